From an optimization exercise on the open Yosys and OpenROAD flow, aimed at small area; shortcuts taken in it are not production practice. RTL that was checked went through simulation tests only; none was proved equivalent to the original. Order is by start time. A run may have started before the one above it ended, and the first run may already hold edits. Some runs may be left out. An edit can pass the tests and still lose a function that they never use. The RTL of runs 3, 4, 11 and 13 to 15 was laid out without a check of its function.

`run.sh`:
```
#!/bin/bash
# synth_recipe.tcl (not shown) runs the flow's synth.tcl, then flattens the netlist and writes it again
# the make line also repeats each setting of config.mk as NAME=value (left out here)
make -C /OpenROAD-flow-scripts/flow DESIGN_CONFIG=/design/flow/config.mk WORK_HOME=/design/flow/orfs CLKGATE_MAP_FILE= SYNTH_SCRIPT=/design/flow/synth_recipe.tcl finish
```
`config.mk`:
```
export PLATFORM = sky130hd
export DESIGN_NAME = aurora_lane
export DESIGN_NICKNAME = aurora_lane
export VERILOG_FILES = /design/flow/design.v
export SDC_FILE = /design/flow/constraint.sdc
export NUM_CORES = 4
export LEC_CHECK = 0
export CAP_MARGIN = 20
export CORE_MARGIN = 2
export CORE_UTILIZATION = 40
export SLEW_MARGIN = 20
```
`constraint.sdc`:
```
create_clock -name core_clock -period 6.25 [get_ports {clk160}]
set_input_delay 1.2500 -clock core_clock [delete_from_list [all_inputs] [get_ports {clk160}]]
set_output_delay 1.2500 -clock core_clock [all_outputs]
set_load 0.01 [all_outputs]
```
`design.v`:
```
`default_nettype none
package aurora_pkg;
    localparam int PAYLOAD_W  = 64;
    localparam int HDR_W      = 2;
    localparam int BLOCK_W    = PAYLOAD_W + HDR_W;
    localparam int WORD_W     = 32;
    localparam int BYTE_W     = 8;
    localparam int WORD_BEATS = WORD_W / BYTE_W;
    typedef enum logic [HDR_W-1:0] {
        SH_BAD0 = 2'b00,
        SH_DATA = 2'b01,
        SH_CTRL = 2'b10,
        SH_BAD3 = 2'b11
    } sync_hdr_e;
    typedef enum logic {
        BS_SEARCH = 1'b0,
        BS_LOCKED = 1'b1
    } bsync_state_e;
endpackage
`default_nettype wire
`timescale 1ns/1ps
`default_nettype none
import aurora_pkg::*;
module tx_lane
(
    input  logic                 clk160,
    input  logic                 rst,
    input  logic [aurora_pkg::PAYLOAD_W-1:0] data_i,
    input  aurora_pkg::sync_hdr_e            sync_i,
    output logic                 data_next_o,
    output logic [aurora_pkg::BYTE_W-1:0]    byte_o
);
    localparam int CAT_W  = BLOCK_W + WORD_W;
    localparam int FILL_W = $clog2(CAT_W + 1);
    localparam int BEAT_W = $clog2(WORD_BEATS);
    logic [BEAT_W-1:0] beat_q;
    logic              slot;
    logic              need_blk;
    logic [BLOCK_W-1:0] bits_q;
    logic [FILL_W-1:0]  fill_q;
    logic [CAT_W-1:0]   cat;
    logic [FILL_W-1:0]  cat_fill;
    logic [WORD_W-1:0]  shreg_q;
    assign slot     = (beat_q == BEAT_W'(WORD_BEATS - 1));
    assign need_blk = slot && (fill_q < FILL_W'(WORD_W));
    always_comb begin
        cat      = {{WORD_W{1'b0}}, bits_q};
        cat_fill = fill_q;
        if (need_blk) begin
            cat      = cat | ({{WORD_W{1'b0}}, data_i, sync_i} << fill_q);
            cat_fill = fill_q + FILL_W'(BLOCK_W);
        end
    end
    assign data_next_o = need_blk;
    always_ff @(posedge clk160) begin
        if (rst) begin
            beat_q  <= '0;
            fill_q  <= '0;
            bits_q  <= '0;
            shreg_q <= '0;
        end else begin
            if (slot) begin
                beat_q <= '0;
            end else begin
                beat_q <= beat_q + 1'b1;
            end
            if (slot) begin
                bits_q  <= cat[CAT_W-1:WORD_W];
                fill_q  <= cat_fill - FILL_W'(WORD_W);
                shreg_q <= cat[WORD_W-1:0];
            end else begin
                shreg_q <= shreg_q >> BYTE_W;
            end
        end
    end
    assign byte_o = shreg_q[BYTE_W-1:0];
endmodule
`default_nettype wire
`timescale 1ns/1ps
`default_nettype none
import aurora_pkg::*;
module rx_gearbox
(
    input  logic               clk160,
    input  logic               rst,
    input  logic [aurora_pkg::BYTE_W-1:0]  byte_i,
    input  logic               slip_i,
    output logic [aurora_pkg::BLOCK_W-1:0] block_o,
    output logic               block_valid_o
);
    localparam int CAT_W  = BLOCK_W + WORD_W;
    localparam int FILL_W = $clog2(CAT_W + 1);
    localparam int BEAT_W = $clog2(WORD_BEATS);
    logic [BEAT_W-1:0] beat_q;
    logic [WORD_W-1:0] word_q;
    logic [WORD_W-1:0] word_full;
    logic              word_done;
    logic [CAT_W-1:0]  buf_q;
    logic [FILL_W-1:0] fill_q;
    logic              emit;
    logic [CAT_W-1:0]  rem_buf;
    logic [FILL_W-1:0] rem_fill;
    logic [CAT_W-1:0]  cat_buf;
    logic [FILL_W-1:0] cat_fill;
    logic              slip_pend_q;
    logic              slip_req;
    logic              slip_go;
    assign word_done = (beat_q == BEAT_W'(WORD_BEATS - 1));
    assign word_full = {byte_i, word_q[WORD_W-1:BYTE_W]};
    assign emit = (fill_q >= FILL_W'(BLOCK_W));
    always_comb begin
        rem_buf  = buf_q;
        rem_fill = fill_q;
        if (emit) begin
            rem_buf  = buf_q >> BLOCK_W;
            rem_fill = fill_q - FILL_W'(BLOCK_W);
        end
        cat_buf  = rem_buf;
        cat_fill = rem_fill;
        if (word_done) begin
            cat_buf  = rem_buf | ({{BLOCK_W{1'b0}}, word_full} << rem_fill);
            cat_fill = rem_fill + FILL_W'(WORD_W);
        end
        slip_req = slip_i || slip_pend_q;
        slip_go  = slip_req && (cat_fill != '0);
    end
    always_ff @(posedge clk160) begin
        if (rst) begin
            beat_q        <= '0;
            buf_q         <= '0;
            fill_q        <= '0;
            slip_pend_q   <= 1'b0;
            block_valid_o <= 1'b0;
        end else begin
            if (word_done) begin
                beat_q <= '0;
            end else begin
                beat_q <= beat_q + 1'b1;
            end
            if (slip_go) begin
                buf_q  <= cat_buf >> 1;
                fill_q <= cat_fill - 1'b1;
            end else begin
                buf_q  <= cat_buf;
                fill_q <= cat_fill;
            end
            slip_pend_q   <= slip_req && !slip_go;
            block_valid_o <= emit;
        end
    end
    always_ff @(posedge clk160) begin
        word_q <= word_full;
        if (emit) begin
            block_o <= buf_q[BLOCK_W-1:0];
        end
    end
endmodule
`default_nettype wire
`timescale 1ns/1ps
`default_nettype none
import aurora_pkg::*;
module block_sync
#(
    parameter int SH_CNT_MAX     = 64,
    parameter int SH_INVALID_MAX = 16
) (
    input  logic      clk160,
    input  logic      rst,
    input  aurora_pkg::sync_hdr_e hdr_i,
    input  logic      hdr_valid_i,
    output logic      slip_o,
    output logic      lock_o
);
    localparam int CNT_W = $clog2(SH_CNT_MAX + 1);
    localparam int INV_W = $clog2(SH_INVALID_MAX + 1);
    aurora_pkg::bsync_state_e     state_q;
    logic [CNT_W-1:0] sh_cnt_q;
    logic [INV_W-1:0] inv_cnt_q;
    logic [INV_W-1:0] inv_cnt_nxt;
    logic             skip_q;
    logic             hdr_ok;
    logic             window_end;
    assign hdr_ok      = (hdr_i == SH_DATA) || (hdr_i == SH_CTRL);
    assign window_end  = (sh_cnt_q == CNT_W'(SH_CNT_MAX - 1));
    assign inv_cnt_nxt = inv_cnt_q + INV_W'(!hdr_ok);
    always_ff @(posedge clk160) begin
        if (rst) begin
            state_q   <= BS_SEARCH;
            sh_cnt_q  <= '0;
            inv_cnt_q <= '0;
            skip_q    <= 1'b0;
            slip_o    <= 1'b0;
        end else begin
            slip_o <= 1'b0;
            if (hdr_valid_i) begin
                if (skip_q) begin
                    skip_q <= 1'b0;
                end else begin
                    case (state_q)
                        BS_SEARCH: begin
                            if (!hdr_ok) begin
                                slip_o   <= 1'b1;
                                skip_q   <= 1'b1;
                                sh_cnt_q <= '0;
                            end else if (window_end) begin
                                state_q   <= BS_LOCKED;
                                sh_cnt_q  <= '0;
                                inv_cnt_q <= '0;
                            end else begin
                                sh_cnt_q <= sh_cnt_q + 1'b1;
                            end
                        end
                        BS_LOCKED: begin
                            if (inv_cnt_nxt == INV_W'(SH_INVALID_MAX)) begin
                                state_q   <= BS_SEARCH;
                                slip_o    <= 1'b1;
                                skip_q    <= 1'b1;
                                sh_cnt_q  <= '0;
                                inv_cnt_q <= '0;
                            end else if (window_end) begin
                                sh_cnt_q  <= '0;
                                inv_cnt_q <= '0;
                            end else begin
                                sh_cnt_q  <= sh_cnt_q + 1'b1;
                                inv_cnt_q <= inv_cnt_nxt;
                            end
                        end
                        default: state_q <= BS_SEARCH;
                    endcase
                end
            end
        end
    end
    assign lock_o = (state_q == BS_LOCKED);
endmodule
`default_nettype wire
`timescale 1ns/1ps
`default_nettype none
import aurora_pkg::*;
module aurora_lane
#(
    parameter int SH_CNT_MAX     = 64,
    parameter int SH_INVALID_MAX = 16
) (
    input  logic                 clk160,
    input  logic                 rst,
    input  logic [aurora_pkg::PAYLOAD_W-1:0] tx_data_i,
    input  aurora_pkg::sync_hdr_e            tx_sync_i,
    output logic                 tx_data_next_o,
    output logic [aurora_pkg::BYTE_W-1:0]    tx_byte_o,
    input  logic [aurora_pkg::BYTE_W-1:0]    rx_byte_i,
    output logic [aurora_pkg::PAYLOAD_W-1:0] rx_data_o,
    output aurora_pkg::sync_hdr_e            rx_sync_o,
    output logic                 rx_valid_o,
    output logic                 block_lock_o
);
    logic [BLOCK_W-1:0] rx_block;
    logic               rx_block_valid;
    logic               slip;
    tx_lane u_tx_lane (
        .clk160      (clk160),
        .rst         (rst),
        .data_i      (tx_data_i),
        .sync_i      (tx_sync_i),
        .data_next_o (tx_data_next_o),
        .byte_o      (tx_byte_o)
    );
    rx_gearbox u_rx_gearbox (
        .clk160        (clk160),
        .rst           (rst),
        .byte_i        (rx_byte_i),
        .slip_i        (slip),
        .block_o       (rx_block),
        .block_valid_o (rx_block_valid)
    );
    assign rx_sync_o = aurora_pkg::sync_hdr_e'(rx_block[HDR_W-1:0]);
    assign rx_data_o = rx_block[BLOCK_W-1:HDR_W];
    block_sync #(
        .SH_CNT_MAX     (SH_CNT_MAX),
        .SH_INVALID_MAX (SH_INVALID_MAX)
    ) u_block_sync (
        .clk160      (clk160),
        .rst         (rst),
        .hdr_i       (rx_sync_o),
        .hdr_valid_i (rx_block_valid),
        .slip_o      (slip),
        .lock_o      (block_lock_o)
    );
    assign rx_valid_o = rx_block_valid && block_lock_o;
endmodule
`default_nettype wire
```
==> results of run 1 <==
[logic make-up after synthesis]
group,Yosys count,synth area share
XOR/XNOR,7,0.003273
multiplexers,236,0.1623
AND/OR/NAND/NOR,746,0.1723
adder cells (fa/ha/maj),7,0.004676
flip-flops,320,0.3773
buffers and inverters,213,0.04830
AO/OA/AOI/OAI,633,0.2319
[cells in the mapped netlist, types with 47 or more instances]
cell type / instances / area, sq um
sky130_fd_sc_hd__a21oi_1: 169 / 845.8
sky130_fd_sc_hd__o21ai_0: 74 / 370.4
sky130_fd_sc_hd__nand2_1: 209 / 784.5
sky130_fd_sc_hd__mux2i_1: 138 / 1381
sky130_fd_sc_hd__nor2_1: 342 / 1284
sky130_fd_sc_hd__nor3_1: 62 / 310.3
sky130_fd_sc_hd__edfxtp_1: 66 / 1982
sky130_fd_sc_hd__a211oi_1: 113 / 848.3
sky130_fd_sc_hd__mux2_2: 47 / 529.3
sky130_fd_sc_hd__mux4_2: 47 / 1059
sky130_fd_sc_hd__clkbuf_1: 134 / 503.0
sky130_fd_sc_hd__dfxtp_1: 254 / 5085
sky130_fd_sc_hd__a22oi_1: 50 / 375.4
[worst max-delay path by stage]
| stage | startpoint | to | slack [ns] | depth (start not counted) |
|---|---|---|---|---|
| 6_report | u_rx_gearbox.fill_q[6]$_SDFF_PP0_ | u_rx_gearbox.buf_q[74]$_SDFF_PP0_ | 1.27 | 12 |
| 3_5_place_dp | u_rx_gearbox.fill_q[6]$_SDFF_PP0_ | u_rx_gearbox.buf_q[26]$_SDFF_PP0_ | 1.61 | 12 |
| 5_1_grt | u_rx_gearbox.fill_q[6]$_SDFF_PP0_ | u_rx_gearbox.buf_q[10]$_SDFF_PP0_ | 1.11 | 12 |
| 3_3_place_gp | u_rx_gearbox.fill_q[6]$_SDFF_PP0_ | u_rx_gearbox.buf_q[63]$_SDFF_PP0_ | 1.69 | 12 |
| 4_1_cts | u_rx_gearbox.fill_q[6]$_SDFF_PP0_ | u_rx_gearbox.buf_q[26]$_SDFF_PP0_ | 1.59 | 12 |
| 2_1_floorplan | u_rx_gearbox.fill_q[1]$_SDFF_PP0_ | u_rx_gearbox.buf_q[8]$_SDFF_PP0_ | 1.35 | 15 |
[stage by stage]
| stage | instances | hold WS [ns] | setup slack [ns] | util | area, sq um |
|---|---|---|---|---|---|
| after floorplan | 2162 | 0.3422 | 1.352 | - | 18730 |
| after global placement | 2789 | 0.3558 | 1.689 | 0.4478 | 20760 |
| after detailed placement | 2789 | 0.3536 | 1.609 | 0.4478 | 20760 |
| after CTS | 2861 | 0.3486 | 1.587 | 0.4770 | 22120 |
| after global routing | 2861 | 0.3645 | 1.109 | 0.4770 | 22120 |
| final | 2861 | 0.3545 | 1.266 | 0.4770 | 22120 |
[layout make-up]
| class | count | area [sq um] |
|---|---|---|
| Timing Repair Buffer | 219 | 2063 |
| Tap cell | 607 | 759.5 |
| Clock buffer | 54 | 1166 |
| Fill cell | 4489 | 24240 |
| Clock inverter | 18 | 187.7 |
| Sequential cell | 320 | 7083 |
| Inverter | 14 | 55.05 |
| Multi-Input combinational cell | 1629 | 10800 |
[state kept, by name (all words and copies together) (netlist names)]
| register | cells |
|---|---|
| u_rx_gearbox.buf_q | 98 |
| u_rx_gearbox.block_o | 66 |
| u_tx_lane.bits_q | 66 |
| u_tx_lane.shreg_q | 32 |
| u_rx_gearbox.word_q | 24 |
| u_block_sync.sh_cnt_q | 7 |
| u_rx_gearbox.fill_q | 7 |
| u_tx_lane.fill_q | 6 |
| u_block_sync.inv_cnt_q | 5 |
| u_rx_gearbox.beat_q | 2 |
| u_tx_lane.beat_q | 2 |
| u_block_sync.skip_q | 1 |
| u_block_sync.slip_o | 1 |
| u_block_sync.state_q | 1 |
| u_rx_gearbox.block_valid_o | 1 |
| u_rx_gearbox.slip_pend_q | 1 |
[worst register-to-register path, delay by kind of cell, from the launching register on]
| family | cells | cell delay, ns |
|---|---|---|
| and+or+nand+nor | 3 | 0.81 |
| AOI/OAI and AO/OA | 4 | 2.02 |
| muxes | 2 | 0.46 |
| DFF | 1 | 0.81 |
| buffers and inverters | 3 | 0.81 |
[cells in the final DEF, fill, tap and decap left out, drive strengths merged, types with 9 or more instances in the layout]
cell type / count
a211oi: 115
a21o: 10
a21oi: 170
a221o: 15
a221oi: 24
a22o: 9
a22oi: 51
a32oi: 13
and2: 23
and3: 13
buf: 68
clkbuf: 54
clkdlybuf4s50: 151
clkinv: 11
dfxtp: 254
edfxtp: 66
inv: 17
mux2: 48
mux2i: 141
mux4: 47
nand2: 210
nand2b: 9
nand3: 37
nor2: 342
nor2b: 14
nor3: 62
o211ai: 27
o21ai: 80
o221ai: 17
o22ai: 35
or3: 9
[routing by layer]
metal	wire length, microns	vias to the layer above
met5	0	-
met4	3243	0
met3	5765	183
met2	31520	908
met1	31690	8613
li1	-	8194
==> run summary, run 1 <==
H-tree Lvls=2; Critical R2R Capture=u_rx_gearbox.buf_q[74]$_SDFF_PP0_; antenna viol nets, final=0; kind of cell with the highest combined delay on the critical path=compound AO/OA/AOI/OAI gates; global routing usage on met3=0.05498; final worst path period share=0.7975; # resized after CTS=0; initial antenna violation count=0; total I/O pin count=153; routed len/inst=25.24 microns; hold violation count in the final report=0; gr usage total=0.2953; Final Net Count=2,306; met2 usage in global routing=0.4401; maximum capacitance violations=0; DRC violation count after routing=0; library cell contributing the largest single delay on the critical path=sky130_fd_sc_hd__a21oi_1; Die Wd=220.4 microns; maximum clock insertion buffer count=3; Syn Area/Cell=8.663 sq um; worst-case headroom to the max-slew limit=0.1597; number of buffers created by CTS=39; total of buffers placed on input and output ports=152; Tightest Pin Transition=1.261 ns; overall die area=0.04857 sq mm; fraction of layout cells with a size suffix above 1=0.1202; total nets after synthesis=2,245; drt initial violations=1,943; CTS hold repair buffers=0; element type at the critical path start=register; final worst clock skew=0.03586 ns; largest net degree at the start of global routing=122; final weighted congestion in routability-driven placement=1.031; DPL Wire Length=52.31 mm; Core Region=0.04636 sq mm; final setup violation count=0; peak fanout along the critical path=22; clock latency on the worst-skew pair=0.59 ns; # diodes=0; worst reg-to-reg path cell count=12; Required @ worst endpoint=6.74 ns; cell occurring most often along the worst timing path=sky130_fd_sc_hd__nor2_1; number of slew-limit violations in the final report=0; HP Class=reg2reg; clk slew on worst S/H paths=0.07 ns; RSZ-0062 raised after global routing=false; met1 Track Usage GR=0.4181; Starting Density=0.4040; setup TNS after final layout=0 ns; Area growth syn-to-layout=18.07%; Clock Tree Root=sky130_fd_sc_hd__clkbuf_16; per-cell via count in the routed design=6.256; run status=complete, no violations; setup bufs post-CTS=0; worst min-delay path startpoint=u_rx_gearbox.word_q[17]$_DFF_P_; fin crit period=4.984 ns; critical path endpoint category=register; busiest grt layer=met2; WHS Endpoint=u_rx_gearbox.word_q[9]$_DFF_P_; wire length of the first global-routing pass=108.2 mm; Distinct cells, synth=88; clock sinks=320; cell area after technology mapping=0.01873 sq mm; Largest stage delay, worst path=1.00 ns; post-synthesis cell count=2,162; vertical die dimension=220.4 microns; via count of the first global-routing pass=16,761; worst-path cell chain=clkinv_1 > nor2_1 > a21oi_4 > inv_4 > a21o_1 > buf_12 > mux2i_1 > mux2i_4 > a21oi_1 > a221o_1 > nor2_1 > nor3_1; proportion of register bits with asynchronous set or reset after synthesis=0; Setup CP Type=reg2reg; clock tree from TritonCTS=done; total vias in the final route=17,898; sequential area share after synthesis=0.3773; launch point of the worst reg-to-reg path=u_rx_gearbox.fill_q[6]$_SDFF_PP0_; residual overflow from global routing=0; number of cell rows=79; critical path buffer and inverter count=3; wire length after detailed routing=72.22 mm; most used flip-flop cell after synthesis=sky130_fd_sc_hd__dfxtp_1; arrival time of data at the critical path endpoint=5.48 ns; number of cells on the worst hold path=0; count of flip-flops with a built-in enable after synthesis=66; f_max=200.6 MHz; number of register bits inferred by synthesis=320; total number of yosys warnings=3; first-pass iteration count of the detailed router=6; flop-to-flop setup slack=1.27 ns
Power of run 1 is not shown: the default activity estimate is doubtful for this run.
==> run 2: changes to the inputs <==
--- a/design.v
+++ b/design.v
@@ -30,50 +30,66 @@
     output logic                 data_next_o,
     output logic [aurora_pkg::BYTE_W-1:0]    byte_o
 );
-    localparam int CAT_W  = BLOCK_W + WORD_W;
-    localparam int FILL_W = $clog2(CAT_W + 1);
-    localparam int BEAT_W = $clog2(WORD_BEATS);
-    logic [BEAT_W-1:0] beat_q;
-    logic              slot;
-    logic              need_blk;
-    logic [BLOCK_W-1:0] bits_q;
-    logic [FILL_W-1:0]  fill_q;
+    localparam int TAIL_W = 30;                  
+    localparam int CAT_W  = BLOCK_W + TAIL_W;    
+    logic [1:0]         beat_q;
+    logic [5:0]         rd2_q;       
+    logic               run_q;       
+    logic               need_blk;
+    logic [BLOCK_W-1:0] hold_q;
+    logic [TAIL_W-1:0]  tail_q;
     logic [CAT_W-1:0]   cat;
-    logic [FILL_W-1:0]  cat_fill;
-    logic [WORD_W-1:0]  shreg_q;
-    assign slot     = (beat_q == BEAT_W'(WORD_BEATS - 1));
-    assign need_blk = slot && (fill_q < FILL_W'(WORD_W));
+    logic [3:0]         rd_byte;
+    logic [13:0]        win;
+    logic [7:0]         line;
+    assign need_blk    = (beat_q == 2'd3) && (rd2_q > 6'd28);
+    assign data_next_o = need_blk;
+    always_ff @(posedge clk160) begin
+        if (rst) begin
+            beat_q <= '0;
+            rd2_q  <= 6'd32;
+            run_q  <= 1'b0;
+        end else begin
+            beat_q <= beat_q + 1'b1;
+            if (need_blk) begin
+                rd2_q <= rd2_q - 6'd29;
+                run_q <= 1'b1;
+            end else begin
+                rd2_q <= rd2_q + 6'd4;
+            end
+        end
+    end
+    always_ff @(posedge clk160) begin
+        if (need_blk) begin
+            hold_q <= {data_i, sync_i};
+            tail_q <= hold_q[BLOCK_W-1:BLOCK_W-TAIL_W];
+        end
+    end
+    assign cat     = {hold_q, tail_q};
+    assign rd_byte = rd2_q[5:2];
     always_comb begin
-        cat      = {{WORD_W{1'b0}}, bits_q};
-        cat_fill = fill_q;
-        if (need_blk) begin
-            cat      = cat | ({{WORD_W{1'b0}}, data_i, sync_i} << fill_q);
-            cat_fill = fill_q + FILL_W'(BLOCK_W);
-        end
-    end
-    assign data_next_o = need_blk;
-    always_ff @(posedge clk160) begin
-        if (rst) begin
-            beat_q  <= '0;
-            fill_q  <= '0;
-            bits_q  <= '0;
-            shreg_q <= '0;
-        end else begin
-            if (slot) begin
-                beat_q <= '0;
-            end else begin
-                beat_q <= beat_q + 1'b1;
-            end
-            if (slot) begin
-                bits_q  <= cat[CAT_W-1:WORD_W];
-                fill_q  <= cat_fill - FILL_W'(WORD_W);
-                shreg_q <= cat[WORD_W-1:0];
-            end else begin
-                shreg_q <= shreg_q >> BYTE_W;
-            end
-        end
-    end
-    assign byte_o = shreg_q[BYTE_W-1:0];
+        case (rd_byte)
+            4'd0:  win = cat[0  +: 14];
+            4'd1:  win = cat[8  +: 14];
+            4'd2:  win = cat[16 +: 14];
+            4'd3:  win = cat[24 +: 14];
+            4'd4:  win = cat[32 +: 14];
+            4'd5:  win = cat[40 +: 14];
+            4'd6:  win = cat[48 +: 14];
+            4'd7:  win = cat[56 +: 14];
+            4'd8:  win = cat[64 +: 14];
+            4'd9:  win = cat[72 +: 14];
+            4'd10: win = cat[80 +: 14];
+            default: win = {6'b0, cat[88 +: 8]};
+        endcase
+        case (rd2_q[1:0])
+            2'd0: line = win[0 +: 8];
+            2'd1: line = win[2 +: 8];
+            2'd2: line = win[4 +: 8];
+            default: line = win[6 +: 8];
+        endcase
+    end
+    assign byte_o = run_q ? line : '0;
 endmodule
 `default_nettype wire
 `timescale 1ns/1ps
@@ -88,72 +104,47 @@
     output logic [aurora_pkg::BLOCK_W-1:0] block_o,
     output logic               block_valid_o
 );
-    localparam int CAT_W  = BLOCK_W + WORD_W;
-    localparam int FILL_W = $clog2(CAT_W + 1);
-    localparam int BEAT_W = $clog2(WORD_BEATS);
-    logic [BEAT_W-1:0] beat_q;
-    logic [WORD_W-1:0] word_q;
-    logic [WORD_W-1:0] word_full;
+    localparam int SR_W   = 105;
+    localparam int FILL_W = 7;
+    logic [1:0]        beat_q;
+    logic [SR_W-1:0]   sr_q;
+    logic [FILL_W-1:0] fill_q;
+    logic [4:0]        pos_q;
     logic              word_done;
-    logic [CAT_W-1:0]  buf_q;
-    logic [FILL_W-1:0] fill_q;
     logic              emit;
-    logic [CAT_W-1:0]  rem_buf;
     logic [FILL_W-1:0] rem_fill;
-    logic [CAT_W-1:0]  cat_buf;
     logic [FILL_W-1:0] cat_fill;
     logic              slip_pend_q;
     logic              slip_req;
     logic              slip_go;
-    assign word_done = (beat_q == BEAT_W'(WORD_BEATS - 1));
-    assign word_full = {byte_i, word_q[WORD_W-1:BYTE_W]};
-    assign emit = (fill_q >= FILL_W'(BLOCK_W));
+    logic [96:0]       win;
+    assign word_done = (beat_q == 2'd3);
+    assign emit      = (fill_q >= FILL_W'(BLOCK_W));
     always_comb begin
-        rem_buf  = buf_q;
-        rem_fill = fill_q;
-        if (emit) begin
-            rem_buf  = buf_q >> BLOCK_W;
-            rem_fill = fill_q - FILL_W'(BLOCK_W);
-        end
-        cat_buf  = rem_buf;
-        cat_fill = rem_fill;
-        if (word_done) begin
-            cat_buf  = rem_buf | ({{BLOCK_W{1'b0}}, word_full} << rem_fill);
-            cat_fill = rem_fill + FILL_W'(WORD_W);
-        end
+        rem_fill = emit ? fill_q - FILL_W'(BLOCK_W) : fill_q;
+        cat_fill = word_done ? rem_fill + FILL_W'(WORD_W) : rem_fill;
         slip_req = slip_i || slip_pend_q;
         slip_go  = slip_req && (cat_fill != '0);
     end
     always_ff @(posedge clk160) begin
         if (rst) begin
             beat_q        <= '0;
-            buf_q         <= '0;
             fill_q        <= '0;
             slip_pend_q   <= 1'b0;
             block_valid_o <= 1'b0;
         end else begin
-            if (word_done) begin
-                beat_q <= '0;
-            end else begin
-                beat_q <= beat_q + 1'b1;
-            end
-            if (slip_go) begin
-                buf_q  <= cat_buf >> 1;
-                fill_q <= cat_fill - 1'b1;
-            end else begin
-                buf_q  <= cat_buf;
-                fill_q <= cat_fill;
-            end
+            beat_q        <= beat_q + 1'b1;
+            fill_q        <= slip_go ? cat_fill - 1'b1 : cat_fill;
             slip_pend_q   <= slip_req && !slip_go;
             block_valid_o <= emit;
         end
     end
     always_ff @(posedge clk160) begin
-        word_q <= word_full;
-        if (emit) begin
-            block_o <= buf_q[BLOCK_W-1:0];
-        end
-    end
+        sr_q  <= {byte_i, sr_q[SR_W-1:BYTE_W]};
+        pos_q <= 5'(7'd97 - fill_q);
+    end
+    assign win     = sr_q[96:0];
+    assign block_o = BLOCK_W'(win >> pos_q);
 endmodule
 `default_nettype wire
 `timescale 1ns/1ps
@@ -171,18 +162,16 @@
     output logic      slip_o,
     output logic      lock_o
 );
-    localparam int CNT_W = $clog2(SH_CNT_MAX + 1);
-    localparam int INV_W = $clog2(SH_INVALID_MAX + 1);
+    localparam int CNT_W = $clog2(SH_CNT_MAX);
+    localparam int INV_W = $clog2(SH_INVALID_MAX);
     aurora_pkg::bsync_state_e     state_q;
     logic [CNT_W-1:0] sh_cnt_q;
     logic [INV_W-1:0] inv_cnt_q;
-    logic [INV_W-1:0] inv_cnt_nxt;
     logic             skip_q;
     logic             hdr_ok;
     logic             window_end;
     assign hdr_ok      = (hdr_i == SH_DATA) || (hdr_i == SH_CTRL);
     assign window_end  = (sh_cnt_q == CNT_W'(SH_CNT_MAX - 1));
-    assign inv_cnt_nxt = inv_cnt_q + INV_W'(!hdr_ok);
     always_ff @(posedge clk160) begin
         if (rst) begin
             state_q   <= BS_SEARCH;
@@ -211,7 +200,7 @@
                             end
                         end
                         BS_LOCKED: begin
-                            if (inv_cnt_nxt == INV_W'(SH_INVALID_MAX)) begin
+                            if (!hdr_ok && inv_cnt_q == INV_W'(SH_INVALID_MAX - 1)) begin
                                 state_q   <= BS_SEARCH;
                                 slip_o    <= 1'b1;
                                 skip_q    <= 1'b1;
@@ -222,7 +211,7 @@
                                 inv_cnt_q <= '0;
                             end else begin
                                 sh_cnt_q  <= sh_cnt_q + 1'b1;
-                                inv_cnt_q <= inv_cnt_nxt;
+                                inv_cnt_q <= inv_cnt_q + INV_W'(!hdr_ok);
                             end
                         end
                         default: state_q <= BS_SEARCH;
--- a/config.mk
+++ b/config.mk
@@ -5,6 +5,7 @@
 export SDC_FILE = /design/flow/constraint.sdc
 export NUM_CORES = 4
 export LEC_CHECK = 0
+export ABC_AREA = 1
 export CAP_MARGIN = 20
 export CORE_MARGIN = 2
 export CORE_UTILIZATION = 40
==> run 2 against run 1 <==
- core utilization rose by 1.2 points
- clock skew fell by 0.00087 ns
- synthesized cell count fell by 21%
- largest cell class unchanged
- highest routed layer unchanged
==> run summary, run 2 <==
arrival time of data at the critical path endpoint=3.86 ns (was 5.48 ns); via count of the first global-routing pass=11,635 (was 16,761); Placement Setup Slack=1.765 ns (was 1.609 ns); HP Class=reg2reg (unchanged); wire length of the first global-routing pass=62.04 mm (was 108.2 mm); clock tree from TritonCTS=done (unchanged); clk slew on worst S/H paths=0.06 ns (was 0.07 ns); fin crit period=5.114 ns (was 4.984 ns); total vias in the final route=12,330 (was 17,898); Starting Density=0.4037 (was 0.4040); post-synthesis cell count=1,709 (was 2,162); Area after DPL=0.01482 sq mm (was 0.02076 sq mm); H-tree Lvls=1 (was 2); antenna viol nets, final=0 (unchanged); per-cell via count in the routed design=5.439 (was 6.256); total I/O pin count=153 (unchanged); total number of yosys warnings=3 (unchanged); # resized after CTS=0 (unchanged); run status=complete, no violations (unchanged); most used cells in the layout excluding fill and tap cells=sky130_fd_sc_hd__nand2_1, sky130_fd_sc_hd__nand3_1, sky130_fd_sc_hd__o21ai_0, sky130_fd_sc_hd__clkdlybuf4s50_1, sky130_fd_sc_hd__dfxtp_1 (was sky130_fd_sc_hd__nor2_1, sky130_fd_sc_hd__dfxtp_1, sky130_fd_sc_hd__nand2_1, sky130_fd_sc_hd__a21oi_1, sky130_fd_sc_hd__clkdlybuf4s50_1); Clock Tree Root=sky130_fd_sc_hd__clkbuf_16 (unchanged); Final Net Count=1,898 (was 2,306); Core Region=0.03237 sq mm (was 0.04636 sq mm); Area growth syn-to-layout=21.25% (was 18.07%); library cell contributing the largest single delay on the critical path=sky130_fd_sc_hd__nor2_1 (was sky130_fd_sc_hd__a21oi_1); Die Wd=184.7 microns (was 220.4 microns); initial antenna violation count=0 (unchanged); most used flip-flop cell after synthesis=sky130_fd_sc_hd__dfxtp_1 (unchanged); overall die area=0.03413 sq mm (was 0.04857 sq mm); Setup CP Type=reg2out (was reg2reg); largest net degree at the start of global routing=97 (was 122); number of slew-limit violations in the final report=0 (unchanged); DRC violation count after routing=0 (unchanged); wire length after detailed routing=39.24 mm (was 72.22 mm); routed len/inst=17.31 microns (was 25.24 microns); Distinct cells, synth=44 (was 88); worst-path cell chain=inv_1 > ha_1 > inv_1 > nor2_1 > inv_1 > nand3_1 > inv_1 > nand3_2 > clkinv_2 > nand2_1 > nand2_1 > nor2_1 > nor2_1 > nor2_1 > clkdlybuf4s50_1 (was clkinv_1 > nor2_1 > a21oi_4 > inv_4 > a21o_1 > buf_12 > mux2i_1 > mux2i_4 > a21oi_1 > a221o_1 > nor2_1 > nor3_1); final worst clock skew=0.03499 ns (was 0.03586 ns); setup bufs post-CTS=0 (unchanged); gr usage total=0.2282 (was 0.2953); flip-flop count of the largest register, all copies and words added=105 (was 98); count of flip-flops with a built-in enable after synthesis=96 (was 66); final worst path period share=0.8183 (was 0.7975); number of buffers created by CTS=26 (was 39); critical path buffer and inverter count=6 (was 3); fraction of layout cells with a size suffix above 1=0.05041 (was 0.1202); worst setup slack after layout=1.136 ns (was 1.266 ns); Largest stage delay, worst path=0.69 ns (was 1.00 ns); sequential area share after synthesis=0.4397 (was 0.3773); most common cell after layout, fill and taps aside=sky130_fd_sc_hd__nand2_1 (was sky130_fd_sc_hd__nor2_1); final setup violation count=0 (unchanged); f_max=195.5 MHz (was 200.6 MHz); hold violation count in the final report=0 (unchanged); drt initial violations=1,251 (was 1,943); dominant cell by count in the synthesized netlist=sky130_fd_sc_hd__nand2_1 (was sky130_fd_sc_hd__nor2_1); Non-Filler Cell Area, Final=0.01584 sq mm (was 0.02212 sq mm); maximum capacitance violations=0 (unchanged); # diodes=0 (unchanged); RSZ-0062 raised after global routing=false (unchanged); DPL Wire Length=28.95 mm (was 52.31 mm); CTS hold repair buffers=0 (unchanged); maximum clock insertion buffer count=3 (unchanged); clock latency on the worst-skew pair=0.56 ns (was 0.59 ns); worst-case headroom to the max-slew limit=0.3598 (was 0.1597); Tightest Pin Transition=0.9602 ns (was 1.261 ns); critical path endpoint category=output pin (was register); clock sinks=239 (was 320); number of register bits inferred by synthesis=239 (was 320); kind of cell with the highest combined delay on the critical path=simple AND/OR/NAND/NOR gates (was compound AO/OA/AOI/OAI gates); registers with the highest flip-flop counts=u_rx_gearbox.sr_q x105, u_tx_lane.hold_q x66, u_tx_lane.tail_q x30 (was u_rx_gearbox.buf_q x98, u_rx_gearbox.block_o x66, u_tx_lane.bits_q x66); peak fanout along the critical path=13 (was 22); total nets after synthesis=1,802 (was 2,245); Required @ worst endpoint=5.00 ns (was 6.74 ns); residual overflow from global routing=0 (unchanged); number of cell rows=66 (was 79); final weighted congestion in routability-driven placement=0.9169 (was 1.031); first-pass iteration count of the detailed router=6 (unchanged); fraction of synthesized cell area taken by the top area cell type=0.2206 (was 0.2715); total of buffers placed on input and output ports=152 (unchanged); element type at the critical path start=register (unchanged); proportion of register bits with asynchronous set or reset after synthesis=0 (unchanged); vertical die dimension=184.7 microns (was 220.4 microns); cell area after technology mapping=0.01307 sq mm (was 0.01873 sq mm); most area-hungry cell type in the Yosys netlist=sky130_fd_sc_hd__edfxtp_1 (was sky130_fd_sc_hd__dfxtp_1); leading cell types by count after synthesis=sky130_fd_sc_hd__nand2_1, sky130_fd_sc_hd__nand3_1, sky130_fd_sc_hd__o21ai_0 (was sky130_fd_sc_hd__nor2_1, sky130_fd_sc_hd__dfxtp_1, sky130_fd_sc_hd__nand2_1); Most flops, register=u_rx_gearbox.sr_q (was u_rx_gearbox.buf_q); setup TNS after final layout=0 ns (unchanged); Syn Area/Cell=7.646 sq um (was 8.663 sq um); cells taking the most area after synthesis=sky130_fd_sc_hd__edfxtp_1, sky130_fd_sc_hd__dfxtp_1, sky130_fd_sc_hd__nand2_1 (was sky130_fd_sc_hd__dfxtp_1, sky130_fd_sc_hd__edfxtp_1, sky130_fd_sc_hd__mux2i_1)
==> run 2: cell types whose count changed in the layout (fill, tap and decap cells not counted), sizes merged, moves of 48 or more <==
| cell | change |
|---|---|
| dfxtp | -111 |
| mux2i | -58 |
| nand2 | +238 |
| o21ai | +78 |
| buf | -54 |
| a21oi | -113 |
| nand3 | +241 |
| inv | +103 |
| mux2 | -48 |
| nor2 | -247 |
| a211oi | -111 |
| nor3 | -50 |
==> run 2: path summary, 6_finish.rpt <==
check,from,endpoint,slack [ns],depth (start not counted)
setup / recovery,u_tx_lane.rd2_q[3]$_SDFF_PP0_,tx_byte_o[7],1.14,15
hold reg to reg,u_rx_gearbox.sr_q[97]$_DFF_P_,u_rx_gearbox.sr_q[89]$_DFF_P_,0.32,0
setup reg to reg,u_rx_gearbox.pos_q[0]$_DFF_P_,u_block_sync.inv_cnt_q[1]$_SDFFE_PP0P_,2.72,16
hold / removal,u_rx_gearbox.sr_q[97]$_DFF_P_,u_rx_gearbox.sr_q[89]$_DFF_P_,0.32,0
==> run 2: logic make-up after synthesis <==
logic type | Yosys count | synth area share
fa+ha+maj | 17 | 0.01628
simple gates | 844 | 0.2772
buf+inv | 222 | 0.06951
compound gates | 291 | 0.1250
mux | 83 | 0.06358
flops | 239 | 0.4397
xor+xnor | 13 | 0.008713
==> run 2: area by class of cell <==
cell class                      count  area, sq um
Clock inverter                     10        162.7
Clock buffer                       38        862.1
Tap cell                          442        553.0
Multi-Input combinational cell   1248         6419
Inverter                          124        469.2
Timing Repair Buffer              166         1627
Sequential cell                   239         5752
Fill cell                        3166        16530
==> run 2: layer usage <==
metal | GRT usage | routed length (microns)
met1 | 0.3117 | 17380
met2 | 0.3737 | 18000
met3 | 0.03102 | 2796
met4 | 0.07365 | 1064
met5 | 0 | 0
==> run 2: per-stage QoR <==
stage          cells    util  hold WS [ns]
2_1_floorplan   1709       -        0.3096
3_3_place_gp    2219  0.4578        0.3112
3_5_place_dp    2219  0.4578        0.3121
4_1_cts         2267  0.4894        0.3248
5_1_grt         2267  0.4894        0.3302
6_report        2267  0.4894        0.3223
Power of run 2 is not shown: the default activity estimate is doubtful for this run.
==> run 3: changes to the inputs <==
--- a/design.v
+++ b/design.v
@@ -109,7 +109,15 @@
     logic [1:0]        beat_q;
     logic [SR_W-1:0]   sr_q;
     logic [FILL_W-1:0] fill_q;
-    logic [4:0]        pos_q;
+    logic [2:0]        sel_a_q;
+    logic [2:0]        sel_b_q;
+    logic [1:0]        sel_c_q;
+    logic [1:0]        sel_d_q;
+    logic [4:0]        pos;
+    logic [3:0]        pos_lo;
+    logic [76:0]       st1;
+    logic [68:0]       st2;
+    logic [66:0]       st3;
     logic              word_done;
     logic              emit;
     logic [FILL_W-1:0] rem_fill;
@@ -117,7 +125,7 @@
     logic              slip_pend_q;
     logic              slip_req;
     logic              slip_go;
-    logic [96:0]       win;
+    logic [100:0]      win;
     assign word_done = (beat_q == 2'd3);
     assign emit      = (fill_q >= FILL_W'(BLOCK_W));
     always_comb begin
@@ -141,10 +149,26 @@
     end
     always_ff @(posedge clk160) begin
         sr_q  <= {byte_i, sr_q[SR_W-1:BYTE_W]};
-        pos_q <= 5'(7'd97 - fill_q);
-    end
-    assign win     = sr_q[96:0];
-    assign block_o = BLOCK_W'(win >> pos_q);
+        sel_a_q <= {pos >= 5'd24, pos >= 5'd12 && pos < 5'd24, pos < 5'd12};
+        sel_b_q <= {pos_lo >= 4'd8, pos_lo >= 4'd4 && pos_lo < 4'd8, pos_lo < 4'd4};
+        sel_c_q <= {pos_lo[1], !pos_lo[1]};
+        sel_d_q <= {pos_lo[0], !pos_lo[0]};
+    end
+    always_comb begin
+        pos    = 5'(7'd97 - fill_q);
+        pos_lo = (pos >= 5'd24) ? 4'(pos - 5'd24) : (pos >= 5'd12) ? 4'(pos - 5'd12) : pos[3:0];
+    end
+    assign win = sr_q[100:0];
+    always_comb begin
+        for (int k = 0; k < 77; k++)
+            st1[k] = (sel_a_q[0] & win[k]) | (sel_a_q[1] & win[k+12]) | (sel_a_q[2] & win[k+24]);
+        for (int k = 0; k < 69; k++)
+            st2[k] = (sel_b_q[0] & st1[k]) | (sel_b_q[1] & st1[k+4]) | (sel_b_q[2] & st1[k+8]);
+        for (int k = 0; k < 67; k++)
+            st3[k] = (sel_c_q[0] & st2[k]) | (sel_c_q[1] & st2[k+2]);
+        for (int k = 0; k < 66; k++)
+            block_o[k] = (sel_d_q[0] & st3[k]) | (sel_d_q[1] & st3[k+1]);
+    end
 endmodule
 `default_nettype wire
 `timescale 1ns/1ps
--- a/config.mk
+++ b/config.mk
@@ -5,8 +5,9 @@
 export SDC_FILE = /design/flow/constraint.sdc
 export NUM_CORES = 4
 export LEC_CHECK = 0
-export ABC_AREA = 1
 export CAP_MARGIN = 20
 export CORE_MARGIN = 2
 export CORE_UTILIZATION = 40
+export CTS_BUF_LIST = sky130_fd_sc_hd__clkbuf_2 sky130_fd_sc_hd__clkbuf_4
+export CTS_CLUSTER_SIZE = 30
 export SLEW_MARGIN = 20
==> run 3 against run 2 <==
- design area is 7.5% lower
- register-to-register slack got worse by 0.69 ns
- largest cell class is now flip-flops and latches
- synthesized cell count decreased by 26%
- via count fell by 12%
- routed wire length down 10%
- core utilization up 0.38 points
- count of clock-buffer cells in the layout rose by 44
- global-route usage down 1.0 points
==> run summary, run 3 <==
dominant cell by count in the synthesized netlist=sky130_fd_sc_hd__nand2_1 (unchanged); fin cells=1,827 (was 2,267); via count of the first global-routing pass=10,011 (was 11,635); Core Region=0.02972 sq mm (was 0.03237 sq mm); largest net degree at the start of global routing=69 (was 97); Most flops, register=u_rx_gearbox.sr_q (unchanged); per-cell via count in the routed design=5.968 (was 5.439); total I/O pin count=153 (unchanged); DRC violation count after routing=0 (unchanged); met2 usage in global routing=0.3324 (was 0.3737); Starting Density=0.4074 (was 0.4037); clock latency on the worst-skew pair=0.70 ns (was 0.56 ns); overall die area=0.03167 sq mm (was 0.03413 sq mm); final setup violation count=0 (unchanged); final weighted congestion in routability-driven placement=0.9086 (was 0.9169); fraction of synthesized cell area taken by the top area cell type=0.2447 (was 0.2206); final worst path period share=0.8295 (was 0.8183); global routing usage on met3=0.03794 (was 0.03102); setup TNS after final layout=0 ns (unchanged); drt initial violations=1,256 (was 1,251); leading cell types by count after synthesis=sky130_fd_sc_hd__nand2_1, sky130_fd_sc_hd__a22oi_1, sky130_fd_sc_hd__dfxtp_1 (was sky130_fd_sc_hd__nand2_1, sky130_fd_sc_hd__nand3_1, sky130_fd_sc_hd__o21ai_0); maximum clock insertion buffer count=3 (unchanged); most used flip-flop cell after synthesis=sky130_fd_sc_hd__dfxtp_1 (unchanged); met1 Track Usage GR=0.3218 (was 0.3117); Cell Count Post-Placement=1,714 (was 2,219); hold violation count in the final report=0 (unchanged); wire length of the first global-routing pass=54.99 mm (was 62.04 mm); most common cell after layout, fill and taps aside=sky130_fd_sc_hd__nand2_1 (unchanged); Die Wd=178.0 microns (was 184.7 microns); Critical R2R Capture=u_block_sync.inv_cnt_q[1]$_SDFFE_PP0P_ (unchanged); clock tree from TritonCTS=done (unchanged); fin crit period=5.184 ns (was 5.114 ns); wire length after detailed routing=35.26 mm (was 39.24 mm); count of flip-flops with a built-in enable after synthesis=96 (unchanged); final worst clock skew=0.05709 ns (was 0.03499 ns); # resized after CTS=0 (unchanged); post-layout util=0.4932 (was 0.4894); most used cells in the layout excluding fill and tap cells=sky130_fd_sc_hd__nand2_1, sky130_fd_sc_hd__a22oi_1, sky130_fd_sc_hd__clkdlybuf4s50_1, sky130_fd_sc_hd__dfxtp_1, sky130_fd_sc_hd__a22o_1 (was sky130_fd_sc_hd__nand2_1, sky130_fd_sc_hd__nand3_1, sky130_fd_sc_hd__o21ai_0, sky130_fd_sc_hd__clkdlybuf4s50_1, sky130_fd_sc_hd__dfxtp_1); arrival time of data at the critical path endpoint=3.93 ns (was 3.86 ns); Tightest Pin Transition=0.9345 ns (was 0.9602 ns); initial antenna violation count=2 (was 0); worst reg-to-reg path cell count=12 (was 16); gr usage total=0.2180 (was 0.2282); Largest stage delay, worst path=0.51 ns (was 0.69 ns); RSZ-0062 raised after global routing=false (unchanged); proportion of register bits with asynchronous set or reset after synthesis=0 (unchanged); HP Class=reg2reg (unchanged); post-synthesis cell count=1,265 (was 1,709); number of cells on the worst hold path=0 (unchanged); clk slew on worst S/H paths=0.07 ns (was 0.06 ns); Required @ worst endpoint=5.00 ns (about the same); element type at the critical path start=register (unchanged); DPL Wire Length=24.29 mm (was 28.95 mm); Clock Tree Root=sky130_fd_sc_hd__clkbuf_4 (was sky130_fd_sc_hd__clkbuf_16); worst-path cell chain=inv_1 > ha_1 > and3b_1 > a22o_1 > a221oi_1 > nand3_1 > a221o_1 > a222oi_1 > a211oi_1 > clkdlybuf4s50_1 (was inv_1 > ha_1 > inv_1 > nor2_1 > inv_1 > nand3_1 > inv_1 > nand3_2 > clkinv_2 > nand2_1 > nand2_1 > nor2_1 > nor2_1 > nor2_1 > clkdlybuf4s50_1); f_max=192.9 MHz (was 195.5 MHz); worst-case headroom to the max-slew limit=0.3770 (was 0.3598); launch point of the worst reg-to-reg path=u_rx_gearbox.sel_a_q[2]$_DFF_P_ (was u_rx_gearbox.pos_q[0]$_DFF_P_); routed len/inst=19.30 microns (was 17.31 microns); H-tree Lvls=2 (was 1); clock sinks=244 (was 239); library cell contributing the largest single delay on the critical path=sky130_fd_sc_hd__clkdlybuf4s50_1 (was sky130_fd_sc_hd__nor2_1); setup bufs post-CTS=0 (unchanged); antenna viol nets, final=0 (unchanged); flip-flop count of the largest register, all copies and words added=105 (unchanged); critical path endpoint category=output pin (unchanged); first-pass iteration count of the detailed router=8 (was 6); number of slew-limit violations in the final report=0 (unchanged); residual overflow from global routing=0 (unchanged); total of buffers placed on input and output ports=152 (unchanged); Setup CP Type=reg2out (unchanged); flop-to-flop setup slack=2.03 ns (was 2.72 ns); busiest grt layer=met2 (unchanged); WHS Endpoint=u_rx_gearbox.sr_q[95]$_DFF_P_ (was u_rx_gearbox.sr_q[89]$_DFF_P_); CTS hold repair buffers=0 (unchanged); cell area after technology mapping=0.01211 sq mm (was 0.01307 sq mm); fraction of layout cells with a size suffix above 1=0.09123 (was 0.05041); maximum capacitance violations=0 (unchanged); run status=complete, no violations (unchanged); Area growth syn-to-layout=21.07% (was 21.25%); vertical die dimension=178.0 microns (was 184.7 microns); number of cell rows=63 (was 66); cells taking the most area after synthesis=sky130_fd_sc_hd__dfxtp_1, sky130_fd_sc_hd__edfxtp_1, sky130_fd_sc_hd__a22oi_1 (was sky130_fd_sc_hd__edfxtp_1, sky130_fd_sc_hd__dfxtp_1, sky130_fd_sc_hd__nand2_1); sequential area share after synthesis=0.4828 (was 0.4397); peak fanout along the critical path=14 (was 13); worst min-delay path startpoint=u_rx_gearbox.sr_q[103]$_DFF_P_ (was u_rx_gearbox.sr_q[97]$_DFF_P_); most area-hungry cell type in the Yosys netlist=sky130_fd_sc_hd__dfxtp_1 (was sky130_fd_sc_hd__edfxtp_1); number of buffers created by CTS=60 (was 26); Final Net Count=1,481 (was 1,898); Syn Area/Cell=9.570 sq um (was 7.646 sq um); registers with the highest flip-flop counts=u_rx_gearbox.sr_q x105, u_tx_lane.hold_q x66, u_tx_lane.tail_q x30 (unchanged); total number of yosys warnings=3 (unchanged); number of register bits inferred by synthesis=244 (was 239); total nets after synthesis=1,360 (was 1,802); Distinct cells, synth=63 (was 44); total vias in the final route=10,903 (was 12,330)
-- run 3: cell types whose count changed after synthesis, moves of 80 or more --
cell / change
sky130_fd_sc_hd__nand3_1: -257
sky130_fd_sc_hd__nand2_1: -173
sky130_fd_sc_hd__a22oi_1: +160
sky130_fd_sc_hd__a22o_1: +130
sky130_fd_sc_hd__o21ai_0: -129
sky130_fd_sc_hd__inv_1: -99
sky130_fd_sc_hd__mux2i_1: -80
-- run 3: metrics by stage --
step | hold WS, ns | setup WS [ns] | instance area [sq um]
floorplan | 0.3096 | 1.043 | 12110
global placement | 0.3111 | 1.952 | 13830
detailed placement | 0.3121 | 1.902 | 13830
CTS | 0.3165 | 1.124 | 14650
global route | 0.3392 | 0.8929 | 14660
finish | 0.3135 | 1.066 | 14660
-- run 3: worst max-delay path by stage --
stage               cells after the start        endpoint                           from  slack (ns)
finish                                 10    tx_byte_o[2]  u_tx_lane.rd2_q[2]$_SDFF_PP0_        1.07
global route                           10    tx_byte_o[2]  u_tx_lane.rd2_q[2]$_SDFF_PP0_        0.89
CTS                                    10    tx_byte_o[2]  u_tx_lane.rd2_q[2]$_SDFF_PP0_        1.12
detailed placement                     10    tx_byte_o[2]  u_tx_lane.rd2_q[2]$_SDFF_PP0_        1.90
global placement                       10    tx_byte_o[2]  u_tx_lane.rd2_q[2]$_SDFF_PP0_        1.95
floorplan                               6  tx_data_next_o  u_tx_lane.rd2_q[4]$_SDFF_PP0_        1.04
-- run 3: cell families (layout without fill, tap and decap cells) --
group,after synthesis,count (layout),share of synthesized area
AO/OA/AOI/OAI,445,445,0.2915
AND/OR/NAND/NOR,405,405,0.1479
flip-flops,244,244,0.4828
buffers and inverters,130,301,0.04185
adder cells (fa/ha/maj),19,19,0.01964
XOR/XNOR,19,19,0.01375
multiplexers,3,3,0.002480
other,0,1,0
-- run 3: cell type report --
type                    count  area [sq um]
inverters                  20         77.57
well taps                 390         488.0
clock inverters            30         202.7
multi-input cells         891          5762
repair buffers            169          1649
flip-flops and latches    244          5861
clock buffers              82         615.6
diodes                      1         2.502
fillers                  2770         15060
-- run 3: critical path, delay by kind of cell, from the launching register on --
family                   cells  cell delay, ns
flip-flops                   1            0.43
adder cells (fa/ha/maj)      1            0.25
AO/OA/AOI/OAI                5            1.38
buffers and inverters        2            0.61
AND/OR/NAND/NOR              2            0.56
-- run 3: layer usage --
layer / wire length, microns / vias to the layer above
met1: 16320 / 5207
met3: 2915 / 57
met4: 469 / 2
met2: 15540 / 511
met5: 13 / -
li1: - / 5126
Power of run 3 is not shown: the default activity estimate is doubtful for this run.
==> run 4: changes to the inputs <==
--- a/config.mk
+++ b/config.mk
@@ -8,6 +8,5 @@
 export CAP_MARGIN = 20
 export CORE_MARGIN = 2
 export CORE_UTILIZATION = 40
-export CTS_BUF_LIST = sky130_fd_sc_hd__clkbuf_2 sky130_fd_sc_hd__clkbuf_4
-export CTS_CLUSTER_SIZE = 30
+export CTS_BUF_LIST = sky130_fd_sc_hd__clkbuf_4
 export SLEW_MARGIN = 20
==> run 4 against run 3 <==
- critical path type unchanged
- synthesized cell count is the same
- critical path depth unchanged
- setup slack did not move
- via count did not move
- design area is the same
- register-to-register slack is essentially flat
- global-route usage is the same
- still clean on timing, DRC and antenna
- routed wire length stayed put
- clock skew unchanged
- worst hold slack is the same
- core utilization stayed put
- first-iteration DRC count did not move
==> run summary, run 4 <==
run status=complete, no violations (unchanged); final worst path period share=0.8295 (unchanged); Critical R2R Capture=u_block_sync.inv_cnt_q[1]$_SDFFE_PP0P_ (unchanged); critical path buffer and inverter count=2 (unchanged); maximum clock insertion buffer count=3 (unchanged); wire length of the first global-routing pass=54.99 mm (unchanged); dominant cell by count in the synthesized netlist=sky130_fd_sc_hd__nand2_1 (unchanged); residual overflow from global routing=0 (unchanged); flip-flop count of the largest register, all copies and words added=105 (unchanged); total of buffers placed on input and output ports=152 (unchanged); Distinct cells, synth=63 (unchanged); gr usage total=0.2180 (unchanged); CTS hold repair buffers=0 (unchanged); largest net degree at the start of global routing=69 (unchanged); overall die area=0.03167 sq mm (unchanged); clock latency on the worst-skew pair=0.70 ns (about the same); most used flip-flop cell after synthesis=sky130_fd_sc_hd__dfxtp_1 (unchanged); wire length after detailed routing=35.26 mm (unchanged); final weighted congestion in routability-driven placement=0.9086 (unchanged); most area-hungry cell type in the Yosys netlist=sky130_fd_sc_hd__dfxtp_1 (unchanged); number of cells on the worst hold path=0 (unchanged); number of slew-limit violations in the final report=0 (unchanged); Tightest Pin Transition=0.9345 ns (unchanged); first-pass iteration count of the detailed router=8 (unchanged); fraction of layout cells with a size suffix above 1=0.09123 (unchanged); worst-path cell chain=inv_1 > ha_1 > and3b_1 > a22o_1 > a221oi_1 > nand3_1 > a221o_1 > a222oi_1 > a211oi_1 > clkdlybuf4s50_1 (unchanged); registers with the highest flip-flop counts=u_rx_gearbox.sr_q x105, u_tx_lane.hold_q x66, u_tx_lane.tail_q x30 (unchanged); cells taking the most area after synthesis=sky130_fd_sc_hd__dfxtp_1, sky130_fd_sc_hd__edfxtp_1, sky130_fd_sc_hd__a22oi_1 (unchanged); Placement Setup Slack=1.902 ns (unchanged); drt initial violations=1,256 (unchanged); Clock Tree Root=sky130_fd_sc_hd__clkbuf_4 (unchanged); final setup violation count=0 (unchanged); Setup crit start=u_tx_lane.rd2_q[2]$_SDFF_PP0_ (unchanged); critical path endpoint category=output pin (unchanged); DPL Wire Length=24.29 mm (unchanged); launch point of the worst reg-to-reg path=u_rx_gearbox.sel_a_q[2]$_DFF_P_ (unchanged); clk slew on worst S/H paths=0.07 ns (about the same); antenna viol nets, final=0 (unchanged); WHS Endpoint=u_rx_gearbox.sr_q[95]$_DFF_P_ (unchanged); setup TNS after final layout=0 ns (unchanged); cell area after technology mapping=0.01211 sq mm (unchanged); clock sinks=244 (unchanged); Area growth syn-to-layout=21.07% (unchanged); final worst clock skew=0.05709 ns (unchanged); Setup CP Type=reg2out (unchanged); Syn Area/Cell=9.570 sq um (unchanged); total vias in the final route=10,903 (unchanged); per-cell via count in the routed design=5.968 (unchanged); fin crit period=5.184 ns (unchanged); worst min-delay path startpoint=u_rx_gearbox.sr_q[103]$_DFF_P_ (unchanged); flop-to-flop setup slack=2.03 ns (about the same); Most flops, register=u_rx_gearbox.sr_q (unchanged); Die Wd=178.0 microns (unchanged); count of flip-flops with a built-in enable after synthesis=96 (unchanged); Largest stage delay, worst path=0.51 ns (about the same); total nets after synthesis=1,360 (unchanged); initial antenna violation count=2 (unchanged); routed len/inst=19.30 microns (unchanged); Core Region=0.02972 sq mm (unchanged); H-tree Lvls=2 (unchanged); library cell contributing the largest single delay on the critical path=sky130_fd_sc_hd__clkdlybuf4s50_1 (unchanged); number of register bits inferred by synthesis=244 (unchanged); fill cell total of the finished layout=2,770 (unchanged); worst setup slack after layout=1.066 ns (unchanged); worst reg-to-reg path cell count=12 (unchanged); arrival time of data at the critical path endpoint=3.93 ns (about the same); Starting Density=0.4074 (unchanged); worst hold slack across all endpoints=0.3135 ns (unchanged); sequential area share after synthesis=0.4828 (unchanged); setup bufs post-CTS=0 (unchanged); peak fanout along the critical path=14 (unchanged); RSZ-0062 raised after global routing=false (unchanged); via count of the first global-routing pass=10,011 (unchanged); proportion of register bits with asynchronous set or reset after synthesis=0 (unchanged); leading cell types by count after synthesis=sky130_fd_sc_hd__nand2_1, sky130_fd_sc_hd__a22oi_1, sky130_fd_sc_hd__dfxtp_1 (unchanged); f_max=192.9 MHz (unchanged); number of buffers created by CTS=60 (unchanged); vertical die dimension=178.0 microns (unchanged); most used cells in the layout excluding fill and tap cells=sky130_fd_sc_hd__nand2_1, sky130_fd_sc_hd__a22oi_1, sky130_fd_sc_hd__clkdlybuf4s50_1, sky130_fd_sc_hd__dfxtp_1, sky130_fd_sc_hd__a22o_1 (unchanged); post-synthesis cell count=1,265 (unchanged); clock tree from TritonCTS=done (unchanged); hold violation count in the final report=0 (unchanged); HP Class=reg2reg (unchanged); worst-case headroom to the max-slew limit=0.3770 (unchanged); DRC violation count after routing=0 (unchanged); most common cell after layout, fill and taps aside=sky130_fd_sc_hd__nand2_1 (unchanged); # resized after CTS=0 (unchanged); Final Net Count=1,481 (unchanged); total number of yosys warnings=3 (unchanged); fraction of synthesized cell area taken by the top area cell type=0.2447 (unchanged); number of cell rows=63 (unchanged); kind of cell with the highest combined delay on the critical path=compound AO/OA/AOI/OAI gates (unchanged); maximum capacitance violations=0 (unchanged); total I/O pin count=153 (unchanged); Required @ worst endpoint=5.00 ns (about the same); element type at the critical path start=register (unchanged)
[run 4: metrics by stage]
step           std cells  instance area (sq um)    util
2_1_floorplan       1265                  12110       -
5_1_grt             1827                  14660  0.4932
3_3_place_gp        1714                  13830  0.4655
4_1_cts             1826                  14650  0.4931
3_5_place_dp        1714                  13830  0.4655
6_report            1827                  14660  0.4932
[run 4: layout make-up]
type,instances,area [sq um],area share
timing repair buffer,169,1649,0.1125
inverter,20,77.57,0.005292
sequential,244,5861,0.3998
multi-input combinational,891,5762,0.3931
clock inverter,30,202.7,0.01383
clock buffer,82,615.6,0.04200
antenna,1,2.502,0.0001707
tap,390,488.0,0.03329
[run 4: how the worst max path moves through the flow]
stage,end,slack (ns),cells past startpoint
6_report,tx_byte_o[2],1.07,10
5_1_grt,tx_byte_o[2],0.89,10
3_5_place_dp,tx_byte_o[2],1.90,10
4_1_cts,tx_byte_o[2],1.12,10
2_1_floorplan,tx_data_next_o,1.04,6
3_3_place_gp,tx_byte_o[2],1.95,10
[run 4: routing by layer]
metal | vias to the layer above | wire length, microns | GRT usage
met5 | - | 13 | 0
met4 | 2 | 469 | 0.04952
met3 | 57 | 2915 | 0.03794
met2 | 511 | 15540 | 0.3324
met1 | 5207 | 16320 | 0.3218
li1 | 5126 | - | -
[run 4: cell families after synthesis]
family / after synthesis / synth area share
buffers and inverters: 130 / 0.04185
DFF: 244 / 0.4828
xor gates and xnor gates: 19 / 0.01375
adders and majority gates: 19 / 0.01964
AOI/OAI and AO/OA: 445 / 0.2915
and+or+nand+nor: 405 / 0.1479
muxes: 3 / 0.002480
Power of run 4 is not shown: the default activity estimate is doubtful for this run.
==> run 5: changes to the inputs <==
--- a/design.v
+++ b/design.v
@@ -67,29 +67,29 @@
     end
     assign cat     = {hold_q, tail_q};
     assign rd_byte = rd2_q[5:2];
+    logic [11:0]  q_hot;
+    logic [3:0]   s_hot;
+    logic [103:0] catx;
+    logic [3:0]   grp_n [14];
+    logic [1:0]   half_n [8];
+    assign catx = {8'b0, cat};
     always_comb begin
-        case (rd_byte)
-            4'd0:  win = cat[0  +: 14];
-            4'd1:  win = cat[8  +: 14];
-            4'd2:  win = cat[16 +: 14];
-            4'd3:  win = cat[24 +: 14];
-            4'd4:  win = cat[32 +: 14];
-            4'd5:  win = cat[40 +: 14];
-            4'd6:  win = cat[48 +: 14];
-            4'd7:  win = cat[56 +: 14];
-            4'd8:  win = cat[64 +: 14];
-            4'd9:  win = cat[72 +: 14];
-            4'd10: win = cat[80 +: 14];
-            default: win = {6'b0, cat[88 +: 8]};
-        endcase
-        case (rd2_q[1:0])
-            2'd0: line = win[0 +: 8];
-            2'd1: line = win[2 +: 8];
-            2'd2: line = win[4 +: 8];
-            default: line = win[6 +: 8];
-        endcase
+        for (int i = 0; i < 12; i++) q_hot[i] = (rd_byte == 4'(i));
+        for (int i = 0; i < 4; i++)  s_hot[i] = run_q && (rd2_q[1:0] == 2'(i));
+        for (int k = 0; k < 14; k++) begin
+            for (int g = 0; g < 4; g++)
+                grp_n[k][g] = ~((q_hot[3*g]   & catx[8*(3*g)+k]) |
+                                (q_hot[3*g+1] & catx[8*(3*g+1)+k]) |
+                                (q_hot[3*g+2] & catx[8*(3*g+2)+k]));
+            win[k] = ~&grp_n[k];
+        end
+        for (int b = 0; b < 8; b++) begin
+            half_n[b][0] = ~((s_hot[0] & win[b])   | (s_hot[1] & win[b+2]));
+            half_n[b][1] = ~((s_hot[2] & win[b+4]) | (s_hot[3] & win[b+6]));
+            line[b] = ~&half_n[b];
+        end
     end
-    assign byte_o = run_q ? line : '0;
+    assign byte_o = line;
 endmodule
 `default_nettype wire
 `timescale 1ns/1ps
@@ -115,9 +115,9 @@
     logic [1:0]        sel_d_q;
     logic [4:0]        pos;
     logic [3:0]        pos_lo;
-    logic [76:0]       st1;
+    logic [76:0]       st1n;
     logic [68:0]       st2;
-    logic [66:0]       st3;
+    logic [66:0]       st3n;
     logic              word_done;
     logic              emit;
     logic [FILL_W-1:0] rem_fill;
@@ -161,13 +161,13 @@
     assign win = sr_q[100:0];
     always_comb begin
         for (int k = 0; k < 77; k++)
-            st1[k] = (sel_a_q[0] & win[k]) | (sel_a_q[1] & win[k+12]) | (sel_a_q[2] & win[k+24]);
+            st1n[k] = ~((sel_a_q[0] & win[k]) | (sel_a_q[1] & win[k+12]) | (sel_a_q[2] & win[k+24]));
         for (int k = 0; k < 69; k++)
-            st2[k] = (sel_b_q[0] & st1[k]) | (sel_b_q[1] & st1[k+4]) | (sel_b_q[2] & st1[k+8]);
+            st2[k] = ~((sel_b_q[0] & st1n[k]) | (sel_b_q[1] & st1n[k+4]) | (sel_b_q[2] & st1n[k+8]));
         for (int k = 0; k < 67; k++)
-            st3[k] = (sel_c_q[0] & st2[k]) | (sel_c_q[1] & st2[k+2]);
+            st3n[k] = ~((sel_c_q[0] & st2[k]) | (sel_c_q[1] & st2[k+2]));
         for (int k = 0; k < 66; k++)
-            block_o[k] = (sel_d_q[0] & st3[k]) | (sel_d_q[1] & st3[k+1]);
+            block_o[k] = ~((sel_d_q[0] & st3n[k]) | (sel_d_q[1] & st3n[k+1]));
     end
 endmodule
 `default_nettype wire
--- a/config.mk
+++ b/config.mk
@@ -8,5 +8,7 @@
 export CAP_MARGIN = 20
 export CORE_MARGIN = 2
 export CORE_UTILIZATION = 40
-export CTS_BUF_LIST = sky130_fd_sc_hd__clkbuf_4
+export CTS_BUF_LIST = sky130_fd_sc_hd__clkbuf_16
+export CTS_CLUSTER_DIAMETER = 80
+export CTS_CLUSTER_SIZE = 25
 export SLEW_MARGIN = 20
==> run 5 against run 4 <==
- sequential share of layout area increased by 3.2 points
- critical endpoint is now rx_data_o[60]
- critical path depth down 3
- fmax up 6.5%
- non-clock buffer count is 6 lower
- die area fell by 5.2%
- via count decreased by 10%
- flip-flop and latch count did not move
- still clean on timing, DRC and antenna
==> run summary, run 5 <==
Setup CP Type=reg2out (unchanged); total number of yosys warnings=5 (was 3); setup bufs post-CTS=0 (unchanged); worst min-delay path startpoint=u_rx_gearbox.sr_q[102]$_DFF_P_ (was u_rx_gearbox.sr_q[103]$_DFF_P_); registers with the highest flip-flop counts=u_rx_gearbox.sr_q x105, u_tx_lane.hold_q x66, u_tx_lane.tail_q x30 (unchanged); # resized after CTS=0 (unchanged); CTS hold repair buffers=0 (unchanged); number of buffers created by CTS=14 (was 60); gr usage total=0.2161 (was 0.2180); H-tree Lvls=1 (was 2); maximum capacitance violations=0 (unchanged); total of buffers placed on input and output ports=152 (unchanged); RSZ-0062 raised after global routing=false (unchanged); Most flops, register=u_rx_gearbox.sr_q (unchanged); f_max=205.4 MHz (was 192.9 MHz); worst-case headroom to the max-slew limit=0.3321 (was 0.3770); most common cell after layout, fill and taps aside=sky130_fd_sc_hd__a22oi_1 (was sky130_fd_sc_hd__nand2_1); cells taking the most area after synthesis=sky130_fd_sc_hd__dfxtp_1, sky130_fd_sc_hd__edfxtp_1, sky130_fd_sc_hd__a22oi_1 (unchanged); clock sinks=244 (unchanged); critical path endpoint category=output pin (unchanged); Die Wd=173.3 microns (was 178.0 microns); total vias in the final route=9,775 (was 10,903); per-cell via count in the routed design=6.427 (was 5.968); arrival time of data at the critical path endpoint=3.62 ns (was 3.93 ns); fraction of synthesized cell area taken by the top area cell type=0.2584 (was 0.2447); WHS Endpoint=u_rx_gearbox.sr_q[94]$_DFF_P_ (was u_rx_gearbox.sr_q[95]$_DFF_P_); run status=complete, no violations (unchanged); count of flip-flops with a built-in enable after synthesis=96 (unchanged); Distinct cells, synth=53 (was 63); fraction of layout cells with a size suffix above 1=0.04024 (was 0.09123); final worst clock skew=0.01981 ns (was 0.05709 ns); total I/O pin count=153 (unchanged); leading cell types by count after synthesis=sky130_fd_sc_hd__a22oi_1, sky130_fd_sc_hd__dfxtp_1, sky130_fd_sc_hd__edfxtp_1 (was sky130_fd_sc_hd__nand2_1, sky130_fd_sc_hd__a22oi_1, sky130_fd_sc_hd__dfxtp_1); Area after DPL=0.01315 sq mm (was 0.01383 sq mm); most used flip-flop cell after synthesis=sky130_fd_sc_hd__dfxtp_1 (unchanged); DPL Wire Length=23.36 mm (was 24.29 mm); most area-hungry cell type in the Yosys netlist=sky130_fd_sc_hd__dfxtp_1 (unchanged); launch point of the worst reg-to-reg path=u_rx_gearbox.sel_a_q[0]$_DFF_P_ (was u_rx_gearbox.sel_a_q[2]$_DFF_P_); final worst path period share=0.7790 (was 0.8295); Starting Density=0.4093 (was 0.4074); antenna viol nets, final=0 (unchanged); final weighted congestion in routability-driven placement=0.8933 (was 0.9086); Non-Filler Cell Area, Final=0.01359 sq mm (was 0.01466 sq mm); vertical die dimension=173.3 microns (was 178.0 microns); cell area after technology mapping=0.01147 sq mm (was 0.01211 sq mm); wire length after detailed routing=33.67 mm (was 35.26 mm); drt initial violations=1,636 (was 1,256); first-pass iteration count of the detailed router=10 (was 8); proportion of register bits with asynchronous set or reset after synthesis=0 (unchanged); clk slew on worst S/H paths=0.09 ns (was 0.07 ns); sequential area share after synthesis=0.5098 (was 0.4828); fill cell total of the finished layout=2,567 (was 2,770); wire length of the first global-routing pass=52.84 mm (was 54.99 mm); via count of the first global-routing pass=9,098 (was 10,011); most used cells in the layout excluding fill and tap cells=sky130_fd_sc_hd__a22oi_1, sky130_fd_sc_hd__clkdlybuf4s50_1, sky130_fd_sc_hd__dfxtp_1, sky130_fd_sc_hd__edfxtp_1, sky130_fd_sc_hd__a22o_1 (was sky130_fd_sc_hd__nand2_1, sky130_fd_sc_hd__a22oi_1, sky130_fd_sc_hd__clkdlybuf4s50_1, sky130_fd_sc_hd__dfxtp_1, sky130_fd_sc_hd__a22o_1); element type at the critical path start=register (unchanged); post-synthesis cell count=1,066 (was 1,265); Tightest Pin Transition=1.002 ns (was 0.9345 ns); flip-flop count of the largest register, all copies and words added=105 (unchanged); maximum clock insertion buffer count=3 (unchanged); routed len/inst=22.13 microns (was 19.30 microns); overall die area=0.03003 sq mm (was 0.03167 sq mm); Required @ worst endpoint=5.00 ns (about the same); Final Net Count=1,233 (was 1,481); number of slew-limit violations in the final report=0 (unchanged); peak fanout along the critical path=52 (was 14); number of cells on the worst hold path=0 (unchanged); residual overflow from global routing=0 (unchanged); area of all sequential standard cells=0.005866 sq mm (was 0.005861 sq mm); final setup violation count=0 (unchanged); clock tree from TritonCTS=done (unchanged); flop-to-flop setup slack=2.33 ns (was 2.03 ns); Clock Tree Root=sky130_fd_sc_hd__clkbuf_16 (was sky130_fd_sc_hd__clkbuf_4); initial antenna violation count=0 (was 2); dominant cell by count in the synthesized netlist=sky130_fd_sc_hd__a22oi_1 (was sky130_fd_sc_hd__nand2_1); hold violation count in the final report=0 (unchanged); Core Region=0.02801 sq mm (was 0.02972 sq mm); fin crit period=4.869 ns (was 5.184 ns); # diodes=0 (was 1); HP Class=reg2reg (unchanged); number of cell rows=61 (was 63); total nets after synthesis=1,162 (was 1,360); setup TNS after final layout=0 ns (unchanged); multi-input gate area in the final layout=0.005135 sq mm (was 0.005762 sq mm); clock latency on the worst-skew pair=0.49 ns (was 0.70 ns); DRC violation count after routing=0 (unchanged); largest net degree at the start of global routing=69 (unchanged); Critical R2R Capture=u_block_sync.inv_cnt_q[3]$_SDFFE_PP0P_ (was u_block_sync.inv_cnt_q[1]$_SDFFE_PP0P_); worst reg-to-reg path cell count=11 (was 12); Syn Area/Cell=10.76 sq um (was 9.570 sq um); Area growth syn-to-layout=18.50% (was 21.07%); number of register bits inferred by synthesis=244 (unchanged)
run 5: critical path, stage by stage (launching register included):
cell and delay, ns:
sky130_fd_sc_hd__dfxtp_2 1.00, sky130_fd_sc_hd__buf_4 0.43, sky130_fd_sc_hd__a222oi_1 0.18, sky130_fd_sc_hd__a22o_1 0.27
sky130_fd_sc_hd__a21oi_1 0.23, sky130_fd_sc_hd__a22oi_1 0.18, sky130_fd_sc_hd__a22oi_1 0.26, sky130_fd_sc_hd__clkdlybuf4s50_1 0.58
run 5: kinds of logic (layout without fill, tap and decap cells):
family,after synthesis,in the layout,share of synthesized area
and+or+nand+nor,155,155,0.07006
AOI/OAI and AO/OA,500,500,0.3397
DFF,244,244,0.5098
buffers and inverters,127,204,0.04299
adders and majority gates,20,20,0.02182
xor gates and xnor gates,17,17,0.01299
muxes,3,3,0.002619
run 5: area by class of cell:
| class | instances | area share |
|---|---|---|
| sequential | 244 | 0.4317 |
| tap | 378 | 0.03481 |
| clock inverter | 7 | 0.003684 |
| multi-input combinational | 695 | 0.3779 |
| inverter | 19 | 0.005249 |
| timing repair buffer | 163 | 0.1190 |
| clock buffer | 15 | 0.02763 |
run 5: stage by stage:
step	util	setup slack, ns	hold slack, ns	cells
2_1_floorplan	-	0.8343	0.3096	1066
3_3_place_gp	0.4689	1.931	0.3114	1498
3_5_place_dp	0.4696	1.910	0.3132	1499
4_1_cts	0.4848	1.381	0.3358	1521
5_1_grt	0.4851	1.174	0.3386	1521
6_report	0.4851	1.381	0.3335	1521
run 5: worst max path at each step:
stage,slack [ns],cells past startpoint,startpoint,end
2_1_floorplan,0.83,7,u_tx_lane.rd2_q[5]$_SDFF_PP1_,tx_data_next_o
3_3_place_gp,1.93,6,u_rx_gearbox.sel_a_q[1]$_DFF_P_,rx_data_o[7]
3_5_place_dp,1.91,7,u_rx_gearbox.sel_a_q[2]$_DFF_P_,rx_data_o[60]
4_1_cts,1.38,7,u_rx_gearbox.sel_a_q[2]$_DFF_P_,rx_data_o[60]
5_1_grt,1.17,7,u_rx_gearbox.sel_a_q[2]$_DFF_P_,rx_data_o[60]
6_report,1.38,7,u_rx_gearbox.sel_a_q[2]$_DFF_P_,rx_data_o[60]
run 5: layer usage:
layer | share of wire | wire (microns) | GRT usage | vias to the layer above
met2 | 0.44 | 14800 | 0.3295 | 485
li1 | - | - | - | 4521
met4 | 0.016 | 544 | 0.04520 | 0
met3 | 0.085 | 2855 | 0.04342 | 39
met1 | 0.46 | 15470 | 0.3168 | 4730
met5 | 0 | 0 | 0 | -
Power of run 5 is not shown: the default activity estimate is doubtful for this run.
==> run 6: changes to the inputs <==
==> flow/run.sh (new file) <==
#!/bin/bash
# Own layout flow: the standard flow, with three changes.
#  1. After the standard synthesis, the combinational cells are mapped again by
#     ABC for area with a few scripts, keeping the smallest result; flip-flops
#     are left exactly as the standard synthesis made them.
#  2. Port buffers are the smallest buffer cell.
#  3. CTS without dummy loads.
# Every tool writes its full output to a log of its own in this folder.
set -euo pipefail
W=$PWD
R=$W/orfs/results/$FLOW_PLATFORM/aurora_lane/base
LIB=$FLOW_HOME/platforms/$FLOW_PLATFORM/lib/sky130_fd_sc_hd__tt_025C_1v80.lib

export CTS_ARGS="-sink_clustering_enable -repair_clock_nets -dont_use_dummy_load -buf_list sky130_fd_sc_hd__clkbuf_16 -sink_clustering_size 25 -sink_clustering_max_diameter 80"
export BUFFER_PORTS_ARGS="-buffer_cell sky130_fd_sc_hd__buf_1"

bash standard.sh synth > $W/log_1_standard_synth.txt 2>&1
cp $R/1_2_yosys.v $W/std_1_2_yosys.v

DU=""
for c in $(cat $W/flow/dont_use.txt); do DU="$DU -dont_use $c"; done
FLOPS=$(grep -oE "sky130_fd_sc_hd__[a-z0-9_]+" $W/std_1_2_yosys.v | sort -u | grep -E "__(df|edf|sdf|dl)" | tr '\n' ' ')
best=""
best_area=""
for s in $W/flow/abc_*.abc; do
  n=$(basename $s .abc)
  cat > $W/remap_$n.ys <<EOF
read_liberty -ignore_miss_func $LIB
read_verilog $W/std_1_2_yosys.v
hierarchy -top $FLOW_TOP
setattr -mod -set keep_hierarchy 1 $FLOPS
flatten
opt_clean
abc -script $s -liberty $LIB $DU
opt_clean -purge
blackbox $FLOPS
hilomap -singleton -hicell sky130_fd_sc_hd__conb_1 HI -locell sky130_fd_sc_hd__conb_1 LO
insbuf -buf sky130_fd_sc_hd__buf_4 A X
splitnets
opt_clean -purge
tee -o $W/remap_$n.stat stat -liberty $LIB
write_verilog -noattr -nohex -nodec $W/remap_$n.v
EOF
  if yosys -s $W/remap_$n.ys > $W/log_2_remap_$n.txt 2>&1; then
    a=$(grep "Chip area for module" $W/remap_$n.stat | head -1 | awk '{print $NF}')
    echo "$n $a" >> $W/remap_areas.txt
    if [[ -z "$best_area" ]] || awk -v a="$a" -v b="$best_area" 'BEGIN{exit !(a<b)}'; then
      best=$n; best_area=$a
    fi
  fi
done
echo "best $best $best_area" >> $W/remap_areas.txt
cp $W/remap_$best.v $R/1_2_yosys.v
rm -f $R/1_synth.odb $R/1_synth.sdc
bash standard.sh > $W/log_3_standard_layout.txt 2>&1
==> flow/abc_1.abc (new file) <==
strash
&get -n
&fraig -x
&put
scorr
dc2
strash
dch -f
amap
==> flow/abc_2.abc (new file) <==
strash
&get -n
&nf -a
&put
==> flow/abc_3.abc (new file) <==
strash
dch -f
amap
==> flow/abc_4.abc (new file) <==
strash
&get -n
&dch -f
&nf -a -R 1000
&put
==> flow/abc_5.abc (new file) <==
strash
&get -n
&fraig -x
&put
scorr
dc2
strash
&get -n
&dch -f
&nf
&put
==> flow/dont_use.txt (new file) <==
sky130_fd_sc_hd__lpflow_bleeder_1
sky130_fd_sc_hd__lpflow_clkbufkapwr_1
sky130_fd_sc_hd__lpflow_clkbufkapwr_16
sky130_fd_sc_hd__lpflow_clkbufkapwr_2
sky130_fd_sc_hd__lpflow_clkbufkapwr_4
sky130_fd_sc_hd__lpflow_clkbufkapwr_8
sky130_fd_sc_hd__lpflow_clkinvkapwr_1
sky130_fd_sc_hd__lpflow_clkinvkapwr_16
sky130_fd_sc_hd__lpflow_clkinvkapwr_2
sky130_fd_sc_hd__lpflow_clkinvkapwr_4
sky130_fd_sc_hd__lpflow_clkinvkapwr_8
sky130_fd_sc_hd__lpflow_decapkapwr_12
sky130_fd_sc_hd__lpflow_decapkapwr_3
sky130_fd_sc_hd__lpflow_decapkapwr_4
sky130_fd_sc_hd__lpflow_decapkapwr_6
sky130_fd_sc_hd__lpflow_decapkapwr_8
sky130_fd_sc_hd__lpflow_inputiso0n_1
sky130_fd_sc_hd__lpflow_inputiso0p_1
sky130_fd_sc_hd__lpflow_inputiso1n_1
sky130_fd_sc_hd__lpflow_inputiso1p_1
sky130_fd_sc_hd__lpflow_inputisolatch_1
sky130_fd_sc_hd__lpflow_isobufsrc_1
sky130_fd_sc_hd__lpflow_isobufsrc_16
sky130_fd_sc_hd__lpflow_isobufsrc_2
sky130_fd_sc_hd__lpflow_isobufsrc_4
sky130_fd_sc_hd__lpflow_isobufsrc_8
sky130_fd_sc_hd__lpflow_isobufsrckapwr_16
sky130_fd_sc_hd__lpflow_lsbuf_lh_hl_isowell_tap_1
sky130_fd_sc_hd__lpflow_lsbuf_lh_hl_isowell_tap_2
sky130_fd_sc_hd__lpflow_lsbuf_lh_hl_isowell_tap_4
sky130_fd_sc_hd__lpflow_lsbuf_lh_isowell_4
sky130_fd_sc_hd__lpflow_lsbuf_lh_isowell_tap_1
sky130_fd_sc_hd__lpflow_lsbuf_lh_isowell_tap_2
sky130_fd_sc_hd__lpflow_lsbuf_lh_isowell_tap_4
sky130_fd_sc_hd__probe_p_8
sky130_fd_sc_hd__probec_p_8
sky130_fd_sc_hd__a222oi_1
==> standard.sh (new file) <==
#!/bin/bash
# synth_recipe.tcl (not shown) runs the flow's synth.tcl, then flattens the netlist and writes it again
# the make line also repeats each setting of config.mk as NAME=value (left out here)
make -C /OpenROAD-flow-scripts/flow DESIGN_CONFIG=/design/flow/config.mk WORK_HOME=/design/flow/orfs CLKGATE_MAP_FILE= SYNTH_SCRIPT=/design/flow/synth_recipe.tcl "${@:-finish}"
--- a/config.mk
+++ b/config.mk
@@ -8,7 +8,4 @@
 export CAP_MARGIN = 20
 export CORE_MARGIN = 2
 export CORE_UTILIZATION = 40
-export CTS_BUF_LIST = sky130_fd_sc_hd__clkbuf_16
-export CTS_CLUSTER_DIAMETER = 80
-export CTS_CLUSTER_SIZE = 25
 export SLEW_MARGIN = 20
removed: run.sh
==> run 6 against run 5 <==
- largest cell class unchanged
- first-iteration DRC count shrank 49%
- critical path depth grew 4
- still clean on timing, DRC and antenna
- sequential share of layout area grew 4.1 points
- die area shrank 5.1%
- area after synthesis shrank 5.3%
- via count is the same
- critical endpoint is now tx_byte_o[5]
- non-clock buffer count grew 5
- final cell count grew 1.2%
- highest routed layer unchanged
- worst hold slack lost 0.0073 ns
- register-to-register slack gained 0.10 ns
==> run summary, run 6 <==
most common cell after layout, fill and taps aside=sky130_fd_sc_hd__a21oi_1 (was sky130_fd_sc_hd__a22oi_1); RSZ-0062 raised after global routing=false (unchanged); Tightest Pin Transition=1.059 ns (was 1.002 ns); DRT met1 WL=13.75 mm (was 15.47 mm); Die Wd=168.8 microns (was 173.3 microns); clock latency on the worst-skew pair=0.50 ns (was 0.49 ns); clock sinks=244 (unchanged); total vias in the final route=9,775 (unchanged); Final Net Count=1,276 (was 1,233); clk slew on worst S/H paths=0.09 ns (about the same); total nets after synthesis=1,090 (was 1,162); met2 wire length=14.25 mm (was 14.80 mm); arrival time of data at the critical path endpoint=3.50 ns (was 3.62 ns); maximum capacitance violations=0 (unchanged); Required @ worst endpoint=5.00 ns (about the same); Largest stage delay, worst path=0.70 ns (was 1.00 ns); drt initial violations=840 (was 1,636); largest net degree at the start of global routing=70 (was 69); Starting Density=0.4053 (was 0.4093); final worst clock skew=0.03806 ns (was 0.01981 ns); registers with the highest flip-flop counts=u_rx_gearbox.sr_q x105, u_tx_lane.hold_q x66, u_tx_lane.tail_q x30 (unchanged); maximum clock insertion buffer count=3 (unchanged); Clock Tree Root=sky130_fd_sc_hd__clkbuf_16 (unchanged); run status=complete, no violations (unchanged); number of slew-limit violations in the final report=0 (unchanged); Core Region=0.02680 sq mm (was 0.02801 sq mm); antenna viol nets, final=0 (unchanged); routed len/inst=20.11 microns (was 22.13 microns); final setup violation count=0 (unchanged); critical path endpoint category=output pin (unchanged); H-tree Lvls=1 (unchanged); worst-case headroom to the max-slew limit=0.2911 (was 0.3321); first-pass iteration count of the detailed router=7 (was 10); hold violation count in the final report=0 (unchanged); element type at the critical path start=register (unchanged); final weighted congestion in routability-driven placement=0.9200 (was 0.8933); clock tree from TritonCTS=done (unchanged); vertical die dimension=168.8 microns (was 173.3 microns); cell area after technology mapping=0.01086 sq mm (was 0.01147 sq mm); via count of the first global-routing pass=9,058 (was 9,098); fraction of layout cells with a size suffix above 1=0.03756 (was 0.04024); initial antenna violation count=0 (unchanged); peak fanout along the critical path=12 (was 52); fin crit period=4.751 ns (was 4.869 ns); library cell contributing the largest single delay on the critical path=sky130_fd_sc_hd__nor2_1 (was sky130_fd_sc_hd__dfxtp_2); total I/O pin count=153 (unchanged); CTS hold repair buffers=0 (unchanged); # resized after CTS=0 (unchanged); wire length after detailed routing=30.95 mm (was 33.67 mm); # diodes=0 (unchanged); Area growth syn-to-layout=14.35% (was 18.50%); gr usage total=0.2069 (was 0.2161); wire length of the first global-routing pass=48.27 mm (was 52.84 mm); most used cells in the layout excluding fill and tap cells=sky130_fd_sc_hd__a21oi_1, sky130_fd_sc_hd__a22oi_1, sky130_fd_sc_hd__buf_1, sky130_fd_sc_hd__a22o_1, sky130_fd_sc_hd__dfxtp_1 (was sky130_fd_sc_hd__a22oi_1, sky130_fd_sc_hd__clkdlybuf4s50_1, sky130_fd_sc_hd__dfxtp_1, sky130_fd_sc_hd__edfxtp_1, sky130_fd_sc_hd__a22o_1); final worst path period share=0.7602 (was 0.7790); total number of yosys warnings=5 (unchanged); DRC violation count after routing=0 (unchanged); setup bufs post-CTS=0 (unchanged); residual overflow from global routing=0 (unchanged); worst-path cell chain=nor2b_1 > nand2b_1 > nor2_1 > a22oi_1 > nand4_1 > a221oi_1 > o21ai_0 > clkinv_1 > o22ai_1 > o21a_1 > buf_1 (was buf_4 > a222oi_1 > a22o_1 > a21oi_1 > a22oi_1 > a22oi_1 > clkdlybuf4s50_1); flip-flop count of the largest register, all copies and words added=105 (unchanged); DPL Wire Length=21.26 mm (was 23.36 mm); HP Class=reg2reg (unchanged); detailed route wirelength on metal3=2.131 mm (was 2.855 mm); per-cell via count in the routed design=6.352 (was 6.427); Syn Area/Cell=10.71 sq um (was 10.76 sq um); uppermost layer routed=met4 (unchanged); overall die area=0.02849 sq mm (was 0.03003 sq mm); Setup CP Type=reg2out (unchanged); Most flops, register=u_rx_gearbox.sr_q (unchanged); number of buffers created by CTS=16 (was 14); fill cell total of the finished layout=2,550 (was 2,567); total of buffers placed on input and output ports=152 (unchanged); number of cell rows=60 (was 61); f_max=210.5 MHz (was 205.4 MHz); post-synthesis cell count=1,014 (was 1,066); setup TNS after final layout=0 ns (unchanged)
-- run 6: layout make-up --
| cell class | instances | area (sq um) | share of cell area |
|---|---|---|---|
| flip-flops and latches | 244 | 5868 | 0.4724 |
| multi-input cells | 762 | 5006 | 0.4030 |
| repair buffers | 168 | 690.7 | 0.05560 |
| well taps | 341 | 426.7 | 0.03435 |
| clock buffers | 16 | 400.4 | 0.03223 |
| inverters | 8 | 30.03 | 0.002417 |
-- run 6: worst paths after layout --
path | from | to | slack, ns | cells after the start
worst min-delay path | u_rx_gearbox.sr_q[80]$_DFF_P_ | u_rx_gearbox.sr_q[72]$_DFF_P_ | 0.33 | 0
worst max register to register | u_rx_gearbox.sel_a_q[1]$_DFF_P_ | u_block_sync.sh_cnt_q[2]$_SDFFE_PP0P_ | 2.43 | 11
worst max-delay path | u_tx_lane.rd2_q[4]$_SDFF_PP0_ | tx_byte_o[5] | 1.50 | 11
worst min register to register | u_rx_gearbox.sr_q[80]$_DFF_P_ | u_rx_gearbox.sr_q[72]$_DFF_P_ | 0.33 | 0
-- run 6: worst max-delay path, delay by kind of cell (launching register included) --
kind,cells,cell delay (ns)
AOI/OAI and AO/OA,5,0.77
DFF,1,0.57
buffers and inverters,2,0.31
and+or+nand+nor,4,1.34
-- run 6: routing by layer --
metal,vias up,track usage
met4,0,0.05435
met2,400,0.3391
met5,-,0
li1,4571,-
met3,59,0.03320
met1,4745,0.2860
-- run 6: stage by stage --
stage | cells | setup WS, ns | util | hold WS (ns) | instance area (sq um)
3_3_place_gp | 1523 | 2.159 | 0.4480 | 0.3107 | 12010
3_5_place_dp | 1523 | 2.078 | 0.4480 | 0.3154 | 12010
6_report | 1539 | 1.499 | 0.4635 | 0.3262 | 12420
4_1_cts | 1539 | 1.531 | 0.4629 | 0.3307 | 12410
5_1_grt | 1539 | 1.211 | 0.4635 | 0.3398 | 12420
2_1_floorplan | 1014 | 1.820 | - | 0.3096 | 10860
Power of run 6 is not shown: the default activity estimate is doubtful for this run.
==> run 7: changes to the inputs <==
--- a/flow/dont_use.txt
+++ b/flow/dont_use.txt
@@ -34,4 +34,3 @@
 sky130_fd_sc_hd__lpflow_lsbuf_lh_isowell_tap_4
 sky130_fd_sc_hd__probe_p_8
 sky130_fd_sc_hd__probec_p_8
-sky130_fd_sc_hd__a222oi_1
--- a/config.mk
+++ b/config.mk
@@ -6,6 +6,8 @@
 export NUM_CORES = 4
 export LEC_CHECK = 0
 export CAP_MARGIN = 20
+export CELL_PAD_IN_SITES_DETAIL_PLACEMENT = 1
+export CELL_PAD_IN_SITES_GLOBAL_PLACEMENT = 2
 export CORE_MARGIN = 2
 export CORE_UTILIZATION = 40
 export SLEW_MARGIN = 20
==> run 7 against run 6 <==
- still clean on timing, DRC and antenna
- first-iteration DRC count is 55% higher
- setup slack better by 0.11 ns
- worst hold slack gained 0.0038 ns
- fmax rose by 2.4%
- count of clock-buffer cells in the layout decreased by 1
- non-clock buffer count stayed put
- routed wire length rose by 11%
- design area decreased by 3.2%
- via count down 2.7%
- die area is 3.4% lower
- area after synthesis fell by 3.5%
==> run summary, run 7 <==
Die Wd=165.9 microns (was 168.8 microns); Syn Area/Cell=11.46 sq um (was 10.71 sq um); final worst clock skew=0.03446 ns (was 0.03806 ns); flop-to-flop setup slack=2.35 ns (was 2.43 ns); Tightest Pin Transition=1.007 ns (was 1.059 ns); Non-Filler Cell Area, Final=0.01202 sq mm (was 0.01242 sq mm); overall die area=0.02752 sq mm (was 0.02849 sq mm); most used cells in the layout excluding fill and tap cells=sky130_fd_sc_hd__a22oi_1, sky130_fd_sc_hd__buf_1, sky130_fd_sc_hd__dfxtp_1, sky130_fd_sc_hd__edfxtp_1, sky130_fd_sc_hd__a222oi_1 (was sky130_fd_sc_hd__a21oi_1, sky130_fd_sc_hd__a22oi_1, sky130_fd_sc_hd__buf_1, sky130_fd_sc_hd__a22o_1, sky130_fd_sc_hd__dfxtp_1); post-synthesis cell count=915 (was 1,014); setup TNS after final layout=0 ns (unchanged); Starting Density=0.4047 (was 0.4053); wire length of the first global-routing pass=54.10 mm (was 48.27 mm); clock sinks=244 (unchanged); number of cells on the worst hold path=0 (unchanged); flip-flop count of the largest register, all copies and words added=105 (unchanged); RSZ-0062 raised after global routing=false (unchanged); Core Region=0.02591 sq mm (was 0.02680 sq mm); Clock Tree Root=sky130_fd_sc_hd__clkbuf_16 (unchanged); final worst path period share=0.7423 (was 0.7602); launch point of the worst reg-to-reg path=u_rx_gearbox.sel_a_q[1]$_DFF_P_ (unchanged); CTS hold repair buffers=0 (unchanged); f_max=215.6 MHz (was 210.5 MHz); drt initial violations=1,304 (was 840); worst min-delay path startpoint=u_rx_gearbox.sr_q[11]$_DFF_P_ (was u_rx_gearbox.sr_q[80]$_DFF_P_); worst-case headroom to the max-slew limit=0.3284 (was 0.2911); # resized after CTS=0 (unchanged); hold violation count in the final report=0 (unchanged); worst reg-to-reg path cell count=9 (was 11); Setup CP Type=reg2out (unchanged); gr usage total=0.2413 (was 0.2069); Required @ worst endpoint=5.00 ns (about the same); DRC violation count after routing=0 (unchanged); initial antenna violation count=0 (unchanged); total number of yosys warnings=5 (unchanged); HP Class=reg2reg (unchanged); Area after DPL=0.01163 sq mm (was 0.01201 sq mm); maximum clock insertion buffer count=3 (unchanged); clock latency on the worst-skew pair=0.49 ns (was 0.50 ns); total vias in the final route=9,507 (was 9,775); most common cell after layout, fill and taps aside=sky130_fd_sc_hd__a22oi_1 (was sky130_fd_sc_hd__a21oi_1); maximum capacitance violations=0 (unchanged); per-cell via count in the routed design=6.634 (was 6.352); H-tree Lvls=1 (unchanged); WHS Endpoint=u_rx_gearbox.sr_q[3]$_DFF_P_ (was u_rx_gearbox.sr_q[72]$_DFF_P_); # diodes=0 (unchanged); final weighted congestion in routability-driven placement=0.8812 (was 0.9200); total nets after synthesis=991 (was 1,090); number of slew-limit violations in the final report=0 (unchanged); total of buffers placed on input and output ports=152 (unchanged); critical path endpoint category=output pin (unchanged); fill cell total of the finished layout=2,852 (was 2,550); multi-input gate area in the final layout=0.004633 sq mm (was 0.005006 sq mm); setup bufs post-CTS=0 (unchanged); clock tree from TritonCTS=done (unchanged); first-pass iteration count of the detailed router=10 (was 7); fin crit period=4.639 ns (was 4.751 ns); largest net degree at the start of global routing=69 (was 70); number of cell rows=59 (was 60); Critical R2R Capture=u_block_sync.sh_cnt_q[2]$_SDFFE_PP0P_ (unchanged); element type at the critical path start=register (unchanged); vertical die dimension=165.9 microns (was 168.8 microns); registers with the highest flip-flop counts=u_rx_gearbox.sr_q x105, u_tx_lane.hold_q x66, u_tx_lane.tail_q x30 (unchanged); via count of the first global-routing pass=9,226 (was 9,058); DPL Wire Length=24.13 mm (was 21.26 mm); total I/O pin count=153 (unchanged); peak fanout along the critical path=13 (was 12); Final Net Count=1,176 (was 1,276); cell area after technology mapping=0.01049 sq mm (was 0.01086 sq mm); fraction of layout cells with a size suffix above 1=0.04372 (was 0.03756); clk slew on worst S/H paths=0.09 ns (about the same); run status=complete, no violations (unchanged); antenna viol nets, final=0 (unchanged); Most flops, register=u_rx_gearbox.sr_q (unchanged); Area growth syn-to-layout=14.67% (was 14.35%); routed len/inst=23.89 microns (was 20.11 microns); area of all sequential standard cells=0.005863 sq mm (was 0.005868 sq mm); wire length after detailed routing=34.23 mm (was 30.95 mm); number of buffers created by CTS=15 (was 16); final setup violation count=0 (unchanged); arrival time of data at the critical path endpoint=3.39 ns (was 3.50 ns); residual overflow from global routing=0 (unchanged)
==> run 7: changes by cell type in the layout (fill, tap and decap cells not counted), sizes merged, moves of 6 or more <==
cell,before,now
nor2,66,47
a221oi,18,12
a32oi,2,8
a222oi,0,92
a22o,151,64
a211oi,11,1
a21oi,163,83
==> run 7: through the flow <==
stage | hold slack [ns] | utilization | worst slack [ns] | instances
global route | 0.3313 | 0.4640 | 1.322 | 1433
CTS | 0.3290 | 0.4634 | 1.442 | 1433
global placement | 0.3102 | 0.4487 | 1.962 | 1418
finish | 0.3300 | 0.4640 | 1.611 | 1433
detailed placement | 0.3136 | 0.4489 | 1.998 | 1418
floorplan | 0.3096 | - | 1.900 | 915
==> run 7: critical path: stages (launching register included) <==
cell and delay (ns):
sky130_fd_sc_hd__dfxtp_1 0.55, sky130_fd_sc_hd__nand2b_1 0.34, sky130_fd_sc_hd__nor2_1 0.14, sky130_fd_sc_hd__buf_4 0.23, sky130_fd_sc_hd__a22o_1 0.25, sky130_fd_sc_hd__a221oi_1 0.28
sky130_fd_sc_hd__nand4_1 0.14, sky130_fd_sc_hd__a221oi_1 0.44, sky130_fd_sc_hd__o221ai_1 0.18, sky130_fd_sc_hd__o21a_1 0.21, sky130_fd_sc_hd__buf_1 0.13
==> run 7: how the worst max path moves through the flow <==
stage	startpoint	end	slack (ns)	depth (start not counted)
detailed placement	u_tx_lane.rd2_q[5]$_SDFF_PP1_	tx_byte_o[1]	2.00	8
global route	u_tx_lane.rd2_q[5]$_SDFF_PP1_	tx_byte_o[6]	1.32	10
floorplan	u_tx_lane.rd2_q[0]$_SDFFE_PP0P_	tx_data_next_o	1.90	3
global placement	u_tx_lane.rd2_q[5]$_SDFF_PP1_	tx_byte_o[1]	1.96	8
finish	u_tx_lane.rd2_q[5]$_SDFF_PP1_	tx_byte_o[4]	1.61	10
CTS	u_tx_lane.rd2_q[5]$_SDFF_PP1_	tx_byte_o[1]	1.44	8
==> run 7: layout make-up <==
type | count | share of cell area
Tap cell | 335 | 0.03486
Clock buffer | 15 | 0.03122
Multi-Input combinational cell | 660 | 0.3854
Sequential cell | 244 | 0.4877
Timing Repair Buffer | 168 | 0.05745
Inverter | 11 | 0.003434
==> run 7: per-layer routing <==
metal	track usage	up-vias	share of wire
met5	0	-	0
met1	0.3741	4776	0.49
met4	0.04423	0	0.016
met3	0.03265	30	0.059
li1	-	4375	-
met2	0.3617	326	0.44
Power of run 7 is not shown: the default activity estimate is doubtful for this run.
==> run 8: changes to the inputs <==
--- a/flow/run.sh
+++ b/flow/run.sh
@@ -11,7 +11,7 @@
 R=$W/orfs/results/$FLOW_PLATFORM/aurora_lane/base
 LIB=$FLOW_HOME/platforms/$FLOW_PLATFORM/lib/sky130_fd_sc_hd__tt_025C_1v80.lib
 
-export CTS_ARGS="-sink_clustering_enable -repair_clock_nets -dont_use_dummy_load -buf_list sky130_fd_sc_hd__clkbuf_16 -sink_clustering_size 25 -sink_clustering_max_diameter 80"
+export CTS_ARGS="-sink_clustering_enable -repair_clock_nets -dont_use_dummy_load -buf_list sky130_fd_sc_hd__clkbuf_8 -sink_clustering_size 15 -sink_clustering_max_diameter 60"
 export BUFFER_PORTS_ARGS="-buffer_cell sky130_fd_sc_hd__buf_1"
 
 bash standard.sh synth > $W/log_1_standard_synth.txt 2>&1
==> run 8 against run 7 <==
- die area is the same
- count of clock-buffer cells in the layout grew 12
- core utilization is essentially flat
- critical path type unchanged
- largest cell class unchanged
- still clean
- sequential share of layout area is essentially flat
- design area is essentially flat
==> run summary, run 8 <==
hold violation count in the final report=0 (unchanged); fraction of layout cells with a size suffix above 1=0.05405 (was 0.04372); number of slew-limit violations in the final report=0 (unchanged); most used cells in the layout excluding fill and tap cells=sky130_fd_sc_hd__a22oi_1, sky130_fd_sc_hd__buf_1, sky130_fd_sc_hd__dfxtp_1, sky130_fd_sc_hd__edfxtp_1, sky130_fd_sc_hd__a222oi_1 (unchanged); Die Wd=165.9 microns (unchanged); via count of the first global-routing pass=9,314 (was 9,226); flop-to-flop setup slack=2.38 ns (was 2.35 ns); final weighted congestion in routability-driven placement=0.8812 (unchanged); overall die area=0.02752 sq mm (unchanged); fin crit period=4.720 ns (was 4.639 ns); cell area after technology mapping=0.01049 sq mm (unchanged); H-tree Lvls=1 (unchanged); clock sinks=244 (unchanged); Syn Area/Cell=11.46 sq um (unchanged); Tightest Pin Transition=1.028 ns (was 1.007 ns); initial antenna violation count=0 (unchanged); total number of yosys warnings=5 (unchanged); CTS hold repair buffers=0 (unchanged); Clock Tree Root=sky130_fd_sc_hd__clkbuf_8 (was sky130_fd_sc_hd__clkbuf_16); worst-case headroom to the max-slew limit=0.3149 (was 0.3284); wire length after detailed routing=34.42 mm (was 34.23 mm); f_max=211.9 MHz (was 215.6 MHz); arrival time of data at the critical path endpoint=3.47 ns (was 3.39 ns); total vias in the final route=9,580 (was 9,507); clk slew on worst S/H paths=0.09 ns (about the same); antenna viol nets, final=0 (unchanged); final worst clock skew=0.06394 ns (was 0.03446 ns); DRC violation count after routing=0 (unchanged); # diodes=0 (unchanged); run status=complete, no violations (unchanged); element type at the critical path start=register (unchanged); Critical R2R Capture=u_block_sync.sh_cnt_q[2]$_SDFFE_PP0P_ (unchanged); Area growth syn-to-layout=14.63% (was 14.67%); library cell contributing the largest single delay on the critical path=sky130_fd_sc_hd__dfxtp_1 (unchanged); Most flops, register=u_rx_gearbox.sr_q (unchanged); drt initial violations=1,350 (was 1,304); most common cell after layout, fill and taps aside=sky130_fd_sc_hd__a22oi_1 (unchanged); launch point of the worst reg-to-reg path=u_rx_gearbox.sel_a_q[1]$_DFF_P_ (unchanged); total nets after synthesis=991 (unchanged); RSZ-0062 raised after global routing=false (unchanged); number of cells on the worst hold path=0 (unchanged); worst-path cell chain=nand2b_1 > nor2_1 > buf_4 > a22o_1 > a221oi_1 > nand4_1 > a221oi_1 > o221ai_1 > o21a_1 > buf_1 (unchanged); setup bufs post-CTS=0 (unchanged); final worst path period share=0.7552 (was 0.7423); number of buffers created by CTS=27 (was 15); WHS Endpoint=u_rx_gearbox.sr_q[93]$_DFF_P_ (was u_rx_gearbox.sr_q[3]$_DFF_P_); clock latency on the worst-skew pair=0.58 ns (was 0.49 ns); Setup CP Type=reg2out (unchanged); registers with the highest flip-flop counts=u_rx_gearbox.sr_q x105, u_tx_lane.hold_q x66, u_tx_lane.tail_q x30 (unchanged); largest net degree at the start of global routing=69 (unchanged); vertical die dimension=165.9 microns (unchanged); residual overflow from global routing=0 (unchanged); gr usage total=0.2422 (was 0.2413); Required @ worst endpoint=5.00 ns (about the same); Non-Filler Cell Area, Final=0.01202 sq mm (about the same); Starting Density=0.4047 (unchanged); Cell Count Post-Placement=1,418 (unchanged); post-layout util=0.4639 (was 0.4640); Area after DPL=0.01163 sq mm (unchanged); DPL Wire Length=24.13 mm (unchanged); Final Net Count=1,188 (was 1,176); wire length of the first global-routing pass=54.32 mm (was 54.10 mm); Core Region=0.02591 sq mm (unchanged); total of buffers placed on input and output ports=152 (unchanged); clock tree from TritonCTS=done (unchanged); post-synthesis cell count=915 (unchanged); per-cell via count in the routed design=6.630 (was 6.634); first-pass iteration count of the detailed router=10 (unchanged); # resized after CTS=0 (unchanged); worst min-delay path startpoint=u_rx_gearbox.sr_q[101]$_DFF_P_ (was u_rx_gearbox.sr_q[11]$_DFF_P_); routed len/inst=23.82 microns (was 23.89 microns); maximum clock insertion buffer count=3 (unchanged); cell occurring most often along the worst timing path=sky130_fd_sc_hd__a221oi_1 (unchanged); total I/O pin count=153 (unchanged); fill cell total of the finished layout=2,868 (was 2,852); critical path endpoint category=output pin (unchanged); fin cells=1,445 (was 1,433); maximum capacitance violations=0 (unchanged); setup TNS after final layout=0 ns (unchanged); final setup violation count=0 (unchanged); number of cell rows=59 (unchanged); Largest stage delay, worst path=0.55 ns (about the same); flip-flop count of the largest register, all copies and words added=105 (unchanged); peak fanout along the critical path=13 (unchanged); worst reg-to-reg path cell count=9 (unchanged); HP Class=reg2reg (unchanged)
-- run 8: through the flow --
step | hold slack [ns] | setup WS (ns)
after global routing | 0.3076 | 1.296
after CTS | 0.3020 | 1.408
after global placement | 0.3102 | 1.962
after floorplan | 0.3096 | 1.900
final | 0.3057 | 1.530
after detailed placement | 0.3136 | 1.998
-- run 8: worst max path at each step --
stage	start	end	slack [ns]	depth (start not counted)
floorplan	u_tx_lane.rd2_q[0]$_SDFFE_PP0P_	tx_data_next_o	1.90	3
global placement	u_tx_lane.rd2_q[5]$_SDFF_PP1_	tx_byte_o[1]	1.96	8
detailed placement	u_tx_lane.rd2_q[5]$_SDFF_PP1_	tx_byte_o[1]	2.00	8
CTS	u_tx_lane.rd2_q[5]$_SDFF_PP1_	tx_byte_o[1]	1.41	8
global route	u_tx_lane.rd2_q[5]$_SDFF_PP1_	tx_byte_o[6]	1.30	10
finish	u_tx_lane.rd2_q[5]$_SDFF_PP1_	tx_byte_o[4]	1.53	10
-- run 8: critical path: cells and delay by family (launching register included) --
family          cells  cell delay, ns
flops               1            0.55
buf+inv             2            0.37
compound gates      5            1.38
simple gates        3            0.64
-- run 8: area by class of cell --
cell class | instances | area (sq um) | share of cell area
clock buffer | 27 | 371.6 | 0.03092
multi-input combinational | 660 | 4633 | 0.3855
sequential | 244 | 5863 | 0.4878
inverter | 11 | 41.29 | 0.003435
tap | 335 | 419.2 | 0.03487
timing repair buffer | 168 | 690.7 | 0.05746
-- run 8: metal layers --
layer,global-route usage,wire length [microns]
met5,0,0
met2,0.3628,15080
met3,0.03694,2243
met4,0.04726,494
met1,0.3719,16610
Power of run 8 is not shown: the default activity estimate is doubtful for this run.
==> run 9: changes to the inputs <==
--- a/flow/run.sh
+++ b/flow/run.sh
@@ -11,7 +11,7 @@
 R=$W/orfs/results/$FLOW_PLATFORM/aurora_lane/base
 LIB=$FLOW_HOME/platforms/$FLOW_PLATFORM/lib/sky130_fd_sc_hd__tt_025C_1v80.lib
 
-export CTS_ARGS="-sink_clustering_enable -repair_clock_nets -dont_use_dummy_load -buf_list sky130_fd_sc_hd__clkbuf_8 -sink_clustering_size 15 -sink_clustering_max_diameter 60"
+export CTS_ARGS="-sink_clustering_enable -repair_clock_nets -dont_use_dummy_load -buf_list sky130_fd_sc_hd__clkbuf_16 -sink_clustering_size 35 -sink_clustering_max_diameter 100"
 export BUFFER_PORTS_ARGS="-buffer_cell sky130_fd_sc_hd__buf_1"
 
 bash standard.sh synth > $W/log_1_standard_synth.txt 2>&1
==> run 9 against run 8 <==
- worst hold slack improved by 0.0026 ns
- die area stayed put
- sequential share of layout area increased by 0.39 points
- non-clock buffer count unchanged
- clock skew shrank 0.019 ns
- register-to-register slack got worse by 0.07 ns
- critical path depth did not move
- first-iteration DRC count rose by 1.9%
- largest cell class unchanged
==> run summary, run 9 <==
run status=complete, no violations (unchanged); CTS hold repair buffers=0 (unchanged); wire length of the first global-routing pass=53.99 mm (was 54.32 mm); final worst clock skew=0.04511 ns (was 0.06394 ns); clock tree from TritonCTS=done (unchanged); drt initial violations=1,375 (was 1,350); library cell contributing the largest single delay on the critical path=sky130_fd_sc_hd__dfxtp_1 (unchanged); fraction of layout cells with a size suffix above 1=0.04022 (was 0.05405); worst-path cell chain=nand2b_1 > nor2_1 > buf_4 > a22o_1 > a221oi_1 > nand4_1 > a221oi_1 > o221ai_1 > o21a_1 > buf_1 (unchanged); wire length after detailed routing=34.19 mm (was 34.42 mm); DRC violation count after routing=0 (unchanged); number of slew-limit violations in the final report=0 (unchanged); WHS Endpoint=u_rx_gearbox.sr_q[3]$_DFF_P_ (was u_rx_gearbox.sr_q[93]$_DFF_P_); most common cell after layout, fill and taps aside=sky130_fd_sc_hd__a22oi_1 (unchanged); f_max=214.0 MHz (was 211.9 MHz); number of buffers created by CTS=11 (was 27); via count of the first global-routing pass=9,208 (was 9,314); setup TNS after final layout=0 ns (unchanged); clock latency on the worst-skew pair=0.49 ns (was 0.58 ns); # resized after CTS=0 (unchanged); Most flops, register=u_rx_gearbox.sr_q (unchanged); fin crit period=4.672 ns (was 4.720 ns); critical path endpoint category=output pin (unchanged); per-cell via count in the routed design=6.625 (was 6.630); Area growth syn-to-layout=13.71% (was 14.63%); flop-to-flop setup slack=2.31 ns (was 2.38 ns); cell occurring most often along the worst timing path=sky130_fd_sc_hd__a221oi_1 (unchanged); Largest stage delay, worst path=0.57 ns (was 0.55 ns); routed len/inst=23.93 microns (was 23.82 microns); gr usage total=0.2406 (was 0.2422); hold violation count in the final report=0 (unchanged); arrival time of data at the critical path endpoint=3.42 ns (was 3.47 ns); multi-input gate area in the final layout=0.004633 sq mm (unchanged); Die Wd=165.9 microns (unchanged); area of all sequential standard cells=0.005863 sq mm (unchanged); vertical die dimension=165.9 microns (unchanged); # diodes=0 (unchanged); number of cells on the worst hold path=0 (unchanged); initial antenna violation count=0 (unchanged); worst reg-to-reg path cell count=9 (unchanged); post-synthesis cell count=915 (unchanged); total vias in the final route=9,467 (was 9,580); largest net degree at the start of global routing=69 (unchanged); fill cell total of the finished layout=2,859 (was 2,868); H-tree Lvls=1 (unchanged); setup bufs post-CTS=0 (unchanged); DPL Wire Length=24.13 mm (unchanged); worst-case headroom to the max-slew limit=0.3178 (was 0.3149); final worst path period share=0.7475 (was 0.7552); first-pass iteration count of the detailed router=12 (was 10); peak fanout along the critical path=13 (unchanged); Tightest Pin Transition=1.023 ns (was 1.028 ns); maximum clock insertion buffer count=3 (unchanged); critical path buffer and inverter count=2 (unchanged); number of cell rows=59 (unchanged); kind of cell with the highest combined delay on the critical path=compound AO/OA/AOI/OAI gates (unchanged); most used cells in the layout excluding fill and tap cells=sky130_fd_sc_hd__a22oi_1, sky130_fd_sc_hd__buf_1, sky130_fd_sc_hd__dfxtp_1, sky130_fd_sc_hd__edfxtp_1, sky130_fd_sc_hd__a222oi_1 (unchanged); antenna viol nets, final=0 (unchanged); element type at the critical path start=register (unchanged); total number of yosys warnings=5 (unchanged); total nets after synthesis=991 (unchanged); worst hold slack across all endpoints=0.3084 ns (was 0.3057 ns); residual overflow from global routing=0 (unchanged); Core Region=0.02591 sq mm (unchanged); flip-flop count of the largest register, all copies and words added=105 (unchanged); HP Class=reg2reg (unchanged); Starting Density=0.4047 (unchanged); clk slew on worst S/H paths=0.12 ns (was 0.09 ns); final setup violation count=0 (unchanged); total of buffers placed on input and output ports=152 (unchanged); RSZ-0062 raised after global routing=false (unchanged); total I/O pin count=153 (unchanged); overall die area=0.02752 sq mm (unchanged); launch point of the worst reg-to-reg path=u_rx_gearbox.sel_a_q[1]$_DFF_P_ (unchanged); maximum capacitance violations=0 (unchanged); registers with the highest flip-flop counts=u_rx_gearbox.sr_q x105, u_tx_lane.hold_q x66, u_tx_lane.tail_q x30 (unchanged); Critical R2R Capture=u_block_sync.sh_cnt_q[2]$_SDFFE_PP0P_ (unchanged); Setup CP Type=reg2out (unchanged); Final Net Count=1,172 (was 1,188); cell area after technology mapping=0.01049 sq mm (unchanged); final weighted congestion in routability-driven placement=0.8812 (unchanged); Syn Area/Cell=11.46 sq um (unchanged); worst min-delay path startpoint=u_rx_gearbox.sr_q[11]$_DFF_P_ (was u_rx_gearbox.sr_q[101]$_DFF_P_); clock sinks=244 (unchanged); Clock Tree Root=sky130_fd_sc_hd__clkbuf_16 (was sky130_fd_sc_hd__clkbuf_8); Required @ worst endpoint=5.00 ns (about the same)
[run 9: cell count changes in the layout (fill, tap and decap cells not counted), sizes merged]
cell | previous run | this run
clkbuf | 27 | 11
[run 9: worst reg2reg max path, cell delays in order, from the launching register on]
cell and delay, ns:
sky130_fd_sc_hd__dfxtp_2 0.78, sky130_fd_sc_hd__buf_4 0.52, sky130_fd_sc_hd__a222oi_1 0.21, sky130_fd_sc_hd__a22oi_1 0.32, sky130_fd_sc_hd__nand3_1 0.21, sky130_fd_sc_hd__a2111oi_0 0.63, sky130_fd_sc_hd__a31oi_1 0.24, sky130_fd_sc_hd__a31oi_1 0.55
sky130_fd_sc_hd__nand2_1 0.14, sky130_fd_sc_hd__o32ai_1 0.26
[run 9: stage by stage]
| step | cell area (sq um) | instances | utilization | setup slack (ns) |
|---|---|---|---|---|
| finish | 11920 | 1429 | 0.4601 | 1.578 |
| global route | 11920 | 1429 | 0.4601 | 1.318 |
| CTS | 11910 | 1429 | 0.4595 | 1.441 |
| detailed placement | 11630 | 1418 | 0.4489 | 1.998 |
| global placement | 11630 | 1418 | 0.4487 | 1.962 |
| floorplan | 10490 | 915 | - | 1.900 |
[run 9: final cells by class]
| class | count | area share |
|---|---|---|
| flip-flops and latches | 244 | 0.4918 |
| multi-input cells | 660 | 0.3886 |
| repair buffers | 168 | 0.05793 |
| well taps | 335 | 0.03516 |
| clock buffers | 11 | 0.02309 |
| inverters | 11 | 0.003463 |
[run 9: worst max-delay path by stage]
stage | from | end | slack (ns) | depth (start not counted)
finish | u_tx_lane.rd2_q[5]$_SDFF_PP1_ | tx_byte_o[4] | 1.58 | 10
global route | u_tx_lane.rd2_q[5]$_SDFF_PP1_ | tx_byte_o[6] | 1.32 | 10
CTS | u_tx_lane.rd2_q[5]$_SDFF_PP1_ | tx_byte_o[1] | 1.44 | 8
detailed placement | u_tx_lane.rd2_q[5]$_SDFF_PP1_ | tx_byte_o[1] | 2.00 | 8
global placement | u_tx_lane.rd2_q[5]$_SDFF_PP1_ | tx_byte_o[1] | 1.96 | 8
floorplan | u_tx_lane.rd2_q[0]$_SDFFE_PP0P_ | tx_data_next_o | 1.90 | 3
[run 9: layer usage]
layer,vias to the layer above,share of wire,GRT usage
met4,0,0.017,0.04499
met1,4777,0.49,0.3766
met5,-,0,0
met2,292,0.44,0.3587
met3,29,0.051,0.02908
li1,4369,-,-
Power of run 9 is not shown: the default activity estimate is doubtful for this run.
==> run 10: changes to the inputs <==
--- a/design.v
+++ b/design.v
@@ -28,7 +28,8 @@
     input  logic [aurora_pkg::PAYLOAD_W-1:0] data_i,
     input  aurora_pkg::sync_hdr_e            sync_i,
     output logic                 data_next_o,
-    output logic [aurora_pkg::BYTE_W-1:0]    byte_o
+    output logic [aurora_pkg::BYTE_W-1:0]    byte_o,
+    output logic [1:0]                       beat_o    
 );
     localparam int TAIL_W = 30;                  
     localparam int CAT_W  = BLOCK_W + TAIL_W;    
@@ -44,6 +45,7 @@
     logic [7:0]         line;
     assign need_blk    = (beat_q == 2'd3) && (rd2_q > 6'd28);
     assign data_next_o = need_blk;
+    assign beat_o      = beat_q;
     always_ff @(posedge clk160) begin
         if (rst) begin
             beat_q <= '0;
@@ -99,6 +101,7 @@
 (
     input  logic               clk160,
     input  logic               rst,
+    input  logic [1:0]         beat_i,      
     input  logic [aurora_pkg::BYTE_W-1:0]  byte_i,
     input  logic               slip_i,
     output logic [aurora_pkg::BLOCK_W-1:0] block_o,
@@ -106,57 +109,66 @@
 );
     localparam int SR_W   = 105;
     localparam int FILL_W = 7;
-    logic [1:0]        beat_q;
     logic [SR_W-1:0]   sr_q;
     logic [FILL_W-1:0] fill_q;
-    logic [2:0]        sel_a_q;
-    logic [2:0]        sel_b_q;
-    logic [1:0]        sel_c_q;
-    logic [1:0]        sel_d_q;
-    logic [4:0]        pos;
-    logic [3:0]        pos_lo;
-    logic [76:0]       st1n;
-    logic [68:0]       st2;
-    logic [66:0]       st3n;
     logic              word_done;
     logic              emit;
-    logic [FILL_W-1:0] rem_fill;
     logic [FILL_W-1:0] cat_fill;
     logic              slip_pend_q;
     logic              slip_req;
     logic              slip_go;
+    logic [4:0]        pos;
+    logic [2:0]        pos_hi;
+    logic [2:0]        sel_a;
+    logic [2:0]        sel_b;
+    logic [1:0]        sel_c;
+    logic [1:0]        sel_d;
+    logic [2:0]        sel_a_q;
+    logic [2:0]        sel_b_q;
+    logic [1:0]        sel_c_q;
+    logic [1:0]        sel_d_q;
     logic [100:0]      win;
-    assign word_done = (beat_q == 2'd3);
+    logic [76:0]       st1n;
+    logic [68:0]       st2;
+    logic [66:0]       st3n;
+    assign word_done = (beat_i == 2'd3);
     assign emit      = (fill_q >= FILL_W'(BLOCK_W));
     always_comb begin
-        rem_fill = emit ? fill_q - FILL_W'(BLOCK_W) : fill_q;
-        cat_fill = word_done ? rem_fill + FILL_W'(WORD_W) : rem_fill;
+        if (word_done)  cat_fill = fill_q + FILL_W'(WORD_W);
+        else if (emit)  cat_fill = fill_q - FILL_W'(BLOCK_W);
+        else            cat_fill = fill_q;
         slip_req = slip_i || slip_pend_q;
         slip_go  = slip_req && (cat_fill != '0);
     end
     always_ff @(posedge clk160) begin
         if (rst) begin
-            beat_q        <= '0;
             fill_q        <= '0;
             slip_pend_q   <= 1'b0;
             block_valid_o <= 1'b0;
         end else begin
-            beat_q        <= beat_q + 1'b1;
             fill_q        <= slip_go ? cat_fill - 1'b1 : cat_fill;
             slip_pend_q   <= slip_req && !slip_go;
             block_valid_o <= emit;
         end
     end
     always_ff @(posedge clk160) begin
-        sr_q  <= {byte_i, sr_q[SR_W-1:BYTE_W]};
-        sel_a_q <= {pos >= 5'd24, pos >= 5'd12 && pos < 5'd24, pos < 5'd12};
-        sel_b_q <= {pos_lo >= 4'd8, pos_lo >= 4'd4 && pos_lo < 4'd8, pos_lo < 4'd4};
-        sel_c_q <= {pos_lo[1], !pos_lo[1]};
-        sel_d_q <= {pos_lo[0], !pos_lo[0]};
+        sr_q <= {byte_i, sr_q[SR_W-1:BYTE_W]};
     end
     always_comb begin
         pos    = 5'(7'd97 - fill_q);
-        pos_lo = (pos >= 5'd24) ? 4'(pos - 5'd24) : (pos >= 5'd12) ? 4'(pos - 5'd12) : pos[3:0];
+        pos_hi = pos[4:2];
+        sel_a  = {pos_hi >= 3'd6, pos_hi >= 3'd3 && pos_hi < 3'd6, pos_hi < 3'd3};
+        sel_b  = {pos_hi == 3'd2 || pos_hi == 3'd5,
+                  pos_hi == 3'd1 || pos_hi == 3'd4 || pos_hi == 3'd7,
+                  pos_hi == 3'd0 || pos_hi == 3'd3 || pos_hi == 3'd6};
+        sel_c  = {pos[1], !pos[1]};
+        sel_d  = {pos[0], !pos[0]};
+    end
+    always_ff @(posedge clk160) begin
+        sel_a_q <= sel_a;
+        sel_b_q <= sel_b;
+        sel_c_q <= sel_c;
+        sel_d_q <= sel_d;
     end
     assign win = sr_q[100:0];
     always_comb begin
@@ -270,17 +282,20 @@
     logic [BLOCK_W-1:0] rx_block;
     logic               rx_block_valid;
     logic               slip;
+    logic [1:0]         beat;
     tx_lane u_tx_lane (
         .clk160      (clk160),
         .rst         (rst),
         .data_i      (tx_data_i),
         .sync_i      (tx_sync_i),
         .data_next_o (tx_data_next_o),
-        .byte_o      (tx_byte_o)
+        .byte_o      (tx_byte_o),
+        .beat_o      (beat)
     );
     rx_gearbox u_rx_gearbox (
         .clk160        (clk160),
         .rst           (rst),
+        .beat_i        (beat),
         .byte_i        (rx_byte_i),
         .slip_i        (slip),
         .block_o       (rx_block),
--- a/flow/run.sh
+++ b/flow/run.sh
@@ -11,7 +11,7 @@
 R=$W/orfs/results/$FLOW_PLATFORM/aurora_lane/base
 LIB=$FLOW_HOME/platforms/$FLOW_PLATFORM/lib/sky130_fd_sc_hd__tt_025C_1v80.lib
 
-export CTS_ARGS="-sink_clustering_enable -repair_clock_nets -dont_use_dummy_load -buf_list sky130_fd_sc_hd__clkbuf_16 -sink_clustering_size 35 -sink_clustering_max_diameter 100"
+export CTS_ARGS="-sink_clustering_enable -repair_clock_nets -dont_use_dummy_load -buf_list sky130_fd_sc_hd__clkbuf_16 -sink_clustering_size 30 -sink_clustering_max_diameter 80"
 export BUFFER_PORTS_ARGS="-buffer_cell sky130_fd_sc_hd__buf_1"
 
 bash standard.sh synth > $W/log_1_standard_synth.txt 2>&1
==> run 10 against run 9 <==
- non-clock buffer count is 3 higher
- area after synthesis is 0.19% lower
- synthesized cell count is 1.6% higher
- via count is 0.15% lower
- final cell count is 1.4% higher
- clock skew is 0.018 ns lower
- global-route usage is 1.0 points lower
- fmax is 1.1% higher
- core utilization is 0.27 points higher
- still clean
- critical endpoint is now tx_byte_o[1]
- routed wire length is 4.6% lower
- sequential share of layout area is 0.48 points lower
- die area is 0.19% lower
==> run summary, run 10 <==
worst-case headroom to the max-slew limit=0.2549 (was 0.3178); CTS hold repair buffers=0 (unchanged); most common cell after layout, fill and taps aside=sky130_fd_sc_hd__a22oi_1 (unchanged); wire length of the first global-routing pass=52.75 mm (was 53.99 mm); total I/O pin count=153 (unchanged); drt initial violations=1,125 (was 1,375); total vias in the final route=9,453 (was 9,467); Most flops, register=u_rx_gearbox.sr_q (unchanged); largest net degree at the start of global routing=80 (was 69); # resized after CTS=0 (unchanged); worst setup slack after layout=1.628 ns (was 1.578 ns); flip-flop count of the largest register, all copies and words added=105 (unchanged); Clock Tree Root=sky130_fd_sc_hd__clkbuf_16 (unchanged); final worst path period share=0.7395 (was 0.7475); H-tree Lvls=1 (unchanged); arrival time of data at the critical path endpoint=3.37 ns (was 3.42 ns); # diodes=0 (unchanged); element type at the critical path start=register (unchanged); first-pass iteration count of the detailed router=9 (was 12); clock latency on the worst-skew pair=0.49 ns (about the same); Area growth syn-to-layout=14.28% (was 13.71%); final worst clock skew=0.02684 ns (was 0.04511 ns); fraction of layout cells with a size suffix above 1=0.04039 (was 0.04022); total nets after synthesis=1,006 (was 991); Required @ worst endpoint=5.00 ns (about the same); Core Region=0.02584 sq mm (was 0.02591 sq mm); hold violation count in the final report=0 (unchanged); setup TNS after final layout=0 ns (unchanged); DPL Wire Length=22.78 mm (was 24.13 mm); Die Wd=165.8 microns (was 165.9 microns); worst min-delay path startpoint=u_rx_gearbox.sr_q[103]$_DFF_P_ (was u_rx_gearbox.sr_q[11]$_DFF_P_); residual overflow from global routing=0 (unchanged); Tightest Pin Transition=1.114 ns (was 1.023 ns); number of slew-limit violations in the final report=0 (unchanged); run status=complete, no violations (unchanged); worst reg-to-reg path cell count=12 (was 9); critical path endpoint category=output pin (unchanged); f_max=216.4 MHz (was 214.0 MHz); clk slew on worst S/H paths=0.11 ns (was 0.12 ns); number of cell rows=59 (unchanged); Starting Density=0.4050 (was 0.4047); per-cell via count in the routed design=6.524 (was 6.625); Setup CP Type=reg2out (unchanged); Placement Setup Slack=2.027 ns (was 1.998 ns); flop-to-flop setup slack=2.22 ns (was 2.31 ns); number of cells on the worst hold path=0 (unchanged); gr usage total=0.2306 (was 0.2406); final setup violation count=0 (unchanged); initial antenna violation count=0 (unchanged); final weighted congestion in routability-driven placement=0.8434 (was 0.8812); DRC violation count after routing=0 (unchanged); routed len/inst=22.52 microns (was 23.93 microns); cell area after technology mapping=0.01047 sq mm (was 0.01049 sq mm); via count of the first global-routing pass=9,621 (was 9,208); maximum capacitance violations=0 (unchanged); peak fanout along the critical path=12 (was 13); Syn Area/Cell=11.25 sq um (was 11.46 sq um); wire length after detailed routing=32.63 mm (was 34.19 mm); registers with the highest flip-flop counts=u_rx_gearbox.sr_q x105, u_tx_lane.hold_q x66, u_tx_lane.tail_q x30 (unchanged); launch point of the worst reg-to-reg path=u_rx_gearbox.sel_a_q[0]$_DFF_P_ (was u_rx_gearbox.sel_a_q[1]$_DFF_P_); post-synthesis cell count=930 (was 915); vertical die dimension=165.8 microns (was 165.9 microns); overall die area=0.02747 sq mm (was 0.02752 sq mm); clock tree from TritonCTS=done (unchanged); maximum clock insertion buffer count=3 (unchanged); most used cells in the layout excluding fill and tap cells=sky130_fd_sc_hd__a22oi_1, sky130_fd_sc_hd__buf_1, sky130_fd_sc_hd__dfxtp_1, sky130_fd_sc_hd__edfxtp_1, sky130_fd_sc_hd__a222oi_1 (unchanged); Critical R2R Capture=u_block_sync.sh_cnt_q[2]$_SDFFE_PP0P_ (unchanged); WHS Endpoint=u_rx_gearbox.sr_q[95]$_DFF_P_ (was u_rx_gearbox.sr_q[3]$_DFF_P_); total number of yosys warnings=5 (unchanged); RSZ-0062 raised after global routing=false (unchanged); fin crit period=4.622 ns (was 4.672 ns); number of buffers created by CTS=13 (was 11); total of buffers placed on input and output ports=152 (unchanged); setup bufs post-CTS=0 (unchanged); antenna viol nets, final=0 (unchanged); clock sinks=242 (was 244); HP Class=reg2reg (unchanged); Final Net Count=1,192 (was 1,172)
-- run 10: cell count changes in the layout (fill, tap and decap cells not counted), sizes merged, moves of 5 or more --
cell   delta
nor2b     +5
nand2    +18
nor2      +6
o21a      -5
nor3      +8
-- run 10: layer usage --
layer | share of wire | up-vias | track usage | wire (microns)
met5 | 0 | - | 0 | 0
met4 | 0.024 | 0 | 0.06200 | 793
met3 | 0.059 | 54 | 0.03217 | 1914
met2 | 0.49 | 357 | 0.3947 | 15920
met1 | 0.43 | 4650 | 0.3073 | 14000
li1 | - | 4392 | - | -
-- run 10: cell type report --
type	instances	area, sq um
fillers	2917	13880
flip-flops and latches	242	5823
multi-input cells	681	4652
repair buffers	171	713.2
well taps	335	419.2
clock buffers	13	325.3
inverters	7	26.28
-- run 10: worst max-delay path by stage --
stage                     slack, ns        endpoint  cells past startpoint                     startpoint
final                          1.63    tx_byte_o[1]                      7  u_tx_lane.rd2_q[2]$_SDFF_PP0_
after global routing           1.34    tx_byte_o[6]                      9  u_tx_lane.rd2_q[5]$_SDFF_PP1_
after CTS                      1.45    tx_byte_o[4]                     10  u_tx_lane.rd2_q[5]$_SDFF_PP1_
after detailed placement       2.03    tx_byte_o[4]                     10  u_tx_lane.rd2_q[5]$_SDFF_PP1_
after global placement         2.07    tx_byte_o[2]                     10  u_tx_lane.rd2_q[5]$_SDFF_PP1_
after floorplan                1.80  tx_data_next_o                      3  u_tx_lane.rd2_q[4]$_SDFF_PP0_
-- run 10: worst max-delay path: stages, from the launching register on --
cell	delay [ns]
sky130_fd_sc_hd__dfxtp_1	0.54
sky130_fd_sc_hd__nand2_1	0.28
sky130_fd_sc_hd__nor2_1	0.92
sky130_fd_sc_hd__a222oi_1	0.26
sky130_fd_sc_hd__and3_1	0.24
sky130_fd_sc_hd__a31oi_1	0.27
sky130_fd_sc_hd__o31a_1	0.19
sky130_fd_sc_hd__buf_1	0.16
-- run 10: stage by stage --
step / util / area [sq um] / hold WS [ns] / instances
after floorplan: - / 10470 / 0.3096 / 930
after global placement: 0.4499 / 11620 / 0.3134 / 1436
after detailed placement: 0.4499 / 11620 / 0.3158 / 1436
after CTS: 0.4625 / 11950 / 0.3269 / 1449
after global routing: 0.4629 / 11960 / 0.3270 / 1449
final: 0.4629 / 11960 / 0.3226 / 1449
Power of run 10 is not shown: the default activity estimate is doubtful for this run.
==> run 11: changes to the inputs <==
--- a/design.v
+++ b/design.v
@@ -35,7 +35,6 @@
     localparam int CAT_W  = BLOCK_W + TAIL_W;    
     logic [1:0]         beat_q;
     logic [5:0]         rd2_q;       
-    logic               run_q;       
     logic               need_blk;
     logic [BLOCK_W-1:0] hold_q;
     logic [TAIL_W-1:0]  tail_q;
@@ -49,13 +48,11 @@
     always_ff @(posedge clk160) begin
         if (rst) begin
             beat_q <= '0;
-            rd2_q  <= 6'd32;
-            run_q  <= 1'b0;
+            rd2_q  <= 6'd48;
         end else begin
             beat_q <= beat_q + 1'b1;
             if (need_blk) begin
-                rd2_q <= rd2_q - 6'd29;
-                run_q <= 1'b1;
+                rd2_q <= {2'b00, 4'(rd2_q - 6'd29)};
             end else begin
                 rd2_q <= rd2_q + 6'd4;
             end
@@ -77,7 +74,7 @@
     assign catx = {8'b0, cat};
     always_comb begin
         for (int i = 0; i < 12; i++) q_hot[i] = (rd_byte == 4'(i));
-        for (int i = 0; i < 4; i++)  s_hot[i] = run_q && (rd2_q[1:0] == 2'(i));
+        for (int i = 0; i < 4; i++)  s_hot[i] = (rd2_q[1:0] == 2'(i));
         for (int k = 0; k < 14; k++) begin
             for (int g = 0; g < 4; g++)
                 grp_n[k][g] = ~((q_hot[3*g]   & catx[8*(3*g)+k]) |
==> flow/abc_6.abc (new file) <==
strash
&get -n
&fraig -x
&put
scorr
dc2
strash
&get -n
&dch -f
&nf -R 1000 -E 100
&put
==> flow/abc_7.abc (new file) <==
strash
&get -n
&fraig -x
&put
scorr
dc2
strash
&get -n
&dch -f
&nf -R 1000 -E 100 -C 32 -F 8 -A 4
&put
==> flow/abc_8.abc (new file) <==
strash
dc2
strash
&get -n
&dch -f
&nf -R 1000 -E 100
&put
==> flow/abc_9.abc (new file) <==
strash
&get -n
&fraig -x
&put
scorr
dc2
strash
&get -n
&dch -f
&nf -R 1000 -E 10 -p -C 32 -F 8
&put
removed: flow/abc_2.abc
removed: flow/abc_3.abc
==> run 11 against run 10 <==
- setup slack lost 0.15 ns
- via count shrank 2.2%
- final cell count shrank 6.7%
- flip-flop and latch count shrank 1
- count of clock-buffer cells in the layout is the same
- critical path depth shrank 1
- critical path type unchanged
==> run summary, run 11 <==
via count of the first global-routing pass=9,163 (was 9,621); Critical R2R Capture=u_block_sync.sh_cnt_q[4]$_SDFFE_PP0P_ (was u_block_sync.sh_cnt_q[2]$_SDFFE_PP0P_); DPL Wire Length=24.42 mm (was 22.78 mm); setup TNS after final layout=0 ns (unchanged); total nets after synthesis=914 (was 1,006); Area growth syn-to-layout=14.72% (was 14.28%); RSZ-0062 raised after global routing=false (unchanged); final worst clock skew=0.05147 ns (was 0.02684 ns); residual overflow from global routing=0 (unchanged); clock tree from TritonCTS=done (unchanged); worst setup slack after layout=1.473 ns (was 1.628 ns); flop-to-flop setup slack=1.82 ns (was 2.22 ns); Final Net Count=1,100 (was 1,192); Placement Setup Slack=1.888 ns (was 2.027 ns); Core Region=0.02496 sq mm (was 0.02584 sq mm); total vias in the final route=9,249 (was 9,453); Setup CP Type=reg2out (unchanged); number of buffers created by CTS=13 (unchanged); worst-path cell chain=buf_4 > a222oi_1 > a222oi_1 > a22oi_1 > a22oi_1 > buf_1 (was nand2_1 > nor2_1 > a222oi_1 > and3_1 > a31oi_1 > o31a_1 > buf_1); registers with the highest flip-flop counts=u_rx_gearbox.sr_q x105, u_tx_lane.hold_q x66, u_tx_lane.tail_q x30 (unchanged); maximum clock insertion buffer count=3 (unchanged); f_max=209.3 MHz (was 216.4 MHz); drt initial violations=1,550 (was 1,125); largest net degree at the start of global routing=71 (was 80); vertical die dimension=162.9 microns (was 165.8 microns); clk slew on worst S/H paths=0.10 ns (was 0.11 ns); overall die area=0.02652 sq mm (was 0.02747 sq mm); critical path endpoint category=output pin (unchanged); per-cell via count in the routed design=6.841 (was 6.524); final setup violation count=0 (unchanged); maximum capacitance violations=0 (unchanged); initial antenna violation count=0 (unchanged); hold violation count in the final report=0 (unchanged); clock sinks=241 (was 242); final weighted congestion in routability-driven placement=0.9648 (was 0.8434); final worst path period share=0.7643 (was 0.7395); worst reg-to-reg path cell count=12 (unchanged); Cell Count Post-Placement=1,339 (was 1,436); post-synthesis cell count=838 (was 930); # diodes=0 (unchanged); clock latency on the worst-skew pair=0.49 ns (about the same); H-tree Lvls=1 (unchanged); run status=complete, no violations (unchanged); most used cells in the layout excluding fill and tap cells=sky130_fd_sc_hd__a222oi_1, sky130_fd_sc_hd__buf_1, sky130_fd_sc_hd__a22oi_1, sky130_fd_sc_hd__dfxtp_1, sky130_fd_sc_hd__edfxtp_1 (was sky130_fd_sc_hd__a22oi_1, sky130_fd_sc_hd__buf_1, sky130_fd_sc_hd__dfxtp_1, sky130_fd_sc_hd__edfxtp_1, sky130_fd_sc_hd__a222oi_1); arrival time of data at the critical path endpoint=3.53 ns (was 3.37 ns); peak fanout along the critical path=58 (was 12); most common cell after layout, fill and taps aside=sky130_fd_sc_hd__a222oi_1 (was sky130_fd_sc_hd__a22oi_1); HP Class=reg2reg (unchanged); number of cell rows=58 (was 59); multi-input gate area in the final layout=0.004283 sq mm (was 0.004652 sq mm); total of buffers placed on input and output ports=152 (unchanged); worst hold slack across all endpoints=0.3389 ns (was 0.3226 ns); CTS hold repair buffers=0 (unchanged); Tightest Pin Transition=1.106 ns (was 1.114 ns); Largest stage delay, worst path=1.02 ns (was 0.92 ns); antenna viol nets, final=0 (unchanged); Most flops, register=u_rx_gearbox.sr_q (unchanged); wire length of the first global-routing pass=51.83 mm (was 52.75 mm); library cell contributing the largest single delay on the critical path=sky130_fd_sc_hd__dfxtp_2 (was sky130_fd_sc_hd__nor2_1); Setup crit start=u_rx_gearbox.sel_a_q[2]$_DFF_P_ (was u_tx_lane.rd2_q[2]$_SDFF_PP0_); routed len/inst=24.94 microns (was 22.52 microns); fill cell total of the finished layout=2,733 (was 2,917); number of slew-limit violations in the final report=0 (unchanged); Die Wd=162.9 microns (was 165.8 microns); setup bufs post-CTS=0 (unchanged); worst-case headroom to the max-slew limit=0.2587 (was 0.2549); Clock Tree Root=sky130_fd_sc_hd__clkbuf_16 (unchanged); fin crit period=4.777 ns (was 4.622 ns); cell area after technology mapping=0.01009 sq mm (was 0.01047 sq mm); element type at the critical path start=register (unchanged); capturing instance or port of the critical path=rx_data_o[16] (was tx_byte_o[1]); total number of yosys warnings=5 (unchanged); fraction of layout cells with a size suffix above 1=0.04697 (was 0.04039); total I/O pin count=153 (unchanged); Starting Density=0.4044 (was 0.4050); Required @ worst endpoint=5.00 ns (about the same); DRC violation count after routing=0 (unchanged); area of all sequential standard cells=0.005801 sq mm (was 0.005823 sq mm); gr usage total=0.2467 (was 0.2306); first-pass iteration count of the detailed router=11 (was 9); flip-flop count of the largest register, all copies and words added=105 (unchanged); fin cells=1,352 (was 1,449); # resized after CTS=0 (unchanged); Syn Area/Cell=12.05 sq um (was 11.25 sq um); wire length after detailed routing=33.72 mm (was 32.63 mm); launch point of the worst reg-to-reg path=u_rx_gearbox.sel_a_q[0]$_DFF_P_ (unchanged)
-- run 11: metal layers --
metal | vias up | part of all wire | GRT usage
met5 | - | 0 | 0
met4 | 0 | 0.036 | 0.09453
met3 | 71 | 0.075 | 0.03871
met2 | 471 | 0.48 | 0.4203
met1 | 4537 | 0.41 | 0.3158
li1 | 4170 | - | -
-- run 11: worst min path at each step --
stage | endpoint | slack (ns) | from | depth (start not counted)
finish | u_rx_gearbox.sr_q[93]$_DFF_P_ | 0.34 | u_rx_gearbox.sr_q[101]$_DFF_P_ | 0
global route | u_rx_gearbox.sr_q[93]$_DFF_P_ | 0.35 | u_rx_gearbox.sr_q[101]$_DFF_P_ | 0
CTS | u_rx_gearbox.sr_q[94]$_DFF_P_ | 0.35 | u_rx_gearbox.sr_q[102]$_DFF_P_ | 0
detailed placement | u_rx_gearbox.sr_q[94]$_DFF_P_ | 0.32 | u_rx_gearbox.sr_q[102]$_DFF_P_ | 0
global placement | u_rx_gearbox.sr_q[93]$_DFF_P_ | 0.32 | u_rx_gearbox.sr_q[101]$_DFF_P_ | 0
floorplan | u_rx_gearbox.sr_q[93]$_DFF_P_ | 0.31 | u_rx_gearbox.sr_q[101]$_DFF_P_ | 0
-- run 11: cell type report --
class,count,share of cell area
Multi-Input combinational cell,585,0.3698
Clock buffer,13,0.02809
Timing Repair Buffer,171,0.06158
Sequential cell,241,0.5009
Inverter,12,0.003997
Tap cell,330,0.03565
-- run 11: stage by stage --
| step | util | instance area, sq um |
|---|---|---|
| floorplan | - | 10090 |
| global placement | 0.4504 | 11240 |
| detailed placement | 0.4507 | 11250 |
| CTS | 0.4637 | 11580 |
| global route | 0.4639 | 11580 |
| finish | 0.4639 | 11580 |
-- run 11: critical path, delay by kind of cell, from the launching register on --
family / cells / cell delay (ns)
flip-flops: 1 / 1.02
AO/OA/AOI/OAI: 4 / 1.46
buffers and inverters: 2 / 0.57
Power of run 11 is not shown: the default activity estimate is doubtful for this run.
==> run 12: changes to the inputs <==
--- a/design.v
+++ b/design.v
@@ -35,6 +35,7 @@
     localparam int CAT_W  = BLOCK_W + TAIL_W;    
     logic [1:0]         beat_q;
     logic [5:0]         rd2_q;       
+    logic               run_q;       
     logic               need_blk;
     logic [BLOCK_W-1:0] hold_q;
     logic [TAIL_W-1:0]  tail_q;
@@ -48,11 +49,13 @@
     always_ff @(posedge clk160) begin
         if (rst) begin
             beat_q <= '0;
-            rd2_q  <= 6'd48;
+            rd2_q  <= 6'd32;
+            run_q  <= 1'b0;
         end else begin
             beat_q <= beat_q + 1'b1;
             if (need_blk) begin
-                rd2_q <= {2'b00, 4'(rd2_q - 6'd29)};
+                rd2_q <= rd2_q - 6'd29;
+                run_q <= 1'b1;
             end else begin
                 rd2_q <= rd2_q + 6'd4;
             end
@@ -74,7 +77,7 @@
     assign catx = {8'b0, cat};
     always_comb begin
         for (int i = 0; i < 12; i++) q_hot[i] = (rd_byte == 4'(i));
-        for (int i = 0; i < 4; i++)  s_hot[i] = (rd2_q[1:0] == 2'(i));
+        for (int i = 0; i < 4; i++)  s_hot[i] = run_q && (rd2_q[1:0] == 2'(i));
         for (int k = 0; k < 14; k++) begin
             for (int g = 0; g < 4; g++)
                 grp_n[k][g] = ~((q_hot[3*g]   & catx[8*(3*g)+k]) |
==> run 12 against run 11 <==
- still clean on timing, DRC and antenna
- clock skew increased by 0.0093 ns
- synthesized cell count increased by 2.5%
- setup slack got worse by 0.16 ns
- sequential share of layout area decreased by 0.43 points
- worst hold slack got worse by 0.026 ns
- count of clock-buffer cells in the layout increased by 2
- flip-flop and latch count increased by 1
- non-clock buffer count unchanged
- final cell count increased by 1.8%
- critical path depth increased by 3
- die area increased by 0.78%
==> run summary, run 12 <==
run status=complete, no violations (unchanged); cell occurring most often along the worst timing path=sky130_fd_sc_hd__nor2_1; fin crit period=4.933 ns (was 4.777 ns); launch point of the worst reg-to-reg path=u_rx_gearbox.sel_a_q[2]$_DFF_P_ (was u_rx_gearbox.sel_a_q[0]$_DFF_P_); setup bufs post-CTS=0 (unchanged); initial antenna violation count=2 (was 0); Area after DPL=0.01133 sq mm (was 0.01125 sq mm); Tightest Pin Transition=1.129 ns (was 1.106 ns); critical path endpoint category=output pin (unchanged); fill cell total of the finished layout=2,811 (was 2,733); # resized after CTS=0 (unchanged); number of buffers created by CTS=15 (was 13); multi-input gate area in the final layout=0.004332 sq mm (was 0.004283 sq mm); final weighted congestion in routability-driven placement=0.8467 (was 0.9648); final worst path period share=0.7893 (was 0.7643); clock latency on the worst-skew pair=0.51 ns (was 0.49 ns); H-tree Lvls=1 (unchanged); library cell contributing the largest single delay on the critical path=sky130_fd_sc_hd__nor2_1 (was sky130_fd_sc_hd__dfxtp_2); number of slew-limit violations in the final report=0 (unchanged); final setup violation count=0 (unchanged); routed len/inst=23.82 microns (was 24.94 microns); Die Wd=163.5 microns (was 162.9 microns); worst-case headroom to the max-slew limit=0.2448 (was 0.2587); Setup crit start=u_tx_lane.rd2_q[2]$_SDFF_PP0_ (was u_rx_gearbox.sel_a_q[2]$_DFF_P_); vertical die dimension=163.5 microns (was 162.9 microns); Core Region=0.02511 sq mm (was 0.02496 sq mm); total vias in the final route=9,191 (was 9,249); Syn Area/Cell=11.84 sq um (was 12.05 sq um); maximum clock insertion buffer count=3 (unchanged); fin cells=1,377 (was 1,352); overall die area=0.02673 sq mm (was 0.02652 sq mm); registers with the highest flip-flop counts=u_rx_gearbox.sr_q x105, u_tx_lane.hold_q x66, u_tx_lane.tail_q x30 (unchanged); total number of yosys warnings=5 (unchanged); Area growth syn-to-layout=15.25% (was 14.72%); Required @ worst endpoint=5.00 ns (about the same); wire length of the first global-routing pass=50.31 mm (was 51.83 mm); Cell Count Post-Placement=1,360 (was 1,339); residual overflow from global routing=0 (unchanged); hold violation count in the final report=0 (unchanged); maximum capacitance violations=0 (unchanged); most common cell after layout, fill and taps aside=sky130_fd_sc_hd__a222oi_1 (unchanged); CTS hold repair buffers=0 (unchanged); per-cell via count in the routed design=6.675 (was 6.841); RSZ-0062 raised after global routing=false (unchanged); final worst clock skew=0.06076 ns (was 0.05147 ns); drt initial violations=1,568 (was 1,550); fraction of layout cells with a size suffix above 1=0.04593 (was 0.04697); most used cells in the layout excluding fill and tap cells=sky130_fd_sc_hd__a222oi_1, sky130_fd_sc_hd__buf_1, sky130_fd_sc_hd__a22oi_1, sky130_fd_sc_hd__dfxtp_1, sky130_fd_sc_hd__edfxtp_1 (unchanged); Final Net Count=1,123 (was 1,100); total I/O pin count=153 (unchanged); total nets after synthesis=935 (was 914); via count of the first global-routing pass=8,528 (was 9,163); Most flops, register=u_rx_gearbox.sr_q (unchanged); critical path buffer and inverter count=1 (was 2); clock tree from TritonCTS=done (unchanged); Setup CP Type=reg2out (unchanged); setup TNS after final layout=0 ns (unchanged); flop-to-flop setup slack=1.80 ns (was 1.82 ns); Clock Tree Root=sky130_fd_sc_hd__clkbuf_16 (unchanged); number of cell rows=58 (unchanged); Non-Filler Cell Area, Final=0.01173 sq mm (was 0.01158 sq mm); kind of cell with the highest combined delay on the critical path=simple AND/OR/NAND/NOR gates (was compound AO/OA/AOI/OAI gates); worst min-delay path startpoint=u_rx_gearbox.sr_q[9]$_DFF_P_ (was u_rx_gearbox.sr_q[101]$_DFF_P_); area of all sequential standard cells=0.005823 sq mm (was 0.005801 sq mm); clock sinks=242 (was 241); largest net degree at the start of global routing=78 (was 71); gr usage total=0.2374 (was 0.2467); DRC violation count after routing=0 (unchanged); antenna viol nets, final=0 (unchanged); total of buffers placed on input and output ports=152 (unchanged); f_max=202.7 MHz (was 209.3 MHz); peak fanout along the critical path=13 (was 58); worst-path cell chain=nand2_1 > nor2_1 > a222oi_1 > o2111ai_1 > a21oi_1 > o22ai_1 > nor3_1 > nor2_1 > buf_1 (was buf_4 > a222oi_1 > a222oi_1 > a22oi_1 > a22oi_1 > buf_1); first-pass iteration count of the detailed router=12 (was 11); flip-flop count of the largest register, all copies and words added=105 (unchanged); arrival time of data at the critical path endpoint=3.68 ns (was 3.53 ns); Largest stage delay, worst path=0.94 ns (was 1.02 ns); element type at the critical path start=register (unchanged); HP Class=reg2reg (unchanged); Starting Density=0.4052 (was 0.4044); cell area after technology mapping=0.01017 sq mm (was 0.01009 sq mm); post-synthesis cell count=859 (was 838); clk slew on worst S/H paths=0.10 ns (about the same); wire length after detailed routing=32.80 mm (was 33.72 mm); DPL Wire Length=23.14 mm (was 24.42 mm)
==> run 12: routing by layer <==
metal / wire [microns] / track usage / part of all wire / up-vias
li1: - / - / - / 4240
met4: 481 / 0.04346 / 0.015 / 0
met2: 13900 / 0.3399 / 0.42 / 382
met1: 16120 / 0.3785 / 0.49 / 4537
met3: 2296 / 0.03530 / 0.070 / 32
met5: 0 / 0 / 0 / -
==> run 12: layout make-up <==
cell class | instances | share of cell area
Sequential cell | 242 | 0.4966
Multi-Input combinational cell | 600 | 0.3694
Timing Repair Buffer | 171 | 0.06082
Tap cell | 330 | 0.03521
Clock buffer | 15 | 0.03201
Inverter | 17 | 0.005548
Antenna cell | 2 | 0.0004268
==> run 12: worst paths after layout <==
check | to | cells past startpoint
hold / removal | u_rx_gearbox.sr_q[1]$_DFF_P_ | 0
setup / recovery | tx_byte_o[1] | 9
hold reg to reg | u_rx_gearbox.sr_q[1]$_DFF_P_ | 0
setup reg to reg | u_block_sync.sh_cnt_q[4]$_SDFFE_PP0P_ | 14
==> run 12: metrics by stage <==
stage	setup slack, ns	utilization	hold slack (ns)
floorplan	1.801	-	0.3096
global placement	1.906	0.4511	0.3114
detailed placement	1.829	0.4514	0.3135
CTS	1.430	0.4664	0.3115
global route	1.056	0.4668	0.3107
finish	1.317	0.4670	0.3130
Power of run 12 is not shown: the default activity estimate is doubtful for this run.
==> run 13: changes to the inputs <==
--- a/design.v
+++ b/design.v
@@ -35,7 +35,6 @@
     localparam int CAT_W  = BLOCK_W + TAIL_W;    
     logic [1:0]         beat_q;
     logic [5:0]         rd2_q;       
-    logic               run_q;       
     logic               need_blk;
     logic [BLOCK_W-1:0] hold_q;
     logic [TAIL_W-1:0]  tail_q;
@@ -49,13 +48,11 @@
     always_ff @(posedge clk160) begin
         if (rst) begin
             beat_q <= '0;
-            rd2_q  <= 6'd32;
-            run_q  <= 1'b0;
+            rd2_q  <= 6'd48;
         end else begin
             beat_q <= beat_q + 1'b1;
             if (need_blk) begin
-                rd2_q <= rd2_q - 6'd29;
-                run_q <= 1'b1;
+                rd2_q <= {2'b00, 4'(rd2_q - 6'd29)};
             end else begin
                 rd2_q <= rd2_q + 6'd4;
             end
@@ -77,7 +74,7 @@
     assign catx = {8'b0, cat};
     always_comb begin
         for (int i = 0; i < 12; i++) q_hot[i] = (rd_byte == 4'(i));
-        for (int i = 0; i < 4; i++)  s_hot[i] = run_q && (rd2_q[1:0] == 2'(i));
+        for (int i = 0; i < 4; i++)  s_hot[i] = (rd2_q[1:0] == 2'(i));
         for (int k = 0; k < 14; k++) begin
             for (int g = 0; g < 4; g++)
                 grp_n[k][g] = ~((q_hot[3*g]   & catx[8*(3*g)+k]) |
--- a/flow/run.sh
+++ b/flow/run.sh
@@ -11,7 +11,7 @@
 R=$W/orfs/results/$FLOW_PLATFORM/aurora_lane/base
 LIB=$FLOW_HOME/platforms/$FLOW_PLATFORM/lib/sky130_fd_sc_hd__tt_025C_1v80.lib
 
-export CTS_ARGS="-sink_clustering_enable -repair_clock_nets -dont_use_dummy_load -buf_list sky130_fd_sc_hd__clkbuf_16 -sink_clustering_size 30 -sink_clustering_max_diameter 80"
+export CTS_ARGS="-sink_clustering_enable -repair_clock_nets -dont_use_dummy_load -buf_list {sky130_fd_sc_hd__clkbuf_4 sky130_fd_sc_hd__clkbuf_16} -sink_clustering_buffer sky130_fd_sc_hd__clkbuf_16 -root_buf sky130_fd_sc_hd__clkbuf_4 -sink_clustering_size 30 -sink_clustering_max_diameter 80"
 export BUFFER_PORTS_ARGS="-buffer_cell sky130_fd_sc_hd__buf_1"
 
 bash standard.sh synth > $W/log_1_standard_synth.txt 2>&1
==> run 13 against run 12 <==
- critical path type unchanged
- worst hold slack better by 0.026 ns
- synthesized cell count decreased by 2.4%
- via count rose by 0.79%
- global-route usage increased by 0.93 points
- design area fell by 1.7%
- sequential share of layout area up 0.64 points
- area after synthesis decreased by 0.79%
- largest cell class unchanged
- count of clock-buffer cells in the layout down 2
- critical path depth decreased by 3
- core utilization down 0.51 points
==> run summary, run 13 <==
run status=complete, no violations (unchanged); multi-input gate area in the final layout=0.004283 sq mm (was 0.004332 sq mm); DPL Wire Length=24.42 mm (was 23.14 mm); maximum clock insertion buffer count=3 (unchanged); final weighted congestion in routability-driven placement=0.9648 (was 0.8467); critical path buffer and inverter count=2 (was 1); Syn Area/Cell=12.05 sq um (was 11.84 sq um); first-pass iteration count of the detailed router=11 (was 12); RSZ-0062 raised after global routing=false (unchanged); Critical R2R Capture=u_block_sync.sh_cnt_q[4]$_SDFFE_PP0P_ (unchanged); number of buffers created by CTS=13 (was 15); post-synthesis cell count=838 (was 859); library cell contributing the largest single delay on the critical path=sky130_fd_sc_hd__dfxtp_2 (was sky130_fd_sc_hd__nor2_1); area of all sequential standard cells=0.005801 sq mm (was 0.005823 sq mm); stages on the worst setup path=6 (was 9); via count of the first global-routing pass=9,153 (was 8,528); final worst clock skew=0.06201 ns (was 0.06076 ns); Setup CP Type=reg2out (unchanged); f_max=201.3 MHz (was 202.7 MHz); launch point of the worst reg-to-reg path=u_rx_gearbox.sel_a_q[0]$_DFF_P_ (was u_rx_gearbox.sel_a_q[2]$_DFF_P_); Starting Density=0.4044 (was 0.4052); Most flops, register=u_rx_gearbox.sr_q (unchanged); worst-path cell chain=buf_4 > a222oi_1 > a222oi_1 > a22oi_1 > a22oi_1 > buf_1 (was nand2_1 > nor2_1 > a222oi_1 > o2111ai_1 > a21oi_1 > o22ai_1 > nor3_1 > nor2_1 > buf_1); overall die area=0.02652 sq mm (was 0.02673 sq mm); kind of cell with the highest combined delay on the critical path=compound AO/OA/AOI/OAI gates (was simple AND/OR/NAND/NOR gates); number of cell rows=58 (unchanged); Required @ worst endpoint=5.00 ns (about the same); DRC violation count after routing=0 (unchanged); Clock Tree Root=sky130_fd_sc_hd__clkbuf_4 (was sky130_fd_sc_hd__clkbuf_16); clock latency on the worst-skew pair=0.66 ns (was 0.51 ns); Core Region=0.02496 sq mm (was 0.02511 sq mm); Die Wd=162.9 microns (was 163.5 microns); most common cell after layout, fill and taps aside=sky130_fd_sc_hd__a222oi_1 (unchanged); Largest stage delay, worst path=1.03 ns (was 0.94 ns); flop-to-flop setup slack=1.85 ns (was 1.80 ns); peak fanout along the critical path=58 (was 13); worst reg-to-reg path cell count=12 (was 14); final setup violation count=0 (unchanged); capturing instance or port of the critical path=rx_data_o[16] (was tx_byte_o[1]); per-cell via count in the routed design=6.847 (was 6.675); total vias in the final route=9,264 (was 9,191); vertical die dimension=162.9 microns (was 163.5 microns); flip-flop count of the largest register, all copies and words added=105 (unchanged); drt initial violations=1,405 (was 1,568); clk slew on worst S/H paths=0.10 ns (about the same); arrival time of data at the critical path endpoint=3.72 ns (was 3.68 ns); clock sinks=241 (was 242); fill cell total of the finished layout=2,740 (was 2,811); hold violation count in the final report=0 (unchanged); number of slew-limit violations in the final report=0 (unchanged); Setup crit start=u_rx_gearbox.sel_a_q[2]$_DFF_P_ (was u_tx_lane.rd2_q[2]$_SDFF_PP0_); residual overflow from global routing=0 (unchanged); H-tree Lvls=1 (unchanged); # resized after CTS=0 (unchanged); initial antenna violation count=1 (was 2); most used cells in the layout excluding fill and tap cells=sky130_fd_sc_hd__a222oi_1, sky130_fd_sc_hd__buf_1, sky130_fd_sc_hd__a22oi_1, sky130_fd_sc_hd__dfxtp_1, sky130_fd_sc_hd__edfxtp_1 (unchanged); Final Net Count=1,100 (was 1,123); HP Class=reg2reg (unchanged); maximum capacitance violations=0 (unchanged); gr usage total=0.2467 (was 0.2374); wire length of the first global-routing pass=51.82 mm (was 50.31 mm); Area growth syn-to-layout=14.23% (was 15.25%); routed len/inst=25.00 microns (was 23.82 microns); largest net degree at the start of global routing=71 (was 78); total number of yosys warnings=5 (unchanged); CTS hold repair buffers=0 (unchanged); final worst path period share=0.7947 (was 0.7893); fin crit period=4.967 ns (was 4.933 ns); clock tree from TritonCTS=done (unchanged); wire length after detailed routing=33.82 mm (was 32.80 mm); registers with the highest flip-flop counts=u_rx_gearbox.sr_q x105, u_tx_lane.hold_q x66, u_tx_lane.tail_q x30 (unchanged); total nets after synthesis=914 (was 935); cell area after technology mapping=0.01009 sq mm (was 0.01017 sq mm); total I/O pin count=153 (unchanged); worst-case headroom to the max-slew limit=0.2604 (was 0.2448); fraction of layout cells with a size suffix above 1=0.04697 (was 0.04593); antenna viol nets, final=0 (unchanged); Tightest Pin Transition=1.103 ns (was 1.129 ns); total of buffers placed on input and output ports=152 (unchanged); critical path endpoint category=output pin (unchanged); setup TNS after final layout=0 ns (unchanged); setup bufs post-CTS=0 (unchanged); element type at the critical path start=register (unchanged)
## run 13: worst register-to-register path, cell delays in order, from the launching register on
cell	delay [ns]
sky130_fd_sc_hd__dfxtp_2	1.06
sky130_fd_sc_hd__buf_4	0.40
sky130_fd_sc_hd__a222oi_1	0.16
sky130_fd_sc_hd__a221oi_1	0.51
sky130_fd_sc_hd__a22oi_1	0.25
sky130_fd_sc_hd__a22o_1	0.27
sky130_fd_sc_hd__nand2_1	0.06
sky130_fd_sc_hd__o31ai_1	0.06
sky130_fd_sc_hd__a31oi_1	0.48
sky130_fd_sc_hd__a21boi_0	0.48
sky130_fd_sc_hd__nand2_1	0.19
sky130_fd_sc_hd__nand2_1	0.21
sky130_fd_sc_hd__o21ai_0	0.11
## run 13: layout make-up
| cell class | instances | share of cell area |
|---|---|---|
| Inverter | 12 | 0.004015 |
| Timing Repair Buffer | 171 | 0.06185 |
| Sequential cell | 241 | 0.5030 |
| Clock buffer | 13 | 0.02365 |
| Multi-Input combinational cell | 585 | 0.3714 |
| Tap cell | 330 | 0.03581 |
| Antenna cell | 1 | 0.0002170 |
## run 13: how the worst min path moves through the flow
stage	depth (start not counted)	endpoint	start	slack, ns
2_1_floorplan	0	u_rx_gearbox.sr_q[93]$_DFF_P_	u_rx_gearbox.sr_q[101]$_DFF_P_	0.31
3_5_place_dp	0	u_rx_gearbox.sr_q[94]$_DFF_P_	u_rx_gearbox.sr_q[102]$_DFF_P_	0.32
5_1_grt	0	u_rx_gearbox.sr_q[93]$_DFF_P_	u_rx_gearbox.sr_q[101]$_DFF_P_	0.35
3_3_place_gp	0	u_rx_gearbox.sr_q[93]$_DFF_P_	u_rx_gearbox.sr_q[101]$_DFF_P_	0.32
6_report	0	u_rx_gearbox.sr_q[93]$_DFF_P_	u_rx_gearbox.sr_q[101]$_DFF_P_	0.34
4_1_cts	0	u_rx_gearbox.sr_q[94]$_DFF_P_	u_rx_gearbox.sr_q[102]$_DFF_P_	0.35
## run 13: metal layers
layer,GRT usage,part of all wire,up-vias
li1,-,-,4172
met1,0.3158,0.41,4538
met2,0.4201,0.48,493
met3,0.03743,0.076,61
met4,0.09694,0.036,0
met5,0,0,-
## run 13: through the flow
stage	cell area (sq um)	setup WS (ns)	instances	hold slack [ns]	utilization
floorplan	10090	1.910	838	0.3096	-
global route	11530	1.101	1353	0.3502	0.4619
detailed placement	11250	1.888	1339	0.3196	0.4507
finish	11530	1.283	1353	0.3391	0.4619
CTS	11520	1.136	1352	0.3462	0.4616
global placement	11240	1.933	1338	0.3150	0.4504
Power of run 13 is not shown: the default activity estimate is doubtful for this run.
==> run 14: changes to the inputs <==
--- a/flow/run.sh
+++ b/flow/run.sh
@@ -11,7 +11,7 @@
 R=$W/orfs/results/$FLOW_PLATFORM/aurora_lane/base
 LIB=$FLOW_HOME/platforms/$FLOW_PLATFORM/lib/sky130_fd_sc_hd__tt_025C_1v80.lib
 
-export CTS_ARGS="-sink_clustering_enable -repair_clock_nets -dont_use_dummy_load -buf_list {sky130_fd_sc_hd__clkbuf_4 sky130_fd_sc_hd__clkbuf_16} -sink_clustering_buffer sky130_fd_sc_hd__clkbuf_16 -root_buf sky130_fd_sc_hd__clkbuf_4 -sink_clustering_size 30 -sink_clustering_max_diameter 80"
+export CTS_ARGS="-sink_clustering_enable -repair_clock_nets -dont_use_dummy_load -buf_list sky130_fd_sc_hd__clkbuf_16 -sink_clustering_size 30 -sink_clustering_max_diameter 80"
 export BUFFER_PORTS_ARGS="-buffer_cell sky130_fd_sc_hd__buf_1"
 
 bash standard.sh synth > $W/log_1_standard_synth.txt 2>&1
--- a/config.mk
+++ b/config.mk
@@ -5,9 +5,9 @@
 export SDC_FILE = /design/flow/constraint.sdc
 export NUM_CORES = 4
 export LEC_CHECK = 0
-export CAP_MARGIN = 20
+export CAP_MARGIN = 10
 export CELL_PAD_IN_SITES_DETAIL_PLACEMENT = 1
 export CELL_PAD_IN_SITES_GLOBAL_PLACEMENT = 2
 export CORE_MARGIN = 2
 export CORE_UTILIZATION = 40
-export SLEW_MARGIN = 20
+export SLEW_MARGIN = 10
==> run 14 against run 13 <==
- global-route usage grew 0.20 points
- flip-flop and latch count is the same
- sequential share of layout area shrank 0.29 points
- critical path type unchanged
- still clean on timing, DRC and antenna
- routed wire length grew 0.47%
- critical path depth grew 3
- die area is the same
- core utilization grew 0.25 points
==> run summary, run 14 <==
H-tree Lvls=1 (unchanged); vertical die dimension=162.9 microns (unchanged); worst-case headroom to the max-slew limit=0.1463 (was 0.2604); first-pass iteration count of the detailed router=12 (was 11); flop-to-flop setup slack=1.88 ns (was 1.85 ns); total number of yosys warnings=5 (unchanged); number of cell rows=58 (unchanged); met2 wire length=16.35 mm (was 16.20 mm); DRC violation count after routing=0 (unchanged); f_max=199.0 MHz (was 201.3 MHz); peak fanout along the critical path=13 (was 58); hold violation count in the final report=0 (unchanged); wire length after detailed routing=33.98 mm (was 33.82 mm); Clock Tree Root=sky130_fd_sc_hd__clkbuf_16 (was sky130_fd_sc_hd__clkbuf_4); DRT met1 WL=14.16 mm (was 13.84 mm); via count of the first global-routing pass=9,066 (was 9,153); total I/O pin count=153 (unchanged); number of buffers created by CTS=14 (was 13); most common cell after layout, fill and taps aside=sky130_fd_sc_hd__a222oi_1 (unchanged); kind of cell with the highest combined delay on the critical path=simple AND/OR/NAND/NOR gates (was compound AO/OA/AOI/OAI gates); Largest stage delay, worst path=1.02 ns (was 1.03 ns); maximum capacitance violations=0 (unchanged); maximum clock insertion buffer count=3 (unchanged); clock tree from TritonCTS=done (unchanged); total of buffers placed on input and output ports=152 (unchanged); RSZ-0062 raised after global routing=false (unchanged); overall die area=0.02652 sq mm (unchanged); per-cell via count in the routed design=6.855 (was 6.847); # diodes=0 (was 1); number of slew-limit violations in the final report=0 (unchanged); run status=complete, no violations (unchanged); Core Region=0.02496 sq mm (unchanged); Most flops, register=u_rx_gearbox.sr_q (unchanged); critical path buffer and inverter count=1 (was 2); flip-flop count of the largest register, all copies and words added=105 (unchanged); Area growth syn-to-layout=14.85% (was 14.23%); arrival time of data at the critical path endpoint=3.78 ns (was 3.72 ns); clock latency on the worst-skew pair=0.51 ns (was 0.66 ns); CTS hold repair buffers=0 (unchanged); critical path endpoint category=output pin (unchanged); DPL Wire Length=24.40 mm (was 24.42 mm); Syn Area/Cell=12.05 sq um (unchanged); final worst path period share=0.8041 (was 0.7947); fraction of layout cells with a size suffix above 1=0.04599 (was 0.04697); largest net degree at the start of global routing=71 (unchanged); final weighted congestion in routability-driven placement=0.9648 (unchanged); HP Class=reg2reg (unchanged); Die Wd=162.9 microns (unchanged); gr usage total=0.2487 (was 0.2467); setup bufs post-CTS=0 (unchanged); total nets after synthesis=914 (unchanged); total vias in the final route=9,268 (was 9,264); library cell contributing the largest single delay on the critical path=sky130_fd_sc_hd__nor2_1 (was sky130_fd_sc_hd__dfxtp_2); clock sinks=241 (unchanged); detailed route wirelength on metal3=2.279 mm (was 2.569 mm); clk slew on worst S/H paths=0.11 ns (was 0.10 ns); setup TNS after final layout=0 ns (unchanged); most used cells in the layout excluding fill and tap cells=sky130_fd_sc_hd__a222oi_1, sky130_fd_sc_hd__buf_1, sky130_fd_sc_hd__a22oi_1, sky130_fd_sc_hd__dfxtp_1, sky130_fd_sc_hd__edfxtp_1 (unchanged); Final Net Count=1,100 (unchanged); worst-path cell chain=nand2b_1 > nor2_1 > a222oi_1 > o21ai_0 > a221oi_1 > and3_1 > a2bb2oi_1 > o211ai_1 > buf_1 (was buf_4 > a222oi_1 > a222oi_1 > a22oi_1 > a22oi_1 > buf_1); routed len/inst=25.13 microns (was 25.00 microns); antenna viol nets, final=0 (unchanged); residual overflow from global routing=0 (unchanged); fill cell total of the finished layout=2,722 (was 2,740); fin crit period=5.026 ns (was 4.967 ns); element type at the critical path start=register (unchanged); registers with the highest flip-flop counts=u_rx_gearbox.sr_q x105, u_tx_lane.hold_q x66, u_tx_lane.tail_q x30 (unchanged); initial antenna violation count=0 (was 1); Setup CP Type=reg2out (unchanged); uppermost layer routed=met4 (unchanged); cell area after technology mapping=0.01009 sq mm (unchanged); wire length of the first global-routing pass=52.07 mm (was 51.82 mm); # resized after CTS=0 (unchanged); Tightest Pin Transition=1.276 ns (was 1.103 ns); post-synthesis cell count=838 (unchanged); Non-Filler Cell Area, Final=0.01159 sq mm (was 0.01153 sq mm); Area after DPL=0.01124 sq mm (was 0.01125 sq mm); Required @ worst endpoint=5.00 ns (about the same); final worst clock skew=0.06058 ns (was 0.06201 ns); Starting Density=0.4044 (unchanged); drt initial violations=1,740 (was 1,405); final setup violation count=0 (unchanged)
[run 14: path summary, 6_finish.rpt]
kind                              startpoint                                     to  cells past startpoint
min reg2reg    u_rx_gearbox.sr_q[99]$_DFF_P_          u_rx_gearbox.sr_q[91]$_DFF_P_                      0
min            u_rx_gearbox.sr_q[99]$_DFF_P_          u_rx_gearbox.sr_q[91]$_DFF_P_                      0
max            u_tx_lane.rd2_q[2]$_SDFF_PP0_                           tx_byte_o[2]                      9
max reg2reg  u_rx_gearbox.sel_a_q[0]$_DFF_P_  u_block_sync.sh_cnt_q[4]$_SDFFE_PP0P_                     12
[run 14: final cells by class]
class / instances / area, sq um / share of cell area
well taps: 330 / 412.9 / 0.03561
repair buffers: 170 / 705.7 / 0.06087
flip-flops and latches: 241 / 5798 / 0.5001
multi-input cells: 585 / 4280 / 0.3692
clock buffers: 14 / 350.3 / 0.03022
inverters: 12 / 46.29 / 0.003993
[run 14: stage by stage]
stage          setup slack (ns)  utilization  hold WS (ns)  std cells
2_1_floorplan             1.910            -        0.3096        838
3_3_place_gp              1.933       0.4504        0.3150       1338
3_5_place_dp              1.914       0.4504        0.3182       1338
4_1_cts                   1.337       0.4644        0.3209       1352
5_1_grt                   1.039       0.4644        0.3234       1352
6_report                  1.224       0.4644        0.3238       1352
[run 14: per-layer routing]
metal	global-route usage	up-vias
li1	-	4175
met1	0.3259	4557
met2	0.4220	465
met3	0.03183	71
met4	0.09131	0
met5	0	-
Power of run 14 is not shown: the default activity estimate is doubtful for this run.
==> run 15: changes to the inputs <==
--- a/design.v
+++ b/design.v
@@ -32,63 +32,63 @@
     output logic [1:0]                       beat_o    
 );
     localparam int TAIL_W = 30;                  
-    localparam int CAT_W  = BLOCK_W + TAIL_W;    
+    localparam int LINE_W = BLOCK_W + TAIL_W;    
     logic [1:0]         beat_q;
     logic [5:0]         rd2_q;       
+    logic [5:0]         rd2_nxt;
+    logic [1:0]         rd_byte_q;   
     logic               need_blk;
-    logic [BLOCK_W-1:0] hold_q;
-    logic [TAIL_W-1:0]  tail_q;
-    logic [CAT_W-1:0]   cat;
-    logic [3:0]         rd_byte;
+    logic               need_q;      
+    logic               keep_q;      
+    logic               need_nxt;
+    logic [BLOCK_W-1:0] blk;
+    logic [LINE_W-1:0]  line_q;
+    logic [3:0]         x_hot;
+    logic [3:0]         y_hot;
     logic [13:0]        win;
-    logic [7:0]         line;
-    assign need_blk    = (beat_q == 2'd3) && (rd2_q > 6'd28);
+    logic [1:0]         half_n [8];
+    assign need_blk    = need_q;
     assign data_next_o = need_blk;
     assign beat_o      = beat_q;
+    assign rd2_nxt  = need_blk ? {2'b00, 4'(rd2_q - 6'd29)} : rd2_q + 6'd4;
+    assign need_nxt = (beat_q == 2'd2) && (rd2_nxt > 6'd28);
     always_ff @(posedge clk160) begin
         if (rst) begin
             beat_q <= '0;
             rd2_q  <= 6'd48;
+            need_q <= 1'b0;
+            keep_q <= 1'b1;
         end else begin
             beat_q <= beat_q + 1'b1;
-            if (need_blk) begin
-                rd2_q <= {2'b00, 4'(rd2_q - 6'd29)};
-            end else begin
-                rd2_q <= rd2_q + 6'd4;
-            end
+            rd2_q  <= rd2_nxt;
+            need_q <= need_nxt;
+            keep_q <= !need_nxt;
         end
     end
+    assign blk = {data_i, sync_i};
     always_ff @(posedge clk160) begin
-        if (need_blk) begin
-            hold_q <= {data_i, sync_i};
-            tail_q <= hold_q[BLOCK_W-1:BLOCK_W-TAIL_W];
+        if (need_blk) rd_byte_q <= rd2_nxt[3:2];
+        for (int j = 0; j < LINE_W; j++) begin
+            if (j >= LINE_W - BYTE_W)
+                line_q[j] <= blk[j-TAIL_W];
+            else if (j >= TAIL_W)
+                line_q[j] <= (need_q & blk[j-TAIL_W]) | (keep_q & line_q[j+BYTE_W]);
+            else
+                line_q[j] <= (need_q & line_q[j+10]) | (keep_q & line_q[j+BYTE_W]);
         end
     end
-    assign cat     = {hold_q, tail_q};
-    assign rd_byte = rd2_q[5:2];
-    logic [11:0]  q_hot;
-    logic [3:0]   s_hot;
-    logic [103:0] catx;
-    logic [3:0]   grp_n [14];
-    logic [1:0]   half_n [8];
-    assign catx = {8'b0, cat};
     always_comb begin
-        for (int i = 0; i < 12; i++) q_hot[i] = (rd_byte == 4'(i));
-        for (int i = 0; i < 4; i++)  s_hot[i] = (rd2_q[1:0] == 2'(i));
-        for (int k = 0; k < 14; k++) begin
-            for (int g = 0; g < 4; g++)
-                grp_n[k][g] = ~((q_hot[3*g]   & catx[8*(3*g)+k]) |
-                                (q_hot[3*g+1] & catx[8*(3*g+1)+k]) |
-                                (q_hot[3*g+2] & catx[8*(3*g+2)+k]));
-            win[k] = ~&grp_n[k];
-        end
+        for (int i = 0; i < 4; i++) x_hot[i] = (rd_byte_q == 2'(i)) && !(rd2_q[5] && rd2_q[4]);
+        for (int i = 0; i < 4; i++) y_hot[i] = (rd2_q[1:0] == 2'(i));
+        for (int k = 0; k < 14; k++)
+            win[k] = ~(~((x_hot[0] & line_q[k])    | (x_hot[1] & line_q[8+k])) &
+                       ~((x_hot[2] & line_q[16+k]) | (x_hot[3] & line_q[24+k])));
         for (int b = 0; b < 8; b++) begin
-            half_n[b][0] = ~((s_hot[0] & win[b])   | (s_hot[1] & win[b+2]));
-            half_n[b][1] = ~((s_hot[2] & win[b+4]) | (s_hot[3] & win[b+6]));
-            line[b] = ~&half_n[b];
+            half_n[b][0] = ~((y_hot[0] & win[b])   | (y_hot[1] & win[b+2]));
+            half_n[b][1] = ~((y_hot[2] & win[b+4]) | (y_hot[3] & win[b+6]));
+            byte_o[b] = ~&half_n[b];
         end
     end
-    assign byte_o = line;
 endmodule
 `default_nettype wire
 `timescale 1ns/1ps
--- a/flow/run.sh
+++ b/flow/run.sh
@@ -11,7 +11,7 @@
 R=$W/orfs/results/$FLOW_PLATFORM/aurora_lane/base
 LIB=$FLOW_HOME/platforms/$FLOW_PLATFORM/lib/sky130_fd_sc_hd__tt_025C_1v80.lib
 
-export CTS_ARGS="-sink_clustering_enable -repair_clock_nets -dont_use_dummy_load -buf_list sky130_fd_sc_hd__clkbuf_16 -sink_clustering_size 30 -sink_clustering_max_diameter 80"
+export CTS_ARGS="-sink_clustering_enable -repair_clock_nets -dont_use_dummy_load -buf_list {sky130_fd_sc_hd__clkbuf_4 sky130_fd_sc_hd__clkbuf_16} -sink_clustering_buffer sky130_fd_sc_hd__clkbuf_16 -root_buf sky130_fd_sc_hd__clkbuf_4 -sink_clustering_size 30 -sink_clustering_max_diameter 80"
 export BUFFER_PORTS_ARGS="-buffer_cell sky130_fd_sc_hd__buf_1"
 
 bash standard.sh synth > $W/log_1_standard_synth.txt 2>&1
--- a/config.mk
+++ b/config.mk
@@ -5,9 +5,9 @@
 export SDC_FILE = /design/flow/constraint.sdc
 export NUM_CORES = 4
 export LEC_CHECK = 0
-export CAP_MARGIN = 10
+export CAP_MARGIN = 20
 export CELL_PAD_IN_SITES_DETAIL_PLACEMENT = 1
 export CELL_PAD_IN_SITES_GLOBAL_PLACEMENT = 2
 export CORE_MARGIN = 2
-export CORE_UTILIZATION = 40
-export SLEW_MARGIN = 10
+export CORE_UTILIZATION = 55
+export SLEW_MARGIN = 20
==> run 15 against run 14 <==
- the flow now stops in global placement
- synthesized cell count is 1.4% higher
- area after synthesis decreased by 5.9%
==> run summary, run 15 <==
run status=aborted with a tool error (was complete, no violations); terminating stage of the flow=global placement; error message=[ERROR GPL-0301] Utilization 103.306 % exceeds 100%.; Syn Area/Cell=11.17 sq um (was 12.05 sq um); total of buffers placed on input and output ports=152 (unchanged); vertical die dimension=135.4 microns (was 162.9 microns); cell area after technology mapping=0.009494 sq mm (was 0.01009 sq mm); post-synthesis cell count=850 (was 838); number of cell rows=48 (was 58); total I/O pin count=153 (unchanged); Die Wd=135.4 microns (was 162.9 microns); total nets after synthesis=926 (was 914); Starting Density=0.5566 (was 0.4044); total number of yosys warnings=4 (was 5)
==> run 16: changes to the inputs <==
--- a/design.v
+++ b/design.v
@@ -203,8 +203,12 @@
     logic             skip_q;
     logic             hdr_ok;
     logic             window_end;
+    logic             step;
+    logic             drop;
     assign hdr_ok      = (hdr_i == SH_DATA) || (hdr_i == SH_CTRL);
     assign window_end  = (sh_cnt_q == CNT_W'(SH_CNT_MAX - 1));
+    assign step        = hdr_valid_i && !skip_q;
+    assign drop        = !hdr_ok && (state_q == BS_SEARCH || inv_cnt_q == INV_W'(SH_INVALID_MAX - 1));
     always_ff @(posedge clk160) begin
         if (rst) begin
             state_q   <= BS_SEARCH;
@@ -213,42 +217,15 @@
             skip_q    <= 1'b0;
             slip_o    <= 1'b0;
         end else begin
-            slip_o <= 1'b0;
-            if (hdr_valid_i) begin
-                if (skip_q) begin
-                    skip_q <= 1'b0;
+            slip_o <= step && drop;
+            if (hdr_valid_i) skip_q <= step && drop;
+            if (step) begin
+                sh_cnt_q  <= drop ? '0 : sh_cnt_q + 1'b1;
+                inv_cnt_q <= (state_q == BS_LOCKED && !window_end) ? inv_cnt_q + INV_W'(!hdr_ok) : '0;
+                if (state_q == BS_SEARCH) begin
+                    if (hdr_ok && window_end) state_q <= BS_LOCKED;
                 end else begin
-                    case (state_q)
-                        BS_SEARCH: begin
-                            if (!hdr_ok) begin
-                                slip_o   <= 1'b1;
-                                skip_q   <= 1'b1;
-                                sh_cnt_q <= '0;
-                            end else if (window_end) begin
-                                state_q   <= BS_LOCKED;
-                                sh_cnt_q  <= '0;
-                                inv_cnt_q <= '0;
-                            end else begin
-                                sh_cnt_q <= sh_cnt_q + 1'b1;
-                            end
-                        end
-                        BS_LOCKED: begin
-                            if (!hdr_ok && inv_cnt_q == INV_W'(SH_INVALID_MAX - 1)) begin
-                                state_q   <= BS_SEARCH;
-                                slip_o    <= 1'b1;
-                                skip_q    <= 1'b1;
-                                sh_cnt_q  <= '0;
-                                inv_cnt_q <= '0;
-                            end else if (window_end) begin
-                                sh_cnt_q  <= '0;
-                                inv_cnt_q <= '0;
-                            end else begin
-                                sh_cnt_q  <= sh_cnt_q + 1'b1;
-                                inv_cnt_q <= inv_cnt_q + INV_W'(!hdr_ok);
-                            end
-                        end
-                        default: state_q <= BS_SEARCH;
-                    endcase
+                    if (drop) state_q <= BS_SEARCH;
                 end
             end
         end
--- a/config.mk
+++ b/config.mk
@@ -9,5 +9,5 @@
 export CELL_PAD_IN_SITES_DETAIL_PLACEMENT = 1
 export CELL_PAD_IN_SITES_GLOBAL_PLACEMENT = 2
 export CORE_MARGIN = 2
-export CORE_UTILIZATION = 55
+export CORE_UTILIZATION = 40
 export SLEW_MARGIN = 20
==> run 16 against run 15 <==
- synthesized cell count shrank 1.9%
- the run now finishes clean
- area after synthesis fell by 1.2%
==> run summary, run 16 <==
gr usage total=0.2308; clock tree from TritonCTS=done; worst min-delay path startpoint=u_rx_gearbox.sr_q[102]$_DFF_P_; run status=complete, no violations (was aborted with a tool error); vertical die dimension=157.1 microns (was 135.4 microns); element type at the critical path start=register; final setup violation count=0; worst setup slack after layout=1.528 ns; library cell contributing the largest single delay on the critical path=sky130_fd_sc_hd__dfxtp_2; Placement Setup Slack=2.326 ns; total of buffers placed on input and output ports=152 (unchanged); clk slew on worst S/H paths=0.09 ns; critical path endpoint category=output pin; routed len/inst=22.18 microns; fill cell total of the finished layout=2,648; Syn Area/Cell=11.24 sq um (was 11.17 sq um); RSZ-0062 raised after global routing=false; peak fanout along the critical path=47; final worst clock skew=0.04939 ns; Die Wd=157.1 microns (was 135.4 microns); worst-case headroom to the max-slew limit=0.3894; H-tree Lvls=1; worst-path cell chain=buf_4 > a222oi_1 > a222oi_1 > a22oi_1 > a22oi_1 > buf_1; wire length after detailed routing=29.56 mm; most used cells in the layout excluding fill and tap cells=sky130_fd_sc_hd__dfxtp_1, sky130_fd_sc_hd__buf_1, sky130_fd_sc_hd__a222oi_1, sky130_fd_sc_hd__a22oi_1, sky130_fd_sc_hd__a22o_1; Clock Tree Root=sky130_fd_sc_hd__clkbuf_4; via count of the first global-routing pass=8,618; largest net degree at the start of global routing=89; DRC violation count after routing=0; CTS hold repair buffers=0; kind of cell with the highest combined delay on the critical path=compound AO/OA/AOI/OAI gates; WHS Endpoint=u_rx_gearbox.sr_q[94]$_DFF_P_; total nets after synthesis=910 (was 926); antenna viol nets, final=0; total I/O pin count=153 (unchanged); maximum clock insertion buffer count=3; hold violation count in the final report=0; Non-Filler Cell Area, Final=0.01076 sq mm; Setup CP Type=reg2out; initial antenna violation count=1; drt initial violations=1,117; setup TNS after final layout=0 ns; number of cell rows=56 (was 48); # resized after CTS=0; fin crit period=4.722 ns; Largest stage delay, worst path=0.89 ns; number of slew-limit violations in the final report=0; clock latency on the worst-skew pair=0.65 ns; registers with the highest flip-flop counts=u_rx_gearbox.sr_q x105, u_tx_lane.line_q x96, u_rx_gearbox.fill_q x7; flip-flop count of the largest register, all copies and words added=105; final worst path period share=0.7555; stages on the worst setup path=6; cell area after technology mapping=0.009376 sq mm (was 0.009494 sq mm); number of cells on the worst hold path=0; per-cell via count in the routed design=6.595; Final Net Count=1,091; Tightest Pin Transition=0.9126 ns; most common cell after layout, fill and taps aside=sky130_fd_sc_hd__dfxtp_1; final weighted congestion in routability-driven placement=0.8827; HP Class=reg2reg; wire length of the first global-routing pass=46.51 mm; total vias in the final route=8,791; post-synthesis cell count=834 (was 850); Area growth syn-to-layout=14.80%; total number of yosys warnings=4 (unchanged); setup bufs post-CTS=0; launch point of the worst reg-to-reg path=u_rx_gearbox.sel_a_q[1]$_DFF_P_; f_max=211.8 MHz; Core Region=0.02326 sq mm; overall die area=0.02468 sq mm; maximum capacitance violations=0; Area after DPL=0.01046 sq mm; residual overflow from global routing=0; flop-to-flop setup slack=2.69 ns; DPL Wire Length=20.67 mm; fraction of layout cells with a size suffix above 1=0.03850; worst reg-to-reg path cell count=10; number of buffers created by CTS=14; arrival time of data at the critical path endpoint=3.47 ns; first-pass iteration count of the detailed router=12; Critical R2R Capture=u_block_sync.inv_cnt_q[3]$_SDFFE_PP0P_; Starting Density=0.4031 (was 0.5566); Most flops, register=u_rx_gearbox.sr_q; clock sinks=245; critical path buffer and inverter count=2; Required @ worst endpoint=5.00 ns
[run 16: how the worst max path moves through the flow]
stage	from	end	slack (ns)
after floorplan	u_rx_gearbox.sel_a_q[1]$_DFF_P_	rx_data_o[40]	2.18
after global placement	u_rx_gearbox.sel_a_q[1]$_DFF_P_	rx_data_o[13]	2.30
after detailed placement	u_rx_gearbox.sel_a_q[2]$_DFF_P_	rx_data_o[13]	2.33
after CTS	u_rx_gearbox.sel_a_q[1]$_DFF_P_	rx_data_o[13]	1.59
after global routing	u_rx_gearbox.sel_a_q[2]$_DFF_P_	rx_data_o[13]	1.33
final	u_rx_gearbox.sel_a_q[1]$_DFF_P_	rx_data_o[37]	1.53
[run 16: cell type report]
class | count | area (sq um) | share of cell area
clock buffer | 14 | 297.8 | 0.02766
inverter | 6 | 22.52 | 0.002092
timing repair buffer | 165 | 668.1 | 0.06207
antenna | 1 | 2.502 | 0.0002325
multi-input combinational | 583 | 4429 | 0.4115
tap | 319 | 399.1 | 0.03708
sequential | 245 | 4945 | 0.4594
[run 16: stage by stage]
step                  util  std cells  hold WS [ns]
floorplan                -        834        0.3096
global route        0.4627       1333        0.3482
CTS                 0.4624       1332        0.3413
global placement    0.4496       1318        0.3164
detailed placement  0.4496       1318        0.3220
finish              0.4627       1333        0.3357
[run 16: per-layer routing]
metal | global-route usage | routed length, microns | vias to the layer above | part of all wire
li1 | - | - | 4057 | -
met1 | 0.3042 | 12890 | 4388 | 0.44
met2 | 0.4035 | 14400 | 306 | 0.49
met3 | 0.03359 | 1712 | 40 | 0.058
met4 | 0.04719 | 563 | 0 | 0.019
met5 | 0 | 0 | - | 0
Power of run 16 is not shown: the default activity estimate is doubtful for this run.
==> run 17: changes to the inputs <==
--- a/flow/run.sh
+++ b/flow/run.sh
@@ -11,7 +11,7 @@
 R=$W/orfs/results/$FLOW_PLATFORM/aurora_lane/base
 LIB=$FLOW_HOME/platforms/$FLOW_PLATFORM/lib/sky130_fd_sc_hd__tt_025C_1v80.lib
 
-export CTS_ARGS="-sink_clustering_enable -repair_clock_nets -dont_use_dummy_load -buf_list {sky130_fd_sc_hd__clkbuf_4 sky130_fd_sc_hd__clkbuf_16} -sink_clustering_buffer sky130_fd_sc_hd__clkbuf_16 -root_buf sky130_fd_sc_hd__clkbuf_4 -sink_clustering_size 30 -sink_clustering_max_diameter 80"
+export CTS_ARGS="-sink_clustering_enable -repair_clock_nets -dont_use_dummy_load -buf_list {sky130_fd_sc_hd__clkbuf_4 sky130_fd_sc_hd__clkbuf_16} -sink_clustering_buffer sky130_fd_sc_hd__clkbuf_16 -root_buf sky130_fd_sc_hd__clkbuf_4 -sink_clustering_size 24 -sink_clustering_max_diameter 70"
 export BUFFER_PORTS_ARGS="-buffer_cell sky130_fd_sc_hd__buf_1"
 
 bash standard.sh synth > $W/log_1_standard_synth.txt 2>&1
==> run 17 against run 16 <==
- via count is 0.28% higher
- area after synthesis did not move
- global-route usage is 0.070 points lower
- design area grew 0.46%
- routed wire length down 0.23%
- highest routed layer unchanged
- first-iteration DRC count shrank 1.7%
- non-clock buffer count unchanged
- critical path type unchanged
- synthesized cell count unchanged
- worst hold slack worse by 0.0097 ns
- die area is the same
- final cell count rose by 0.15%
==> run summary, run 17 <==
H-tree Lvls=1 (unchanged); RSZ-0062 raised after global routing=false (unchanged); vertical die dimension=157.1 microns (unchanged); registers with the highest flip-flop counts=u_rx_gearbox.sr_q x105, u_tx_lane.line_q x96, u_rx_gearbox.fill_q x7 (unchanged); Starting Density=0.4031 (unchanged); worst hold slack across all endpoints=0.3260 ns (was 0.3357 ns); Tightest Pin Transition=0.9061 ns (was 0.9126 ns); clock tree from TritonCTS=done (unchanged); # resized after CTS=0 (unchanged); number of slew-limit violations in the final report=0 (unchanged); worst-case headroom to the max-slew limit=0.3937 (was 0.3894); first-pass iteration count of the detailed router=12 (unchanged); peak fanout along the critical path=47 (unchanged); clock latency on the worst-skew pair=0.67 ns (was 0.65 ns); setup bufs post-CTS=0 (unchanged); element type at the critical path start=register (unchanged); most used cells in the layout excluding fill and tap cells=sky130_fd_sc_hd__dfxtp_1, sky130_fd_sc_hd__buf_1, sky130_fd_sc_hd__a222oi_1, sky130_fd_sc_hd__a22oi_1, sky130_fd_sc_hd__a22o_1 (unchanged); critical path buffer and inverter count=2 (unchanged); fill cell total of the finished layout=2,650 (was 2,648); wire length of the first global-routing pass=46.54 mm (was 46.51 mm); wire length after detailed routing=29.49 mm (was 29.56 mm); kind of cell with the highest combined delay on the critical path=compound AO/OA/AOI/OAI gates (unchanged); Setup CP Type=reg2out (unchanged); total number of yosys warnings=4 (unchanged); hold violation count in the final report=0 (unchanged); number of buffers created by CTS=16 (was 14); total nets after synthesis=910 (unchanged); number of cell rows=56 (unchanged); area of all sequential standard cells=0.004945 sq mm (unchanged); initial antenna violation count=1 (unchanged); total of buffers placed on input and output ports=152 (unchanged); Clock Tree Root=sky130_fd_sc_hd__clkbuf_4 (unchanged); Syn Area/Cell=11.24 sq um (unchanged); Largest stage delay, worst path=0.87 ns (was 0.89 ns); maximum clock insertion buffer count=3 (unchanged); fraction of layout cells with a size suffix above 1=0.04039 (was 0.03850); multi-input gate area in the final layout=0.004429 sq mm (unchanged); gr usage total=0.2301 (was 0.2308); via count of the first global-routing pass=8,638 (was 8,618); overall die area=0.02468 sq mm (unchanged); fin crit period=4.681 ns (was 4.722 ns); Core Region=0.02326 sq mm (unchanged); per-cell via count in the routed design=6.604 (was 6.595); library cell contributing the largest single delay on the critical path=sky130_fd_sc_hd__dfxtp_2 (unchanged); run status=complete, no violations (unchanged); Area growth syn-to-layout=15.33% (was 14.80%); Final Net Count=1,093 (was 1,091); antenna viol nets, final=0 (unchanged); total vias in the final route=8,816 (was 8,791); maximum capacitance violations=0 (unchanged); setup TNS after final layout=0 ns (unchanged); routed len/inst=22.09 microns (was 22.18 microns); flip-flop count of the largest register, all copies and words added=105 (unchanged); HP Class=reg2reg (unchanged); final weighted congestion in routability-driven placement=0.8827 (unchanged); final worst clock skew=0.05816 ns (was 0.04939 ns); total I/O pin count=153 (unchanged); clock sinks=245 (unchanged); Required @ worst endpoint=5.00 ns (about the same); worst-path cell chain=buf_4 > a222oi_1 > a222oi_1 > a22oi_1 > a22oi_1 > buf_1 (unchanged); most common cell after layout, fill and taps aside=sky130_fd_sc_hd__dfxtp_1 (unchanged); residual overflow from global routing=0 (unchanged); DRC violation count after routing=0 (unchanged); cell area after technology mapping=0.009376 sq mm (unchanged); critical path endpoint category=output pin (unchanged); drt initial violations=1,098 (was 1,117); DPL Wire Length=20.67 mm (unchanged); Most flops, register=u_rx_gearbox.sr_q (unchanged); CTS hold repair buffers=0 (unchanged); final setup violation count=0 (unchanged); Die Wd=157.1 microns (unchanged); largest net degree at the start of global routing=89 (unchanged); final worst path period share=0.7490 (was 0.7555); clk slew on worst S/H paths=0.09 ns (about the same); arrival time of data at the critical path endpoint=3.43 ns (was 3.47 ns); post-synthesis cell count=834 (unchanged); f_max=213.6 MHz (was 211.8 MHz)
-- run 17: stage by stage --
step           area (sq um)    util  cells  setup WS (ns)
5_1_grt               10810  0.4649   1335          1.365
2_1_floorplan          9376       -    834          2.178
3_3_place_gp          10460  0.4496   1318          2.300
4_1_cts               10810  0.4646   1334          1.604
6_report              10810  0.4649   1335          1.569
3_5_place_dp          10460  0.4496   1318          2.326
-- run 17: cell type report --
type | instances | share of cell area
antenna | 1 | 0.0002314
sequential | 245 | 0.4572
multi-input combinational | 583 | 0.4096
inverter | 6 | 0.002083
tap | 319 | 0.03691
timing repair buffer | 165 | 0.06178
clock buffer | 16 | 0.03216
-- run 17: worst paths after layout --
path	start	to	slack [ns]	cells past startpoint
max	u_rx_gearbox.sel_a_q[1]$_DFF_P_	rx_data_o[13]	1.57	6
min	u_rx_gearbox.sr_q[89]$_DFF_P_	u_rx_gearbox.sr_q[81]$_DFF_P_	0.33	0
max reg2reg	u_rx_gearbox.sel_a_q[1]$_DFF_P_	u_block_sync.inv_cnt_q[3]$_SDFFE_PP0P_	2.74	10
min reg2reg	u_rx_gearbox.sr_q[89]$_DFF_P_	u_rx_gearbox.sr_q[81]$_DFF_P_	0.33	0
-- run 17: metal layers --
| layer | track usage | vias to the layer above | wire length [microns] |
|---|---|---|---|
| met2 | 0.3995 | 296 | 14430 |
| met3 | 0.02946 | 38 | 1741 |
| met5 | 0 | - | 0 |
| li1 | - | 4061 | - |
| met1 | 0.3062 | 4421 | 12820 |
| met4 | 0.05195 | 0 | 512 |
Power of run 17 is not shown: the default activity estimate is doubtful for this run.
==> run 18: changes to the inputs <==
--- a/flow/run.sh
+++ b/flow/run.sh
@@ -11,7 +11,7 @@
 R=$W/orfs/results/$FLOW_PLATFORM/aurora_lane/base
 LIB=$FLOW_HOME/platforms/$FLOW_PLATFORM/lib/sky130_fd_sc_hd__tt_025C_1v80.lib
 
-export CTS_ARGS="-sink_clustering_enable -repair_clock_nets -dont_use_dummy_load -buf_list {sky130_fd_sc_hd__clkbuf_4 sky130_fd_sc_hd__clkbuf_16} -sink_clustering_buffer sky130_fd_sc_hd__clkbuf_16 -root_buf sky130_fd_sc_hd__clkbuf_4 -sink_clustering_size 24 -sink_clustering_max_diameter 70"
+export CTS_ARGS="-sink_clustering_enable -repair_clock_nets -dont_use_dummy_load -buf_list {sky130_fd_sc_hd__clkbuf_4 sky130_fd_sc_hd__clkbuf_16} -sink_clustering_buffer sky130_fd_sc_hd__clkbuf_16 -root_buf sky130_fd_sc_hd__clkbuf_4 -sink_clustering_size 30 -sink_clustering_max_diameter 80"
 export BUFFER_PORTS_ARGS="-buffer_cell sky130_fd_sc_hd__buf_1"
 
 bash standard.sh synth > $W/log_1_standard_synth.txt 2>&1
--- a/config.mk
+++ b/config.mk
@@ -10,4 +10,5 @@
 export CELL_PAD_IN_SITES_GLOBAL_PLACEMENT = 2
 export CORE_MARGIN = 2
 export CORE_UTILIZATION = 40
+export PLACE_DENSITY = 0.7
 export SLEW_MARGIN = 20
==> run 18 against run 17 <==
- still clean on timing, DRC and antenna
- flip-flop and latch count unchanged
- worst hold slack got worse by 0.029 ns
- global-route usage increased by 0.37 points
- sequential share of layout area rose by 0.32 points
- critical path type unchanged
- critical endpoint is now rx_data_o[55]
==> run summary, run 18 <==
flop-to-flop setup slack=2.64 ns (was 2.74 ns); residual overflow from global routing=0 (unchanged); clock tree from TritonCTS=done (unchanged); Starting Density=0.4031 (unchanged); CTS hold repair buffers=0 (unchanged); Clock Tree Root=sky130_fd_sc_hd__clkbuf_4 (unchanged); number of cells on the worst hold path=0 (unchanged); gr usage total=0.2338 (was 0.2301); total vias in the final route=8,821 (was 8,816); launch point of the worst reg-to-reg path=u_rx_gearbox.sel_a_q[2]$_DFF_P_ (was u_rx_gearbox.sel_a_q[1]$_DFF_P_); worst reg-to-reg path cell count=10 (unchanged); DPL Wire Length=20.52 mm (was 20.67 mm); hold violation count in the final report=0 (unchanged); Required @ worst endpoint=5.00 ns (about the same); most used cells in the layout excluding fill and tap cells=sky130_fd_sc_hd__dfxtp_1, sky130_fd_sc_hd__buf_1, sky130_fd_sc_hd__a222oi_1, sky130_fd_sc_hd__a22oi_1, sky130_fd_sc_hd__a22o_1 (unchanged); fill cell total of the finished layout=2,639 (was 2,650); setup TNS after final layout=0 ns (unchanged); fin crit period=4.865 ns (was 4.681 ns); peak fanout along the critical path=45 (was 47); area of all sequential standard cells=0.004942 sq mm (was 0.004945 sq mm); element type at the critical path start=register (unchanged); number of buffers created by CTS=13 (was 16); final worst path period share=0.7784 (was 0.7490); run status=complete, no violations (unchanged); # resized after CTS=0 (unchanged); Core Region=0.02326 sq mm (unchanged); first-pass iteration count of the detailed router=11 (was 12); total nets after synthesis=910 (unchanged); number of slew-limit violations in the final report=0 (unchanged); Final Net Count=1,089 (was 1,093); largest net degree at the start of global routing=96 (was 89); registers with the highest flip-flop counts=u_rx_gearbox.sr_q x105, u_tx_lane.line_q x96, u_rx_gearbox.fill_q x7 (unchanged); final weighted congestion in routability-driven placement=0.8232 (was 0.8827); initial antenna violation count=1 (unchanged); total number of yosys warnings=4 (unchanged); setup bufs post-CTS=0 (unchanged); Tightest Pin Transition=1.049 ns (was 0.9061 ns); H-tree Lvls=1 (unchanged); wire length after detailed routing=29.82 mm (was 29.49 mm); worst-case headroom to the max-slew limit=0.2996 (was 0.3937); f_max=205.6 MHz (was 213.6 MHz); cell area after technology mapping=0.009376 sq mm (unchanged); per-cell via count in the routed design=6.627 (was 6.604); number of cell rows=56 (unchanged); flip-flop count of the largest register, all copies and words added=105 (unchanged); fraction of layout cells with a size suffix above 1=0.03759 (was 0.04039); fin cells=1,331 (was 1,335); maximum capacitance violations=0 (unchanged); HP Class=reg2reg (unchanged); antenna viol nets, final=0 (unchanged); total I/O pin count=153 (unchanged); final worst clock skew=0.1196 ns (was 0.05816 ns); critical path endpoint category=output pin (unchanged); total of buffers placed on input and output ports=152 (unchanged); Critical R2R Capture=u_block_sync.inv_cnt_q[3]$_SDFFE_PP0P_ (unchanged); WHS Endpoint=u_rx_gearbox.sr_q[94]$_DFF_P_ (was u_rx_gearbox.sr_q[81]$_DFF_P_); Setup CP Type=reg2out (unchanged); maximum clock insertion buffer count=3 (unchanged); DRC violation count after routing=0 (unchanged); post-synthesis cell count=834 (unchanged); drt initial violations=1,573 (was 1,098); multi-input gate area in the final layout=0.004434 sq mm (was 0.004429 sq mm); Area growth syn-to-layout=14.48% (was 15.33%); clk slew on worst S/H paths=0.11 ns (was 0.09 ns); Most flops, register=u_rx_gearbox.sr_q (unchanged); Syn Area/Cell=11.24 sq um (unchanged); overall die area=0.02468 sq mm (unchanged); final setup violation count=0 (unchanged); vertical die dimension=157.1 microns (unchanged); clock sinks=245 (unchanged); via count of the first global-routing pass=8,385 (was 8,638); wire length of the first global-routing pass=46.80 mm (was 46.54 mm); most common cell after layout, fill and taps aside=sky130_fd_sc_hd__dfxtp_1 (unchanged); Die Wd=157.1 microns (unchanged); routed len/inst=22.40 microns (was 22.09 microns); Cell Count Post-Placement=1,317 (was 1,318); clock latency on the worst-skew pair=0.66 ns (was 0.67 ns); RSZ-0062 raised after global routing=false (unchanged); worst min-delay path startpoint=u_rx_gearbox.sr_q[102]$_DFF_P_ (was u_rx_gearbox.sr_q[89]$_DFF_P_); arrival time of data at the critical path endpoint=3.61 ns (was 3.43 ns)
-- run 18: layout make-up --
cell class / count / share of cell area
Sequential cell: 245 / 0.4604
Timing Repair Buffer: 164 / 0.06155
Clock buffer: 13 / 0.02541
Multi-Input combinational cell: 583 / 0.4131
Antenna cell: 1 / 0.0002331
Tap cell: 319 / 0.03718
Inverter: 6 / 0.002098
-- run 18: layer usage --
metal  routed length (microns)  track usage  share of wire  vias up
met5                         0            0              0        -
met4                       413      0.04026          0.014        0
met3                      1900      0.03552          0.064       25
met2                     13660       0.3661           0.46      328
met1                     13840       0.3452           0.46     4416
li1                          -            -              -     4052
-- run 18: stage by stage --
stage	setup slack (ns)	utilization	area [sq um]	hold WS, ns
after floorplan	2.178	-	9376	0.3096
after detailed placement	2.140	0.4495	10460	0.3135
after global placement	2.101	0.4495	10460	0.3151
after global routing	1.189	0.4614	10730	0.2977
after CTS	1.385	0.4612	10730	0.2884
final	1.385	0.4614	10730	0.2968
-- run 18: how the worst max path moves through the flow --
stage,slack [ns],from,end
3_3_place_gp,2.10,u_rx_gearbox.sel_a_q[0]$_DFF_P_,rx_data_o[15]
2_1_floorplan,2.18,u_rx_gearbox.sel_a_q[1]$_DFF_P_,rx_data_o[40]
4_1_cts,1.38,u_rx_gearbox.sel_a_q[1]$_DFF_P_,rx_data_o[42]
6_report,1.39,u_rx_gearbox.sel_a_q[1]$_DFF_P_,rx_data_o[55]
5_1_grt,1.19,u_rx_gearbox.sel_a_q[1]$_DFF_P_,rx_data_o[55]
3_5_place_dp,2.14,u_rx_gearbox.sel_a_q[1]$_DFF_P_,rx_data_o[42]
-- run 18: worst max-delay path, stage by stage (launching register included) --
cell,delay [ns]
sky130_fd_sc_hd__dfxtp_2,0.91
sky130_fd_sc_hd__buf_4,0.46
sky130_fd_sc_hd__a222oi_1,0.20
sky130_fd_sc_hd__a222oi_1,0.70
sky130_fd_sc_hd__a22oi_1,0.23
sky130_fd_sc_hd__a22oi_1,0.25
sky130_fd_sc_hd__buf_1,0.17
Power of run 18 is not shown: the default activity estimate is doubtful for this run.
==> run 19: changes to the inputs <==
--- a/flow/run.sh
+++ b/flow/run.sh
@@ -11,7 +11,7 @@
 R=$W/orfs/results/$FLOW_PLATFORM/aurora_lane/base
 LIB=$FLOW_HOME/platforms/$FLOW_PLATFORM/lib/sky130_fd_sc_hd__tt_025C_1v80.lib
 
-export CTS_ARGS="-sink_clustering_enable -repair_clock_nets -dont_use_dummy_load -buf_list {sky130_fd_sc_hd__clkbuf_4 sky130_fd_sc_hd__clkbuf_16} -sink_clustering_buffer sky130_fd_sc_hd__clkbuf_16 -root_buf sky130_fd_sc_hd__clkbuf_4 -sink_clustering_size 30 -sink_clustering_max_diameter 80"
+export CTS_ARGS="-sink_clustering_enable -repair_clock_nets -dont_use_dummy_load -buf_list {sky130_fd_sc_hd__clkbuf_4 sky130_fd_sc_hd__clkbuf_8} -sink_clustering_buffer sky130_fd_sc_hd__clkbuf_8 -root_buf sky130_fd_sc_hd__clkbuf_4 -sink_clustering_size 14 -sink_clustering_max_diameter 70"
 export BUFFER_PORTS_ARGS="-buffer_cell sky130_fd_sc_hd__buf_1"
 
 bash standard.sh synth > $W/log_1_standard_synth.txt 2>&1
--- a/config.mk
+++ b/config.mk
@@ -10,5 +10,4 @@
 export CELL_PAD_IN_SITES_GLOBAL_PLACEMENT = 2
 export CORE_MARGIN = 2
 export CORE_UTILIZATION = 40
-export PLACE_DENSITY = 0.7
 export SLEW_MARGIN = 20
==> run 19 against run 18 <==
- non-clock buffer count grew 1
- core utilization grew 0.070 points
- synthesized cell count is the same
- register-to-register slack is essentially flat
- via count grew 0.29%
- still clean
- highest routed layer unchanged
==> run summary, run 19 <==
Required @ worst endpoint=5.00 ns (about the same); per-cell via count in the routed design=6.597 (was 6.627); fin crit period=4.740 ns (was 4.865 ns); Core Region=0.02326 sq mm (unchanged); final worst path period share=0.7584 (was 0.7784); total nets after synthesis=910 (unchanged); Tightest Pin Transition=0.9035 ns (was 1.049 ns); run status=complete, no violations (unchanged); clock tree from TritonCTS=done (unchanged); clk slew on worst S/H paths=0.09 ns (was 0.11 ns); Die Wd=157.1 microns (unchanged); total vias in the final route=8,847 (was 8,821); worst hold slack across all endpoints=0.2921 ns (was 0.2968 ns); fin cells=1,341 (was 1,331); met1 Track Usage GR=0.3049 (was 0.3452); residual overflow from global routing=0 (unchanged); final worst clock skew=0.07145 ns (was 0.1196 ns); RSZ-0062 raised after global routing=false (unchanged); drt initial violations=1,085 (was 1,573); fraction of layout cells with a size suffix above 1=0.04603 (was 0.03759); setup bufs post-CTS=0 (unchanged); post-layout util=0.4621 (was 0.4614); number of slew-limit violations in the final report=0 (unchanged); total of buffers placed on input and output ports=152 (unchanged); peak fanout along the critical path=47 (was 45); Setup CP Type=reg2out (unchanged); Clock Tree Root=sky130_fd_sc_hd__clkbuf_4 (unchanged); most common cell after layout, fill and taps aside=sky130_fd_sc_hd__dfxtp_1 (unchanged); initial antenna violation count=1 (unchanged); wire length of the first global-routing pass=46.60 mm (was 46.80 mm); hold violation count in the final report=0 (unchanged); final setup violation count=0 (unchanged); maximum clock insertion buffer count=3 (unchanged); Starting Density=0.4031 (unchanged); total number of yosys warnings=4 (unchanged); critical path endpoint category=output pin (unchanged); Area growth syn-to-layout=14.65% (was 14.48%); H-tree Lvls=1 (unchanged); # resized after CTS=0 (unchanged); cell area after technology mapping=0.009376 sq mm (unchanged); number of buffers created by CTS=22 (was 13); element type at the critical path start=register (unchanged); most used cells in the layout excluding fill and tap cells=sky130_fd_sc_hd__dfxtp_1, sky130_fd_sc_hd__buf_1, sky130_fd_sc_hd__a222oi_1, sky130_fd_sc_hd__a22oi_1, sky130_fd_sc_hd__a22o_1 (unchanged); Most flops, register=u_rx_gearbox.sr_q (unchanged); vertical die dimension=157.1 microns (unchanged); setup TNS after final layout=0 ns (unchanged); via count of the first global-routing pass=8,649 (was 8,385); largest net degree at the start of global routing=89 (was 96); gr usage total=0.2307 (was 0.2338); total I/O pin count=153 (unchanged); post-synthesis cell count=834 (unchanged); antenna viol nets, final=0 (unchanged); first-pass iteration count of the detailed router=9 (was 11); busiest grt layer=met2 (unchanged); Final Net Count=1,099 (was 1,089); registers with the highest flip-flop counts=u_rx_gearbox.sr_q x105, u_tx_lane.line_q x96, u_rx_gearbox.fill_q x7 (unchanged); flip-flop count of the largest register, all copies and words added=105 (unchanged); final weighted congestion in routability-driven placement=0.8827 (was 0.8232); f_max=211.0 MHz (was 205.6 MHz); overall die area=0.02468 sq mm (unchanged); worst-case headroom to the max-slew limit=0.3954 (was 0.2996); arrival time of data at the critical path endpoint=3.49 ns (was 3.61 ns); DRC violation count after routing=0 (unchanged); clock sinks=245 (unchanged); clock latency on the worst-skew pair=0.69 ns (was 0.66 ns); maximum capacitance violations=0 (unchanged); global routing usage on met3=0.03717 (was 0.03552); CTS hold repair buffers=0 (unchanged); Syn Area/Cell=11.24 sq um (unchanged); number of cell rows=56 (unchanged); DPL Wire Length=20.67 mm (was 20.52 mm); HP Class=reg2reg (unchanged); wire length after detailed routing=29.78 mm (was 29.82 mm); Cell Count Post-Placement=1,318 (was 1,317); met2 usage in global routing=0.3977 (was 0.3661); routed len/inst=22.21 microns (was 22.40 microns)
## run 19: routing by layer
layer | part of all wire | up-vias | wire (microns)
li1 | - | 4068 | -
met1 | 0.44 | 4428 | 13140
met2 | 0.48 | 305 | 14320
met3 | 0.058 | 46 | 1731
met4 | 0.020 | 0 | 595
met5 | 0 | - | 0
## run 19: worst paths after layout
| path | depth (start not counted) | slack [ns] | end | startpoint |
|---|---|---|---|---|
| worst max-delay path | 6 | 1.51 | rx_data_o[37] | u_rx_gearbox.sel_a_q[1]$_DFF_P_ |
| worst min-delay path | 0 | 0.29 | u_rx_gearbox.sr_q[81]$_DFF_P_ | u_rx_gearbox.sr_q[89]$_DFF_P_ |
| worst max register to register | 10 | 2.64 | u_block_sync.inv_cnt_q[3]$_SDFFE_PP0P_ | u_rx_gearbox.sel_a_q[1]$_DFF_P_ |
| worst min register to register | 0 | 0.29 | u_rx_gearbox.sr_q[81]$_DFF_P_ | u_rx_gearbox.sr_q[89]$_DFF_P_ |
## run 19: area by class of cell
class / count / area [sq um]
fillers: 2648 / 12510
inverters: 6 / 22.52
multi-input cells: 583 / 4429
repair buffers: 165 / 668.1
flip-flops and latches: 245 / 4945
well taps: 319 / 399.1
clock buffers: 22 / 284.0
diodes: 1 / 2.502
## run 19: stage by stage
stage	setup WS, ns	cell area [sq um]
after CTS	1.539	10740
after floorplan	2.178	9376
after global placement	2.300	10460
after detailed placement	2.326	10460
after global routing	1.284	10750
final	1.510	10750
## run 19: critical path, stage by stage (launching register included)
cell                       delay, ns
sky130_fd_sc_hd__dfxtp_2        0.88
sky130_fd_sc_hd__buf_4          0.46
sky130_fd_sc_hd__a222oi_1       0.21
sky130_fd_sc_hd__a222oi_1       0.56
sky130_fd_sc_hd__a22oi_1        0.22
sky130_fd_sc_hd__a22oi_1        0.27
sky130_fd_sc_hd__buf_1          0.18
Power of run 19 is not shown: the default activity estimate is doubtful for this run.
==> run 20: changes to the inputs <==
==> run.sh (new file) <==
#!/bin/bash
# synth_recipe.tcl (not shown) runs the flow's synth.tcl, then flattens the netlist and writes it again
# the make line also repeats each setting of config.mk as NAME=value (left out here)
make -C /OpenROAD-flow-scripts/flow DESIGN_CONFIG=/design/flow/config.mk WORK_HOME=/design/flow/orfs CLKGATE_MAP_FILE= SYNTH_SCRIPT=/design/flow/synth_recipe.tcl finish
--- a/config.mk
+++ b/config.mk
@@ -6,8 +6,9 @@
 export NUM_CORES = 4
 export LEC_CHECK = 0
 export CAP_MARGIN = 20
-export CELL_PAD_IN_SITES_DETAIL_PLACEMENT = 1
-export CELL_PAD_IN_SITES_GLOBAL_PLACEMENT = 2
 export CORE_MARGIN = 2
 export CORE_UTILIZATION = 40
+export CTS_BUF_LIST = sky130_fd_sc_hd__clkbuf_16
+export CTS_CLUSTER_DIAMETER = 80
+export CTS_CLUSTER_SIZE = 25
 export SLEW_MARGIN = 20
removed: flow/run.sh
removed: flow/abc_1.abc
removed: flow/abc_4.abc
removed: flow/abc_5.abc
removed: flow/abc_6.abc
removed: flow/abc_7.abc
removed: flow/abc_8.abc
removed: flow/abc_9.abc
removed: flow/dont_use.txt
removed: standard.sh
==> run 20 against run 19 <==
- critical path depth unchanged
- clock skew is 0.056 ns lower
- first-iteration DRC count rose by 15%
- fmax down 4.8%
- worst hold slack gained 0.042 ns
- highest routed layer unchanged
==> run summary, run 20 <==
run status=complete, no violations (unchanged); proportion of register bits with asynchronous set or reset after synthesis=0; Die Wd=166.1 microns (was 157.1 microns); Area growth syn-to-layout=19.37% (was 14.65%); total nets after synthesis=1,137 (was 910); clk slew on worst S/H paths=0.10 ns (was 0.09 ns); vertical die dimension=166.1 microns (was 157.1 microns); clock latency on the worst-skew pair=0.48 ns (was 0.69 ns); worst setup slack after layout=1.271 ns (was 1.510 ns); final weighted congestion in routability-driven placement=0.8611 (was 0.8827); clock sinks=245 (unchanged); number of slew-limit violations in the final report=0 (unchanged); Core Region=0.02591 sq mm (was 0.02326 sq mm); HP Class=reg2reg (unchanged); DRC violation count after routing=0 (unchanged); # resized after CTS=0 (unchanged); initial antenna violation count=0 (was 1); arrival time of data at the critical path endpoint=3.73 ns (was 3.49 ns); post-layout util=0.4842 (was 0.4621); flip-flop count of the largest register, all copies and words added=105 (unchanged); Placement Setup Slack=1.813 ns (was 2.326 ns); peak fanout along the critical path=54 (was 47); total of buffers placed on input and output ports=152 (unchanged); via count of the first global-routing pass=8,170 (was 8,649); largest net degree at the start of global routing=101 (was 89); first-pass iteration count of the detailed router=11 (was 9); number of cells on the worst hold path=0 (unchanged); # diodes=0 (was 1); fraction of synthesized cell area taken by the top area cell type=0.4629; CTS hold repair buffers=0 (unchanged); registers with the highest flip-flop counts=u_rx_gearbox.sr_q x105, u_tx_lane.line_q x96, u_rx_gearbox.fill_q x7 (unchanged); residual overflow from global routing=0 (unchanged); setup TNS after final layout=0 ns (unchanged); routed len/inst=18.56 microns (was 22.21 microns); post-synthesis cell count=1,045 (was 834); Tightest Pin Transition=1.076 ns (was 0.9035 ns); worst-case headroom to the max-slew limit=0.2823 (was 0.3954); fill cell total of the finished layout=2,450 (was 2,648); most area-hungry cell type in the Yosys netlist=sky130_fd_sc_hd__dfxtp_1; Setup crit start=u_rx_gearbox.sel_a_q[1]$_DFF_P_ (unchanged); maximum clock insertion buffer count=3 (unchanged); Setup CP Type=reg2out (unchanged); Final Net Count=1,205 (was 1,099); gr usage total=0.1844 (was 0.2307); worst min-delay path startpoint=u_rx_gearbox.sr_q[102]$_DFF_P_ (was u_rx_gearbox.sr_q[89]$_DFF_P_); antenna viol nets, final=0 (unchanged); Most flops, register=u_rx_gearbox.sr_q (unchanged); hold violation count in the final report=0 (unchanged); Starting Density=0.4056 (was 0.4031); wire length of the first global-routing pass=43.30 mm (was 46.60 mm); most used cells in the layout excluding fill and tap cells=sky130_fd_sc_hd__dfxtp_1, sky130_fd_sc_hd__a22o_1, sky130_fd_sc_hd__clkdlybuf4s50_1, sky130_fd_sc_hd__a22oi_1, sky130_fd_sc_hd__a21oi_1 (was sky130_fd_sc_hd__dfxtp_1, sky130_fd_sc_hd__buf_1, sky130_fd_sc_hd__a222oi_1, sky130_fd_sc_hd__a22oi_1, sky130_fd_sc_hd__a22o_1); per-cell via count in the routed design=6.098 (was 6.597); dominant cell by count in the synthesized netlist=sky130_fd_sc_hd__dfxtp_1; Required @ worst endpoint=5.00 ns (about the same); final setup violation count=0 (unchanged); overall die area=0.02759 sq mm (was 0.02468 sq mm); Non-Filler Cell Area, Final=0.01255 sq mm (was 0.01075 sq mm); final worst clock skew=0.01547 ns (was 0.07145 ns); setup bufs post-CTS=0 (unchanged); f_max=200.8 MHz (was 211.0 MHz); clock tree from TritonCTS=done (unchanged); cells taking the most area after synthesis=sky130_fd_sc_hd__dfxtp_1, sky130_fd_sc_hd__a22o_1, sky130_fd_sc_hd__a22oi_1; number of cell rows=59 (was 56); critical path endpoint category=output pin (unchanged); most common cell after layout, fill and taps aside=sky130_fd_sc_hd__dfxtp_1 (unchanged); fraction of layout cells with a size suffix above 1=0.04297 (was 0.04603); Distinct cells, synth=54; number of register bits inferred by synthesis=245; element type at the critical path start=register (unchanged); RSZ-0062 raised after global routing=false (unchanged); total I/O pin count=153 (unchanged); fin crit period=4.979 ns (was 4.740 ns); Area after DPL=0.01212 sq mm (was 0.01046 sq mm); most used flip-flop cell after synthesis=sky130_fd_sc_hd__dfxtp_1; drt initial violations=1,251 (was 1,085); final worst path period share=0.7966 (was 0.7584); number of buffers created by CTS=14 (was 22); Syn Area/Cell=10.06 sq um (was 11.24 sq um); worst reg-to-reg path cell count=11 (was 10); sequential area share after synthesis=0.4686; DPL Wire Length=18.29 mm (was 20.67 mm); Clock Tree Root=sky130_fd_sc_hd__clkbuf_16 (was sky130_fd_sc_hd__clkbuf_4); cell area after technology mapping=0.01051 sq mm (was 0.009376 sq mm); launch point of the worst reg-to-reg path=u_rx_gearbox.sel_a_q[1]$_DFF_P_ (unchanged); H-tree Lvls=1 (unchanged); leading cell types by count after synthesis=sky130_fd_sc_hd__dfxtp_1, sky130_fd_sc_hd__a22o_1, sky130_fd_sc_hd__a22oi_1; wire length after detailed routing=26.95 mm (was 29.78 mm); count of flip-flops with a built-in enable after synthesis=2; maximum capacitance violations=0 (unchanged); total vias in the final route=8,855 (was 8,847); total number of yosys warnings=4 (unchanged)
## run 20: final cells by class
cell class              instances  area [sq um]  area share
well taps                     335         419.2     0.03341
inverters                      13         48.80    0.003889
repair buffers                162          1597      0.1273
multi-input cells             677          5115      0.4077
flip-flops and latches        245          4947      0.3943
clock buffers                  15         375.4     0.02992
clock inverters                 5         43.79    0.003491
## run 20: kinds of logic after synthesis
| logic type | synth area share |
|---|---|
| buffers and inverters | 0.04476 |
| AND/OR/NAND/NOR | 0.05619 |
| multiplexers | 0.003095 |
| flip-flops | 0.4686 |
| adder cells (fa/ha/maj) | 0.01905 |
| AO/OA/AOI/OAI | 0.3892 |
| XOR/XNOR | 0.01917 |
## run 20: per-layer routing
layer,vias up,share of wire,track usage
li1,4342,-,-
met1,4176,0.46,0.2632
met2,302,0.46,0.2959
met3,35,0.059,0.02645
met4,0,0.023,0.04197
met5,-,0,0
## run 20: final timing paths
check                                           end  slack, ns
min                   u_rx_gearbox.sr_q[94]$_DFF_P_       0.33
min reg2reg           u_rx_gearbox.sr_q[94]$_DFF_P_       0.33
max reg2reg  u_block_sync.inv_cnt_q[2]$_SDFFE_PP0P_       2.68
max                                    rx_sync_o[1]       1.27
## run 20: worst max-delay path, cell delays in order (launching register included)
cell	delay, ns
sky130_fd_sc_hd__dfxtp_2	0.98
sky130_fd_sc_hd__a222oi_1	0.37
sky130_fd_sc_hd__a32o_1	0.30
sky130_fd_sc_hd__a21oi_1	0.36
sky130_fd_sc_hd__a22oi_1	0.26
sky130_fd_sc_hd__a21oi_1	0.35
sky130_fd_sc_hd__clkdlybuf4s50_1	0.61
## run 20: per-stage QoR
| stage | cells | hold WS, ns |
|---|---|---|
| after CTS | 1452 | 0.3352 |
| after global placement | 1432 | 0.3124 |
| after detailed placement | 1432 | 0.3150 |
| after floorplan | 1045 | 0.3096 |
| after global routing | 1452 | 0.3387 |
| final | 1452 | 0.3340 |
Power of run 20 is not shown: the default activity estimate is doubtful for this run.
==> run 21: changes to the inputs <==
==> flow/run.sh (new file) <==
#!/bin/bash
# Own layout flow: the standard flow, with three changes.
#  1. After the standard synthesis, the combinational cells are mapped again by
#     ABC for area with a few scripts, keeping the smallest result; flip-flops
#     are left exactly as the standard synthesis made them.
#  2. Port buffers are the smallest buffer cell.
#  3. CTS without dummy loads.
# Every tool writes its full output to a log of its own in this folder.
set -euo pipefail
W=$PWD
R=$W/orfs/results/$FLOW_PLATFORM/aurora_lane/base
LIB=$FLOW_HOME/platforms/$FLOW_PLATFORM/lib/sky130_fd_sc_hd__tt_025C_1v80.lib

export CTS_ARGS="-sink_clustering_enable -repair_clock_nets -dont_use_dummy_load -buf_list {sky130_fd_sc_hd__clkbuf_4 sky130_fd_sc_hd__clkbuf_8} -sink_clustering_buffer sky130_fd_sc_hd__clkbuf_8 -root_buf sky130_fd_sc_hd__clkbuf_4 -sink_clustering_size 14 -sink_clustering_max_diameter 70"
export BUFFER_PORTS_ARGS="-buffer_cell sky130_fd_sc_hd__buf_1"

bash standard.sh synth > $W/log_1_standard_synth.txt 2>&1
cp $R/1_2_yosys.v $W/std_1_2_yosys.v

DU=""
for c in $(cat $W/flow/dont_use.txt); do DU="$DU -dont_use $c"; done
FLOPS=$(grep -oE "sky130_fd_sc_hd__[a-z0-9_]+" $W/std_1_2_yosys.v | sort -u | grep -E "__(df|edf|sdf|dl)" | tr '\n' ' ')
best=""
best_area=""
for s in $W/flow/abc_*.abc; do
  n=$(basename $s .abc)
  cat > $W/remap_$n.ys <<EOF
read_liberty -ignore_miss_func $LIB
read_verilog $W/std_1_2_yosys.v
hierarchy -top $FLOW_TOP
setattr -mod -set keep_hierarchy 1 $FLOPS
flatten
opt_clean
abc -script $s -liberty $LIB $DU
opt_clean -purge
blackbox $FLOPS
hilomap -singleton -hicell sky130_fd_sc_hd__conb_1 HI -locell sky130_fd_sc_hd__conb_1 LO
insbuf -buf sky130_fd_sc_hd__buf_4 A X
splitnets
opt_clean -purge
tee -o $W/remap_$n.stat stat -liberty $LIB
write_verilog -noattr -nohex -nodec $W/remap_$n.v
EOF
  if yosys -s $W/remap_$n.ys > $W/log_2_remap_$n.txt 2>&1; then
    a=$(grep "Chip area for module" $W/remap_$n.stat | head -1 | awk '{print $NF}')
    echo "$n $a" >> $W/remap_areas.txt
    if [[ -z "$best_area" ]] || awk -v a="$a" -v b="$best_area" 'BEGIN{exit !(a<b)}'; then
      best=$n; best_area=$a
    fi
  fi
done
echo "best $best $best_area" >> $W/remap_areas.txt
cp $W/remap_$best.v $R/1_2_yosys.v
rm -f $R/1_synth.odb $R/1_synth.sdc
bash standard.sh > $W/log_3_standard_layout.txt 2>&1
==> flow/abc_1.abc (new file) <==
strash
&get -n
&fraig -x
&put
scorr
dc2
strash
dch -f
amap
==> flow/abc_4.abc (new file) <==
strash
&get -n
&dch -f
&nf -a -R 1000
&put
==> flow/abc_5.abc (new file) <==
strash
&get -n
&fraig -x
&put
scorr
dc2
strash
&get -n
&dch -f
&nf
&put
==> flow/abc_6.abc (new file) <==
strash
&get -n
&fraig -x
&put
scorr
dc2
strash
&get -n
&dch -f
&nf -R 1000 -E 100
&put
==> flow/abc_7.abc (new file) <==
strash
&get -n
&fraig -x
&put
scorr
dc2
strash
&get -n
&dch -f
&nf -R 1000 -E 100 -C 32 -F 8 -A 4
&put
==> flow/abc_8.abc (new file) <==
strash
dc2
strash
&get -n
&dch -f
&nf -R 1000 -E 100
&put
==> flow/abc_9.abc (new file) <==
strash
&get -n
&fraig -x
&put
scorr
dc2
strash
&get -n
&dch -f
&nf -R 1000 -E 10 -p -C 32 -F 8
&put
==> flow/dont_use.txt (new file) <==
sky130_fd_sc_hd__lpflow_bleeder_1
sky130_fd_sc_hd__lpflow_clkbufkapwr_1
sky130_fd_sc_hd__lpflow_clkbufkapwr_16
sky130_fd_sc_hd__lpflow_clkbufkapwr_2
sky130_fd_sc_hd__lpflow_clkbufkapwr_4
sky130_fd_sc_hd__lpflow_clkbufkapwr_8
sky130_fd_sc_hd__lpflow_clkinvkapwr_1
sky130_fd_sc_hd__lpflow_clkinvkapwr_16
sky130_fd_sc_hd__lpflow_clkinvkapwr_2
sky130_fd_sc_hd__lpflow_clkinvkapwr_4
sky130_fd_sc_hd__lpflow_clkinvkapwr_8
sky130_fd_sc_hd__lpflow_decapkapwr_12
sky130_fd_sc_hd__lpflow_decapkapwr_3
sky130_fd_sc_hd__lpflow_decapkapwr_4
sky130_fd_sc_hd__lpflow_decapkapwr_6
sky130_fd_sc_hd__lpflow_decapkapwr_8
sky130_fd_sc_hd__lpflow_inputiso0n_1
sky130_fd_sc_hd__lpflow_inputiso0p_1
sky130_fd_sc_hd__lpflow_inputiso1n_1
sky130_fd_sc_hd__lpflow_inputiso1p_1
sky130_fd_sc_hd__lpflow_inputisolatch_1
sky130_fd_sc_hd__lpflow_isobufsrc_1
sky130_fd_sc_hd__lpflow_isobufsrc_16
sky130_fd_sc_hd__lpflow_isobufsrc_2
sky130_fd_sc_hd__lpflow_isobufsrc_4
sky130_fd_sc_hd__lpflow_isobufsrc_8
sky130_fd_sc_hd__lpflow_isobufsrckapwr_16
sky130_fd_sc_hd__lpflow_lsbuf_lh_hl_isowell_tap_1
sky130_fd_sc_hd__lpflow_lsbuf_lh_hl_isowell_tap_2
sky130_fd_sc_hd__lpflow_lsbuf_lh_hl_isowell_tap_4
sky130_fd_sc_hd__lpflow_lsbuf_lh_isowell_4
sky130_fd_sc_hd__lpflow_lsbuf_lh_isowell_tap_1
sky130_fd_sc_hd__lpflow_lsbuf_lh_isowell_tap_2
sky130_fd_sc_hd__lpflow_lsbuf_lh_isowell_tap_4
sky130_fd_sc_hd__probe_p_8
sky130_fd_sc_hd__probec_p_8
==> standard.sh (new file) <==
#!/bin/bash
# synth_recipe.tcl (not shown) runs the flow's synth.tcl, then flattens the netlist and writes it again
# the make line also repeats each setting of config.mk as NAME=value (left out here)
make -C /OpenROAD-flow-scripts/flow DESIGN_CONFIG=/design/flow/config.mk WORK_HOME=/design/flow/orfs CLKGATE_MAP_FILE= SYNTH_SCRIPT=/design/flow/synth_recipe.tcl "${@:-finish}"
--- a/config.mk
+++ b/config.mk
@@ -6,9 +6,9 @@
 export NUM_CORES = 4
 export LEC_CHECK = 0
 export CAP_MARGIN = 20
+export CELL_PAD_IN_SITES_DETAIL_PLACEMENT = 1
+export CELL_PAD_IN_SITES_GLOBAL_PLACEMENT = 2
 export CORE_MARGIN = 2
 export CORE_UTILIZATION = 40
-export CTS_BUF_LIST = sky130_fd_sc_hd__clkbuf_16
-export CTS_CLUSTER_DIAMETER = 80
-export CTS_CLUSTER_SIZE = 25
+export PLACE_DENSITY = 0.7
 export SLEW_MARGIN = 20
removed: run.sh
==> run 21 against run 20 <==
- register-to-register slack lost 0.03 ns
- core utilization is 2.3 points lower
- first-iteration DRC count rose by 27%
- sequential share of layout area grew 6.6 points
- count of clock-buffer cells in the layout is 6 higher
- highest routed layer unchanged
- final cell count decreased by 7.8%
- die area down 11%
- routed wire length is 11% higher
- synthesized cell count down 20%
- still clean
- area after synthesis is 11% lower
- worst hold slack worse by 0.0052 ns
==> run summary, run 21 <==
total of buffers placed on input and output ports=152 (unchanged); initial antenna violation count=1 (was 0); Area growth syn-to-layout=14.45% (was 19.37%); worst min-delay path startpoint=u_rx_gearbox.sr_q[10]$_DFF_P_ (was u_rx_gearbox.sr_q[102]$_DFF_P_); clock tree from TritonCTS=done (unchanged); Die Wd=157.1 microns (was 166.1 microns); number of cells on the worst hold path=0 (unchanged); largest net degree at the start of global routing=96 (was 101); Largest stage delay, worst path=0.85 ns (was 0.98 ns); run status=complete, no violations (unchanged); antenna viol nets, final=0 (unchanged); total I/O pin count=153 (unchanged); Placement Setup Slack=2.140 ns (was 1.813 ns); routed len/inst=22.43 microns (was 18.56 microns); flop-to-flop setup slack=2.65 ns (was 2.68 ns); Setup CP Type=reg2out (unchanged); WHS Endpoint=u_rx_gearbox.sr_q[2]$_DFF_P_ (was u_rx_gearbox.sr_q[94]$_DFF_P_); element type at the critical path start=register (unchanged); drt initial violations=1,585 (was 1,251); wire length of the first global-routing pass=46.93 mm (was 43.30 mm); launch point of the worst reg-to-reg path=u_rx_gearbox.sel_a_q[2]$_DFF_P_ (was u_rx_gearbox.sel_a_q[1]$_DFF_P_); final setup violation count=0 (unchanged); worst hold slack across all endpoints=0.3288 ns (was 0.3340 ns); DPL Wire Length=20.52 mm (was 18.29 mm); Starting Density=0.4031 (was 0.4056); peak fanout along the critical path=41 (was 54); library cell contributing the largest single delay on the critical path=sky130_fd_sc_hd__dfxtp_2 (unchanged); wire length after detailed routing=30.04 mm (was 26.95 mm); Most flops, register=u_rx_gearbox.sr_q (unchanged); fin crit period=4.882 ns (was 4.979 ns); critical path endpoint category=output pin (unchanged); per-cell via count in the routed design=6.624 (was 6.098); maximum clock insertion buffer count=3 (unchanged); clk slew on worst S/H paths=0.09 ns (was 0.10 ns); # resized after CTS=0 (unchanged); total vias in the final route=8,869 (was 8,855); cell area after technology mapping=0.009376 sq mm (was 0.01051 sq mm); Clock Tree Root=sky130_fd_sc_hd__clkbuf_4 (was sky130_fd_sc_hd__clkbuf_16); first-pass iteration count of the detailed router=11 (unchanged); f_max=204.8 MHz (was 200.8 MHz); overall die area=0.02468 sq mm (was 0.02759 sq mm); Syn Area/Cell=11.24 sq um (was 10.06 sq um); CTS hold repair buffers=0 (unchanged); worst-case headroom to the max-slew limit=0.3028 (was 0.2823); Required @ worst endpoint=5.00 ns (about the same); Critical R2R Capture=u_block_sync.inv_cnt_q[3]$_SDFFE_PP0P_ (was u_block_sync.inv_cnt_q[2]$_SDFFE_PP0P_); via count of the first global-routing pass=8,435 (was 8,170); hold violation count in the final report=0 (unchanged); Final Net Count=1,097 (was 1,205); number of cell rows=56 (was 59); HP Class=reg2reg (unchanged); residual overflow from global routing=0 (unchanged); worst reg-to-reg path cell count=10 (was 11); maximum capacitance violations=0 (unchanged); final worst clock skew=0.04505 ns (was 0.01547 ns); final worst path period share=0.7811 (was 0.7966); most used cells in the layout excluding fill and tap cells=sky130_fd_sc_hd__dfxtp_1, sky130_fd_sc_hd__buf_1, sky130_fd_sc_hd__a222oi_1, sky130_fd_sc_hd__a22oi_1, sky130_fd_sc_hd__a22o_1 (was sky130_fd_sc_hd__dfxtp_1, sky130_fd_sc_hd__a22o_1, sky130_fd_sc_hd__clkdlybuf4s50_1, sky130_fd_sc_hd__a22oi_1, sky130_fd_sc_hd__a21oi_1); total nets after synthesis=910 (was 1,137); registers with the highest flip-flop counts=u_rx_gearbox.sr_q x105, u_tx_lane.line_q x96, u_rx_gearbox.fill_q x7 (unchanged); most common cell after layout, fill and taps aside=sky130_fd_sc_hd__dfxtp_1 (unchanged); setup TNS after final layout=0 ns (unchanged); worst setup slack after layout=1.368 ns (was 1.271 ns); Tightest Pin Transition=1.042 ns (was 1.076 ns); number of buffers created by CTS=21 (was 14); vertical die dimension=157.1 microns (was 166.1 microns); number of slew-limit violations in the final report=0 (unchanged); post-synthesis cell count=834 (was 1,045); clock latency on the worst-skew pair=0.65 ns (was 0.48 ns); flip-flop count of the largest register, all copies and words added=105 (unchanged); gr usage total=0.2343 (was 0.1844); DRC violation count after routing=0 (unchanged); final weighted congestion in routability-driven placement=0.8232 (was 0.8611); total number of yosys warnings=4 (unchanged); RSZ-0062 raised after global routing=false (unchanged); clock sinks=245 (unchanged); setup bufs post-CTS=0 (unchanged); H-tree Lvls=1 (unchanged); Core Region=0.02326 sq mm (was 0.02591 sq mm); arrival time of data at the critical path endpoint=3.63 ns (was 3.73 ns); worst-path cell chain=buf_4 > a222oi_1 > a222oi_1 > a22oi_1 > a22oi_1 > buf_1 (was a222oi_1 > a32o_1 > a21oi_1 > a22oi_1 > a21oi_1 > clkdlybuf4s50_1); fraction of layout cells with a size suffix above 1=0.04514 (was 0.04297)
## run 21: final cells by class
class	instances	area, sq um
Antenna cell	1	2.502
Clock buffer	21	270.3
Fill cell	2656	12530
Inverter	6	22.52
Multi-Input combinational cell	583	4434
Sequential cell	245	4942
Tap cell	319	399.1
Timing Repair Buffer	164	660.6
## run 21: per-stage QoR
| stage | util | std cells | instance area [sq um] |
|---|---|---|---|
| 2_1_floorplan | - | 834 | 9376 |
| 3_3_place_gp | 0.4495 | 1317 | 10460 |
| 3_5_place_dp | 0.4495 | 1317 | 10460 |
| 4_1_cts | 0.4611 | 1338 | 10730 |
| 5_1_grt | 0.4613 | 1339 | 10730 |
| 6_report | 0.4613 | 1339 | 10730 |
## run 21: how the worst max path moves through the flow
stage                                    start       endpoint  slack [ns]  cells after the start
5_1_grt        u_rx_gearbox.sel_a_q[1]$_DFF_P_  rx_data_o[55]        1.21                      6
6_report       u_rx_gearbox.sel_a_q[2]$_DFF_P_  rx_data_o[15]        1.37                      6
3_5_place_dp   u_rx_gearbox.sel_a_q[1]$_DFF_P_  rx_data_o[42]        2.14                      6
2_1_floorplan  u_rx_gearbox.sel_a_q[1]$_DFF_P_  rx_data_o[40]        2.18                      4
4_1_cts        u_rx_gearbox.sel_a_q[1]$_DFF_P_  rx_data_o[42]        1.40                      6
3_3_place_gp   u_rx_gearbox.sel_a_q[0]$_DFF_P_  rx_data_o[15]        2.10                      6
## run 21: per-layer routing
layer	GRT usage	routed length [microns]
met2	0.3642	13700
met3	0.03717	2122
met5	0	0
met4	0.04286	441
met1	0.3464	13770
## run 21: critical path: cells and delay by family, from the launching register on
kind	cells	cell delay [ns]
buffers and inverters	2	0.69
AO/OA/AOI/OAI	4	1.42
flip-flops	1	0.85
Power of run 21 is not shown: the default activity estimate is doubtful for this run.
==> run 22: changes to the inputs <==
--- a/design.v
+++ b/design.v
@@ -105,67 +105,67 @@
     output logic               block_valid_o
 );
     localparam int SR_W   = 105;
-    localparam int FILL_W = 7;
     logic [SR_W-1:0]   sr_q;
-    logic [FILL_W-1:0] fill_q;
-    logic              word_done;
-    logic              emit;
-    logic [FILL_W-1:0] cat_fill;
-    logic              slip_pend_q;
-    logic              slip_req;
-    logic              slip_go;
-    logic [4:0]        pos;
-    logic [2:0]        pos_hi;
-    logic [2:0]        sel_a;
-    logic [2:0]        sel_b;
-    logic [1:0]        sel_c;
-    logic [1:0]        sel_d;
+    logic [1:0]        w_q;
     logic [2:0]        sel_a_q;
     logic [2:0]        sel_b_q;
     logic [1:0]        sel_c_q;
     logic [1:0]        sel_d_q;
+    logic [2:0]        y_hi;
+    logic [4:0]        y;
+    logic              word_done;
+    logic              emit;
+    logic              cat_zero;
+    logic              slip_pend_q;
+    logic              slip_req;
+    logic              slip_go;
+    logic [5:0]        y_sum;
+    logic [4:0]        ny;
+    logic [2:0]        ny_hi;
+    logic [1:0]        w_nxt;
     logic [100:0]      win;
     logic [76:0]       st1n;
     logic [68:0]       st2;
     logic [66:0]       st3n;
     assign word_done = (beat_i == 2'd3);
-    assign emit      = (fill_q >= FILL_W'(BLOCK_W));
     always_comb begin
-        if (word_done)  cat_fill = fill_q + FILL_W'(WORD_W);
-        else if (emit)  cat_fill = fill_q - FILL_W'(BLOCK_W);
-        else            cat_fill = fill_q;
+        y_hi = (sel_a_q[2] ? 3'd6 : sel_a_q[1] ? 3'd3 : 3'd0)
+             + (sel_b_q[2] ? 3'd2 : sel_b_q[1] ? 3'd1 : 3'd0);
+        y    = {y_hi, sel_c_q[1], sel_d_q[1]};
+        emit = (w_q == 2'd3) || (w_q == 2'd2 && y <= 5'd29);
+        if (word_done)  cat_zero = 1'b0;
+        else if (emit)  cat_zero = (w_q == 2'd2) && (y == 5'd29);
+        else            cat_zero = (w_q == 2'd0) && (y == 5'd31);
         slip_req = slip_i || slip_pend_q;
-        slip_go  = slip_req && (cat_fill != '0);
+        slip_go  = slip_req && !cat_zero;
+        y_sum = {1'b0, y} + {4'd0, emit, 1'b0} + {5'd0, slip_go};
+        ny    = y_sum[4:0];
+        ny_hi = ny[4:2];
+        w_nxt = w_q + {1'b0, word_done} - {emit, 1'b0} - {1'b0, y_sum[5]};
     end
     always_ff @(posedge clk160) begin
         if (rst) begin
-            fill_q        <= '0;
+            w_q           <= '0;
+            sel_a_q       <= 3'b100;
+            sel_b_q       <= 3'b010;
+            sel_c_q       <= 2'b10;
+            sel_d_q       <= 2'b10;
             slip_pend_q   <= 1'b0;
             block_valid_o <= 1'b0;
         end else begin
-            fill_q        <= slip_go ? cat_fill - 1'b1 : cat_fill;
+            w_q           <= w_nxt;
+            sel_a_q       <= {ny_hi >= 3'd6, ny_hi >= 3'd3 && ny_hi < 3'd6, ny_hi < 3'd3};
+            sel_b_q       <= {ny_hi == 3'd2 || ny_hi == 3'd5,
+                              ny_hi == 3'd1 || ny_hi == 3'd4 || ny_hi == 3'd7,
+                              ny_hi == 3'd0 || ny_hi == 3'd3 || ny_hi == 3'd6};
+            sel_c_q       <= {ny[1], !ny[1]};
+            sel_d_q       <= {ny[0], !ny[0]};
             slip_pend_q   <= slip_req && !slip_go;
             block_valid_o <= emit;
         end
     end
     always_ff @(posedge clk160) begin
         sr_q <= {byte_i, sr_q[SR_W-1:BYTE_W]};
-    end
-    always_comb begin
-        pos    = 5'(7'd97 - fill_q);
-        pos_hi = pos[4:2];
-        sel_a  = {pos_hi >= 3'd6, pos_hi >= 3'd3 && pos_hi < 3'd6, pos_hi < 3'd3};
-        sel_b  = {pos_hi == 3'd2 || pos_hi == 3'd5,
-                  pos_hi == 3'd1 || pos_hi == 3'd4 || pos_hi == 3'd7,
-                  pos_hi == 3'd0 || pos_hi == 3'd3 || pos_hi == 3'd6};
-        sel_c  = {pos[1], !pos[1]};
-        sel_d  = {pos[0], !pos[0]};
-    end
-    always_ff @(posedge clk160) begin
-        sel_a_q <= sel_a;
-        sel_b_q <= sel_b;
-        sel_c_q <= sel_c;
-        sel_d_q <= sel_d;
     end
     assign win = sr_q[100:0];
     always_comb begin
==> run 22 against run 21 <==
- still clean
- clock skew rose by 0.031 ns
- fmax about the same
- setup slack improved by 0.0043 ns
- final cell count decreased by 3.6%
- synthesized cell count shrank 2.0%
- worst hold slack improved by 0.0045 ns
- critical endpoint is now rx_sync_o[1]
==> run summary, run 22 <==
run status=complete, no violations (unchanged); wire length of the first global-routing pass=46.26 mm (was 46.93 mm); antenna viol nets, final=0 (unchanged); most common cell after layout, fill and taps aside=sky130_fd_sc_hd__dfxtp_1 (unchanged); per-cell via count in the routed design=6.772 (was 6.624); via count of the first global-routing pass=8,512 (was 8,435); Most flops, register=u_rx_gearbox.sr_q (unchanged); total I/O pin count=153 (unchanged); CTS hold repair buffers=0 (unchanged); DRT met1 WL=12.83 mm (was 13.77 mm); hold violation count in the final report=0 (unchanged); uppermost layer routed=met4 (unchanged); Placement Setup Slack=2.056 ns (was 2.140 ns); arrival time of data at the critical path endpoint=3.63 ns (about the same); residual overflow from global routing=0 (unchanged); Core Region=0.02271 sq mm (was 0.02326 sq mm); Setup CP Type=reg2out (unchanged); overall die area=0.02439 sq mm (was 0.02468 sq mm); gr usage total=0.2305 (was 0.2343); total vias in the final route=8,743 (was 8,869); fin crit period=4.878 ns (was 4.882 ns); number of slew-limit violations in the final report=0 (unchanged); routed len/inst=22.42 microns (was 22.43 microns); final weighted congestion in routability-driven placement=0.8151 (was 0.8232); setup TNS after final layout=0 ns (unchanged); Starting Density=0.4079 (was 0.4031); clock latency on the worst-skew pair=0.68 ns (was 0.65 ns); total of buffers placed on input and output ports=152 (unchanged); registers with the highest flip-flop counts=u_rx_gearbox.sr_q x105, u_tx_lane.line_q x96 (was u_rx_gearbox.sr_q x105, u_tx_lane.line_q x96, u_rx_gearbox.fill_q x7); first-pass iteration count of the detailed router=14 (was 11); final worst clock skew=0.07636 ns (was 0.04505 ns); most used cells in the layout excluding fill and tap cells=sky130_fd_sc_hd__dfxtp_1, sky130_fd_sc_hd__buf_1, sky130_fd_sc_hd__a22oi_1, sky130_fd_sc_hd__a222oi_1, sky130_fd_sc_hd__a22o_1 (was sky130_fd_sc_hd__dfxtp_1, sky130_fd_sc_hd__buf_1, sky130_fd_sc_hd__a222oi_1, sky130_fd_sc_hd__a22oi_1, sky130_fd_sc_hd__a22o_1); Area growth syn-to-layout=14.45% (about the same); number of cell rows=55 (was 56); f_max=205.0 MHz (was 204.8 MHz); Tightest Pin Transition=1.051 ns (was 1.042 ns); Required @ worst endpoint=5.00 ns (about the same); DRC violation count after routing=0 (unchanged); wire length after detailed routing=28.94 mm (was 30.04 mm); worst setup slack after layout=1.372 ns (was 1.368 ns); number of buffers created by CTS=22 (was 21); critical path endpoint category=output pin (unchanged); Die Wd=156.2 microns (was 157.1 microns); total number of yosys warnings=4 (unchanged); maximum capacitance violations=0 (unchanged); setup bufs post-CTS=0 (unchanged); detailed route wirelength on metal3=1.823 mm (was 2.122 mm); fraction of layout cells with a size suffix above 1=0.04776 (was 0.04514); drt initial violations=1,445 (was 1,585); initial antenna violation count=1 (unchanged); element type at the critical path start=register (unchanged); maximum clock insertion buffer count=3 (unchanged); worst-case headroom to the max-slew limit=0.2992 (was 0.3028); HP Class=reg2reg (unchanged); final worst path period share=0.7804 (was 0.7811); vertical die dimension=156.2 microns (was 157.1 microns); Syn Area/Cell=11.34 sq um (was 11.24 sq um); # resized after CTS=0 (unchanged); final setup violation count=0 (unchanged); total nets after synthesis=893 (was 910); clk slew on worst S/H paths=0.09 ns (about the same); clock tree from TritonCTS=done (unchanged); post-synthesis cell count=817 (was 834); Clock Tree Root=sky130_fd_sc_hd__clkbuf_4 (unchanged); flip-flop count of the largest register, all copies and words added=105 (unchanged); met2 wire length=13.77 mm (was 13.70 mm); DPL Wire Length=19.70 mm (was 20.52 mm); largest net degree at the start of global routing=96 (unchanged); clock sinks=240 (was 245); peak fanout along the critical path=57 (was 41); Final Net Count=1,083 (was 1,097); H-tree Lvls=1 (unchanged); cell area after technology mapping=0.009263 sq mm (was 0.009376 sq mm); RSZ-0062 raised after global routing=false (unchanged)
## run 22: cell types whose count changed in the layout (fill, tap and decap cells not counted), moves of 6 or more
| cell | change |
|---|---|
| sky130_fd_sc_hd__a222oi_1 | -12 |
| sky130_fd_sc_hd__a22o_1 | +6 |
| sky130_fd_sc_hd__o221ai_1 | +8 |
| sky130_fd_sc_hd__xnor2_1 | -6 |
| sky130_fd_sc_hd__nand2_1 | -30 |
| sky130_fd_sc_hd__a221oi_1 | +10 |
## run 22: layout make-up
type | instances | area (sq um)
diodes | 1 | 2.502
clock buffers | 22 | 284.0
fillers | 2552 | 12110
inverters | 9 | 33.78
multi-input cells | 568 | 4404
flip-flops and latches | 240 | 4845
well taps | 285 | 356.6
repair buffers | 166 | 675.6
## run 22: final timing paths
check | startpoint | to | slack, ns | cells after the start
hold reg to reg | u_rx_gearbox.sr_q[101]$_DFF_P_ | u_rx_gearbox.sr_q[93]$_DFF_P_ | 0.33 | 0
setup / recovery | u_rx_gearbox.sel_a_q[0]$_SDFF_PP0_ | rx_sync_o[1] | 1.37 | 5
hold / removal | u_rx_gearbox.sr_q[101]$_DFF_P_ | u_rx_gearbox.sr_q[93]$_DFF_P_ | 0.33 | 0
setup reg to reg | u_rx_gearbox.sel_a_q[0]$_SDFF_PP0_ | u_block_sync.inv_cnt_q[3]$_SDFFE_PP0P_ | 2.49 | 10
## run 22: through the flow
step           hold slack, ns  instances    util  cell area (sq um)
4_1_cts                0.3367       1290  0.4665              10590
5_1_grt                0.3432       1291  0.4668              10600
2_1_floorplan          0.3096        817       -               9263
3_3_place_gp           0.3120       1268  0.4540              10310
6_report               0.3333       1291  0.4668              10600
3_5_place_dp           0.3150       1268  0.4540              10310
## run 22: routing by layer
metal | vias up | GRT usage
met5 | - | 0
met4 | 0 | 0.04587
met3 | 42 | 0.03944
met2 | 309 | 0.3776
met1 | 4353 | 0.3215
li1 | 4039 | -
## run 22: worst max-delay path, stage by stage, from the launching register on
cell and delay, ns:
sky130_fd_sc_hd__dfxtp_2 1.03, sky130_fd_sc_hd__a222oi_1 0.28, sky130_fd_sc_hd__a221oi_1 0.65, sky130_fd_sc_hd__a32oi_1 0.31, sky130_fd_sc_hd__a22oi_1 0.45, sky130_fd_sc_hd__buf_1 0.20
Power of run 22 is not shown: the default activity estimate is doubtful for this run.
==> run 23: changes to the inputs <==
--- a/config.mk
+++ b/config.mk
@@ -10,5 +10,4 @@
 export CELL_PAD_IN_SITES_GLOBAL_PLACEMENT = 2
 export CORE_MARGIN = 2
 export CORE_UTILIZATION = 40
-export PLACE_DENSITY = 0.7
 export SLEW_MARGIN = 20
==> run 23 against run 22 <==
- register-to-register slack hardly changed
- sequential share of layout area unchanged
- global-route usage unchanged
- critical path type unchanged
- still clean on timing, DRC and antenna
- critical endpoint unchanged
- count of clock-buffer cells in the layout unchanged
- via count did not move
- worst hold slack is the same
- non-clock buffer count stayed put
==> run summary, run 23 <==
Setup CP Type=reg2out (unchanged); final worst path period share=0.7804 (unchanged); f_max=205.0 MHz (unchanged); Most flops, register=u_rx_gearbox.sr_q (unchanged); setup TNS after final layout=0 ns (unchanged); # resized after CTS=0 (unchanged); most common cell after layout, fill and taps aside=sky130_fd_sc_hd__dfxtp_1 (unchanged); number of cell rows=55 (unchanged); fin crit period=4.878 ns (unchanged); final weighted congestion in routability-driven placement=0.8151 (unchanged); RSZ-0062 raised after global routing=false (unchanged); Area growth syn-to-layout=14.45% (unchanged); most used cells in the layout excluding fill and tap cells=sky130_fd_sc_hd__dfxtp_1, sky130_fd_sc_hd__buf_1, sky130_fd_sc_hd__a22oi_1, sky130_fd_sc_hd__a222oi_1, sky130_fd_sc_hd__a22o_1 (unchanged); clock latency on the worst-skew pair=0.68 ns (about the same); maximum clock insertion buffer count=3 (unchanged); hold violation count in the final report=0 (unchanged); antenna viol nets, final=0 (unchanged); element type at the critical path start=register (unchanged); Required @ worst endpoint=5.00 ns (about the same); flip-flop count of the largest register, all copies and words added=105 (unchanged); total vias in the final route=8,743 (unchanged); first-pass iteration count of the detailed router=14 (unchanged); Syn Area/Cell=11.34 sq um (unchanged); overall die area=0.02439 sq mm (unchanged); Non-Filler Cell Area, Final=0.01060 sq mm (unchanged); Area after DPL=0.01031 sq mm (unchanged); Final Net Count=1,083 (unchanged); final worst clock skew=0.07636 ns (unchanged); post-synthesis cell count=817 (unchanged); Starting Density=0.4079 (unchanged); residual overflow from global routing=0 (unchanged); Die Wd=156.2 microns (unchanged); number of slew-limit violations in the final report=0 (unchanged); peak fanout along the critical path=57 (unchanged); total number of yosys warnings=4 (unchanged); DPL Wire Length=19.70 mm (unchanged); H-tree Lvls=1 (unchanged); Clock Tree Root=sky130_fd_sc_hd__clkbuf_4 (unchanged); registers with the highest flip-flop counts=u_rx_gearbox.sr_q x105, u_tx_lane.line_q x96 (unchanged); clk slew on worst S/H paths=0.09 ns (about the same); Tightest Pin Transition=1.051 ns (unchanged); Core Region=0.02271 sq mm (unchanged); clock tree from TritonCTS=done (unchanged); fill cell total of the finished layout=2,552 (unchanged); HP Class=reg2reg (unchanged); wire length of the first global-routing pass=46.26 mm (unchanged); total of buffers placed on input and output ports=152 (unchanged); CTS hold repair buffers=0 (unchanged); total I/O pin count=153 (unchanged); number of buffers created by CTS=22 (unchanged); total nets after synthesis=893 (unchanged); clock sinks=240 (unchanged); drt initial violations=1,445 (unchanged); largest net degree at the start of global routing=96 (unchanged); initial antenna violation count=1 (unchanged); routed len/inst=22.42 microns (unchanged); post-layout util=0.4668 (unchanged); cell area after technology mapping=0.009263 sq mm (unchanged); per-cell via count in the routed design=6.772 (unchanged); run status=complete, no violations (unchanged); wire length after detailed routing=28.94 mm (unchanged); final setup violation count=0 (unchanged); maximum capacitance violations=0 (unchanged); worst-case headroom to the max-slew limit=0.2992 (unchanged); DRC violation count after routing=0 (unchanged); fraction of layout cells with a size suffix above 1=0.04776 (unchanged); arrival time of data at the critical path endpoint=3.63 ns (about the same); vertical die dimension=156.2 microns (unchanged); setup bufs post-CTS=0 (unchanged); gr usage total=0.2305 (unchanged); critical path endpoint category=output pin (unchanged); via count of the first global-routing pass=8,512 (unchanged)
-- run 23: cell counts in the layout (fill, tap and decap cells not counted) --
Identical to the previous run, type by type.
-- run 23: path summary, 6_finish.rpt --
path                                            from                                      to  slack, ns  cells past startpoint
setup / recovery  u_rx_gearbox.sel_a_q[0]$_SDFF_PP0_                            rx_sync_o[1]       1.37                      5
hold / removal        u_rx_gearbox.sr_q[101]$_DFF_P_           u_rx_gearbox.sr_q[93]$_DFF_P_       0.33                      0
setup reg to reg  u_rx_gearbox.sel_a_q[0]$_SDFF_PP0_  u_block_sync.inv_cnt_q[3]$_SDFFE_PP0P_       2.49                     10
hold reg to reg       u_rx_gearbox.sr_q[101]$_DFF_P_           u_rx_gearbox.sr_q[93]$_DFF_P_       0.33                      0
-- run 23: per-layer routing --
layer	up-vias	part of all wire	GRT usage
met3	42	0.063	0.03944
met2	309	0.48	0.3776
met4	0	0.018	0.04587
met1	4353	0.44	0.3215
li1	4039	-	-
met5	-	0	0
-- run 23: critical path, stage by stage (launching register included) --
cell and delay (ns):
sky130_fd_sc_hd__dfxtp_2 1.03, sky130_fd_sc_hd__a222oi_1 0.28, sky130_fd_sc_hd__a221oi_1 0.65, sky130_fd_sc_hd__a32oi_1 0.31, sky130_fd_sc_hd__a22oi_1 0.45, sky130_fd_sc_hd__buf_1 0.20
-- run 23: final cells by class --
cell class | instances | area, sq um | area share
multi-input cells | 568 | 4404 | 0.4154
diodes | 1 | 2.502 | 0.0002360
well taps | 285 | 356.6 | 0.03364
repair buffers | 166 | 675.6 | 0.06373
clock buffers | 22 | 284.0 | 0.02679
inverters | 9 | 33.78 | 0.003187
flip-flops and latches | 240 | 4845 | 0.4570
-- run 23: metrics by stage --
step                setup WS, ns  instances  hold slack [ns]
detailed placement         2.056       1268           0.3150
floorplan                  2.133        817           0.3096
global route               1.122       1291           0.3432
CTS                        1.275       1290           0.3367
global placement           1.993       1268           0.3120
finish                     1.372       1291           0.3333
Power of run 23 is not shown: the default activity estimate is doubtful for this run.
==> run 24: changes to the inputs <==
--- a/config.mk
+++ b/config.mk
@@ -7,7 +7,7 @@
 export LEC_CHECK = 0
 export CAP_MARGIN = 20
 export CELL_PAD_IN_SITES_DETAIL_PLACEMENT = 1
-export CELL_PAD_IN_SITES_GLOBAL_PLACEMENT = 2
+export CELL_PAD_IN_SITES_GLOBAL_PLACEMENT = 1
 export CORE_MARGIN = 2
 export CORE_UTILIZATION = 40
 export SLEW_MARGIN = 20
==> run 24 against run 23 <==
- still clean on timing, DRC and antenna
- routed wire length down 1.5%
- area after synthesis did not move
- flip-flop and latch count stayed put
- sequential share of layout area grew 0.11 points
- critical path depth is 1 higher
- setup slack improved by 0.17 ns
- core utilization fell by 0.088 points
- clock skew grew 0.011 ns
- register-to-register slack hardly changed
- critical endpoint unchanged
==> run summary, run 24 <==
setup TNS after final layout=0 ns (unchanged); maximum clock insertion buffer count=3 (unchanged); multi-input gate area in the final layout=0.004404 sq mm (unchanged); first-pass iteration count of the detailed router=15 (was 14); Starting Density=0.4079 (unchanged); peak fanout along the critical path=54 (was 57); wire length after detailed routing=28.50 mm (was 28.94 mm); wire length of the first global-routing pass=46.13 mm (was 46.26 mm); final weighted congestion in routability-driven placement=0.8087 (was 0.8151); worst hold slack across all endpoints=0.3344 ns (was 0.3333 ns); clock latency on the worst-skew pair=0.69 ns (was 0.68 ns); total nets after synthesis=893 (unchanged); initial antenna violation count=1 (unchanged); fraction of layout cells with a size suffix above 1=0.04491 (was 0.04776); H-tree Lvls=1 (unchanged); largest net degree at the start of global routing=96 (unchanged); HP Class=reg2reg (unchanged); Tightest Pin Transition=0.9463 ns (was 1.051 ns); cell area after technology mapping=0.009263 sq mm (unchanged); setup bufs post-CTS=0 (unchanged); DPL Wire Length=19.02 mm (was 19.70 mm); antenna viol nets, final=0 (unchanged); clk slew on worst S/H paths=0.08 ns (was 0.09 ns); registers with the highest flip-flop counts=u_rx_gearbox.sr_q x105, u_tx_lane.line_q x96 (unchanged); number of slew-limit violations in the final report=0 (unchanged); arrival time of data at the critical path endpoint=3.46 ns (was 3.63 ns); most common cell after layout, fill and taps aside=sky130_fd_sc_hd__dfxtp_1 (unchanged); Placement Setup Slack=2.271 ns (was 2.056 ns); DRC violation count after routing=0 (unchanged); residual overflow from global routing=0 (unchanged); f_max=212.2 MHz (was 205.0 MHz); Setup crit start=u_rx_gearbox.sel_a_q[1]$_SDFF_PP0_ (was u_rx_gearbox.sel_a_q[0]$_SDFF_PP0_); fin crit period=4.712 ns (was 4.878 ns); critical path endpoint category=output pin (unchanged); Required @ worst endpoint=5.00 ns (about the same); final worst clock skew=0.08744 ns (was 0.07636 ns); clock tree from TritonCTS=done (unchanged); routed len/inst=22.13 microns (was 22.42 microns); gr usage total=0.2280 (was 0.2305); overall die area=0.02439 sq mm (unchanged); number of cell rows=55 (unchanged); Die Wd=156.2 microns (unchanged); # resized after CTS=0 (unchanged); clock sinks=240 (unchanged); launch point of the worst reg-to-reg path=u_rx_gearbox.sel_a_q[2]$_SDFF_PP1_ (was u_rx_gearbox.sel_a_q[0]$_SDFF_PP0_); per-cell via count in the routed design=6.832 (was 6.772); most used cells in the layout excluding fill and tap cells=sky130_fd_sc_hd__dfxtp_1, sky130_fd_sc_hd__buf_1, sky130_fd_sc_hd__a22oi_1, sky130_fd_sc_hd__a222oi_1, sky130_fd_sc_hd__a22o_1 (unchanged); fill cell total of the finished layout=2,583 (was 2,552); Non-Filler Cell Area, Final=0.01058 sq mm (was 0.01060 sq mm); run status=complete, no violations (unchanged); flip-flop count of the largest register, all copies and words added=105 (unchanged); Final Net Count=1,080 (was 1,083); worst setup slack after layout=1.538 ns (was 1.372 ns); Area growth syn-to-layout=14.24% (was 14.45%); worst-path cell chain=buf_4 > a222oi_1 > a222oi_1 > a22oi_1 > a22oi_1 > buf_1 (was a222oi_1 > a221oi_1 > a32oi_1 > a22oi_1 > buf_1); Clock Tree Root=sky130_fd_sc_hd__clkbuf_4 (unchanged); worst min-delay path startpoint=u_rx_gearbox.sr_q[103]$_DFF_P_ (was u_rx_gearbox.sr_q[101]$_DFF_P_); Most flops, register=u_rx_gearbox.sr_q (unchanged); element type at the critical path start=register (unchanged); RSZ-0062 raised after global routing=false (unchanged); Syn Area/Cell=11.34 sq um (unchanged); final setup violation count=0 (unchanged); total vias in the final route=8,800 (was 8,743); final worst path period share=0.7539 (was 0.7804); total I/O pin count=153 (unchanged); worst-case headroom to the max-slew limit=0.3668 (was 0.2992); CTS hold repair buffers=0 (unchanged); number of buffers created by CTS=22 (unchanged); Setup CP Type=reg2out (unchanged); library cell contributing the largest single delay on the critical path=sky130_fd_sc_hd__dfxtp_2 (unchanged); total number of yosys warnings=4 (unchanged); area of all sequential standard cells=0.004847 sq mm (was 0.004845 sq mm); vertical die dimension=156.2 microns (unchanged); total of buffers placed on input and output ports=152 (unchanged); Area after DPL=0.01029 sq mm (was 0.01031 sq mm); maximum capacitance violations=0 (unchanged); drt initial violations=1,478 (was 1,445); post-synthesis cell count=817 (unchanged); via count of the first global-routing pass=8,450 (was 8,512); Largest stage delay, worst path=0.64 ns (was 1.03 ns); hold violation count in the final report=0 (unchanged); Core Region=0.02271 sq mm (unchanged)
-- run 24: worst max-delay path, delay by kind of cell (launching register included) --
kind                   cells  cell delay, ns
AOI/OAI and AO/OA          4            1.31
buffers and inverters      2            0.78
DFF                        1            0.64
-- run 24: area by class of cell --
type                            instances  share of cell area
Clock buffer                           22             0.02684
Antenna cell                            1           0.0002365
Sequential cell                       240              0.4581
Timing Repair Buffer                  163             0.06172
Tap cell                              285             0.03370
Multi-Input combinational cell        568              0.4162
Inverter                                9            0.003193
-- run 24: final timing paths --
kind                            cells past startpoint                                  to  slack, ns
worst min-delay path                                0       u_rx_gearbox.sr_q[95]$_DFF_P_       0.33
worst min register to register                      0       u_rx_gearbox.sr_q[95]$_DFF_P_       0.33
worst max-delay path                                6                        rx_sync_o[1]       1.54
worst max register to register                     13  u_rx_gearbox.sel_b_q[1]$_SDFF_PP1_       2.49
-- run 24: per-layer routing --
layer,track usage,routed length (microns)
met5,0,0
met4,0.04675,444
met3,0.03694,2154
met2,0.3635,13200
met1,0.3271,12700
-- run 24: metrics by stage --
step	util	instances
CTS	0.4655	1287
finish	0.4660	1288
floorplan	-	817
detailed placement	0.4530	1265
global placement	0.4530	1265
global route	0.4660	1288
Power of run 24 is not shown: the default activity estimate is doubtful for this run.
==> run 25: changes to the inputs <==
--- a/flow/run.sh
+++ b/flow/run.sh
@@ -11,7 +11,7 @@
 R=$W/orfs/results/$FLOW_PLATFORM/aurora_lane/base
 LIB=$FLOW_HOME/platforms/$FLOW_PLATFORM/lib/sky130_fd_sc_hd__tt_025C_1v80.lib
 
-export CTS_ARGS="-sink_clustering_enable -repair_clock_nets -dont_use_dummy_load -buf_list {sky130_fd_sc_hd__clkbuf_4 sky130_fd_sc_hd__clkbuf_8} -sink_clustering_buffer sky130_fd_sc_hd__clkbuf_8 -root_buf sky130_fd_sc_hd__clkbuf_4 -sink_clustering_size 14 -sink_clustering_max_diameter 70"
+export CTS_ARGS="-sink_clustering_enable -repair_clock_nets -dont_use_dummy_load -buf_list {sky130_fd_sc_hd__clkbuf_4 sky130_fd_sc_hd__clkbuf_8} -sink_clustering_buffer sky130_fd_sc_hd__clkbuf_8 -root_buf sky130_fd_sc_hd__clkbuf_4 -sink_clustering_size 17 -sink_clustering_max_diameter 75"
 export BUFFER_PORTS_ARGS="-buffer_cell sky130_fd_sc_hd__buf_1"
 
 bash standard.sh synth > $W/log_1_standard_synth.txt 2>&1
--- a/config.mk
+++ b/config.mk
@@ -7,7 +7,7 @@
 export LEC_CHECK = 0
 export CAP_MARGIN = 20
 export CELL_PAD_IN_SITES_DETAIL_PLACEMENT = 1
-export CELL_PAD_IN_SITES_GLOBAL_PLACEMENT = 1
+export CELL_PAD_IN_SITES_GLOBAL_PLACEMENT = 2
 export CORE_MARGIN = 2
 export CORE_UTILIZATION = 40
 export SLEW_MARGIN = 20
==> run 25 against run 24 <==
- clock skew shrank 0.045 ns
- count of clock-buffer cells in the layout decreased by 4
- register-to-register slack barely moved
- still clean on timing, DRC and antenna
- sequential share of layout area increased by 0.13 points
- setup slack lost 0.16 ns
- core utilization down 0.15 points
- critical path type unchanged
- synthesized cell count did not move
==> run summary, run 25 <==
run status=complete, no violations (unchanged); per-cell via count in the routed design=6.709 (was 6.832); setup bufs post-CTS=0 (unchanged); Non-Filler Cell Area, Final=0.01055 sq mm (was 0.01058 sq mm); flip-flop count of the largest register, all copies and words added=105 (unchanged); worst reg-to-reg path cell count=8 (was 13); post-synthesis cell count=817 (unchanged); vertical die dimension=156.2 microns (unchanged); Die Wd=156.2 microns (unchanged); Setup CP Type=reg2out (unchanged); DRC violation count after routing=0 (unchanged); drt initial violations=1,498 (was 1,478); final weighted congestion in routability-driven placement=0.8151 (was 0.8087); Most flops, register=u_rx_gearbox.sr_q (unchanged); total I/O pin count=153 (unchanged); initial antenna violation count=1 (unchanged); total of buffers placed on input and output ports=152 (unchanged); most used cells in the layout excluding fill and tap cells=sky130_fd_sc_hd__dfxtp_1, sky130_fd_sc_hd__buf_1, sky130_fd_sc_hd__a22oi_1, sky130_fd_sc_hd__a222oi_1, sky130_fd_sc_hd__a22o_1 (unchanged); total nets after synthesis=893 (unchanged); f_max=205.4 MHz (was 212.2 MHz); element type at the critical path start=register (unchanged); wire length of the first global-routing pass=46.04 mm (was 46.13 mm); most common cell after layout, fill and taps aside=sky130_fd_sc_hd__dfxtp_1 (unchanged); largest net degree at the start of global routing=96 (unchanged); fraction of layout cells with a size suffix above 1=0.04396 (was 0.04491); Placement Setup Slack=2.056 ns (was 2.271 ns); Final Net Count=1,079 (was 1,080); worst setup slack after layout=1.380 ns (was 1.538 ns); maximum clock insertion buffer count=3 (unchanged); worst-case headroom to the max-slew limit=0.3043 (was 0.3668); number of buffers created by CTS=18 (was 22); final setup violation count=0 (unchanged); arrival time of data at the critical path endpoint=3.62 ns (was 3.46 ns); # resized after CTS=0 (unchanged); residual overflow from global routing=0 (unchanged); via count of the first global-routing pass=8,510 (was 8,450); area of all sequential standard cells=0.004845 sq mm (was 0.004847 sq mm); critical path endpoint category=output pin (unchanged); Required @ worst endpoint=5.00 ns (about the same); total number of yosys warnings=4 (unchanged); antenna viol nets, final=0 (unchanged); cell area after technology mapping=0.009263 sq mm (unchanged); number of slew-limit violations in the final report=0 (unchanged); Core Region=0.02271 sq mm (unchanged); number of cell rows=55 (unchanged); peak fanout along the critical path=57 (was 54); clk slew on worst S/H paths=0.10 ns (was 0.08 ns); overall die area=0.02439 sq mm (unchanged); worst hold slack across all endpoints=0.3359 ns (was 0.3344 ns); CTS hold repair buffers=0 (unchanged); wire length after detailed routing=28.68 mm (was 28.50 mm); multi-input gate area in the final layout=0.004404 sq mm (unchanged); setup TNS after final layout=0 ns (unchanged); fill cell total of the finished layout=2,552 (was 2,583); clock latency on the worst-skew pair=0.64 ns (was 0.69 ns); number of cells on the worst hold path=0 (unchanged); Clock Tree Root=sky130_fd_sc_hd__clkbuf_4 (unchanged); maximum capacitance violations=0 (unchanged); Syn Area/Cell=11.34 sq um (unchanged); Area after DPL=0.01031 sq mm (was 0.01029 sq mm); DPL Wire Length=19.70 mm (was 19.02 mm); clock tree from TritonCTS=done (unchanged); fin crit period=4.870 ns (was 4.712 ns); final worst clock skew=0.04274 ns (was 0.08744 ns); registers with the highest flip-flop counts=u_rx_gearbox.sr_q x105, u_tx_lane.line_q x96 (unchanged); final worst path period share=0.7792 (was 0.7539); HP Class=reg2reg (unchanged); Tightest Pin Transition=1.044 ns (was 0.9463 ns); H-tree Lvls=1 (unchanged); first-pass iteration count of the detailed router=11 (was 15); Area growth syn-to-layout=13.86% (was 14.24%); routed len/inst=22.29 microns (was 22.13 microns); gr usage total=0.2291 (was 0.2280); total vias in the final route=8,635 (was 8,800); Starting Density=0.4079 (unchanged); hold violation count in the final report=0 (unchanged); RSZ-0062 raised after global routing=false (unchanged); clock sinks=240 (unchanged)
run 25: through the flow:
step / utilization / cells
final: 0.4644 / 1287
after global routing: 0.4644 / 1287
after CTS: 0.4641 / 1286
after detailed placement: 0.4540 / 1268
after global placement: 0.4540 / 1268
after floorplan: - / 817
run 25: path summary, 6_finish.rpt:
check                                     startpoint                                     to  slack (ns)
setup / recovery  u_rx_gearbox.sel_a_q[0]$_SDFF_PP0_                          rx_data_o[49]        1.38
hold / removal        u_rx_gearbox.sr_q[101]$_DFF_P_          u_rx_gearbox.sr_q[93]$_DFF_P_        0.34
setup reg to reg  u_rx_gearbox.sel_a_q[0]$_SDFF_PP0_  u_block_sync.sh_cnt_q[4]$_SDFFE_PP0P_        2.48
hold reg to reg       u_rx_gearbox.sr_q[101]$_DFF_P_          u_rx_gearbox.sr_q[93]$_DFF_P_        0.34
run 25: layer usage:
| layer | vias to the layer above | part of all wire | GRT usage | wire, microns |
|---|---|---|---|---|
| li1 | 4028 | - | - | - |
| met3 | 36 | 0.059 | 0.03361 | 1686 |
| met4 | 0 | 0.017 | 0.04675 | 489 |
| met1 | 4286 | 0.45 | 0.3203 | 12920 |
| met5 | - | 0 | 0 | 0 |
| met2 | 285 | 0.47 | 0.3778 | 13590 |
run 25: layout make-up:
type                            instances  share of cell area
Antenna cell                            1           0.0002373
Clock buffer                           18             0.02171
Inverter                                9            0.003203
Multi-Input combinational cell        568              0.4176
Sequential cell                       240              0.4594
Tap cell                              285             0.03381
Timing Repair Buffer                  166             0.06406
run 25: critical path: stages (launching register included):
cell                       delay [ns]
sky130_fd_sc_hd__dfxtp_2         1.03
sky130_fd_sc_hd__buf_4           0.39
sky130_fd_sc_hd__a222oi_1        0.15
sky130_fd_sc_hd__a222oi_1        0.76
sky130_fd_sc_hd__a22oi_1         0.23
sky130_fd_sc_hd__a22oi_1         0.23
sky130_fd_sc_hd__buf_1           0.17
Power of run 25 is not shown: the default activity estimate is doubtful for this run.
==> run 26: changes to the inputs <==
--- a/config.mk
+++ b/config.mk
@@ -7,7 +7,7 @@
 export LEC_CHECK = 0
 export CAP_MARGIN = 20
 export CELL_PAD_IN_SITES_DETAIL_PLACEMENT = 1
-export CELL_PAD_IN_SITES_GLOBAL_PLACEMENT = 2
+export CELL_PAD_IN_SITES_GLOBAL_PLACEMENT = 1
 export CORE_MARGIN = 2
 export CORE_UTILIZATION = 40
 export SLEW_MARGIN = 20
==> run 26 against run 25 <==
- still clean on timing, DRC and antenna
- design area is essentially flat
- synthesized cell count unchanged
- final cell count decreased by 0.16%
- global-route usage hardly changed
- worst hold slack got worse by 0.0036 ns
- setup slack improved by 0.21 ns
- register-to-register slack about the same
- clock skew increased by 0.013 ns
- area after synthesis unchanged
- critical path depth is the same
- flip-flop and latch count did not move
- first-iteration DRC count grew 6.8%
- critical endpoint is now rx_sync_o[1]
==> run summary, run 26 <==
largest net degree at the start of global routing=96 (unchanged); Clock Tree Root=sky130_fd_sc_hd__clkbuf_4 (unchanged); CTS hold repair buffers=0 (unchanged); wire length of the first global-routing pass=46.12 mm (was 46.04 mm); number of cells on the worst hold path=0 (unchanged); # resized after CTS=0 (unchanged); arrival time of data at the critical path endpoint=3.41 ns (was 3.62 ns); setup bufs post-CTS=0 (unchanged); Tightest Pin Transition=0.9605 ns (was 1.044 ns); worst reg-to-reg path cell count=13 (was 8); Final Net Count=1,077 (was 1,079); run status=complete, no violations (unchanged); wire length after detailed routing=28.69 mm (was 28.68 mm); Most flops, register=u_rx_gearbox.sr_q (unchanged); drt initial violations=1,600 (was 1,498); RSZ-0062 raised after global routing=false (unchanged); clk slew on worst S/H paths=0.11 ns (was 0.10 ns); Syn Area/Cell=11.34 sq um (unchanged); fin crit period=4.658 ns (was 4.870 ns); antenna viol nets, final=0 (unchanged); Critical R2R Capture=u_rx_gearbox.sel_b_q[1]$_SDFF_PP1_ (was u_block_sync.sh_cnt_q[4]$_SDFFE_PP0P_); fin cells=1,285 (was 1,287); DRC violation count after routing=0 (unchanged); total nets after synthesis=893 (unchanged); post-synthesis cell count=817 (unchanged); maximum capacitance violations=0 (unchanged); registers with the highest flip-flop counts=u_rx_gearbox.sr_q x105, u_tx_lane.line_q x96 (unchanged); final worst clock skew=0.05603 ns (was 0.04274 ns); Setup CP Type=reg2out (unchanged); Die Wd=156.2 microns (unchanged); number of cell rows=55 (unchanged); via count of the first global-routing pass=8,365 (was 8,510); final weighted congestion in routability-driven placement=0.8087 (was 0.8151); Required @ worst endpoint=5.00 ns (about the same); number of buffers created by CTS=19 (was 18); worst hold slack across all endpoints=0.3323 ns (was 0.3359 ns); f_max=214.7 MHz (was 205.4 MHz); overall die area=0.02439 sq mm (unchanged); HP Class=reg2reg (unchanged); most common cell after layout, fill and taps aside=sky130_fd_sc_hd__dfxtp_1 (unchanged); element type at the critical path start=register (unchanged); per-cell via count in the routed design=6.816 (was 6.709); maximum clock insertion buffer count=3 (unchanged); cell area after technology mapping=0.009263 sq mm (unchanged); residual overflow from global routing=0 (unchanged); peak fanout along the critical path=54 (was 57); Core Region=0.02271 sq mm (unchanged); launch point of the worst reg-to-reg path=u_rx_gearbox.sel_a_q[2]$_SDFF_PP1_ (was u_rx_gearbox.sel_a_q[0]$_SDFF_PP0_); number of slew-limit violations in the final report=0 (unchanged); critical path endpoint category=output pin (unchanged); flip-flop count of the largest register, all copies and words added=105 (unchanged); worst min-delay path startpoint=u_rx_gearbox.sr_q[101]$_DFF_P_ (unchanged); DPL Wire Length=19.02 mm (was 19.70 mm); Starting Density=0.4079 (unchanged); flop-to-flop setup slack=2.48 ns (about the same); clock tree from TritonCTS=done (unchanged); WHS Endpoint=u_rx_gearbox.sr_q[93]$_DFF_P_ (unchanged); total vias in the final route=8,759 (was 8,635); total I/O pin count=153 (unchanged); final worst path period share=0.7453 (was 0.7792); most used cells in the layout excluding fill and tap cells=sky130_fd_sc_hd__dfxtp_1, sky130_fd_sc_hd__buf_1, sky130_fd_sc_hd__a22oi_1, sky130_fd_sc_hd__a222oi_1, sky130_fd_sc_hd__a22o_1 (unchanged); Cell Count Post-Placement=1,265 (was 1,268); final setup violation count=0 (unchanged); initial antenna violation count=1 (unchanged); hold violation count in the final report=0 (unchanged); clock latency on the worst-skew pair=0.65 ns (was 0.64 ns); vertical die dimension=156.2 microns (unchanged); total number of yosys warnings=4 (unchanged); clock sinks=240 (unchanged); total of buffers placed on input and output ports=152 (unchanged); routed len/inst=22.32 microns (was 22.29 microns); fraction of layout cells with a size suffix above 1=0.04204 (was 0.04396); setup TNS after final layout=0 ns (unchanged); H-tree Lvls=1 (unchanged); Area growth syn-to-layout=13.79% (was 13.86%); first-pass iteration count of the detailed router=12 (was 11); gr usage total=0.2290 (was 0.2291); worst-case headroom to the max-slew limit=0.3597 (was 0.3043)
-- run 26: critical path, cell delays in order (launching register included) --
cell                       delay, ns
sky130_fd_sc_hd__dfxtp_2        0.66
sky130_fd_sc_hd__buf_4          0.58
sky130_fd_sc_hd__a222oi_1       0.24
sky130_fd_sc_hd__a222oi_1       0.51
sky130_fd_sc_hd__a22oi_1        0.19
sky130_fd_sc_hd__a22oi_1        0.40
sky130_fd_sc_hd__buf_1          0.20
-- run 26: final cells by class --
cell class | instances | area (sq um)
diodes | 1 | 2.502
clock buffers | 19 | 242.7
fillers | 2587 | 12170
inverters | 9 | 33.78
multi-input cells | 568 | 4404
flip-flops and latches | 240 | 4847
well taps | 285 | 356.6
repair buffers | 163 | 653.1
-- run 26: worst max path at each step --
stage | from | end | slack, ns | cells past startpoint
after floorplan | u_rx_gearbox.sel_a_q[2]$_SDFF_PP1_ | rx_sync_o[1] | 2.13 | 4
after global placement | u_rx_gearbox.sel_a_q[2]$_SDFF_PP1_ | rx_data_o[23] | 2.37 | 6
after detailed placement | u_rx_gearbox.sel_a_q[2]$_SDFF_PP1_ | rx_sync_o[1] | 2.27 | 6
after CTS | u_rx_gearbox.sel_a_q[2]$_SDFF_PP1_ | rx_sync_o[1] | 1.56 | 6
after global routing | u_rx_gearbox.sel_a_q[2]$_SDFF_PP1_ | rx_sync_o[1] | 1.33 | 6
final | u_rx_gearbox.sel_a_q[2]$_SDFF_PP1_ | rx_sync_o[1] | 1.59 | 6
-- run 26: per-stage QoR --
stage / setup slack, ns / util / area (sq um)
final: 1.592 / 0.4641 / 10540
after global routing: 1.333 / 0.4641 / 10540
after CTS: 1.559 / 0.4637 / 10530
after detailed placement: 2.271 / 0.4530 / 10290
after global placement: 2.370 / 0.4530 / 10290
after floorplan: 2.133 / - / 9263
-- run 26: routing by layer --
layer | global-route usage | vias up | wire (microns)
li1 | - | 4030 | -
met5 | 0 | - | 0
met1 | 0.3329 | 4335 | 13100
met3 | 0.03389 | 32 | 1971
met4 | 0.04718 | 0 | 449
met2 | 0.3622 | 362 | 13170
Power of run 26 is not shown: the default activity estimate is doubtful for this run.

what the ideal ports hide:
How much do the figures lean on ideal ports? The routed layouts below were timed once more, with nothing changed but the port constraints.
Step 1, drivers: a clkbuf_16 drives clk160 and a buf_2 each remaining input, both assumed.
Step 2, shift: input delay + t, output delay - t, t = (earliest + latest rising clock arrival at the registers) / 2. This alone moves slack from input paths to output paths.
Three values: ideal, step 1, step 2; two values: the first two.
run	t (ns)	setup slack, ns	hold slack, ns	clock arrival spread, ns	cell pins on the clock port's net
run 1	0.621	1.266 / 1.266 / 1.266	0.355 / 0.355 / 0.355	0.036 / 0.036	1
run 2	0.589	1.136 / 1.087 / 1.676	0.322 / 0.322 / 0.322	0.037 / 0.037	1
run 3	0.724	1.066 / 1.018 / 1.741	0.314 / 0.314 / 0.314	0.057 / 0.057	1
run 4	0.724	1.066 / 1.018 / 1.741	0.314 / 0.314 / 0.314	0.057 / 0.057	1
run 5	0.528	1.381 / 1.330 / 1.858	0.334 / 0.334 / 0.334	0.027 / 0.026	1
run 6	0.538	1.499 / 1.447 / 1.985	0.326 / 0.326 / 0.326	0.043 / 0.042	1
run 7	0.521	1.611 / 1.559 / 2.080	0.330 / 0.330 / 0.330	0.036 / 0.036	1
run 8	0.579	1.530 / 1.482 / 2.060	0.306 / 0.306 / 0.306	0.097 / 0.097	1
run 9	0.518	1.578 / 1.525 / 2.043	0.308 / 0.308 / 0.308	0.046 / 0.045	1
run 10	0.532	1.628 / 1.578 / 2.110	0.323 / 0.323 / 0.323	0.033 / 0.034	1
run 11	0.514	1.473 / 1.425 / 1.821	0.339 / 0.339 / 0.339	0.054 / 0.054	1
run 12	0.537	1.317 / 1.264 / 1.801	0.313 / 0.313 / 0.313	0.064 / 0.064	1
run 13	0.671	1.283 / 1.239 / 1.846	0.339 / 0.339 / 0.339	0.064 / 0.064	1
run 14	0.519	1.224 / 1.177 / 1.696	0.324 / 0.324 / 0.324	0.076 / 0.076	1
run 16	0.675	1.528 / 1.485 / 2.161	0.336 / 0.336 / 0.336	0.067 / 0.067	1
run 17	0.683	1.569 / 1.527 / 2.210	0.326 / 0.326 / 0.326	0.071 / 0.071	1
run 18	0.649	1.385 / 1.339 / 1.988	0.297 / 0.297 / 0.297	0.123 / 0.122	1
run 19	0.688	1.510 / 1.469 / 2.157	0.292 / 0.292 / 0.292	0.093 / 0.092	1
run 20	0.520	1.271 / 1.221 / 1.741	0.334 / 0.334 / 0.334	0.020 / 0.019	1
run 21	0.675	1.368 / 1.322 / 1.997	0.329 / 0.329 / 0.329	0.046 / 0.047	1
run 22	0.695	1.372 / 1.324 / 2.019	0.333 / 0.333 / 0.333	0.083 / 0.084	1
run 23	0.695	1.372 / 1.324 / 2.019	0.333 / 0.333 / 0.333	0.083 / 0.084	1
run 24	0.688	1.538 / 1.493 / 2.181	0.334 / 0.334 / 0.334	0.090 / 0.090	1
run 25	0.668	1.380 / 1.337 / 2.005	0.336 / 0.336 / 0.336	0.048 / 0.048	1
run 26	0.665	1.592 / 1.547 / 2.213	0.332 / 0.332 / 0.332	0.065 / 0.065	1
After both steps setup and hold are still met in every run listed.
